From an optimization exercise on the open Yosys and OpenROAD flow, aimed at a short achievable clock period; shortcuts taken in it are not production practice.
Function was checked by simulation only, so behaviour that the tests miss may differ from the original.
Order is by start time. A run may have started before the one above it ended, and the first run may already hold edits.
Not every run is shown, and edits may drop behaviour that the tests do not exercise.

$ cat flow/constraint.sdc
create_clock -name core_clock -period 17.0 [get_ports {CLK}]
set_input_delay 3.4000 -clock core_clock [delete_from_list [all_inputs] [get_ports {CLK}]]
set_output_delay 3.4000 -clock core_clock [all_outputs]
set_load 0.01 [all_outputs]
$ cat flow/run.sh
#!/bin/bash
# synth_recipe.tcl (not shown) runs the flow's synth.tcl, then flattens the netlist and writes it again
# the make line also repeats each setting of config.mk as NAME=value (left out here)
make -C /OpenROAD-flow-scripts/flow DESIGN_CONFIG=/design/flow/config.mk WORK_HOME=/design/flow/orfs CLKGATE_MAP_FILE= SYNTH_SCRIPT=/design/flow/synth_recipe.tcl finish
$ cat flow/config.mk
export PLATFORM = sky130hd
export DESIGN_NAME = shooter_top
export DESIGN_NICKNAME = shooter_top
export VERILOG_FILES = /design/flow/design.v
export SDC_FILE = /design/flow/constraint.sdc
export NUM_CORES = 4
export LEC_CHECK = 0
export CAP_MARGIN = 20
export CORE_MARGIN = 2
export CORE_UTILIZATION = 40
export SLEW_MARGIN = 20
$ cat flow/design.v
`default_nettype none
package shooter_pkg;
	typedef logic [3:0] heading_t;    
	typedef logic [8:0] dist_t;       
	typedef logic [3:0] points_t;
	typedef logic [19:0] bcd_score_t;
	typedef enum logic [1:0] {
		WPN_SPREAD,    
		WPN_TRIPLE,    
		WPN_CANNON     
	} weapon_t;
	typedef enum logic [1:0] {
		EN_BRUTE,
		EN_RAIDER,
		EN_DART,
		EN_TITAN
	} enemy_t;
	typedef enum logic [2:0] {
		ST_IDLE,
		ST_FIRE,
		ST_SPAWN,
		ST_MOVE,
		ST_SWEEP,
		ST_DONE
	} step_state_t;
	localparam int SCORE_DIGITS = 5;
	localparam dist_t RANGE_AXIS = 9'd240;    
	localparam dist_t RANGE_DIAG = 9'd340;    
	localparam dist_t RANGE_SKEW = 9'd260;    
	localparam dist_t BREACH_DIST = 9'd15;
	localparam logic [15:0] SPAWN_SEED = 16'hace1;
endpackage
`default_nettype wire
`timescale 1ns/1ns
`default_nettype none
import shooter_pkg::*;
module pilot_controls
(
	input  logic     CLK,
	input  logic     RESET,
	input  logic     fire,             
	input  logic     rotate_cw,
	input  logic     rotate_ccw,
	input  logic     weapon_switch,
	input  logic     fire_take,        
	output shooter_pkg::heading_t heading,
	output logic [1:0]weapon,
	output logic     fire_pending
);
	logic [3:0] sync_a;       
	logic [3:0] sync_b;
	logic [3:0] sync_prev;    
	logic [3:0] press;
	always_ff @(posedge CLK) begin
		if (RESET) begin
			sync_a <= '1;           
			sync_b <= '1;
			sync_prev <= '1;
		end else begin
			sync_a <= {weapon_switch, rotate_ccw, rotate_cw, fire};
			sync_b <= sync_a;
			sync_prev <= sync_b;
		end
	end
	assign press = sync_prev & ~sync_b;    
	function automatic logic [1:0] next_weapon(logic [1:0] w);
		case (w)
			WPN_SPREAD: next_weapon = WPN_TRIPLE;
			WPN_TRIPLE: next_weapon = WPN_CANNON;
			default:    next_weapon = WPN_SPREAD;
		endcase
	endfunction
	always_ff @(posedge CLK) begin
		if (RESET) begin
			heading <= '0;
			weapon <= WPN_SPREAD;
			fire_pending <= 1'b0;
		end else begin
			heading <= heading + {3'd0, press[2]} - {3'd0, press[1]};
			if (press[3])
				weapon <= next_weapon(weapon);
			if (press[0])
				fire_pending <= 1'b1;    
			else if (fire_take)
				fire_pending <= 1'b0;
		end
	end
endmodule
`default_nettype wire
`timescale 1ns/1ns
`default_nettype none
import shooter_pkg::*;
module step_sequencer
#(
	parameter int TICK_CYCLES = 64,
	parameter int BULLET_SLOTS = 20
) (
	input  logic                            CLK,
	input  logic                            RESET,
	input  logic                            fire_pending,
	output logic                            fire_take,
	output logic                            spawn_en,
	output logic                            move_en,
	output logic                            sweep_en,
	output logic [$clog2(BULLET_SLOTS)-1:0] sweep_slot,
	output logic                            step_done
);
	localparam int TICK_W = (TICK_CYCLES > 1) ? $clog2(TICK_CYCLES) : 1;
	localparam int SLOT_W = $clog2(BULLET_SLOTS);
	shooter_pkg::step_state_t       state;
	logic [TICK_W-1:0] tick_cnt;
	logic              tick;
	assign tick = (tick_cnt == TICK_W'(TICK_CYCLES - 1));
	always_ff @(posedge CLK) begin
		if (RESET)
			tick_cnt <= '0;
		else if (tick)
			tick_cnt <= '0;
		else
			tick_cnt <= tick_cnt + 1'b1;
	end
	always_ff @(posedge CLK) begin
		if (RESET) begin
			state <= ST_IDLE;
			sweep_slot <= '0;
		end else begin
			case (state)
				ST_IDLE: begin
					if (tick)
						state <= ST_FIRE;
				end
				ST_FIRE:  state <= ST_SPAWN;
				ST_SPAWN: state <= ST_MOVE;
				ST_MOVE: begin
					state <= ST_SWEEP;
					sweep_slot <= '0;
				end
				ST_SWEEP: begin
					if (sweep_slot == SLOT_W'(BULLET_SLOTS - 1))
						state <= ST_DONE;    
					else
						sweep_slot <= sweep_slot + 1'b1;
				end
				ST_DONE:  state <= ST_IDLE;
				default:  state <= ST_IDLE;
			endcase
		end
	end
	assign fire_take = (state == ST_FIRE) && fire_pending;
	assign spawn_en = (state == ST_SPAWN);
	assign move_en = (state == ST_MOVE);
	assign sweep_en = (state == ST_SWEEP);
	assign step_done = (state == ST_DONE);
endmodule
`default_nettype wire
`timescale 1ns/1ns
`default_nettype none
import shooter_pkg::*;
module bullet_pool
#(
	parameter int BULLET_SLOTS = 20
) (
	input  logic                            CLK,
	input  logic                            RESET,
	input  logic                            fire_take,
	input  logic [1:0]                       weapon,
	input  shooter_pkg::heading_t                        heading,
	input  logic                            move_en,
	input  logic                            sweep_en,
	input  logic [$clog2(BULLET_SLOTS)-1:0] sweep_slot,
	input  logic                            hit,
	output logic                            probe_valid,
	output shooter_pkg::heading_t                        probe_heading,
	output shooter_pkg::dist_t                           probe_dist,
	output logic [1:0]                       probe_weapon
);
	function automatic logic [8:0] range_of(logic [3:0] h);
		if (h[1:0] == 2'b00)
			range_of = RANGE_AXIS;
		else if (!h[0])
			range_of = RANGE_DIAG;
		else
			range_of = RANGE_SKEW;
	endfunction
	function automatic logic [3:0] bullet_speed(logic [1:0] w);
		case (w)
			WPN_SPREAD: bullet_speed = 4'd7;
			WPN_TRIPLE: bullet_speed = 4'd5;
			default:    bullet_speed = 4'd4;
		endcase
	endfunction
	function automatic logic [3:0] shot_ofs(logic [2:0] k);
		case (k)
			3'd0:    shot_ofs = 4'd2;
			3'd1:    shot_ofs = 4'd14;
			3'd2:    shot_ofs = 4'd1;
			3'd3:    shot_ofs = 4'd15;
			default: shot_ofs = 4'd0;
		endcase
	endfunction
	logic [BULLET_SLOTS-1:0] live;
	shooter_pkg::heading_t                b_head [BULLET_SLOTS];
	shooter_pkg::dist_t                   b_dist [BULLET_SLOTS];
	logic [1:0]               b_wpn [BULLET_SLOTS];
	logic [BULLET_SLOTS-1:0] fill;                     
	shooter_pkg::heading_t                fill_head [BULLET_SLOTS];
	function automatic logic [2:0] first_shot(logic [1:0] w);
		case (w)
			WPN_SPREAD: first_shot = 3'd0;
			WPN_TRIPLE: first_shot = 3'd2;
			default:    first_shot = 3'd4;
		endcase
	endfunction
	always_comb begin
		logic [2:0] k;
		k = first_shot(weapon);
		for (int i = 0; i < BULLET_SLOTS; i++) begin
			fill[i] = 1'b0;
			fill_head[i] = heading;
			if (!live[i] && k < 3'd5) begin
				fill[i] = 1'b1;
				fill_head[i] = heading + shot_ofs(k);
				k = k + 3'd1;
			end
		end
	end
	always_ff @(posedge CLK) begin
		if (RESET) begin
			live <= '0;
		end else begin
			for (int i = 0; i < BULLET_SLOTS; i++) begin
				if (fire_take && fill[i])
					live[i] <= 1'b1;
				else if (move_en && live[i] && b_dist[i] >= range_of(b_head[i]))
					live[i] <= 1'b0;    
			end
			if (hit)
				live[sweep_slot] <= 1'b0;    
		end
	end
	always_ff @(posedge CLK) begin
		for (int i = 0; i < BULLET_SLOTS; i++) begin
			if (fire_take && fill[i]) begin
				b_head[i] <= fill_head[i];
				b_dist[i] <= '0;
				b_wpn[i] <= weapon;
			end else if (move_en && live[i]) begin
				b_dist[i] <= b_dist[i] + {5'd0, bullet_speed(b_wpn[i])};
			end
		end
	end
	assign probe_valid = sweep_en && live[sweep_slot];
	assign probe_heading = b_head[sweep_slot];
	assign probe_dist = b_dist[sweep_slot];
	assign probe_weapon = b_wpn[sweep_slot];
endmodule
`default_nettype wire
`timescale 1ns/1ns
`default_nettype none
import shooter_pkg::*;
module enemy_pool
#(
	parameter int ENEMY_SLOTS = 8
) (
	input  logic     CLK,
	input  logic     RESET,
	input  logic     spawn_en,
	input  logic     move_en,
	input  logic     probe_valid,
	input  shooter_pkg::heading_t probe_heading,
	input  shooter_pkg::dist_t    probe_dist,
	input  logic [1:0]probe_weapon,
	output logic     hit,
	output logic     kill,
	output logic [1:0] kill_type
);
	function automatic logic [8:0] range_of(logic [3:0] h);
		if (h[1:0] == 2'b00)
			range_of = RANGE_AXIS;
		else if (!h[0])
			range_of = RANGE_DIAG;
		else
			range_of = RANGE_SKEW;
	endfunction
	function automatic logic [3:0] weapon_damage(logic [1:0] w);
		case (w)
			WPN_SPREAD: weapon_damage = 4'd2;
			WPN_TRIPLE: weapon_damage = 4'd3;
			default:    weapon_damage = 4'd9;
		endcase
	endfunction
	function automatic logic [3:0] enemy_speed(logic [1:0] t);
		case (t)
			EN_BRUTE:  enemy_speed = 4'd3;
			EN_RAIDER: enemy_speed = 4'd4;
			EN_DART:   enemy_speed = 4'd5;
			default:   enemy_speed = 4'd1;
		endcase
	endfunction
	function automatic logic [3:0] enemy_health(logic [1:0] t);
		case (t)
			EN_BRUTE:  enemy_health = 4'd6;
			EN_RAIDER: enemy_health = 4'd3;
			EN_DART:   enemy_health = 4'd2;
			default:   enemy_health = 4'd15;
		endcase
	endfunction
	localparam int IDX_W = (ENEMY_SLOTS > 1) ? $clog2(ENEMY_SLOTS) : 1;
	logic [ENEMY_SLOTS-1:0] live;
	logic [1:0]               e_type [ENEMY_SLOTS];
	shooter_pkg::heading_t               e_head [ENEMY_SLOTS];
	shooter_pkg::dist_t                  e_dist [ENEMY_SLOTS];
	logic [3:0]             e_health [ENEMY_SLOTS];
	logic [15:0]            lfsr;          
	logic                   free_found;
	logic [IDX_W-1:0]       free_idx;
	logic [IDX_W-1:0]       hit_idx;
	logic [3:0]             damage;
	shooter_pkg::heading_t               spawn_head;
	logic [1:0]               spawn_type;
	always_comb begin
		hit = 1'b0;
		hit_idx = '0;
		free_found = 1'b0;
		free_idx = '0;
		for (int i = ENEMY_SLOTS - 1; i >= 0; i--) begin
			if (probe_valid && live[i] && e_head[i] == probe_heading &&
					e_dist[i] <= probe_dist) begin
				hit = 1'b1;
				hit_idx = IDX_W'(i);
			end
			if (!live[i]) begin
				free_found = 1'b1;
				free_idx = IDX_W'(i);
			end
		end
	end
	assign damage = weapon_damage(probe_weapon);
	assign kill = hit && (damage >= e_health[hit_idx]);
	assign kill_type = e_type[hit_idx];
	assign spawn_head = lfsr[3:0];
	assign spawn_type = lfsr[5:4];
	always_ff @(posedge CLK) begin
		if (RESET) begin
			live <= '0;
			lfsr <= SPAWN_SEED;
		end else begin
			if (spawn_en)
				lfsr <= {lfsr[14:0], lfsr[15] ^ lfsr[13] ^ lfsr[12] ^ lfsr[10]};
			for (int i = 0; i < ENEMY_SLOTS; i++) begin
				if (spawn_en && free_found && free_idx == IDX_W'(i))
					live[i] <= 1'b1;
				else if (move_en && live[i] && e_dist[i] < BREACH_DIST)
					live[i] <= 1'b0;    
				else if (kill && hit_idx == IDX_W'(i))
					live[i] <= 1'b0;
			end
		end
	end
	always_ff @(posedge CLK) begin
		for (int i = 0; i < ENEMY_SLOTS; i++) begin
			if (spawn_en && free_found && free_idx == IDX_W'(i)) begin
				e_type[i] <= spawn_type;
				e_head[i] <= spawn_head;
				e_dist[i] <= range_of(spawn_head);    
				e_health[i] <= enemy_health(spawn_type);
			end else if (move_en && live[i] && e_dist[i] >= BREACH_DIST) begin
				e_dist[i] <= e_dist[i] - {5'd0, enemy_speed(e_type[i])};
			end else if (hit && !kill && hit_idx == IDX_W'(i)) begin
				e_health[i] <= e_health[i] - damage;
			end
		end
	end
endmodule
`default_nettype wire
`timescale 1ns/1ns
`default_nettype none
import shooter_pkg::*;
module score_keeper
(
	input  logic       CLK,
	input  logic       RESET,
	input  logic       fire_take,
	input  logic       kill,
	input  logic [1:0]   kill_type,
	output shooter_pkg::bcd_score_t score_bcd
);
	function automatic logic [3:0] enemy_points(logic [1:0] t);
		case (t)
			EN_BRUTE:  enemy_points = 4'd6;
			EN_RAIDER: enemy_points = 4'd3;
			EN_DART:   enemy_points = 4'd2;
			default:   enemy_points = 4'd15;
		endcase
	endfunction
	shooter_pkg::points_t    kill_pts;
	logic [4:0] add_pts;       
	shooter_pkg::bcd_score_t score_next;
	assign kill_pts = kill ? enemy_points(kill_type) : 4'd0;
	assign add_pts = {4'd0, fire_take} + {1'b0, kill_pts};
	always_comb begin
		logic [4:0] carry;
		logic [4:0] sum;
		carry = add_pts;
		for (int d = 0; d < SCORE_DIGITS; d++) begin
			sum = {1'b0, score_bcd[4*d +: 4]} + carry;
			if (sum >= 5'd20) begin
				score_next[4*d +: 4] = 4'(sum - 5'd20);
				carry = 5'd2;
			end else if (sum >= 5'd10) begin
				score_next[4*d +: 4] = 4'(sum - 5'd10);
				carry = 5'd1;
			end else begin
				score_next[4*d +: 4] = sum[3:0];
				carry = 5'd0;
			end
		end
	end
	always_ff @(posedge CLK) begin
		if (RESET)
			score_bcd <= '0;
		else if (fire_take || kill)
			score_bcd <= score_next;
	end
endmodule
`default_nettype wire
`timescale 1ns/1ns
`default_nettype none
module shooter_top #(
	parameter int TICK_CYCLES = 64,
	parameter int BULLET_SLOTS = 20,
	parameter int ENEMY_SLOTS = 8
) (
	input  logic                   CLK,
	input  logic                   RESET,
	input  logic                   fire,
	input  logic                   rotate_cw,
	input  logic                   rotate_ccw,
	input  logic                   weapon_switch,
	output shooter_pkg::heading_t  heading,
	output logic [1:0] weapon,
	output shooter_pkg::bcd_score_t score_bcd,
	output logic                   kill,
	output logic [1:0]  kill_type,
	output logic                   step_done
);
	logic                            fire_pending;
	logic                            fire_take;
	logic                            spawn_en;
	logic                            move_en;
	logic                            sweep_en;
	logic [$clog2(BULLET_SLOTS)-1:0] sweep_slot;
	logic                            probe_valid;    
	shooter_pkg::heading_t           probe_heading;
	shooter_pkg::dist_t              probe_dist;
	logic [1:0]          probe_weapon;
	logic                            hit;
	pilot_controls u_pilot_controls (
		.CLK(CLK), .RESET(RESET),
		.fire(fire), .rotate_cw(rotate_cw), .rotate_ccw(rotate_ccw),
		.weapon_switch(weapon_switch), .fire_take(fire_take),
		.heading(heading), .weapon(weapon), .fire_pending(fire_pending)
	);
	step_sequencer #(.TICK_CYCLES(TICK_CYCLES), .BULLET_SLOTS(BULLET_SLOTS)) u_step_sequencer (
		.CLK(CLK), .RESET(RESET), .fire_pending(fire_pending),
		.fire_take(fire_take), .spawn_en(spawn_en), .move_en(move_en),
		.sweep_en(sweep_en), .sweep_slot(sweep_slot), .step_done(step_done)
	);
	bullet_pool #(.BULLET_SLOTS(BULLET_SLOTS)) u_bullet_pool (
		.CLK(CLK), .RESET(RESET),
		.fire_take(fire_take), .weapon(weapon), .heading(heading),
		.move_en(move_en), .sweep_en(sweep_en), .sweep_slot(sweep_slot), .hit(hit),
		.probe_valid(probe_valid), .probe_heading(probe_heading),
		.probe_dist(probe_dist), .probe_weapon(probe_weapon)
	);
	enemy_pool #(.ENEMY_SLOTS(ENEMY_SLOTS)) u_enemy_pool (
		.CLK(CLK), .RESET(RESET),
		.spawn_en(spawn_en), .move_en(move_en),
		.probe_valid(probe_valid), .probe_heading(probe_heading),
		.probe_dist(probe_dist), .probe_weapon(probe_weapon),
		.hit(hit), .kill(kill), .kill_type(kill_type)
	);
	score_keeper u_score_keeper (
		.CLK(CLK), .RESET(RESET),
		.fire_take(fire_take), .kill(kill), .kill_type(kill_type),
		.score_bcd(score_bcd)
	);
endmodule
`default_nettype wire
==> flow_metrics.env, run 1 <==
export IMPL_nets=4959
export IMPL_skew_ps=34.4
export IMPL_synthSimpleGateAreaFrac_pct=17.8
export IMPL_syn_inst=4383
export IMPL_crit_buf_inv=13
export IMPL_syn_area_per_cell_um2=8.95
export IMPL_hpwlAfterDp_um=88900
export IMPL_synth_area_leaders="edfxtp_1 21%, dfxtp_1 14%, ha_1 14%, nor2_1 4.8%, xnor2_1 4.3%"
export IMPL_clkSlewWorstSetupHoldPaths_ps=60
export IMPL_synth_adder_area_share_pct=17.3
export IMPL_met1_length_um=54400
export IMPL_grt_max_degree=110
export IMPL_dp_cells=5629
export IMPL_rows=114
export IMPL_drive_gt1_share_pct=9.79
export IMPL_synth_distinct_cells=106
export IMPL_async_reset_ff_share_pct=0
export IMPL_vias_per_cell=5.58
export IMPL_finalSetupViolations=0
export IMPL_io_pins=36
export IMPL_period_share_pct=94.7
export IMPL_synthXorXnorAreaFrac_pct=7.57
export IMPL_synth_flop_cell="dfxtp_1"
export IMPL_highest_signal_layer="met4"
export IMPL_n_antenna_cell=0
export IMPL_cts_buffers=68
export IMPL_fp_dieH_um=317
export IMPL_die_area_um2=101000
export IMPL_rr_startpoint="u_bullet_pool.live[0]"
export IMPL_wirelength_um=119000
export IMPL_wl_met2_um=52700
export IMPL_synth_comb_area_leader="simple AND/OR/NAND/NOR gates"
export IMPL_synthMuxAreaShare_pct=1.61
export IMPL_crit_type="reg2reg"
export IMPL_finalHoldViolCount=0
export IMPL_status="no timing/DRC/antenna violations"
export IMPL_cp_max_fo=7
export IMPL_maxSlewHeadroom_pct=23.2
export IMPL_cts_max_level=3
export IMPL_finalNonFillerCells=5779
export IMPL_grt_pass1_vias=30500
export IMPL_yosys_area_top_type_share_pct=20.8
export IMPL_min_path_type="reg2reg"
export IMPL_ys_ff_latch=549
export IMPL_fp_coreArea_um2=96900
export IMPL_synth_common_cells="502 x nor2_1, 442 x ha_1, 381 x nand2_1"
export IMPL_yosysWarnings=13
export IMPL_postCtsHoldBufs=0
export IMPL_synth_compound_area_share_pct=15.3
export IMPL_period_needed_ps=16090
export IMPL_synth_seq_area_share_pct=35.0
export IMPL_grt_pass1_wl_um=183000
export IMPL_yosys_area_top_type="edfxtp_1"
export IMPL_antenna_found_initial=4
export IMPL_synth_fp_nets=4894
export IMPL_syn2layout_area_growth_pct=12.8
export IMPL_vias=32300
export IMPL_min_from="u_pilot_controls.sync_a[2]"
export IMPL_timing_critical_path_required_ps=17360
export IMPL_route_detailed_drc=0
export IMPL_drv_slew=0
export IMPL_ant_nets=0
export IMPL_synth_edff_count=272
export IMPL_worstMarginPinSlew_ps=1150
export IMPL_grt_overflow=0
export IMPL_startpoint="u_bullet_pool.live[0]"
export IMPL_cp_top_family="adder cells"
export IMPL_syn_area_um2=39200
export IMPL_yosys_cell_count_top_type="nor2_1"
export IMPL_cpMaxStageDelayCell="or3_4"
export IMPL_port_buffers=35
export IMPL_fmax_ghz=0.0621
export IMPL_drtIter0Drc=3129
export IMPL_route_detailed_wl_per_inst_um=20.6
export IMPL_insertion_delay_ps=640
export IMPL_fill_cells=9252
export IMPL_crit_top_cell="ha_1"
export IMPL_cts_sinks=549
export IMPL_clock_root_buffer="clkbuf_16"
export IMPL_first_pass_iters=7
export IMPL_grtUsageTotal_pct=23.5
export IMPL_cts_tree="done"
export IMPL_start_util_pct=40.5
export IMPL_fin_tns_setup_ps=0
export IMPL_crit_arrival_ps=16450
export IMPL_critPathLaunchType="flop"
export IMPL_end_kind="flop"
export IMPL_die_x_um=317
export IMPL_ctsLongestPathBuffers=3
export IMPL_gp_congestion=0.959
export IMPL_dr_wl_met3_um=7380
export IMPL_slowest_delay_ps=410
export IMPL_cap_viol_max_count=0
## timing repair
action,in CTS,in global routing
pin swaps,0,16
endpoints found under the hold margin,0,0
setup endpoints to repair,4,30
gates resized for setup,4,51
setup buffers,0,25
## state kept, by name (all words and copies together) (netlist names)
register                       flops
u_enemy_pool.e_head               32
u_score_keeper.score_bcd          20
u_pilot_controls.sync_a            4
u_bullet_pool.b_dist             180
u_enemy_pool.lfsr                 16
u_enemy_pool.e_dist               72
u_bullet_pool.b_head              80
u_pilot_controls.heading           4
u_enemy_pool.e_type               16
u_step_sequencer.tick_cnt          6
u_pilot_controls.weapon            2
u_enemy_pool.e_health             32
u_step_sequencer.state             3
u_enemy_pool.live                  8
u_bullet_pool.b_wpn               40
u_pilot_controls.sync_b            4
u_step_sequencer.sweep_slot        5
u_pilot_controls.sync_prev         4
u_bullet_pool.live                20
u_pilot_controls.fire_pending      1
## layout by cell type (no fill, tap or decap), types with 18 or more instances in the layout
cell type and instances:
and2_1 21, a211o_1 22, buf_4 131, a21oi_1 285, clkbuf_16 70, xnor2_1 190, mux2i_1 41, nor3_1 49
ha_1 439, nand3b_1 35, nand2b_1 67, fa_1 63, clkdlybuf4s50_1 34, and3_1 27, nand3_1 131, edfxtp_1 272
a222oi_1 30, a211oi_1 38, inv_1 357, o21ai_0 186, or2_2 65, dfxtp_1 270, nor2b_1 75, nor4_1 18
o21a_1 27, nor2_1 489, xor2_1 145, nand4_1 55, a21o_1 41, nand2_1 381, a22oi_1 90
## worst reg2reg max path: cells and delay by family, from the launching register on
kind	cells	cell delay, ps
buffers and inverters	13	1310
and+or+nand+nor	22	4120
AOI/OAI and AO/OA	26	4590
adders and majority gates	19	5390
DFF	1	350
xor gates and xnor gates	1	70
## final cells by class
type	count	area, um^2	share of cell area (%)
Clock buffer	95	1960	4.42
Clock inverter	30	330	0.747
Inverter	375	1410	3.19
Multi-Input combinational cell	3282	23800	53.8
Sequential cell	549	13700	31.0
Tap cell	1276	1600	3.61
Timing Repair Buffer	172	1440	3.25
## through the flow
step | area (um^2) | hold WS (ps) | setup slack, ps | utilization, %
final | 44200 | 399 | 908 | 45.7
after global routing | 44200 | 413 | -121 | 45.7
after CTS | 43800 | 387 | -0.972 | 45.2
after detailed placement | 41500 | 397 | -283 | 42.8
after global placement | 41400 | 399 | 284 | 42.8
after floorplan | 39200 | 389 | 42.9 | -
## routing by layer
metal / vias to the layer above / global-route usage [%]
met3: 221 / 2.70
met2: 992 / 36.6
met1: 15600 / 33.6
li1: 15500 / -
met4: 0 / 8.40
met5: - / 0
## cell families after synthesis
family                     Yosys count
buffers and inverters              552
AOI/OAI and AO/OA                  895
xor gates and xnor gates           339
adders and majority gates          506
muxes                               54
DFF                                549
and+or+nand+nor                   1488
## final timing paths
| kind | to | slack, ps | cells after the start |
|---|---|---|---|
| hold reg to reg | u_pilot_controls.sync_b[2] | 400 | 1 |
| setup reg to reg | u_bullet_pool.b_head[19][3] | 910 | 81 |
| setup / recovery | u_bullet_pool.b_head[19][3] | 910 | 81 |
| hold / removal | u_pilot_controls.sync_b[2] | 400 | 1 |
Power of run 1 is not shown: the default activity estimate is doubtful for this run.
==> run 2: changes to the inputs <==
==> flow/design.v (replaced) <==
`default_nettype none
package shooter_pkg;
	typedef logic [3:0] heading_t;    
	typedef logic [8:0] dist_t;       
	typedef logic [3:0] points_t;
	typedef logic [19:0] bcd_score_t;
	typedef enum logic [1:0] {
		WPN_SPREAD,    
		WPN_TRIPLE,    
		WPN_CANNON     
	} weapon_t;
	typedef enum logic [1:0] {
		EN_BRUTE,
		EN_RAIDER,
		EN_DART,
		EN_TITAN
	} enemy_t;
	typedef enum logic [2:0] {
		ST_IDLE,
		ST_FIRE,
		ST_SPAWN,
		ST_MOVE,
		ST_SWEEP,
		ST_DONE
	} step_state_t;
	localparam int SCORE_DIGITS = 5;
	localparam dist_t RANGE_AXIS = 9'd240;    
	localparam dist_t RANGE_DIAG = 9'd340;    
	localparam dist_t RANGE_SKEW = 9'd260;    
	localparam dist_t BREACH_DIST = 9'd15;
	localparam logic [15:0] SPAWN_SEED = 16'hace1;
endpackage
`default_nettype wire
`timescale 1ns/1ns
`default_nettype none
import shooter_pkg::*;
module pilot_controls
(
	input  logic     CLK,
	input  logic     RESET,
	input  logic     fire,             
	input  logic     rotate_cw,
	input  logic     rotate_ccw,
	input  logic     weapon_switch,
	input  logic     fire_take,        
	output shooter_pkg::heading_t heading,
	output logic [1:0]weapon,
	output logic     fire_pending
);
	logic [3:0] sync_a;       
	logic [3:0] sync_b;
	logic [3:0] sync_prev;    
	logic [3:0] press;
	always_ff @(posedge CLK) begin
		if (RESET) begin
			sync_a <= '1;           
			sync_b <= '1;
			sync_prev <= '1;
		end else begin
			sync_a <= {weapon_switch, rotate_ccw, rotate_cw, fire};
			sync_b <= sync_a;
			sync_prev <= sync_b;
		end
	end
	assign press = sync_prev & ~sync_b;    
	function automatic logic [1:0] next_weapon(logic [1:0] w);
		case (w)
			WPN_SPREAD: next_weapon = WPN_TRIPLE;
			WPN_TRIPLE: next_weapon = WPN_CANNON;
			default:    next_weapon = WPN_SPREAD;
		endcase
	endfunction
	always_ff @(posedge CLK) begin
		if (RESET) begin
			heading <= '0;
			weapon <= WPN_SPREAD;
			fire_pending <= 1'b0;
		end else begin
			heading <= heading + {3'd0, press[2]} - {3'd0, press[1]};
			if (press[3])
				weapon <= next_weapon(weapon);
			if (press[0])
				fire_pending <= 1'b1;    
			else if (fire_take)
				fire_pending <= 1'b0;
		end
	end
endmodule
`default_nettype wire
`timescale 1ns/1ns
`default_nettype none
import shooter_pkg::*;
module step_sequencer
#(
	parameter int TICK_CYCLES = 64,
	parameter int BULLET_SLOTS = 20
) (
	input  logic                    CLK,
	input  logic                    RESET,
	output logic                    ph_fire,     
	output logic                    ph_spawn,    
	output logic                    ph_move,     
	output logic [BULLET_SLOTS-1:0] ph_sweep,    
	output logic                    step_done    
);
	localparam int TICK_W = (TICK_CYCLES > 1) ? $clog2(TICK_CYCLES) : 1;
	logic [TICK_W-1:0] tick_cnt;
	logic              tick;
	assign tick = (tick_cnt == TICK_W'(TICK_CYCLES - 1));
	always_ff @(posedge CLK) begin
		if (RESET) begin
			tick_cnt <= '0;
			ph_fire <= 1'b0;
			ph_spawn <= 1'b0;
			ph_move <= 1'b0;
			ph_sweep <= '0;
			step_done <= 1'b0;
		end else begin
			tick_cnt <= tick ? '0 : tick_cnt + 1'b1;
			ph_fire <= tick;
			ph_spawn <= ph_fire;
			ph_move <= ph_spawn;
			ph_sweep <= {ph_sweep[BULLET_SLOTS-2:0], ph_move};
			step_done <= ph_sweep[BULLET_SLOTS-1];
		end
	end
endmodule
`default_nettype wire
`timescale 1ns/1ns
`default_nettype none
import shooter_pkg::*;
module bullet_pool
#(
	parameter int BULLET_SLOTS = 20
) (
	input  logic                    CLK,
	input  logic                    RESET,
	input  logic                    ph_fire,
	input  logic                    fire_take,
	input  logic [1:0]              weapon,
	input  shooter_pkg::heading_t   heading,
	input  logic                    advance,     
	input  logic [BULLET_SLOTS-1:0] row_sel,     
	input  logic [BULLET_SLOTS-1:0] spent,       
	output logic                    row_live,
	output shooter_pkg::heading_t   row_head,
	output shooter_pkg::dist_t      row_dist,
	output logic [1:0]              row_wpn
);
	function automatic logic [8:0] range_of(logic [3:0] h);
		if (h[1:0] == 2'b00)
			range_of = RANGE_AXIS;
		else if (!h[0])
			range_of = RANGE_DIAG;
		else
			range_of = RANGE_SKEW;
	endfunction
	function automatic logic [3:0] bullet_speed(logic [1:0] w);
		case (w)
			WPN_SPREAD: bullet_speed = 4'd7;
			WPN_TRIPLE: bullet_speed = 4'd5;
			default:    bullet_speed = 4'd4;
		endcase
	endfunction
	logic [BULLET_SLOTS-1:0] live;
	logic [BULLET_SLOTS-1:0] leave;            
	shooter_pkg::heading_t   b_head [BULLET_SLOTS];
	shooter_pkg::dist_t      b_dist [BULLET_SLOTS];
	logic [1:0]              b_wpn [BULLET_SLOTS];
	logic [2:0]              rank [BULLET_SLOTS];  
	logic [BULLET_SLOTS-1:0] fill;
	shooter_pkg::heading_t   fill_head [BULLET_SLOTS];
	shooter_pkg::heading_t   shot_head [5];
	always_ff @(posedge CLK) begin
		for (int i = 0; i < BULLET_SLOTS; i++) begin
			logic [4:0] n;
			n = 5'd0;
			for (int j = 0; j < i; j++)
				n = n + {4'd0, ~live[j]};
			rank[i] <= (n > 5'd5) ? 3'd5 : n[2:0];
		end
	end
	assign shot_head[0] = heading + 4'd2;
	assign shot_head[1] = heading + 4'd14;
	assign shot_head[2] = heading + 4'd1;
	assign shot_head[3] = heading + 4'd15;
	assign shot_head[4] = heading;
	always_comb begin
		for (int i = 0; i < BULLET_SLOTS; i++) begin
			fill[i] = 1'b0;
			fill_head[i] = shot_head[4];
			case (weapon)
				WPN_SPREAD: begin
					fill[i] = !live[i] && rank[i] < 3'd5;
					case (rank[i])
						3'd0:    fill_head[i] = shot_head[0];
						3'd1:    fill_head[i] = shot_head[1];
						3'd2:    fill_head[i] = shot_head[2];
						3'd3:    fill_head[i] = shot_head[3];
						default: fill_head[i] = shot_head[4];
					endcase
				end
				WPN_TRIPLE: begin
					fill[i] = !live[i] && rank[i] < 3'd3;
					case (rank[i])
						3'd0:    fill_head[i] = shot_head[2];
						3'd1:    fill_head[i] = shot_head[3];
						default: fill_head[i] = shot_head[4];
					endcase
				end
				default: begin
					fill[i] = !live[i] && rank[i] == 3'd0;
				end
			endcase
		end
	end
	always_ff @(posedge CLK) begin
		if (RESET)
			live <= '0;
		else if (ph_fire)
			live <= (live & ~leave) | (fire_take ? fill : '0);
		else
			live <= live & ~spent;
	end
	always_ff @(posedge CLK) begin
		for (int i = 0; i < BULLET_SLOTS; i++) begin
			if (fire_take && fill[i]) begin
				b_head[i] <= fill_head[i];
				b_dist[i] <= {5'd0, bullet_speed(weapon)};
				b_wpn[i] <= weapon;
			end else if (advance) begin
				leave[i] <= b_dist[i] >= range_of(b_head[i]);
				b_dist[i] <= b_dist[i] + {5'd0, bullet_speed(b_wpn[i])};
			end
		end
	end
	always_comb begin
		row_live = 1'b0;
		row_head = '0;
		row_dist = '0;
		row_wpn = '0;
		for (int i = 0; i < BULLET_SLOTS; i++) begin
			row_live = row_live | (row_sel[i] & live[i]);
			row_head = row_head | ({4{row_sel[i]}} & b_head[i]);
			row_dist = row_dist | ({9{row_sel[i]}} & b_dist[i]);
			row_wpn = row_wpn | ({2{row_sel[i]}} & b_wpn[i]);
		end
	end
endmodule
`default_nettype wire
`timescale 1ns/1ns
`default_nettype none
import shooter_pkg::*;
module enemy_pool
#(
	parameter int ENEMY_SLOTS = 8
) (
	input  logic                  CLK,
	input  logic                  RESET,
	input  logic                  ph_fire,      
	input  logic                  advance,      
	input  logic                  resolve,      
	input  logic                  row_live,
	input  shooter_pkg::heading_t row_head,
	input  shooter_pkg::dist_t    row_dist,
	input  logic [1:0]            row_wpn,
	output logic                  hit,
	output logic                  kill,
	output logic [1:0]            kill_type
);
	function automatic logic [8:0] range_of(logic [3:0] h);
		if (h[1:0] == 2'b00)
			range_of = RANGE_AXIS;
		else if (!h[0])
			range_of = RANGE_DIAG;
		else
			range_of = RANGE_SKEW;
	endfunction
	function automatic logic [3:0] weapon_damage(logic [1:0] w);
		case (w)
			WPN_SPREAD: weapon_damage = 4'd2;
			WPN_TRIPLE: weapon_damage = 4'd3;
			default:    weapon_damage = 4'd9;
		endcase
	endfunction
	function automatic logic [3:0] enemy_speed(logic [1:0] t);
		case (t)
			EN_BRUTE:  enemy_speed = 4'd3;
			EN_RAIDER: enemy_speed = 4'd4;
			EN_DART:   enemy_speed = 4'd5;
			default:   enemy_speed = 4'd1;
		endcase
	endfunction
	function automatic logic [3:0] enemy_health(logic [1:0] t);
		case (t)
			EN_BRUTE:  enemy_health = 4'd6;
			EN_RAIDER: enemy_health = 4'd3;
			EN_DART:   enemy_health = 4'd2;
			default:   enemy_health = 4'd15;
		endcase
	endfunction
	logic [ENEMY_SLOTS-1:0] live;
	logic [ENEMY_SLOTS-1:0] breach;      
	logic [1:0]             e_type [ENEMY_SLOTS];
	shooter_pkg::heading_t  e_head [ENEMY_SLOTS];
	shooter_pkg::dist_t     e_dist [ENEMY_SLOTS];
	logic [3:0]             e_health [ENEMY_SLOTS];
	logic [15:0]            lfsr;        
	logic [ENEMY_SLOTS-1:0] spawn_at;    
	shooter_pkg::heading_t  spawn_head;
	logic [1:0]             spawn_type;
	logic [ENEMY_SLOTS-1:0] match;       
	logic [1:0]             match_wpn;
	logic [ENEMY_SLOTS-1:0] cand;
	logic [ENEMY_SLOTS-1:0] first;       
	logic [ENEMY_SLOTS-1:0] slain;
	logic [3:0]             damage;
	logic                   kill_now;
	logic [1:0]             type_now;
	assign spawn_head = lfsr[3:0];
	assign spawn_type = lfsr[5:4];
	always_comb begin
		logic taken;
		taken = 1'b0;
		for (int i = 0; i < ENEMY_SLOTS; i++) begin
			spawn_at[i] = !live[i] && !taken;
			taken = taken | !live[i];
		end
	end
	always_ff @(posedge CLK) begin
		for (int i = 0; i < ENEMY_SLOTS; i++)
			match[i] <= row_live && e_head[i] == row_head && e_dist[i] <= row_dist;
		match_wpn <= row_wpn;
	end
	assign cand = match & live;
	assign damage = weapon_damage(match_wpn);
	always_comb begin
		logic seen;
		seen = 1'b0;
		kill_now = 1'b0;
		type_now = '0;
		for (int i = 0; i < ENEMY_SLOTS; i++) begin
			first[i] = cand[i] && !seen;
			seen = seen | cand[i];
			slain[i] = first[i] && damage >= e_health[i];
			kill_now = kill_now | slain[i];
			type_now = type_now | ({2{first[i]}} & e_type[i]);
		end
	end
	assign hit = resolve && |cand;
	always_ff @(posedge CLK) begin
		if (RESET) begin
			kill <= 1'b0;
		end else begin
			kill <= resolve && kill_now;
		end
		kill_type <= type_now;
	end
	always_ff @(posedge CLK) begin
		if (RESET) begin
			live <= '0;
			lfsr <= SPAWN_SEED;
		end else if (ph_fire) begin
			lfsr <= {lfsr[14:0], lfsr[15] ^ lfsr[13] ^ lfsr[12] ^ lfsr[10]};
			live <= (live & ~breach) | spawn_at;
		end else if (resolve) begin
			live <= live & ~slain;
		end
	end
	always_ff @(posedge CLK) begin
		for (int i = 0; i < ENEMY_SLOTS; i++) begin
			if (ph_fire && spawn_at[i]) begin
				e_type[i] <= spawn_type;
				e_head[i] <= spawn_head;
				e_dist[i] <= range_of(spawn_head) - {5'd0, enemy_speed(spawn_type)};
				e_health[i] <= enemy_health(spawn_type);
			end else if (advance) begin
				breach[i] <= e_dist[i] < BREACH_DIST;
				if (e_dist[i] >= BREACH_DIST)
					e_dist[i] <= e_dist[i] - {5'd0, enemy_speed(e_type[i])};
			end else if (resolve && first[i] && !slain[i]) begin
				e_health[i] <= e_health[i] - damage;
			end
		end
	end
endmodule
`default_nettype wire
`timescale 1ns/1ns
`default_nettype none
import shooter_pkg::*;
module score_keeper
(
	input  logic       CLK,
	input  logic       RESET,
	input  logic       fire_take,
	input  logic       kill,
	input  logic [1:0]   kill_type,
	output shooter_pkg::bcd_score_t score_bcd
);
	function automatic logic [3:0] enemy_points(logic [1:0] t);
		case (t)
			EN_BRUTE:  enemy_points = 4'd6;
			EN_RAIDER: enemy_points = 4'd3;
			EN_DART:   enemy_points = 4'd2;
			default:   enemy_points = 4'd15;
		endcase
	endfunction
	shooter_pkg::points_t    kill_pts;
	logic [4:0] add_pts;       
	shooter_pkg::bcd_score_t score_next;
	assign kill_pts = kill ? enemy_points(kill_type) : 4'd0;
	assign add_pts = {4'd0, fire_take} + {1'b0, kill_pts};
	always_comb begin
		logic [4:0] carry;
		logic [4:0] sum;
		carry = add_pts;
		for (int d = 0; d < SCORE_DIGITS; d++) begin
			sum = {1'b0, score_bcd[4*d +: 4]} + carry;
			if (sum >= 5'd20) begin
				score_next[4*d +: 4] = 4'(sum - 5'd20);
				carry = 5'd2;
			end else if (sum >= 5'd10) begin
				score_next[4*d +: 4] = 4'(sum - 5'd10);
				carry = 5'd1;
			end else begin
				score_next[4*d +: 4] = sum[3:0];
				carry = 5'd0;
			end
		end
	end
	always_ff @(posedge CLK) begin
		if (RESET)
			score_bcd <= '0;
		else if (fire_take || kill)
			score_bcd <= score_next;
	end
endmodule
`default_nettype wire
`timescale 1ns/1ns
`default_nettype none
module shooter_top #(
	parameter int TICK_CYCLES = 64,
	parameter int BULLET_SLOTS = 20,
	parameter int ENEMY_SLOTS = 8
) (
	input  logic                   CLK,
	input  logic                   RESET,
	input  logic                   fire,
	input  logic                   rotate_cw,
	input  logic                   rotate_ccw,
	input  logic                   weapon_switch,
	output shooter_pkg::heading_t  heading,
	output logic [1:0] weapon,
	output shooter_pkg::bcd_score_t score_bcd,
	output logic                   kill,
	output logic [1:0]  kill_type,
	output logic                   step_done
);
	logic                    fire_pending;
	logic                    fire_take;
	logic                    ph_fire;
	logic                    ph_spawn;
	logic                    ph_move;
	logic [BULLET_SLOTS-1:0] ph_sweep;
	logic [BULLET_SLOTS-1:0] row_sel;     
	logic [BULLET_SLOTS-1:0] res_sel;     
	logic                    resolve;
	logic                    row_live;
	shooter_pkg::heading_t   row_head;
	shooter_pkg::dist_t      row_dist;
	logic [1:0]              row_wpn;
	logic                    hit;
	assign row_sel = {ph_sweep[BULLET_SLOTS-3:0], ph_move, ph_spawn};
	assign res_sel = {ph_sweep[BULLET_SLOTS-2:0], ph_move};
	assign resolve = |res_sel;
	assign fire_take = ph_fire && fire_pending;
	pilot_controls u_pilot_controls (
		.CLK(CLK), .RESET(RESET),
		.fire(fire), .rotate_cw(rotate_cw), .rotate_ccw(rotate_ccw),
		.weapon_switch(weapon_switch), .fire_take(fire_take),
		.heading(heading), .weapon(weapon), .fire_pending(fire_pending)
	);
	step_sequencer #(.TICK_CYCLES(TICK_CYCLES), .BULLET_SLOTS(BULLET_SLOTS)) u_step_sequencer (
		.CLK(CLK), .RESET(RESET),
		.ph_fire(ph_fire), .ph_spawn(ph_spawn), .ph_move(ph_move),
		.ph_sweep(ph_sweep), .step_done(step_done)
	);
	bullet_pool #(.BULLET_SLOTS(BULLET_SLOTS)) u_bullet_pool (
		.CLK(CLK), .RESET(RESET),
		.ph_fire(ph_fire), .fire_take(fire_take), .weapon(weapon), .heading(heading),
		.advance(step_done), .row_sel(row_sel), .spent(hit ? res_sel : '0),
		.row_live(row_live), .row_head(row_head), .row_dist(row_dist), .row_wpn(row_wpn)
	);
	enemy_pool #(.ENEMY_SLOTS(ENEMY_SLOTS)) u_enemy_pool (
		.CLK(CLK), .RESET(RESET),
		.ph_fire(ph_fire), .advance(step_done), .resolve(resolve),
		.row_live(row_live), .row_head(row_head), .row_dist(row_dist), .row_wpn(row_wpn),
		.hit(hit), .kill(kill), .kill_type(kill_type)
	);
	score_keeper u_score_keeper (
		.CLK(CLK), .RESET(RESET),
		.fire_take(fire_take), .kill(kill), .kill_type(kill_type),
		.score_bcd(score_bcd)
	);
endmodule
`default_nettype wire
==> run 2 against run 1 <==
Global-route usage is 2.1 points higher. Final cell count up 5.0%. Sequential cell count up 111. Fmax grew 74%. Worst hold slack better by 6.4 ps. Clock skew decreased by 7.2 ps. Core utilization decreased by 1.4 points. Highest routed layer is now met5.
==> flow_metrics.env, run 2 <==
export IMPL_drtIter0Drc=3246
export IMPL_timing_critical_path_required_ps=17490
export IMPL_rsz0062_at_grt="false"
export IMPL_rr_startpoint="u_step_sequencer.ph_fire"
export IMPL_reg2reg_to="u_score_keeper.score_bcd[17]"
export IMPL_post_cts_setup_buffer_count=0
export IMPL_ctsLongestPathBuffers=3
export IMPL_finalHoldViolCount=0
export IMPL_drv_slew=0
export IMPL_grt_overflow=0
export IMPL_cpMaxStageDelayCell="fa_1"
export IMPL_crit_type="reg2reg"
export IMPL_start_util_pct=40.2
export IMPL_finalSetupViolations=0
export IMPL_hold_end="u_pilot_controls.sync_b[0]"
export IMPL_skew_ps=27.1
export IMPL_status="no timing/DRC/antenna violations"
export IMPL_die_area_um2=110000
export IMPL_nets=5012
export IMPL_vias=34900
export IMPL_highest_signal_layer="met5"
export IMPL_yosys_cell_count_top_type="nor2_1"
export IMPL_postCtsHoldBufs=0
export IMPL_r2r_cells=41
export IMPL_largest_register_ffs=180
export IMPL_slowest_delay_ps=560
export IMPL_die_x_um=331
export IMPL_cts_buffers=78
export IMPL_holdPathStages=1
export IMPL_synth_seq_area_share_pct=39.7
export IMPL_maxSlewHeadroom_pct=16.7
export IMPL_synth_flop_cell="edfxtp_1"
export IMPL_antenna_found_initial=3
export IMPL_async_reset_ff_share_pct=0
export IMPL_crit_arrival_ps=9720
export IMPL_cts_resized_gates=0
export IMPL_min_path_type="reg2reg"
export IMPL_route_detailed_drc=0
export IMPL_grt_pass1_wl_um=211000
export IMPL_route_detailed_wl_per_inst_um=23.4
export IMPL_first_pass_iters=6
export IMPL_cp_max_fo=24
export IMPL_fp_dieH_um=331
export IMPL_clkSlewWorstSetupHoldPaths_ps=60
export IMPL_worst_r2r_setup_slack_ps=7760
export IMPL_yosys_area_top_type_share_pct=26.6
export IMPL_rows=120
export IMPL_hpwlAfterDp_um=103000
export IMPL_clock_root_buffer="clkbuf_16"
export IMPL_crit_buf_inv=9
export IMPL_met1_length_um=57800
export IMPL_end_kind="flop"
export IMPL_drive_gt1_share_pct=7.27
export IMPL_synth_common_cells="425 x nor2_1, 380 x edfxtp_1, 368 x nand2_1"
export IMPL_top_register="u_bullet_pool.b_dist"
export IMPL_yosys_area_top_type="edfxtp_1"
export IMPL_synth_edff_count=380
export IMPL_layout_commonest_cell="nor2_1"
export IMPL_period_needed_ps=9240
export IMPL_wl_met2_um=65200
export IMPL_port_buffers=35
export IMPL_io_pins=36
export IMPL_insertion_delay_ps=670
export IMPL_critPathLaunchType="flop"
export IMPL_cts_max_level=3
export IMPL_wirelength_um=142000
export IMPL_grtUsageTotal_pct=25.6
export IMPL_fmax_ghz=0.108
export IMPL_dr_wl_met3_um=9230
export IMPL_synth_distinct_cells=86
export IMPL_cap_viol_max_count=0
export IMPL_synth_area_leaders="edfxtp_1 27%, dfxtp_1 13%, ha_1 11%, xnor2_1 4.3%, a21oi_1 3.8%"
export IMPL_synth_fp_nets=5060
export IMPL_n_antenna_cell=0
export IMPL_syn_area_per_cell_um2=9.21
export IMPL_worstMarginPinSlew_ps=1250
export IMPL_syn2layout_area_growth_pct=10.3
export IMPL_grt_max_degree=67
export IMPL_grt_pass1_vias=32800
export IMPL_gp_congestion=0.990
export IMPL_ant_nets=0
export IMPL_final_cell_mix="416 x nor2_1, 380 x edfxtp_1, 367 x nand2_1"
export IMPL_syn_inst=4648
export IMPL_fp_coreArea_um2=107000
export IMPL_cts_tree="done"
export IMPL_top_regs="u_bullet_pool.b_dist (180), u_bullet_pool.b_head (80), u_enemy_pool.e_dist (72)"
export IMPL_cp_top_family="adder cells"
export IMPL_fin_tns_setup_ps=0
export IMPL_cts_sinks=660
export IMPL_vias_per_cell=5.75
export IMPL_min_from="u_pilot_controls.sync_a[0]"
export IMPL_yosysWarnings=15
export IMPL_ys_ff_latch=660
export IMPL_syn_area_um2=42800
export IMPL_period_share_pct=54.3
export IMPL_startpoint="u_step_sequencer.ph_fire"
export IMPL_crit_top_cell="inv_1"
## run 2: cell types whose count changed after synthesis, sizes merged, moves of 43 or more
cell,delta
o21ai,+121
ha,-82
a221oi,+51
edfxtp,+108
nor2,-78
a22o,+50
nand3,+45
clkbuf,+43
## run 2: routing by layer
metal  GRT usage, %  vias to the layer above
li1               -                    16400
met1           32.4                    16900
met2           41.6                     1291
met3           3.60                      342
met4           15.2                        2
met5              0                        -
## run 2: worst reg2reg max path: cells and delay by family (launching register included)
kind / cells / cell delay [ps]
adders and majority gates: 11 / 3990
AOI/OAI and AO/OA: 12 / 2370
buffers and inverters: 9 / 1130
and+or+nand+nor: 8 / 920
DFF: 1 / 380
xor gates and xnor gates: 1 / 260
## run 2: area by class of cell
type / count / area [um^2]
fillers: 10200 / 59400
multi-input cells: 3421 / 23700
flip-flops and latches: 660 / 17000
clock buffers: 114 / 2310
well taps: 1403 / 1760
inverters: 338 / 1270
repair buffers: 101 / 843
clock inverters: 32 / 329
## run 2: logic make-up (layout without fill, tap and decap cells)
| kind of cell | count (synthesis) | count (layout) | share of synthesized area (%) |
|---|---|---|---|
| compound gates | 1096 | 1096 | 16.2 |
| simple gates | 1468 | 1468 | 16.4 |
| xor+xnor | 379 | 379 | 8.30 |
| flops | 660 | 660 | 39.7 |
| buf+inv | 567 | 585 | 5.03 |
| fa+ha+maj | 406 | 406 | 12.7 |
| mux | 72 | 72 | 1.72 |
## run 2: worst max-delay path by stage
stage | to | slack, ps | cells after the start
after floorplan | u_bullet_pool.rank[19][2] | 9080 | 27
after global placement | u_score_keeper.score_bcd[17] | 7920 | 41
after detailed placement | u_score_keeper.score_bcd[17] | 7900 | 41
after CTS | u_score_keeper.score_bcd[17] | 7840 | 41
after global routing | u_score_keeper.score_bcd[17] | 7150 | 41
final | u_score_keeper.score_bcd[17] | 7760 | 41
## run 2: metrics by stage
step	utilization, %	instances	hold slack (ps)	worst slack [ps]	cell area, um^2
floorplan	-	4648	389	9080	42800
global placement	41.8	5923	394	7920	44600
detailed placement	41.8	5923	392	7900	44600
CTS	44.3	6069	406	7840	47200
global route	44.3	6069	418	7150	47200
finish	44.3	6069	405	7760	47200
Power of run 2 is not shown: the default activity estimate is doubtful for this run.
==> run 3: changes to the inputs <==
--- a/flow/design.v
+++ b/flow/design.v
@@ -167,18 +167,14 @@
 	shooter_pkg::heading_t   b_head [BULLET_SLOTS];
 	shooter_pkg::dist_t      b_dist [BULLET_SLOTS];
 	logic [1:0]              b_wpn [BULLET_SLOTS];
-	logic [2:0]              rank [BULLET_SLOTS];  
+	logic [4:0]              more [BULLET_SLOTS];
 	logic [BULLET_SLOTS-1:0] fill;
 	shooter_pkg::heading_t   fill_head [BULLET_SLOTS];
 	shooter_pkg::heading_t   shot_head [5];
 	always_ff @(posedge CLK) begin
-		for (int i = 0; i < BULLET_SLOTS; i++) begin
-			logic [4:0] n;
-			n = 5'd0;
-			for (int j = 0; j < i; j++)
-				n = n + {4'd0, ~live[j]};
-			rank[i] <= (n > 5'd5) ? 3'd5 : n[2:0];
-		end
+		more[0] <= '0;
+		for (int i = 1; i < BULLET_SLOTS; i++)
+			more[i] <= live[i-1] ? more[i-1] : {more[i-1][3:0], 1'b1};
 	end
 	assign shot_head[0] = heading + 4'd2;
 	assign shot_head[1] = heading + 4'd14;
@@ -187,29 +183,22 @@
 	assign shot_head[4] = heading;
 	always_comb begin
 		for (int i = 0; i < BULLET_SLOTS; i++) begin
-			fill[i] = 1'b0;
-			fill_head[i] = shot_head[4];
+			logic [4:0] at;     
+			at = {more[i][3] & ~more[i][4], more[i][2] & ~more[i][3],
+				more[i][1] & ~more[i][2], more[i][0] & ~more[i][1], ~more[i][0]};
 			case (weapon)
 				WPN_SPREAD: begin
-					fill[i] = !live[i] && rank[i] < 3'd5;
-					case (rank[i])
-						3'd0:    fill_head[i] = shot_head[0];
-						3'd1:    fill_head[i] = shot_head[1];
-						3'd2:    fill_head[i] = shot_head[2];
-						3'd3:    fill_head[i] = shot_head[3];
-						default: fill_head[i] = shot_head[4];
-					endcase
+					fill[i] = !live[i] && !more[i][4];
+					fill_head[i] = at[0] ? shot_head[0] : at[1] ? shot_head[1] :
+						at[2] ? shot_head[2] : at[3] ? shot_head[3] : shot_head[4];
 				end
 				WPN_TRIPLE: begin
-					fill[i] = !live[i] && rank[i] < 3'd3;
-					case (rank[i])
-						3'd0:    fill_head[i] = shot_head[2];
-						3'd1:    fill_head[i] = shot_head[3];
-						default: fill_head[i] = shot_head[4];
-					endcase
+					fill[i] = !live[i] && !more[i][2];
+					fill_head[i] = at[0] ? shot_head[2] : at[1] ? shot_head[3] : shot_head[4];
 				end
 				default: begin
-					fill[i] = !live[i] && rank[i] == 3'd0;
+					fill[i] = !live[i] && !more[i][0];
+					fill_head[i] = shot_head[4];
 				end
 			endcase
 		end
@@ -397,37 +386,283 @@
 	input  logic [1:0]   kill_type,
 	output shooter_pkg::bcd_score_t score_bcd
 );
-	function automatic logic [3:0] enemy_points(logic [1:0] t);
-		case (t)
-			EN_BRUTE:  enemy_points = 4'd6;
-			EN_RAIDER: enemy_points = 4'd3;
-			EN_DART:   enemy_points = 4'd2;
-			default:   enemy_points = 4'd15;
-		endcase
-	endfunction
-	shooter_pkg::points_t    kill_pts;
-	logic [4:0] add_pts;       
+	logic [5:0] d0_p1;
+	logic [5:0] d0_p2;
+	logic [5:0] d0_p3;
+	logic [5:0] d0_p4;
+	logic [5:0] d0_p6;
+	logic [5:0] d0_p7;
+	logic [5:0] d0_p15;
+	logic [5:0] d0_p16;
+	logic [5:0] d1_p1;
+	logic [5:0] d1_p2;
+	logic [5:0] d2_p1;
+	logic [5:0] d3_p1;
+	logic [5:0] d4_p1;
+	logic [7:0] add_sel;     
+	logic [5:0] d0_sum;
+	logic       c1;
+	logic       c2;
+	logic       c3;
 	shooter_pkg::bcd_score_t score_next;
-	assign kill_pts = kill ? enemy_points(kill_type) : 4'd0;
-	assign add_pts = {4'd0, fire_take} + {1'b0, kill_pts};
+	assign d0_p1 =
+		({6{score_bcd[3:0] == 4'd0}} & 6'd1) |
+		({6{score_bcd[3:0] == 4'd1}} & 6'd2) |
+		({6{score_bcd[3:0] == 4'd2}} & 6'd3) |
+		({6{score_bcd[3:0] == 4'd3}} & 6'd4) |
+		({6{score_bcd[3:0] == 4'd4}} & 6'd5) |
+		({6{score_bcd[3:0] == 4'd5}} & 6'd6) |
+		({6{score_bcd[3:0] == 4'd6}} & 6'd7) |
+		({6{score_bcd[3:0] == 4'd7}} & 6'd8) |
+		({6{score_bcd[3:0] == 4'd8}} & 6'd9) |
+		({6{score_bcd[3:0] == 4'd9}} & 6'd16) |
+		({6{score_bcd[3:0] == 4'd10}} & 6'd17) |
+		({6{score_bcd[3:0] == 4'd11}} & 6'd18) |
+		({6{score_bcd[3:0] == 4'd12}} & 6'd19) |
+		({6{score_bcd[3:0] == 4'd13}} & 6'd20) |
+		({6{score_bcd[3:0] == 4'd14}} & 6'd21) |
+		({6{score_bcd[3:0] == 4'd15}} & 6'd22);
+	assign d0_p2 =
+		({6{score_bcd[3:0] == 4'd0}} & 6'd2) |
+		({6{score_bcd[3:0] == 4'd1}} & 6'd3) |
+		({6{score_bcd[3:0] == 4'd2}} & 6'd4) |
+		({6{score_bcd[3:0] == 4'd3}} & 6'd5) |
+		({6{score_bcd[3:0] == 4'd4}} & 6'd6) |
+		({6{score_bcd[3:0] == 4'd5}} & 6'd7) |
+		({6{score_bcd[3:0] == 4'd6}} & 6'd8) |
+		({6{score_bcd[3:0] == 4'd7}} & 6'd9) |
+		({6{score_bcd[3:0] == 4'd8}} & 6'd16) |
+		({6{score_bcd[3:0] == 4'd9}} & 6'd17) |
+		({6{score_bcd[3:0] == 4'd10}} & 6'd18) |
+		({6{score_bcd[3:0] == 4'd11}} & 6'd19) |
+		({6{score_bcd[3:0] == 4'd12}} & 6'd20) |
+		({6{score_bcd[3:0] == 4'd13}} & 6'd21) |
+		({6{score_bcd[3:0] == 4'd14}} & 6'd22) |
+		({6{score_bcd[3:0] == 4'd15}} & 6'd23);
+	assign d0_p3 =
+		({6{score_bcd[3:0] == 4'd0}} & 6'd3) |
+		({6{score_bcd[3:0] == 4'd1}} & 6'd4) |
+		({6{score_bcd[3:0] == 4'd2}} & 6'd5) |
+		({6{score_bcd[3:0] == 4'd3}} & 6'd6) |
+		({6{score_bcd[3:0] == 4'd4}} & 6'd7) |
+		({6{score_bcd[3:0] == 4'd5}} & 6'd8) |
+		({6{score_bcd[3:0] == 4'd6}} & 6'd9) |
+		({6{score_bcd[3:0] == 4'd7}} & 6'd16) |
+		({6{score_bcd[3:0] == 4'd8}} & 6'd17) |
+		({6{score_bcd[3:0] == 4'd9}} & 6'd18) |
+		({6{score_bcd[3:0] == 4'd10}} & 6'd19) |
+		({6{score_bcd[3:0] == 4'd11}} & 6'd20) |
+		({6{score_bcd[3:0] == 4'd12}} & 6'd21) |
+		({6{score_bcd[3:0] == 4'd13}} & 6'd22) |
+		({6{score_bcd[3:0] == 4'd14}} & 6'd23) |
+		({6{score_bcd[3:0] == 4'd15}} & 6'd24);
+	assign d0_p4 =
+		({6{score_bcd[3:0] == 4'd0}} & 6'd4) |
+		({6{score_bcd[3:0] == 4'd1}} & 6'd5) |
+		({6{score_bcd[3:0] == 4'd2}} & 6'd6) |
+		({6{score_bcd[3:0] == 4'd3}} & 6'd7) |
+		({6{score_bcd[3:0] == 4'd4}} & 6'd8) |
+		({6{score_bcd[3:0] == 4'd5}} & 6'd9) |
+		({6{score_bcd[3:0] == 4'd6}} & 6'd16) |
+		({6{score_bcd[3:0] == 4'd7}} & 6'd17) |
+		({6{score_bcd[3:0] == 4'd8}} & 6'd18) |
+		({6{score_bcd[3:0] == 4'd9}} & 6'd19) |
+		({6{score_bcd[3:0] == 4'd10}} & 6'd20) |
+		({6{score_bcd[3:0] == 4'd11}} & 6'd21) |
+		({6{score_bcd[3:0] == 4'd12}} & 6'd22) |
+		({6{score_bcd[3:0] == 4'd13}} & 6'd23) |
+		({6{score_bcd[3:0] == 4'd14}} & 6'd24) |
+		({6{score_bcd[3:0] == 4'd15}} & 6'd25);
+	assign d0_p6 =
+		({6{score_bcd[3:0] == 4'd0}} & 6'd6) |
+		({6{score_bcd[3:0] == 4'd1}} & 6'd7) |
+		({6{score_bcd[3:0] == 4'd2}} & 6'd8) |
+		({6{score_bcd[3:0] == 4'd3}} & 6'd9) |
+		({6{score_bcd[3:0] == 4'd4}} & 6'd16) |
+		({6{score_bcd[3:0] == 4'd5}} & 6'd17) |
+		({6{score_bcd[3:0] == 4'd6}} & 6'd18) |
+		({6{score_bcd[3:0] == 4'd7}} & 6'd19) |
+		({6{score_bcd[3:0] == 4'd8}} & 6'd20) |
+		({6{score_bcd[3:0] == 4'd9}} & 6'd21) |
+		({6{score_bcd[3:0] == 4'd10}} & 6'd22) |
+		({6{score_bcd[3:0] == 4'd11}} & 6'd23) |
+		({6{score_bcd[3:0] == 4'd12}} & 6'd24) |
+		({6{score_bcd[3:0] == 4'd13}} & 6'd25) |
+		({6{score_bcd[3:0] == 4'd14}} & 6'd32) |
+		({6{score_bcd[3:0] == 4'd15}} & 6'd33);
+	assign d0_p7 =
+		({6{score_bcd[3:0] == 4'd0}} & 6'd7) |
+		({6{score_bcd[3:0] == 4'd1}} & 6'd8) |
+		({6{score_bcd[3:0] == 4'd2}} & 6'd9) |
+		({6{score_bcd[3:0] == 4'd3}} & 6'd16) |
+		({6{score_bcd[3:0] == 4'd4}} & 6'd17) |
+		({6{score_bcd[3:0] == 4'd5}} & 6'd18) |
+		({6{score_bcd[3:0] == 4'd6}} & 6'd19) |
+		({6{score_bcd[3:0] == 4'd7}} & 6'd20) |
+		({6{score_bcd[3:0] == 4'd8}} & 6'd21) |
+		({6{score_bcd[3:0] == 4'd9}} & 6'd22) |
+		({6{score_bcd[3:0] == 4'd10}} & 6'd23) |
+		({6{score_bcd[3:0] == 4'd11}} & 6'd24) |
+		({6{score_bcd[3:0] == 4'd12}} & 6'd25) |
+		({6{score_bcd[3:0] == 4'd13}} & 6'd32) |
+		({6{score_bcd[3:0] == 4'd14}} & 6'd33) |
+		({6{score_bcd[3:0] == 4'd15}} & 6'd34);
+	assign d0_p15 =
+		({6{score_bcd[3:0] == 4'd0}} & 6'd21) |
+		({6{score_bcd[3:0] == 4'd1}} & 6'd22) |
+		({6{score_bcd[3:0] == 4'd2}} & 6'd23) |
+		({6{score_bcd[3:0] == 4'd3}} & 6'd24) |
+		({6{score_bcd[3:0] == 4'd4}} & 6'd25) |
+		({6{score_bcd[3:0] == 4'd5}} & 6'd32) |
+		({6{score_bcd[3:0] == 4'd6}} & 6'd33) |
+		({6{score_bcd[3:0] == 4'd7}} & 6'd34) |
+		({6{score_bcd[3:0] == 4'd8}} & 6'd35) |
+		({6{score_bcd[3:0] == 4'd9}} & 6'd36) |
+		({6{score_bcd[3:0] == 4'd10}} & 6'd37) |
+		({6{score_bcd[3:0] == 4'd11}} & 6'd38) |
+		({6{score_bcd[3:0] == 4'd12}} & 6'd39) |
+		({6{score_bcd[3:0] == 4'd13}} & 6'd40) |
+		({6{score_bcd[3:0] == 4'd14}} & 6'd41) |
+		({6{score_bcd[3:0] == 4'd15}} & 6'd42);
+	assign d0_p16 =
+		({6{score_bcd[3:0] == 4'd0}} & 6'd22) |
+		({6{score_bcd[3:0] == 4'd1}} & 6'd23) |
+		({6{score_bcd[3:0] == 4'd2}} & 6'd24) |
+		({6{score_bcd[3:0] == 4'd3}} & 6'd25) |
+		({6{score_bcd[3:0] == 4'd4}} & 6'd32) |
+		({6{score_bcd[3:0] == 4'd5}} & 6'd33) |
+		({6{score_bcd[3:0] == 4'd6}} & 6'd34) |
+		({6{score_bcd[3:0] == 4'd7}} & 6'd35) |
+		({6{score_bcd[3:0] == 4'd8}} & 6'd36) |
+		({6{score_bcd[3:0] == 4'd9}} & 6'd37) |
+		({6{score_bcd[3:0] == 4'd10}} & 6'd38) |
+		({6{score_bcd[3:0] == 4'd11}} & 6'd39) |
+		({6{score_bcd[3:0] == 4'd12}} & 6'd40) |
+		({6{score_bcd[3:0] == 4'd13}} & 6'd41) |
+		({6{score_bcd[3:0] == 4'd14}} & 6'd42) |
+		({6{score_bcd[3:0] == 4'd15}} & 6'd43);
+	assign d1_p1 =
+		({6{score_bcd[7:4] == 4'd0}} & 6'd1) |
+		({6{score_bcd[7:4] == 4'd1}} & 6'd2) |
+		({6{score_bcd[7:4] == 4'd2}} & 6'd3) |
+		({6{score_bcd[7:4] == 4'd3}} & 6'd4) |
+		({6{score_bcd[7:4] == 4'd4}} & 6'd5) |
+		({6{score_bcd[7:4] == 4'd5}} & 6'd6) |
+		({6{score_bcd[7:4] == 4'd6}} & 6'd7) |
+		({6{score_bcd[7:4] == 4'd7}} & 6'd8) |
+		({6{score_bcd[7:4] == 4'd8}} & 6'd9) |
+		({6{score_bcd[7:4] == 4'd9}} & 6'd16) |
+		({6{score_bcd[7:4] == 4'd10}} & 6'd17) |
+		({6{score_bcd[7:4] == 4'd11}} & 6'd18) |
+		({6{score_bcd[7:4] == 4'd12}} & 6'd19) |
+		({6{score_bcd[7:4] == 4'd13}} & 6'd20) |
+		({6{score_bcd[7:4] == 4'd14}} & 6'd21) |
+		({6{score_bcd[7:4] == 4'd15}} & 6'd22);
+	assign d1_p2 =
+		({6{score_bcd[7:4] == 4'd0}} & 6'd2) |
+		({6{score_bcd[7:4] == 4'd1}} & 6'd3) |
+		({6{score_bcd[7:4] == 4'd2}} & 6'd4) |
+		({6{score_bcd[7:4] == 4'd3}} & 6'd5) |
+		({6{score_bcd[7:4] == 4'd4}} & 6'd6) |
+		({6{score_bcd[7:4] == 4'd5}} & 6'd7) |
+		({6{score_bcd[7:4] == 4'd6}} & 6'd8) |
+		({6{score_bcd[7:4] == 4'd7}} & 6'd9) |
+		({6{score_bcd[7:4] == 4'd8}} & 6'd16) |
+		({6{score_bcd[7:4] == 4'd9}} & 6'd17) |
+		({6{score_bcd[7:4] == 4'd10}} & 6'd18) |
+		({6{score_bcd[7:4] == 4'd11}} & 6'd19) |
+		({6{score_bcd[7:4] == 4'd12}} & 6'd20) |
+		({6{score_bcd[7:4] == 4'd13}} & 6'd21) |
+		({6{score_bcd[7:4] == 4'd14}} & 6'd22) |
+		({6{score_bcd[7:4] == 4'd15}} & 6'd23);
+	assign d2_p1 =
+		({6{score_bcd[11:8] == 4'd0}} & 6'd1) |
+		({6{score_bcd[11:8] == 4'd1}} & 6'd2) |
+		({6{score_bcd[11:8] == 4'd2}} & 6'd3) |
+		({6{score_bcd[11:8] == 4'd3}} & 6'd4) |
+		({6{score_bcd[11:8] == 4'd4}} & 6'd5) |
+		({6{score_bcd[11:8] == 4'd5}} & 6'd6) |
+		({6{score_bcd[11:8] == 4'd6}} & 6'd7) |
+		({6{score_bcd[11:8] == 4'd7}} & 6'd8) |
+		({6{score_bcd[11:8] == 4'd8}} & 6'd9) |
+		({6{score_bcd[11:8] == 4'd9}} & 6'd16) |
+		({6{score_bcd[11:8] == 4'd10}} & 6'd17) |
+		({6{score_bcd[11:8] == 4'd11}} & 6'd18) |
+		({6{score_bcd[11:8] == 4'd12}} & 6'd19) |
+		({6{score_bcd[11:8] == 4'd13}} & 6'd20) |
+		({6{score_bcd[11:8] == 4'd14}} & 6'd21) |
+		({6{score_bcd[11:8] == 4'd15}} & 6'd22);
+	assign d3_p1 =
+		({6{score_bcd[15:12] == 4'd0}} & 6'd1) |
+		({6{score_bcd[15:12] == 4'd1}} & 6'd2) |
+		({6{score_bcd[15:12] == 4'd2}} & 6'd3) |
+		({6{score_bcd[15:12] == 4'd3}} & 6'd4) |
+		({6{score_bcd[15:12] == 4'd4}} & 6'd5) |
+		({6{score_bcd[15:12] == 4'd5}} & 6'd6) |
+		({6{score_bcd[15:12] == 4'd6}} & 6'd7) |
+		({6{score_bcd[15:12] == 4'd7}} & 6'd8) |
+		({6{score_bcd[15:12] == 4'd8}} & 6'd9) |
+		({6{score_bcd[15:12] == 4'd9}} & 6'd16) |
+		({6{score_bcd[15:12] == 4'd10}} & 6'd17) |
+		({6{score_bcd[15:12] == 4'd11}} & 6'd18) |
+		({6{score_bcd[15:12] == 4'd12}} & 6'd19) |
+		({6{score_bcd[15:12] == 4'd13}} & 6'd20) |
+		({6{score_bcd[15:12] == 4'd14}} & 6'd21) |
+		({6{score_bcd[15:12] == 4'd15}} & 6'd22);
+	assign d4_p1 =
+		({6{score_bcd[19:16] == 4'd0}} & 6'd1) |
+		({6{score_bcd[19:16] == 4'd1}} & 6'd2) |
+		({6{score_bcd[19:16] == 4'd2}} & 6'd3) |
+		({6{score_bcd[19:16] == 4'd3}} & 6'd4) |
+		({6{score_bcd[19:16] == 4'd4}} & 6'd5) |
+		({6{score_bcd[19:16] == 4'd5}} & 6'd6) |
+		({6{score_bcd[19:16] == 4'd6}} & 6'd7) |
+		({6{score_bcd[19:16] == 4'd7}} & 6'd8) |
+		({6{score_bcd[19:16] == 4'd8}} & 6'd9) |
+		({6{score_bcd[19:16] == 4'd9}} & 6'd16) |
+		({6{score_bcd[19:16] == 4'd10}} & 6'd17) |
+		({6{score_bcd[19:16] == 4'd11}} & 6'd18) |
+		({6{score_bcd[19:16] == 4'd12}} & 6'd19) |
+		({6{score_bcd[19:16] == 4'd13}} & 6'd20) |
+		({6{score_bcd[19:16] == 4'd14}} & 6'd21) |
+		({6{score_bcd[19:16] == 4'd15}} & 6'd22);
 	always_comb begin
-		logic [4:0] carry;
-		logic [4:0] sum;
-		carry = add_pts;
-		for (int d = 0; d < SCORE_DIGITS; d++) begin
-			sum = {1'b0, score_bcd[4*d +: 4]} + carry;
-			if (sum >= 5'd20) begin
-				score_next[4*d +: 4] = 4'(sum - 5'd20);
-				carry = 5'd2;
-			end else if (sum >= 5'd10) begin
-				score_next[4*d +: 4] = 4'(sum - 5'd10);
-				carry = 5'd1;
-			end else begin
-				score_next[4*d +: 4] = sum[3:0];
-				carry = 5'd0;
-			end
+		add_sel = '0;
+		if (kill) begin
+			case (kill_type)
+				EN_BRUTE:  add_sel = fire_take ? 8'b00100000 : 8'b00010000;
+				EN_RAIDER: add_sel = fire_take ? 8'b00001000 : 8'b00000100;
+				EN_DART:   add_sel = fire_take ? 8'b00000100 : 8'b00000010;
+				default:   add_sel = fire_take ? 8'b10000000 : 8'b01000000;
+			endcase
+		end else if (fire_take) begin
+			add_sel = 8'b00000001;
 		end
 	end
+	always_comb begin
+		d0_sum = {2'd0, score_bcd[3:0]};
+		if (add_sel[0]) d0_sum = d0_p1;
+		if (add_sel[1]) d0_sum = d0_p2;
+		if (add_sel[2]) d0_sum = d0_p3;
+		if (add_sel[3]) d0_sum = d0_p4;
+		if (add_sel[4]) d0_sum = d0_p6;
+		if (add_sel[5]) d0_sum = d0_p7;
+		if (add_sel[6]) d0_sum = d0_p15;
+		if (add_sel[7]) d0_sum = d0_p16;
+	end
+	assign score_next[3:0] = d0_sum[3:0];
+	always_comb begin
+		case (d0_sum[5:4])
+			2'd1:    {c1, score_next[7:4]} = {d1_p1[4], d1_p1[3:0]};
+			2'd2:    {c1, score_next[7:4]} = {d1_p2[4], d1_p2[3:0]};
+			default: {c1, score_next[7:4]} = {1'b0, score_bcd[7:4]};
+		endcase
+	end
+	assign c2 = c1 && d2_p1[4];
+	assign c3 = c2 && d3_p1[4];
+	assign score_next[11:8] = c1 ? d2_p1[3:0] : score_bcd[11:8];
+	assign score_next[15:12] = c2 ? d3_p1[3:0] : score_bcd[15:12];
+	assign score_next[19:16] = c3 ? d4_p1[3:0] : score_bcd[19:16];
 	always_ff @(posedge CLK) begin
 		if (RESET)
 			score_bcd <= '0;
==> flow/flow/run.sh (new file) <==
#!/bin/bash
# Standard ORFS layout, with repair_timing aiming well below the 17 ns clock
set -euo pipefail
bash standard.sh SETUP_SLACK_MARGIN=13 finish > make_finish.log 2>&1
==> flow/standard.sh (new file) <==
#!/bin/bash
# synth_recipe.tcl (not shown) runs the flow's synth.tcl, then flattens the netlist and writes it again
# the make line also repeats each setting of config.mk as NAME=value (left out here)
make -C /OpenROAD-flow-scripts/flow DESIGN_CONFIG=/design/flow/config.mk WORK_HOME=/design/flow/orfs CLKGATE_MAP_FILE= SYNTH_SCRIPT=/design/flow/synth_recipe.tcl "${@:-finish}"
--- a/flow/config.mk
+++ b/flow/config.mk
@@ -5,6 +5,7 @@
 export SDC_FILE = /design/flow/constraint.sdc
 export NUM_CORES = 4
 export LEC_CHECK = 0
+export ABC_CLOCK_PERIOD_IN_PS = 4000
 export CAP_MARGIN = 20
 export CORE_MARGIN = 2
 export CORE_UTILIZATION = 40
removed: flow/run.sh
==> run 3 against run 2 <==
Clock-buffer cell count decreased by 4. First-iteration DRC count increased by 34%. Clock skew about the same. Sequential share of layout area increased by 0.53 points. Design area increased by 2.7%. Register-to-register slack improved by 5400 ps. Global-route usage increased by 0.14 points. Routed wire length increased by 2.9%. Worst setup slack improved by 4600 ps. Die area increased by 1.1%. Critical path type is now reg2out. Largest cell class unchanged. Highest routed layer is now met4.
==> flow_metrics.env, run 3 <==
export IMPL_clock_root_buffer="clkbuf_16"
export IMPL_critPathLaunchType="flop"
export IMPL_postCtsHoldBufs=0
export IMPL_fmax_ghz=0.215
export IMPL_antenna_found_initial=5
export IMPL_period_share_pct=27.4
export IMPL_yosys_area_top_type="edfxtp_1"
export IMPL_syn_area_per_cell_um2=9.36
export IMPL_skew_ps=27.2
export IMPL_gp_congestion=1.00
export IMPL_fp_dieH_um=333
export IMPL_ys_ff_latch=691
export IMPL_yosys_area_top_type_share_pct=26.4
export IMPL_cap_viol_max_count=0
export IMPL_hpwlAfterDp_um=101000
export IMPL_synth_edff_count=380
export IMPL_top_register="u_bullet_pool.b_dist"
export IMPL_cts_max_level=3
export IMPL_syn_area_um2=43300
export IMPL_grt_max_degree=68
export IMPL_synth_common_cells="437 x nor2_1, 380 x edfxtp_1, 335 x nand2_1"
export IMPL_synth_fp_nets=4986
export IMPL_end_kind="output pin"
export IMPL_maxSlewHeadroom_pct=28.1
export IMPL_layout_commonest_cell="nor2_1"
export IMPL_synth_distinct_cells=88
export IMPL_die_area_um2=111000
export IMPL_grt_pass1_vias=33700
export IMPL_syn2layout_area_growth_pct=12.0
export IMPL_grt_overflow=0
export IMPL_route_detailed_wl_per_inst_um=24.1
export IMPL_synth_flop_cell="edfxtp_1"
export IMPL_status="no timing/DRC/antenna violations"
export IMPL_async_reset_ff_share_pct=0
export IMPL_ctsLongestPathBuffers=3
export IMPL_io_pins=36
export IMPL_grt_pass1_wl_um=218000
export IMPL_crit_arrival_ps=1260
export IMPL_top_regs="u_bullet_pool.b_dist (180), u_bullet_pool.more (85), u_bullet_pool.b_head (80)"
export IMPL_clkSlewWorstSetupHoldPaths_ps=60
export IMPL_drive_gt1_share_pct=11.6
export IMPL_vias_per_cell=5.99
export IMPL_worstMarginPinSlew_ps=1080
export IMPL_vias=36200
export IMPL_insertion_delay_ps=690
export IMPL_drtIter0Drc=4341
export IMPL_nets=4927
export IMPL_rsz0062_at_grt="true"
export IMPL_period_needed_ps=4660
export IMPL_min_path_type="reg2reg"
export IMPL_syn_inst=4625
export IMPL_cts_tree="done"
export IMPL_cts_sinks=691
export IMPL_fin_tns_setup_ps=0
export IMPL_wirelength_um=146000
export IMPL_start_util_pct=40.4
export IMPL_synth_area_leaders="edfxtp_1 26%, dfxtp_1 14%, ha_1 9.2%, nor2_1 3.8%, xnor2_1 3.3%"
export IMPL_first_pass_iters=9
export IMPL_fp_coreArea_um2=107000
export IMPL_cp_max_fo=2
export IMPL_crit_type="reg2out"
export IMPL_yosysWarnings=15
export IMPL_timing_critical_path_required_ps=13600
export IMPL_drv_slew=0
export IMPL_die_x_um=333
export IMPL_final_cell_mix="433 x nor2_1, 380 x edfxtp_1, 334 x nand2_1"
export IMPL_largest_register_ffs=180
export IMPL_ant_nets=0
export IMPL_finalSetupViolations=0
export IMPL_finalHoldViolCount=0
export IMPL_route_detailed_drc=0
export IMPL_cts_buffers=82
export IMPL_grtUsageTotal_pct=25.7
export IMPL_synth_seq_area_share_pct=40.7
export IMPL_yosys_cell_count_top_type="nor2_1"
export IMPL_rows=120
export IMPL_port_buffers=35
[run 3: cell count changes in the layout (fill, tap and decap cells not counted), moves of 47 or more]
| cell | previous run | this run |
|---|---|---|
| ha_1 | 360 | 313 |
| a21oi_1 | 322 | 252 |
| nand3_1 | 175 | 101 |
| buf_4 | 67 | 117 |
| xnor2_1 | 211 | 163 |
| o21ai_0 | 314 | 225 |
| mux2_2 | 2 | 76 |
[run 3: area by class of cell]
type | instances | area (um^2)
inverters | 290 | 1090
diodes | 1 | 2.50
clock buffers | 110 | 2360
flip-flops and latches | 691 | 17700
clock inverters | 44 | 499
multi-input cells | 3342 | 23600
fillers | 10300 | 58700
repair buffers | 159 | 1440
well taps | 1403 | 1760
[run 3: logic make-up after synthesis]
family,after synthesis,share of synthesized area [%]
AOI/OAI and AO/OA,1107,17.1
muxes,167,4.08
DFF,691,40.7
xor gates and xnor gates,270,5.46
and+or+nand+nor,1443,16.4
adders and majority gates,355,10.9
buffers and inverters,592,5.35
[run 3: critical path: stages, from the launching register on]
cell	delay, ps
dfxtp_4	350
buf_12	120
buf_6	110
[run 3: timing repair]
| item | CTS | global route |
|---|---|---|
| gates cloned | 3 | 0 |
| gates resized for setup | 211 | 18 |
| pin swaps | 0 | 4 |
| setup endpoints to repair | 104 | 75 |
| setup buffers | 31 | 4 |
[run 3: stage by stage]
stage                     area [um^2]  setup WS [ps]  hold slack (ps)  utilization [%]  std cells
after floorplan                 43400          12940              391                -       4625
after global placement          45000          11950              410             42.0       5847
after detailed placement        45000          11960              417             42.0       5847
after CTS                       48400          12300              430             45.1       6035
after global routing            48500          12320              442             45.2       6039
final                           48500          12340              427             45.2       6040
[run 3: final timing paths]
kind                               start                    endpoint  slack [ps]  depth (start not counted)
max          u_pilot_controls.heading[1]                  heading[1]       12340                          2
min           u_pilot_controls.sync_a[1]  u_pilot_controls.sync_b[1]         430                          1
max reg2reg   u_bullet_pool.b_dist[9][0]       u_enemy_pool.match[5]       13120                          9
min reg2reg   u_pilot_controls.sync_a[1]  u_pilot_controls.sync_b[1]         430                          1
[run 3: metal layers]
metal	global-route usage [%]	vias up	routed length [um]
met1	36.2	17600	63400
met4	11.4	0	6480
met2	38.8	1696	62900
met5	0	-	0
li1	-	16500	-
met3	4.23	316	13100
Power of run 3 is not shown: the default activity estimate is doubtful for this run.
==> run 4: changes to the inputs <==
--- a/flow/config.mk
+++ b/flow/config.mk
@@ -8,5 +8,5 @@
 export ABC_CLOCK_PERIOD_IN_PS = 4000
 export CAP_MARGIN = 20
 export CORE_MARGIN = 2
-export CORE_UTILIZATION = 40
+export CORE_UTILIZATION = 65
 export SLEW_MARGIN = 20
==> run 4 against run 3 <==
Register-to-register slack got worse by 120 ps. Die area is 38% lower. Critical endpoint is now heading[2]. Routed wire length shrank 3.3%. Synthesized cell count unchanged. Worst setup slack gained 38 ps. Non-clock buffer count up 12. Still clean. Clock skew shrank 1.0 ps. Sequential cell count stayed put. Sequential share of layout area rose by 0.54 points. Critical path type unchanged. Largest cell class unchanged. First-iteration DRC count rose by 25%. Worst hold slack better by 2.0 ps. Highest routed layer is now met5. Final cell count decreased by 8.9%.
==> flow_metrics.env, run 4 <==
export IMPL_ctsLongestPathBuffers=3
export IMPL_place_ws_ps=11710
export IMPL_crit_type="reg2out"
export IMPL_first_pass_iters=7
export IMPL_synth_comb_area_leader="compound AO/OA/AOI/OAI gates"
export IMPL_status="no timing/DRC/antenna violations"
export IMPL_syn_area_um2=43300
export IMPL_rr_startpoint="u_step_sequencer.ph_sweep[11]"
export IMPL_synthXorXnorAreaFrac_pct=5.46
export IMPL_synth_flop_cell="edfxtp_1"
export IMPL_route_detailed_drc=0
export IMPL_cts_tree="done"
export IMPL_die_x_um=262
export IMPL_cp_top_family="flip-flops"
export IMPL_drive_gt1_share_pct=11.3
export IMPL_syn2layout_area_growth_pct=10.3
export IMPL_die_area_um2=68700
export IMPL_gp_congestion=1.02
export IMPL_syn_inst=4625
export IMPL_top_register="u_bullet_pool.b_dist"
export IMPL_grt_pass1_wl_um=208000
export IMPL_ys_ff_latch=691
export IMPL_cp_max_fo=2
export IMPL_largest_register_ffs=180
export IMPL_slowest_delay_ps=360
export IMPL_io_pins=36
export IMPL_wirelength_um=141000
export IMPL_rows=94
export IMPL_yosysWarnings=15
export IMPL_vias=36700
export IMPL_cpMaxStageDelayCell="dfxtp_4"
export IMPL_crit_path_cell_trace="buf_12 > buf_6"
export IMPL_grt_pass1_vias=33800
export IMPL_layout_commonest_cell="nor2_1"
export IMPL_cap_viol_max_count=0
export IMPL_synth_distinct_cells=88
export IMPL_period_needed_ps=4620
export IMPL_drv_slew=0
export IMPL_syn_area_per_cell_um2=9.36
export IMPL_synth_seq_area_share_pct=40.7
export IMPL_yosys_area_top_type_share_pct=26.4
export IMPL_end_kind="output pin"
export IMPL_synth_fp_nets=4986
export IMPL_port_buffers=35
export IMPL_route_detailed_wl_per_inst_um=25.6
export IMPL_synth_adder_area_share_pct=10.9
export IMPL_fp_dieH_um=262
export IMPL_skew_ps=26.2
export IMPL_final_cell_mix="435 x nor2_1, 380 x edfxtp_1, 334 x nand2_1"
export IMPL_grt_overflow=0
export IMPL_top_regs="u_bullet_pool.b_dist (180), u_bullet_pool.more (85), u_bullet_pool.b_head (80)"
export IMPL_cts_buffers=78
export IMPL_fp_coreArea_um2=65900
export IMPL_hpwlAfterDp_um=96100
export IMPL_timing_critical_path_required_ps=13600
export IMPL_period_share_pct=27.2
export IMPL_vias_per_cell=6.67
export IMPL_clkSlewWorstSetupHoldPaths_ps=60
export IMPL_synth_edff_count=380
export IMPL_crit_arrival_ps=1220
export IMPL_worstMarginPinSlew_ps=1130
export IMPL_min_path_type="reg2reg"
export IMPL_synth_compound_area_share_pct=17.1
export IMPL_synthSimpleGateAreaFrac_pct=16.4
export IMPL_drtIter0Drc=5424
export IMPL_async_reset_ff_share_pct=0
export IMPL_nets=4935
export IMPL_grt_max_degree=64
export IMPL_antenna_found_initial=4
export IMPL_crit_buf_inv=2
export IMPL_startpoint="u_pilot_controls.heading[2]"
export IMPL_finalSetupViolations=0
export IMPL_setup_ws_ps=12380
export IMPL_ant_nets=0
export IMPL_insertion_delay_ps=630
export IMPL_cts_sinks=691
export IMPL_clock_root_buffer="clkbuf_16"
export IMPL_fmax_ghz=0.217
export IMPL_maxSlewHeadroom_pct=23.8
export IMPL_fin_tns_setup_ps=0
export IMPL_yosys_area_top_type="edfxtp_1"
export IMPL_critPathLaunchType="flop"
export IMPL_synth_area_leaders="edfxtp_1 26%, dfxtp_1 14%, ha_1 9.2%, nor2_1 3.8%, xnor2_1 3.3%"
export IMPL_finalHoldViolCount=0
export IMPL_min_from="u_pilot_controls.sync_b[0]"
export IMPL_rsz0062_at_grt="true"
export IMPL_grtUsageTotal_pct=40.4
export IMPL_cts_max_level=3
export IMPL_start_util_pct=65.8
export IMPL_yosys_cell_count_top_type="nor2_1"
export IMPL_synth_common_cells="437 x nor2_1, 380 x edfxtp_1, 335 x nand2_1"
export IMPL_synthMuxAreaShare_pct=4.08
## run 4: cell types whose count changed in the layout (fill, tap and decap cells not counted), sizes merged
cell	delta
clkinvlp	-3
clkinv	-8
clkbuf	+9
buf	+7
bufbuf	+5
inv	-2
bufinv	-4
## run 4: through the flow
stage               std cells  hold slack (ps)  cell area (um^2)  utilization [%]
finish                   5505              429             47800             72.5
global placement         5311              413             44400             67.4
global route             5504              447             47800             72.5
floorplan                4625              391             43400                -
detailed placement       5312              417             44400             67.4
CTS                      5501              431             47700             72.4
## run 4: logic make-up after synthesis
logic type | count (synthesis)
AO/OA/AOI/OAI | 1107
XOR/XNOR | 270
adder cells (fa/ha/maj) | 355
buffers and inverters | 592
flip-flops | 691
multiplexers | 167
AND/OR/NAND/NOR | 1443
## run 4: path summary, 6_finish.rpt
check | slack (ps) | end | cells past startpoint
worst min-delay path | 430 | u_pilot_controls.sync_prev[0] | 2
worst min register to register | 430 | u_pilot_controls.sync_prev[0] | 2
worst max-delay path | 12380 | heading[2] | 2
worst max register to register | 13000 | u_enemy_pool.match[5] | 9
## run 4: timing repair
action                     4_1_cts  5_1_grt
setup buffers                   35        3
gates resized for setup        223        9
cloned                           8        0
hold buffers                     0        0
setup endpoints to repair      121       41
pin swaps                        0        2
## run 4: routing by layer
| layer | GRT usage, % | vias up | part of all wire [%] |
|---|---|---|---|
| li1 | - | 16500 | - |
| met1 | 57.0 | 17400 | 40 |
| met2 | 59.5 | 2331 | 42 |
| met3 | 8.37 | 498 | 13 |
| met4 | 18.9 | 6 | 5.5 |
| met5 | 0.764 | - | 0.073 |
## run 4: layout make-up
type / instances / area (um^2)
Multi-Input combinational cell: 3342 / 23600
Fill cell: 4971 / 18100
Sequential cell: 691 / 17700
Clock buffer: 119 / 2320
Timing Repair Buffer: 171 / 1730
Inverter: 290 / 1090
Tap cell: 864 / 1080
Clock inverter: 27 / 234
Antenna cell: 1 / 2.50
## run 4: worst min-delay path, cell delays in order (launching register included)
cell	delay (ps)
dfxtp_1	310
inv_1	50
nand2_1	50
Power of run 4 is not shown: the default activity estimate is doubtful for this run.
==> run 5: changes to the inputs <==
--- a/flow/design.v
+++ b/flow/design.v
@@ -43,8 +43,10 @@
 	input  logic     rotate_ccw,
 	input  logic     weapon_switch,
 	input  logic     fire_take,        
-	output shooter_pkg::heading_t heading,
+	output shooter_pkg::heading_t heading,      
 	output logic [1:0]weapon,
+	output shooter_pkg::heading_t heading_i,    
+	output logic [1:0]weapon_i,
 	output logic     fire_pending
 );
 	logic [3:0] sync_a;       
@@ -70,15 +72,26 @@
 			default:    next_weapon = WPN_SPREAD;
 		endcase
 	endfunction
+	shooter_pkg::heading_t heading_n;
+	logic [1:0]            weapon_n;
+	shooter_pkg::heading_t heading_next;
+	logic [1:0]            weapon_next;
+	assign heading_i = ~heading_n;
+	assign weapon_i = ~weapon_n;
+	assign heading_next = heading_i + {3'd0, press[2]} - {3'd0, press[1]};
+	assign weapon_next = press[3] ? next_weapon(weapon_i) : weapon_i;
 	always_ff @(posedge CLK) begin
 		if (RESET) begin
 			heading <= '0;
+			heading_n <= '1;
 			weapon <= WPN_SPREAD;
+			weapon_n <= 2'b11;
 			fire_pending <= 1'b0;
 		end else begin
-			heading <= heading + {3'd0, press[2]} - {3'd0, press[1]};
-			if (press[3])
-				weapon <= next_weapon(weapon);
+			heading <= heading_next;
+			heading_n <= ~heading_next;
+			weapon <= weapon_next;
+			weapon_n <= ~weapon_next;
 			if (press[0])
 				fire_pending <= 1'b1;    
 			else if (fire_take)
@@ -101,11 +114,14 @@
 	output logic                    ph_spawn,    
 	output logic                    ph_move,     
 	output logic [BULLET_SLOTS-1:0] ph_sweep,    
-	output logic                    step_done    
+	output logic                    step_done,   
+	output logic                    done         
 );
 	localparam int TICK_W = (TICK_CYCLES > 1) ? $clog2(TICK_CYCLES) : 1;
 	logic [TICK_W-1:0] tick_cnt;
 	logic              tick;
+	logic              done_n;    
+	assign done = ~done_n;
 	assign tick = (tick_cnt == TICK_W'(TICK_CYCLES - 1));
 	always_ff @(posedge CLK) begin
 		if (RESET) begin
@@ -115,6 +131,7 @@
 			ph_move <= 1'b0;
 			ph_sweep <= '0;
 			step_done <= 1'b0;
+			done_n <= 1'b1;
 		end else begin
 			tick_cnt <= tick ? '0 : tick_cnt + 1'b1;
 			ph_fire <= tick;
@@ -122,6 +139,7 @@
 			ph_move <= ph_spawn;
 			ph_sweep <= {ph_sweep[BULLET_SLOTS-2:0], ph_move};
 			step_done <= ph_sweep[BULLET_SLOTS-1];
+			done_n <= ~ph_sweep[BULLET_SLOTS-1];
 		end
 	end
 endmodule
@@ -254,8 +272,10 @@
 	input  shooter_pkg::dist_t    row_dist,
 	input  logic [1:0]            row_wpn,
 	output logic                  hit,
-	output logic                  kill,
-	output logic [1:0]            kill_type
+	output logic                  kill,         
+	output logic [1:0]            kill_type,
+	output logic                  kill_i,       
+	output logic [1:0]            kill_type_i
 );
 	function automatic logic [8:0] range_of(logic [3:0] h);
 		if (h[1:0] == 2'b00)
@@ -337,13 +357,20 @@
 		end
 	end
 	assign hit = resolve && |cand;
+	logic       kill_n;
+	logic [1:0] kill_type_n;
+	assign kill_i = ~kill_n;
+	assign kill_type_i = ~kill_type_n;
 	always_ff @(posedge CLK) begin
 		if (RESET) begin
 			kill <= 1'b0;
+			kill_n <= 1'b1;
 		end else begin
 			kill <= resolve && kill_now;
+			kill_n <= !(resolve && kill_now);
 		end
 		kill_type <= type_now;
+		kill_type_n <= ~type_now;
 	end
 	always_ff @(posedge CLK) begin
 		if (RESET) begin
@@ -405,227 +432,230 @@
 	logic       c2;
 	logic       c3;
 	shooter_pkg::bcd_score_t score_next;
+	shooter_pkg::bcd_score_t score_n;     
+	shooter_pkg::bcd_score_t score_i;     
+	assign score_i = ~score_n;
 	assign d0_p1 =
-		({6{score_bcd[3:0] == 4'd0}} & 6'd1) |
-		({6{score_bcd[3:0] == 4'd1}} & 6'd2) |
-		({6{score_bcd[3:0] == 4'd2}} & 6'd3) |
-		({6{score_bcd[3:0] == 4'd3}} & 6'd4) |
-		({6{score_bcd[3:0] == 4'd4}} & 6'd5) |
-		({6{score_bcd[3:0] == 4'd5}} & 6'd6) |
-		({6{score_bcd[3:0] == 4'd6}} & 6'd7) |
-		({6{score_bcd[3:0] == 4'd7}} & 6'd8) |
-		({6{score_bcd[3:0] == 4'd8}} & 6'd9) |
-		({6{score_bcd[3:0] == 4'd9}} & 6'd16) |
-		({6{score_bcd[3:0] == 4'd10}} & 6'd17) |
-		({6{score_bcd[3:0] == 4'd11}} & 6'd18) |
-		({6{score_bcd[3:0] == 4'd12}} & 6'd19) |
-		({6{score_bcd[3:0] == 4'd13}} & 6'd20) |
-		({6{score_bcd[3:0] == 4'd14}} & 6'd21) |
-		({6{score_bcd[3:0] == 4'd15}} & 6'd22);
+		({6{score_i[3:0] == 4'd0}} & 6'd1) |
+		({6{score_i[3:0] == 4'd1}} & 6'd2) |
+		({6{score_i[3:0] == 4'd2}} & 6'd3) |
+		({6{score_i[3:0] == 4'd3}} & 6'd4) |
+		({6{score_i[3:0] == 4'd4}} & 6'd5) |
+		({6{score_i[3:0] == 4'd5}} & 6'd6) |
+		({6{score_i[3:0] == 4'd6}} & 6'd7) |
+		({6{score_i[3:0] == 4'd7}} & 6'd8) |
+		({6{score_i[3:0] == 4'd8}} & 6'd9) |
+		({6{score_i[3:0] == 4'd9}} & 6'd16) |
+		({6{score_i[3:0] == 4'd10}} & 6'd17) |
+		({6{score_i[3:0] == 4'd11}} & 6'd18) |
+		({6{score_i[3:0] == 4'd12}} & 6'd19) |
+		({6{score_i[3:0] == 4'd13}} & 6'd20) |
+		({6{score_i[3:0] == 4'd14}} & 6'd21) |
+		({6{score_i[3:0] == 4'd15}} & 6'd22);
 	assign d0_p2 =
-		({6{score_bcd[3:0] == 4'd0}} & 6'd2) |
-		({6{score_bcd[3:0] == 4'd1}} & 6'd3) |
-		({6{score_bcd[3:0] == 4'd2}} & 6'd4) |
-		({6{score_bcd[3:0] == 4'd3}} & 6'd5) |
-		({6{score_bcd[3:0] == 4'd4}} & 6'd6) |
-		({6{score_bcd[3:0] == 4'd5}} & 6'd7) |
-		({6{score_bcd[3:0] == 4'd6}} & 6'd8) |
-		({6{score_bcd[3:0] == 4'd7}} & 6'd9) |
-		({6{score_bcd[3:0] == 4'd8}} & 6'd16) |
-		({6{score_bcd[3:0] == 4'd9}} & 6'd17) |
-		({6{score_bcd[3:0] == 4'd10}} & 6'd18) |
-		({6{score_bcd[3:0] == 4'd11}} & 6'd19) |
-		({6{score_bcd[3:0] == 4'd12}} & 6'd20) |
-		({6{score_bcd[3:0] == 4'd13}} & 6'd21) |
-		({6{score_bcd[3:0] == 4'd14}} & 6'd22) |
-		({6{score_bcd[3:0] == 4'd15}} & 6'd23);
+		({6{score_i[3:0] == 4'd0}} & 6'd2) |
+		({6{score_i[3:0] == 4'd1}} & 6'd3) |
+		({6{score_i[3:0] == 4'd2}} & 6'd4) |
+		({6{score_i[3:0] == 4'd3}} & 6'd5) |
+		({6{score_i[3:0] == 4'd4}} & 6'd6) |
+		({6{score_i[3:0] == 4'd5}} & 6'd7) |
+		({6{score_i[3:0] == 4'd6}} & 6'd8) |
+		({6{score_i[3:0] == 4'd7}} & 6'd9) |
+		({6{score_i[3:0] == 4'd8}} & 6'd16) |
+		({6{score_i[3:0] == 4'd9}} & 6'd17) |
+		({6{score_i[3:0] == 4'd10}} & 6'd18) |
+		({6{score_i[3:0] == 4'd11}} & 6'd19) |
+		({6{score_i[3:0] == 4'd12}} & 6'd20) |
+		({6{score_i[3:0] == 4'd13}} & 6'd21) |
+		({6{score_i[3:0] == 4'd14}} & 6'd22) |
+		({6{score_i[3:0] == 4'd15}} & 6'd23);
 	assign d0_p3 =
-		({6{score_bcd[3:0] == 4'd0}} & 6'd3) |
-		({6{score_bcd[3:0] == 4'd1}} & 6'd4) |
-		({6{score_bcd[3:0] == 4'd2}} & 6'd5) |
-		({6{score_bcd[3:0] == 4'd3}} & 6'd6) |
-		({6{score_bcd[3:0] == 4'd4}} & 6'd7) |
-		({6{score_bcd[3:0] == 4'd5}} & 6'd8) |
-		({6{score_bcd[3:0] == 4'd6}} & 6'd9) |
-		({6{score_bcd[3:0] == 4'd7}} & 6'd16) |
-		({6{score_bcd[3:0] == 4'd8}} & 6'd17) |
-		({6{score_bcd[3:0] == 4'd9}} & 6'd18) |
-		({6{score_bcd[3:0] == 4'd10}} & 6'd19) |
-		({6{score_bcd[3:0] == 4'd11}} & 6'd20) |
-		({6{score_bcd[3:0] == 4'd12}} & 6'd21) |
-		({6{score_bcd[3:0] == 4'd13}} & 6'd22) |
-		({6{score_bcd[3:0] == 4'd14}} & 6'd23) |
-		({6{score_bcd[3:0] == 4'd15}} & 6'd24);
+		({6{score_i[3:0] == 4'd0}} & 6'd3) |
+		({6{score_i[3:0] == 4'd1}} & 6'd4) |
+		({6{score_i[3:0] == 4'd2}} & 6'd5) |
+		({6{score_i[3:0] == 4'd3}} & 6'd6) |
+		({6{score_i[3:0] == 4'd4}} & 6'd7) |
+		({6{score_i[3:0] == 4'd5}} & 6'd8) |
+		({6{score_i[3:0] == 4'd6}} & 6'd9) |
+		({6{score_i[3:0] == 4'd7}} & 6'd16) |
+		({6{score_i[3:0] == 4'd8}} & 6'd17) |
+		({6{score_i[3:0] == 4'd9}} & 6'd18) |
+		({6{score_i[3:0] == 4'd10}} & 6'd19) |
+		({6{score_i[3:0] == 4'd11}} & 6'd20) |
+		({6{score_i[3:0] == 4'd12}} & 6'd21) |
+		({6{score_i[3:0] == 4'd13}} & 6'd22) |
+		({6{score_i[3:0] == 4'd14}} & 6'd23) |
+		({6{score_i[3:0] == 4'd15}} & 6'd24);
 	assign d0_p4 =
-		({6{score_bcd[3:0] == 4'd0}} & 6'd4) |
-		({6{score_bcd[3:0] == 4'd1}} & 6'd5) |
-		({6{score_bcd[3:0] == 4'd2}} & 6'd6) |
-		({6{score_bcd[3:0] == 4'd3}} & 6'd7) |
-		({6{score_bcd[3:0] == 4'd4}} & 6'd8) |
-		({6{score_bcd[3:0] == 4'd5}} & 6'd9) |
-		({6{score_bcd[3:0] == 4'd6}} & 6'd16) |
-		({6{score_bcd[3:0] == 4'd7}} & 6'd17) |
-		({6{score_bcd[3:0] == 4'd8}} & 6'd18) |
-		({6{score_bcd[3:0] == 4'd9}} & 6'd19) |
-		({6{score_bcd[3:0] == 4'd10}} & 6'd20) |
-		({6{score_bcd[3:0] == 4'd11}} & 6'd21) |
-		({6{score_bcd[3:0] == 4'd12}} & 6'd22) |
-		({6{score_bcd[3:0] == 4'd13}} & 6'd23) |
-		({6{score_bcd[3:0] == 4'd14}} & 6'd24) |
-		({6{score_bcd[3:0] == 4'd15}} & 6'd25);
+		({6{score_i[3:0] == 4'd0}} & 6'd4) |
+		({6{score_i[3:0] == 4'd1}} & 6'd5) |
+		({6{score_i[3:0] == 4'd2}} & 6'd6) |
+		({6{score_i[3:0] == 4'd3}} & 6'd7) |
+		({6{score_i[3:0] == 4'd4}} & 6'd8) |
+		({6{score_i[3:0] == 4'd5}} & 6'd9) |
+		({6{score_i[3:0] == 4'd6}} & 6'd16) |
+		({6{score_i[3:0] == 4'd7}} & 6'd17) |
+		({6{score_i[3:0] == 4'd8}} & 6'd18) |
+		({6{score_i[3:0] == 4'd9}} & 6'd19) |
+		({6{score_i[3:0] == 4'd10}} & 6'd20) |
+		({6{score_i[3:0] == 4'd11}} & 6'd21) |
+		({6{score_i[3:0] == 4'd12}} & 6'd22) |
+		({6{score_i[3:0] == 4'd13}} & 6'd23) |
+		({6{score_i[3:0] == 4'd14}} & 6'd24) |
+		({6{score_i[3:0] == 4'd15}} & 6'd25);
 	assign d0_p6 =
-		({6{score_bcd[3:0] == 4'd0}} & 6'd6) |
-		({6{score_bcd[3:0] == 4'd1}} & 6'd7) |
-		({6{score_bcd[3:0] == 4'd2}} & 6'd8) |
-		({6{score_bcd[3:0] == 4'd3}} & 6'd9) |
-		({6{score_bcd[3:0] == 4'd4}} & 6'd16) |
-		({6{score_bcd[3:0] == 4'd5}} & 6'd17) |
-		({6{score_bcd[3:0] == 4'd6}} & 6'd18) |
-		({6{score_bcd[3:0] == 4'd7}} & 6'd19) |
-		({6{score_bcd[3:0] == 4'd8}} & 6'd20) |
-		({6{score_bcd[3:0] == 4'd9}} & 6'd21) |
-		({6{score_bcd[3:0] == 4'd10}} & 6'd22) |
-		({6{score_bcd[3:0] == 4'd11}} & 6'd23) |
-		({6{score_bcd[3:0] == 4'd12}} & 6'd24) |
-		({6{score_bcd[3:0] == 4'd13}} & 6'd25) |
-		({6{score_bcd[3:0] == 4'd14}} & 6'd32) |
-		({6{score_bcd[3:0] == 4'd15}} & 6'd33);
+		({6{score_i[3:0] == 4'd0}} & 6'd6) |
+		({6{score_i[3:0] == 4'd1}} & 6'd7) |
+		({6{score_i[3:0] == 4'd2}} & 6'd8) |
+		({6{score_i[3:0] == 4'd3}} & 6'd9) |
+		({6{score_i[3:0] == 4'd4}} & 6'd16) |
+		({6{score_i[3:0] == 4'd5}} & 6'd17) |
+		({6{score_i[3:0] == 4'd6}} & 6'd18) |
+		({6{score_i[3:0] == 4'd7}} & 6'd19) |
+		({6{score_i[3:0] == 4'd8}} & 6'd20) |
+		({6{score_i[3:0] == 4'd9}} & 6'd21) |
+		({6{score_i[3:0] == 4'd10}} & 6'd22) |
+		({6{score_i[3:0] == 4'd11}} & 6'd23) |
+		({6{score_i[3:0] == 4'd12}} & 6'd24) |
+		({6{score_i[3:0] == 4'd13}} & 6'd25) |
+		({6{score_i[3:0] == 4'd14}} & 6'd32) |
+		({6{score_i[3:0] == 4'd15}} & 6'd33);
 	assign d0_p7 =
-		({6{score_bcd[3:0] == 4'd0}} & 6'd7) |
-		({6{score_bcd[3:0] == 4'd1}} & 6'd8) |
-		({6{score_bcd[3:0] == 4'd2}} & 6'd9) |
-		({6{score_bcd[3:0] == 4'd3}} & 6'd16) |
-		({6{score_bcd[3:0] == 4'd4}} & 6'd17) |
-		({6{score_bcd[3:0] == 4'd5}} & 6'd18) |
-		({6{score_bcd[3:0] == 4'd6}} & 6'd19) |
-		({6{score_bcd[3:0] == 4'd7}} & 6'd20) |
-		({6{score_bcd[3:0] == 4'd8}} & 6'd21) |
-		({6{score_bcd[3:0] == 4'd9}} & 6'd22) |
-		({6{score_bcd[3:0] == 4'd10}} & 6'd23) |
-		({6{score_bcd[3:0] == 4'd11}} & 6'd24) |
-		({6{score_bcd[3:0] == 4'd12}} & 6'd25) |
-		({6{score_bcd[3:0] == 4'd13}} & 6'd32) |
-		({6{score_bcd[3:0] == 4'd14}} & 6'd33) |
-		({6{score_bcd[3:0] == 4'd15}} & 6'd34);
+		({6{score_i[3:0] == 4'd0}} & 6'd7) |
+		({6{score_i[3:0] == 4'd1}} & 6'd8) |
+		({6{score_i[3:0] == 4'd2}} & 6'd9) |
+		({6{score_i[3:0] == 4'd3}} & 6'd16) |
+		({6{score_i[3:0] == 4'd4}} & 6'd17) |
+		({6{score_i[3:0] == 4'd5}} & 6'd18) |
+		({6{score_i[3:0] == 4'd6}} & 6'd19) |
+		({6{score_i[3:0] == 4'd7}} & 6'd20) |
+		({6{score_i[3:0] == 4'd8}} & 6'd21) |
+		({6{score_i[3:0] == 4'd9}} & 6'd22) |
+		({6{score_i[3:0] == 4'd10}} & 6'd23) |
+		({6{score_i[3:0] == 4'd11}} & 6'd24) |
+		({6{score_i[3:0] == 4'd12}} & 6'd25) |
+		({6{score_i[3:0] == 4'd13}} & 6'd32) |
+		({6{score_i[3:0] == 4'd14}} & 6'd33) |
+		({6{score_i[3:0] == 4'd15}} & 6'd34);
 	assign d0_p15 =
-		({6{score_bcd[3:0] == 4'd0}} & 6'd21) |
-		({6{score_bcd[3:0] == 4'd1}} & 6'd22) |
-		({6{score_bcd[3:0] == 4'd2}} & 6'd23) |
-		({6{score_bcd[3:0] == 4'd3}} & 6'd24) |
-		({6{score_bcd[3:0] == 4'd4}} & 6'd25) |
-		({6{score_bcd[3:0] == 4'd5}} & 6'd32) |
-		({6{score_bcd[3:0] == 4'd6}} & 6'd33) |
-		({6{score_bcd[3:0] == 4'd7}} & 6'd34) |
-		({6{score_bcd[3:0] == 4'd8}} & 6'd35) |
-		({6{score_bcd[3:0] == 4'd9}} & 6'd36) |
-		({6{score_bcd[3:0] == 4'd10}} & 6'd37) |
-		({6{score_bcd[3:0] == 4'd11}} & 6'd38) |
-		({6{score_bcd[3:0] == 4'd12}} & 6'd39) |
-		({6{score_bcd[3:0] == 4'd13}} & 6'd40) |
-		({6{score_bcd[3:0] == 4'd14}} & 6'd41) |
-		({6{score_bcd[3:0] == 4'd15}} & 6'd42);
+		({6{score_i[3:0] == 4'd0}} & 6'd21) |
+		({6{score_i[3:0] == 4'd1}} & 6'd22) |
+		({6{score_i[3:0] == 4'd2}} & 6'd23) |
+		({6{score_i[3:0] == 4'd3}} & 6'd24) |
+		({6{score_i[3:0] == 4'd4}} & 6'd25) |
+		({6{score_i[3:0] == 4'd5}} & 6'd32) |
+		({6{score_i[3:0] == 4'd6}} & 6'd33) |
+		({6{score_i[3:0] == 4'd7}} & 6'd34) |
+		({6{score_i[3:0] == 4'd8}} & 6'd35) |
+		({6{score_i[3:0] == 4'd9}} & 6'd36) |
+		({6{score_i[3:0] == 4'd10}} & 6'd37) |
+		({6{score_i[3:0] == 4'd11}} & 6'd38) |
+		({6{score_i[3:0] == 4'd12}} & 6'd39) |
+		({6{score_i[3:0] == 4'd13}} & 6'd40) |
+		({6{score_i[3:0] == 4'd14}} & 6'd41) |
+		({6{score_i[3:0] == 4'd15}} & 6'd42);
 	assign d0_p16 =
-		({6{score_bcd[3:0] == 4'd0}} & 6'd22) |
-		({6{score_bcd[3:0] == 4'd1}} & 6'd23) |
-		({6{score_bcd[3:0] == 4'd2}} & 6'd24) |
-		({6{score_bcd[3:0] == 4'd3}} & 6'd25) |
-		({6{score_bcd[3:0] == 4'd4}} & 6'd32) |
-		({6{score_bcd[3:0] == 4'd5}} & 6'd33) |
-		({6{score_bcd[3:0] == 4'd6}} & 6'd34) |
-		({6{score_bcd[3:0] == 4'd7}} & 6'd35) |
-		({6{score_bcd[3:0] == 4'd8}} & 6'd36) |
-		({6{score_bcd[3:0] == 4'd9}} & 6'd37) |
-		({6{score_bcd[3:0] == 4'd10}} & 6'd38) |
-		({6{score_bcd[3:0] == 4'd11}} & 6'd39) |
-		({6{score_bcd[3:0] == 4'd12}} & 6'd40) |
-		({6{score_bcd[3:0] == 4'd13}} & 6'd41) |
-		({6{score_bcd[3:0] == 4'd14}} & 6'd42) |
-		({6{score_bcd[3:0] == 4'd15}} & 6'd43);
+		({6{score_i[3:0] == 4'd0}} & 6'd22) |
+		({6{score_i[3:0] == 4'd1}} & 6'd23) |
+		({6{score_i[3:0] == 4'd2}} & 6'd24) |
+		({6{score_i[3:0] == 4'd3}} & 6'd25) |
+		({6{score_i[3:0] == 4'd4}} & 6'd32) |
+		({6{score_i[3:0] == 4'd5}} & 6'd33) |
+		({6{score_i[3:0] == 4'd6}} & 6'd34) |
+		({6{score_i[3:0] == 4'd7}} & 6'd35) |
+		({6{score_i[3:0] == 4'd8}} & 6'd36) |
+		({6{score_i[3:0] == 4'd9}} & 6'd37) |
+		({6{score_i[3:0] == 4'd10}} & 6'd38) |
+		({6{score_i[3:0] == 4'd11}} & 6'd39) |
+		({6{score_i[3:0] == 4'd12}} & 6'd40) |
+		({6{score_i[3:0] == 4'd13}} & 6'd41) |
+		({6{score_i[3:0] == 4'd14}} & 6'd42) |
+		({6{score_i[3:0] == 4'd15}} & 6'd43);
 	assign d1_p1 =
-		({6{score_bcd[7:4] == 4'd0}} & 6'd1) |
-		({6{score_bcd[7:4] == 4'd1}} & 6'd2) |
-		({6{score_bcd[7:4] == 4'd2}} & 6'd3) |
-		({6{score_bcd[7:4] == 4'd3}} & 6'd4) |
-		({6{score_bcd[7:4] == 4'd4}} & 6'd5) |
-		({6{score_bcd[7:4] == 4'd5}} & 6'd6) |
-		({6{score_bcd[7:4] == 4'd6}} & 6'd7) |
-		({6{score_bcd[7:4] == 4'd7}} & 6'd8) |
-		({6{score_bcd[7:4] == 4'd8}} & 6'd9) |
-		({6{score_bcd[7:4] == 4'd9}} & 6'd16) |
-		({6{score_bcd[7:4] == 4'd10}} & 6'd17) |
-		({6{score_bcd[7:4] == 4'd11}} & 6'd18) |
-		({6{score_bcd[7:4] == 4'd12}} & 6'd19) |
-		({6{score_bcd[7:4] == 4'd13}} & 6'd20) |
-		({6{score_bcd[7:4] == 4'd14}} & 6'd21) |
-		({6{score_bcd[7:4] == 4'd15}} & 6'd22);
+		({6{score_i[7:4] == 4'd0}} & 6'd1) |
+		({6{score_i[7:4] == 4'd1}} & 6'd2) |
+		({6{score_i[7:4] == 4'd2}} & 6'd3) |
+		({6{score_i[7:4] == 4'd3}} & 6'd4) |
+		({6{score_i[7:4] == 4'd4}} & 6'd5) |
+		({6{score_i[7:4] == 4'd5}} & 6'd6) |
+		({6{score_i[7:4] == 4'd6}} & 6'd7) |
+		({6{score_i[7:4] == 4'd7}} & 6'd8) |
+		({6{score_i[7:4] == 4'd8}} & 6'd9) |
+		({6{score_i[7:4] == 4'd9}} & 6'd16) |
+		({6{score_i[7:4] == 4'd10}} & 6'd17) |
+		({6{score_i[7:4] == 4'd11}} & 6'd18) |
+		({6{score_i[7:4] == 4'd12}} & 6'd19) |
+		({6{score_i[7:4] == 4'd13}} & 6'd20) |
+		({6{score_i[7:4] == 4'd14}} & 6'd21) |
+		({6{score_i[7:4] == 4'd15}} & 6'd22);
 	assign d1_p2 =
-		({6{score_bcd[7:4] == 4'd0}} & 6'd2) |
-		({6{score_bcd[7:4] == 4'd1}} & 6'd3) |
-		({6{score_bcd[7:4] == 4'd2}} & 6'd4) |
-		({6{score_bcd[7:4] == 4'd3}} & 6'd5) |
-		({6{score_bcd[7:4] == 4'd4}} & 6'd6) |
-		({6{score_bcd[7:4] == 4'd5}} & 6'd7) |
-		({6{score_bcd[7:4] == 4'd6}} & 6'd8) |
-		({6{score_bcd[7:4] == 4'd7}} & 6'd9) |
-		({6{score_bcd[7:4] == 4'd8}} & 6'd16) |
-		({6{score_bcd[7:4] == 4'd9}} & 6'd17) |
-		({6{score_bcd[7:4] == 4'd10}} & 6'd18) |
-		({6{score_bcd[7:4] == 4'd11}} & 6'd19) |
-		({6{score_bcd[7:4] == 4'd12}} & 6'd20) |
-		({6{score_bcd[7:4] == 4'd13}} & 6'd21) |
-		({6{score_bcd[7:4] == 4'd14}} & 6'd22) |
-		({6{score_bcd[7:4] == 4'd15}} & 6'd23);
+		({6{score_i[7:4] == 4'd0}} & 6'd2) |
+		({6{score_i[7:4] == 4'd1}} & 6'd3) |
+		({6{score_i[7:4] == 4'd2}} & 6'd4) |
+		({6{score_i[7:4] == 4'd3}} & 6'd5) |
+		({6{score_i[7:4] == 4'd4}} & 6'd6) |
+		({6{score_i[7:4] == 4'd5}} & 6'd7) |
+		({6{score_i[7:4] == 4'd6}} & 6'd8) |
+		({6{score_i[7:4] == 4'd7}} & 6'd9) |
+		({6{score_i[7:4] == 4'd8}} & 6'd16) |
+		({6{score_i[7:4] == 4'd9}} & 6'd17) |
+		({6{score_i[7:4] == 4'd10}} & 6'd18) |
+		({6{score_i[7:4] == 4'd11}} & 6'd19) |
+		({6{score_i[7:4] == 4'd12}} & 6'd20) |
+		({6{score_i[7:4] == 4'd13}} & 6'd21) |
+		({6{score_i[7:4] == 4'd14}} & 6'd22) |
+		({6{score_i[7:4] == 4'd15}} & 6'd23);
 	assign d2_p1 =
-		({6{score_bcd[11:8] == 4'd0}} & 6'd1) |
-		({6{score_bcd[11:8] == 4'd1}} & 6'd2) |
-		({6{score_bcd[11:8] == 4'd2}} & 6'd3) |
-		({6{score_bcd[11:8] == 4'd3}} & 6'd4) |
-		({6{score_bcd[11:8] == 4'd4}} & 6'd5) |
-		({6{score_bcd[11:8] == 4'd5}} & 6'd6) |
-		({6{score_bcd[11:8] == 4'd6}} & 6'd7) |
-		({6{score_bcd[11:8] == 4'd7}} & 6'd8) |
-		({6{score_bcd[11:8] == 4'd8}} & 6'd9) |
-		({6{score_bcd[11:8] == 4'd9}} & 6'd16) |
-		({6{score_bcd[11:8] == 4'd10}} & 6'd17) |
-		({6{score_bcd[11:8] == 4'd11}} & 6'd18) |
-		({6{score_bcd[11:8] == 4'd12}} & 6'd19) |
-		({6{score_bcd[11:8] == 4'd13}} & 6'd20) |
-		({6{score_bcd[11:8] == 4'd14}} & 6'd21) |
-		({6{score_bcd[11:8] == 4'd15}} & 6'd22);
+		({6{score_i[11:8] == 4'd0}} & 6'd1) |
+		({6{score_i[11:8] == 4'd1}} & 6'd2) |
+		({6{score_i[11:8] == 4'd2}} & 6'd3) |
+		({6{score_i[11:8] == 4'd3}} & 6'd4) |
+		({6{score_i[11:8] == 4'd4}} & 6'd5) |
+		({6{score_i[11:8] == 4'd5}} & 6'd6) |
+		({6{score_i[11:8] == 4'd6}} & 6'd7) |
+		({6{score_i[11:8] == 4'd7}} & 6'd8) |
+		({6{score_i[11:8] == 4'd8}} & 6'd9) |
+		({6{score_i[11:8] == 4'd9}} & 6'd16) |
+		({6{score_i[11:8] == 4'd10}} & 6'd17) |
+		({6{score_i[11:8] == 4'd11}} & 6'd18) |
+		({6{score_i[11:8] == 4'd12}} & 6'd19) |
+		({6{score_i[11:8] == 4'd13}} & 6'd20) |
+		({6{score_i[11:8] == 4'd14}} & 6'd21) |
+		({6{score_i[11:8] == 4'd15}} & 6'd22);
 	assign d3_p1 =
-		({6{score_bcd[15:12] == 4'd0}} & 6'd1) |
-		({6{score_bcd[15:12] == 4'd1}} & 6'd2) |
-		({6{score_bcd[15:12] == 4'd2}} & 6'd3) |
-		({6{score_bcd[15:12] == 4'd3}} & 6'd4) |
-		({6{score_bcd[15:12] == 4'd4}} & 6'd5) |
-		({6{score_bcd[15:12] == 4'd5}} & 6'd6) |
-		({6{score_bcd[15:12] == 4'd6}} & 6'd7) |
-		({6{score_bcd[15:12] == 4'd7}} & 6'd8) |
-		({6{score_bcd[15:12] == 4'd8}} & 6'd9) |
-		({6{score_bcd[15:12] == 4'd9}} & 6'd16) |
-		({6{score_bcd[15:12] == 4'd10}} & 6'd17) |
-		({6{score_bcd[15:12] == 4'd11}} & 6'd18) |
-		({6{score_bcd[15:12] == 4'd12}} & 6'd19) |
-		({6{score_bcd[15:12] == 4'd13}} & 6'd20) |
-		({6{score_bcd[15:12] == 4'd14}} & 6'd21) |
-		({6{score_bcd[15:12] == 4'd15}} & 6'd22);
+		({6{score_i[15:12] == 4'd0}} & 6'd1) |
+		({6{score_i[15:12] == 4'd1}} & 6'd2) |
+		({6{score_i[15:12] == 4'd2}} & 6'd3) |
+		({6{score_i[15:12] == 4'd3}} & 6'd4) |
+		({6{score_i[15:12] == 4'd4}} & 6'd5) |
+		({6{score_i[15:12] == 4'd5}} & 6'd6) |
+		({6{score_i[15:12] == 4'd6}} & 6'd7) |
+		({6{score_i[15:12] == 4'd7}} & 6'd8) |
+		({6{score_i[15:12] == 4'd8}} & 6'd9) |
+		({6{score_i[15:12] == 4'd9}} & 6'd16) |
+		({6{score_i[15:12] == 4'd10}} & 6'd17) |
+		({6{score_i[15:12] == 4'd11}} & 6'd18) |
+		({6{score_i[15:12] == 4'd12}} & 6'd19) |
+		({6{score_i[15:12] == 4'd13}} & 6'd20) |
+		({6{score_i[15:12] == 4'd14}} & 6'd21) |
+		({6{score_i[15:12] == 4'd15}} & 6'd22);
 	assign d4_p1 =
-		({6{score_bcd[19:16] == 4'd0}} & 6'd1) |
-		({6{score_bcd[19:16] == 4'd1}} & 6'd2) |
-		({6{score_bcd[19:16] == 4'd2}} & 6'd3) |
-		({6{score_bcd[19:16] == 4'd3}} & 6'd4) |
-		({6{score_bcd[19:16] == 4'd4}} & 6'd5) |
-		({6{score_bcd[19:16] == 4'd5}} & 6'd6) |
-		({6{score_bcd[19:16] == 4'd6}} & 6'd7) |
-		({6{score_bcd[19:16] == 4'd7}} & 6'd8) |
-		({6{score_bcd[19:16] == 4'd8}} & 6'd9) |
-		({6{score_bcd[19:16] == 4'd9}} & 6'd16) |
-		({6{score_bcd[19:16] == 4'd10}} & 6'd17) |
-		({6{score_bcd[19:16] == 4'd11}} & 6'd18) |
-		({6{score_bcd[19:16] == 4'd12}} & 6'd19) |
-		({6{score_bcd[19:16] == 4'd13}} & 6'd20) |
-		({6{score_bcd[19:16] == 4'd14}} & 6'd21) |
-		({6{score_bcd[19:16] == 4'd15}} & 6'd22);
+		({6{score_i[19:16] == 4'd0}} & 6'd1) |
+		({6{score_i[19:16] == 4'd1}} & 6'd2) |
+		({6{score_i[19:16] == 4'd2}} & 6'd3) |
+		({6{score_i[19:16] == 4'd3}} & 6'd4) |
+		({6{score_i[19:16] == 4'd4}} & 6'd5) |
+		({6{score_i[19:16] == 4'd5}} & 6'd6) |
+		({6{score_i[19:16] == 4'd6}} & 6'd7) |
+		({6{score_i[19:16] == 4'd7}} & 6'd8) |
+		({6{score_i[19:16] == 4'd8}} & 6'd9) |
+		({6{score_i[19:16] == 4'd9}} & 6'd16) |
+		({6{score_i[19:16] == 4'd10}} & 6'd17) |
+		({6{score_i[19:16] == 4'd11}} & 6'd18) |
+		({6{score_i[19:16] == 4'd12}} & 6'd19) |
+		({6{score_i[19:16] == 4'd13}} & 6'd20) |
+		({6{score_i[19:16] == 4'd14}} & 6'd21) |
+		({6{score_i[19:16] == 4'd15}} & 6'd22);
 	always_comb begin
 		add_sel = '0;
 		if (kill) begin
@@ -640,7 +670,7 @@
 		end
 	end
 	always_comb begin
-		d0_sum = {2'd0, score_bcd[3:0]};
+		d0_sum = {2'd0, score_i[3:0]};
 		if (add_sel[0]) d0_sum = d0_p1;
 		if (add_sel[1]) d0_sum = d0_p2;
 		if (add_sel[2]) d0_sum = d0_p3;
@@ -655,19 +685,22 @@
 		case (d0_sum[5:4])
 			2'd1:    {c1, score_next[7:4]} = {d1_p1[4], d1_p1[3:0]};
 			2'd2:    {c1, score_next[7:4]} = {d1_p2[4], d1_p2[3:0]};
-			default: {c1, score_next[7:4]} = {1'b0, score_bcd[7:4]};
+			default: {c1, score_next[7:4]} = {1'b0, score_i[7:4]};
 		endcase
 	end
 	assign c2 = c1 && d2_p1[4];
 	assign c3 = c2 && d3_p1[4];
-	assign score_next[11:8] = c1 ? d2_p1[3:0] : score_bcd[11:8];
-	assign score_next[15:12] = c2 ? d3_p1[3:0] : score_bcd[15:12];
-	assign score_next[19:16] = c3 ? d4_p1[3:0] : score_bcd[19:16];
+	assign score_next[11:8] = c1 ? d2_p1[3:0] : score_i[11:8];
+	assign score_next[15:12] = c2 ? d3_p1[3:0] : score_i[15:12];
+	assign score_next[19:16] = c3 ? d4_p1[3:0] : score_i[19:16];
 	always_ff @(posedge CLK) begin
-		if (RESET)
+		if (RESET) begin
 			score_bcd <= '0;
-		else if (fire_take || kill)
+			score_n <= '1;
+		end else if (fire_take || kill) begin
 			score_bcd <= score_next;
+			score_n <= ~score_next;
+		end
 	end
 endmodule
 `default_nettype wire
@@ -705,6 +738,11 @@
 	shooter_pkg::dist_t      row_dist;
 	logic [1:0]              row_wpn;
 	logic                    hit;
+	shooter_pkg::heading_t   heading_i;    
+	logic [1:0]              weapon_i;
+	logic                    done;
+	logic                    kill_i;
+	logic [1:0]              kill_type_i;
 	assign row_sel = {ph_sweep[BULLET_SLOTS-3:0], ph_move, ph_spawn};
 	assign res_sel = {ph_sweep[BULLET_SLOTS-2:0], ph_move};
 	assign resolve = |res_sel;
@@ -713,28 +751,30 @@
 		.CLK(CLK), .RESET(RESET),
 		.fire(fire), .rotate_cw(rotate_cw), .rotate_ccw(rotate_ccw),
 		.weapon_switch(weapon_switch), .fire_take(fire_take),
-		.heading(heading), .weapon(weapon), .fire_pending(fire_pending)
+		.heading(heading), .weapon(weapon),
+		.heading_i(heading_i), .weapon_i(weapon_i), .fire_pending(fire_pending)
 	);
 	step_sequencer #(.TICK_CYCLES(TICK_CYCLES), .BULLET_SLOTS(BULLET_SLOTS)) u_step_sequencer (
 		.CLK(CLK), .RESET(RESET),
 		.ph_fire(ph_fire), .ph_spawn(ph_spawn), .ph_move(ph_move),
-		.ph_sweep(ph_sweep), .step_done(step_done)
+		.ph_sweep(ph_sweep), .step_done(step_done), .done(done)
 	);
 	bullet_pool #(.BULLET_SLOTS(BULLET_SLOTS)) u_bullet_pool (
 		.CLK(CLK), .RESET(RESET),
-		.ph_fire(ph_fire), .fire_take(fire_take), .weapon(weapon), .heading(heading),
-		.advance(step_done), .row_sel(row_sel), .spent(hit ? res_sel : '0),
+		.ph_fire(ph_fire), .fire_take(fire_take), .weapon(weapon_i), .heading(heading_i),
+		.advance(done), .row_sel(row_sel), .spent(hit ? res_sel : '0),
 		.row_live(row_live), .row_head(row_head), .row_dist(row_dist), .row_wpn(row_wpn)
 	);
 	enemy_pool #(.ENEMY_SLOTS(ENEMY_SLOTS)) u_enemy_pool (
 		.CLK(CLK), .RESET(RESET),
-		.ph_fire(ph_fire), .advance(step_done), .resolve(resolve),
+		.ph_fire(ph_fire), .advance(done), .resolve(resolve),
 		.row_live(row_live), .row_head(row_head), .row_dist(row_dist), .row_wpn(row_wpn),
-		.hit(hit), .kill(kill), .kill_type(kill_type)
+		.hit(hit), .kill(kill), .kill_type(kill_type),
+		.kill_i(kill_i), .kill_type_i(kill_type_i)
 	);
 	score_keeper u_score_keeper (
 		.CLK(CLK), .RESET(RESET),
-		.fire_take(fire_take), .kill(kill), .kill_type(kill_type),
+		.fire_take(fire_take), .kill(kill_i), .kill_type(kill_type_i),
 		.score_bcd(score_bcd)
 	);
 endmodule
==> run 5 against run 4 <==
Synthesized cell count rose by 3.2%. Register-to-register slack improved by 180 ps. Largest cell class unchanged. Non-clock buffer count fell by 37. Sequential cell count rose by 30. Worst setup slack improved by 110 ps. Routed wire length fell by 3.1%. Still clean. Fmax rose by 2.5%.
==> flow_metrics.env, run 5 <==
export IMPL_status="no timing/DRC/antenna violations"
export IMPL_fp_dieH_um=266
export IMPL_yosys_area_top_type_share_pct=25.6
export IMPL_async_reset_ff_share_pct=0
export IMPL_register_area_um2=18300
export IMPL_grt_overflow=0
export IMPL_drv_slew=0
export IMPL_r2r_cells=10
export IMPL_synth_flop_cell="edfxtp_1"
export IMPL_cts_tree="done"
export IMPL_multiInputGateArea_um2=24100
export IMPL_grt_max_degree=76
export IMPL_cp_max_fo=2
export IMPL_crit_cells=1
export IMPL_cpMaxStageDelayCell="dfxtp_2"
export IMPL_yosys_area_top_type="edfxtp_1"
export IMPL_antenna_found_initial=7
export IMPL_clock_root_buffer="clkbuf_16"
export IMPL_synth_seq_area_share_pct=40.9
export IMPL_nets=5049
export IMPL_startpoint="u_score_keeper.score_bcd[3]"
export IMPL_ys_ff_latch=721
export IMPL_synth_common_cells="406 x nor2_1, 380 x edfxtp_1, 348 x a21oi_1, 348 x nand2_1, 341 x dfxtp_1"
export IMPL_fill_cells=5256
export IMPL_top_register="u_bullet_pool.b_dist"
export IMPL_worstMarginPinSlew_ps=1160
export IMPL_gp_congestion=0.968
export IMPL_io_pins=36
export IMPL_vias=37000
export IMPL_synth_area_leaders="edfxtp_1 26%, dfxtp_1 15%, ha_1 8.9%, xnor2_1 4.1%, a21oi_1 3.9%"
export IMPL_end_kind="output pin"
export IMPL_min_path_type="reg2reg"
export IMPL_yosysWarnings=15
export IMPL_drtIter0Drc=4398
export IMPL_syn_inst=4774
export IMPL_die_area_um2=70700
export IMPL_synth_distinct_cells=86
export IMPL_route_detailed_drc=0
export IMPL_grtUsageTotal_pct=38.1
export IMPL_slowest_delay_ps=360
export IMPL_first_pass_iters=6
export IMPL_rr_startpoint="u_enemy_pool.lfsr[5]"
export IMPL_clkSlewWorstSetupHoldPaths_ps=60
export IMPL_finalSetupViolations=0
export IMPL_cap_viol_max_count=0
export IMPL_insertion_delay_ps=650
export IMPL_rsz0062_at_grt="true"
export IMPL_cts_max_level=3
export IMPL_holdPathStages=1
export IMPL_route_detailed_wl_per_inst_um=24.3
export IMPL_maxSlewHeadroom_pct=22.4
export IMPL_die_x_um=266
export IMPL_final_cell_mix="401 x nor2_1, 380 x edfxtp_1, 347 x nand2_1, 347 x a21oi_1, 318 x o21ai_0"
export IMPL_crit_type="reg2out"
export IMPL_grt_pass1_vias=34100
export IMPL_top_regs="u_bullet_pool.b_dist (180), u_bullet_pool.more (85), u_bullet_pool.b_head (80)"
export IMPL_fmax_ghz=0.222
export IMPL_crit_arrival_ps=1110
export IMPL_skew_ps=26.0
export IMPL_yosys_cell_count_top_type="nor2_1"
export IMPL_synth_fp_nets=5135
export IMPL_rows=95
export IMPL_timing_critical_path_required_ps=13600
export IMPL_grt_pass1_wl_um=207000
export IMPL_ctsLongestPathBuffers=3
export IMPL_min_from="u_pilot_controls.sync_a[3]"
export IMPL_syn_area_um2=44600
export IMPL_worst_r2r_setup_slack_ps=13180
export IMPL_ant_nets=0
export IMPL_start_util_pct=66.0
export IMPL_drive_gt1_share_pct=9.90
export IMPL_finalHoldViolCount=0
export IMPL_fp_coreArea_um2=67500
export IMPL_period_needed_ps=4510
export IMPL_period_share_pct=26.5
export IMPL_fin_tns_setup_ps=0
export IMPL_layout_commonest_cell="nor2_1"
export IMPL_syn2layout_area_growth_pct=8.64
export IMPL_port_buffers=35
export IMPL_crit_buf_inv=1
export IMPL_vias_per_cell=6.57
export IMPL_wirelength_um=137000
export IMPL_critPathLaunchType="flop"
export IMPL_cts_buffers=80
export IMPL_largest_register_ffs=180
export IMPL_synth_edff_count=380
export IMPL_crit_path_cell_trace="buf_6"
export IMPL_cts_sinks=721
export IMPL_syn_area_per_cell_um2=9.33
export IMPL_cp_top_family="flip-flops"
export IMPL_hpwlAfterDp_um=94100
export IMPL_postCtsHoldBufs=0
[run 5: changes by cell type in the layout (fill, tap and decap cells not counted), moves of 24 or more]
cell      delta
nand2b_1    -28
nor2b_1     +24
nor2_1      -34
dfxtp_1     +29
xnor2_1     +43
o21ai_1     -24
a21oi_1     +95
o21ai_0     +93
a31oi_1     -27
and3_1      -50
nor3b_1     +33
xor2_1      -33
or3_1       +60
buf_4       -24
[run 5: logic make-up after synthesis]
family          synth area share (%)
fa+ha+maj                       10.6
simple gates                    16.3
compound gates                  17.6
flops                           40.9
buf+inv                         5.45
mux                             3.60
xor+xnor                        5.52
[run 5: final timing paths]
| kind | endpoint |
|---|---|
| max | score_bcd[3] |
| min | u_pilot_controls.sync_b[3] |
| max reg2reg | u_enemy_pool.e_dist[5][5] |
| min reg2reg | u_pilot_controls.sync_b[3] |
[run 5: area by class of cell]
| cell class | instances | area share (%) |
|---|---|---|
| multi-input combinational | 3449 | 49.7 |
| sequential | 721 | 37.8 |
| clock buffer | 129 | 5.07 |
| timing repair buffer | 134 | 2.38 |
| inverter | 301 | 2.35 |
| tap | 873 | 2.26 |
| clock inverter | 21 | 0.421 |
| timing repair inverter | 1 | 0.0155 |
| antenna | 1 | 0.00517 |
[run 5: stage by stage]
stage          setup slack [ps]  std cells  hold slack, ps  utilization, %  cell area (um^2)
4_1_cts                   12470       5628             408            71.6             48300
3_3_place_gp              11950       5469             392            67.5             45600
2_1_floorplan             12850       4774             389               -             44700
6_report                  12490       5630             408            71.7             48400
3_5_place_dp              11920       5470             395            67.5             45600
5_1_grt                   12470       5629             420            71.7             48400
[run 5: timing repair]
item	CTS	global route
cloned	1	1
gates resized for setup	173	18
hold endpoints to repair	0	0
setup endpoints to repair	121	58
setup buffers	7	0
[run 5: layer usage]
metal	vias to the layer above	GRT usage [%]	share of wire [%]
met5	-	0	0.029
met4	6	14.9	4.3
met3	382	7.26	12
met2	2109	56.4	43
met1	17600	55.2	41
li1	16900	-	-
Power of run 5 is not shown: the default activity estimate is doubtful for this run.
==> run 6: changes to the inputs <==
--- a/flow/config.mk
+++ b/flow/config.mk
@@ -8,5 +8,8 @@
 export ABC_CLOCK_PERIOD_IN_PS = 4000
 export CAP_MARGIN = 20
 export CORE_MARGIN = 2
-export CORE_UTILIZATION = 65
+export CORE_UTILIZATION = 75
+export CTS_BUF_LIST = sky130_fd_sc_hd__clkbuf_16
+export CTS_CLUSTER_DIAMETER = 100
+export CTS_CLUSTER_SIZE = 25
 export SLEW_MARGIN = 20
==> run 6 against run 5 <==
Clock-buffer cell count down 92. Non-clock buffer count down 11. Global-route usage up 4.8 points. Worst setup slack better by 49 ps. Via count up 1.4%. Critical path depth unchanged. Fmax up 1.1%. First-iteration DRC count up 16%. Worst hold slack better by 9.0 ps. Critical path type unchanged. Critical endpoint unchanged.
==> flow_metrics.env, run 6 <==
export IMPL_status="no timing/DRC/antenna violations"
export IMPL_fp_dieH_um=248
export IMPL_end_kind="output pin"
export IMPL_yosys_area_top_type="edfxtp_1"
export IMPL_timing_critical_path_required_ps=13600
export IMPL_dp_cells=5361
export IMPL_synth_comb_area_leader="compound AO/OA/AOI/OAI gates"
export IMPL_cp_top_family="flip-flops"
export IMPL_gp_congestion=0.999
export IMPL_crit_buf_inv=1
export IMPL_grt_pass1_vias=34800
export IMPL_clkSlewWorstSetupHoldPaths_ps=100
export IMPL_rows=89
export IMPL_period_needed_ps=4460
export IMPL_antenna_found_initial=6
export IMPL_ctsLongestPathBuffers=3
export IMPL_crit_type="reg2out"
export IMPL_grt_pass1_wl_um=201000
export IMPL_synth_edff_count=380
export IMPL_vias_per_cell=6.90
export IMPL_nets=4994
export IMPL_die_x_um=248
export IMPL_drtIter0Drc=5096
export IMPL_cp_max_fo=2
export IMPL_finalNonFillerCells=5437
export IMPL_multiInputGateArea_um2=24100
export IMPL_synth_compound_area_share_pct=17.6
export IMPL_register_area_um2=18300
export IMPL_cap_viol_max_count=0
export IMPL_synth_seq_area_share_pct=40.9
export IMPL_period_share_pct=26.2
export IMPL_synth_adder_area_share_pct=10.6
export IMPL_grtUsageTotal_pct=42.9
export IMPL_cpMaxStageDelayCell="dfxtp_2"
export IMPL_slowest_delay_ps=340
export IMPL_fin_tns_setup_ps=0
export IMPL_ys_ff_latch=721
export IMPL_vias=37500
export IMPL_fill_cells=3960
export IMPL_fmax_ghz=0.224
export IMPL_largest_register_ffs=180
export IMPL_postCtsHoldBufs=0
export IMPL_maxSlewHeadroom_pct=13.8
export IMPL_crit_arrival_ps=1060
export IMPL_insertion_delay_ps=610
export IMPL_synthSimpleGateAreaFrac_pct=16.3
export IMPL_critPathLaunchType="flop"
export IMPL_syn_area_per_cell_um2=9.33
export IMPL_layout_commonest_cell="nor2_1"
export IMPL_ant_nets=0
export IMPL_drive_gt1_share_pct=8.46
export IMPL_syn_area_um2=44600
export IMPL_syn_inst=4774
export IMPL_cts_max_level=2
export IMPL_finalSetupViolations=0
export IMPL_top_register="u_bullet_pool.b_dist"
export IMPL_die_area_um2=61400
export IMPL_final_cell_mix="400 x nor2_1, 380 x edfxtp_1, 348 x a21oi_1"
export IMPL_route_detailed_drc=0
export IMPL_synth_area_leaders="edfxtp_1 26%, dfxtp_1 15%, ha_1 8.9%, xnor2_1 4.1%, a21oi_1 3.9%"
export IMPL_drv_slew=0
export IMPL_synth_flop_cell="edfxtp_1"
export IMPL_port_buffers=35
export IMPL_yosys_cell_count_top_type="nor2_1"
export IMPL_first_pass_iters=6
export IMPL_hpwlAfterDp_um=92900
export IMPL_finalHoldViolCount=0
export IMPL_synthMuxAreaShare_pct=3.60
export IMPL_wirelength_um=133000
export IMPL_cts_tree="done"
export IMPL_hold_ws_ps=417
export IMPL_grt_overflow=0
export IMPL_worstMarginPinSlew_ps=1280
export IMPL_syn2layout_area_growth_pct=4.61
export IMPL_clock_root_buffer="clkbuf_16"
export IMPL_io_pins=36
export IMPL_rsz0062_at_grt="true"
export IMPL_fp_coreArea_um2=58900
export IMPL_crit_path_cell_trace="buf_6"
export IMPL_route_detailed_wl_per_inst_um=24.5
export IMPL_yosys_area_top_type_share_pct=25.6
export IMPL_synthXorXnorAreaFrac_pct=5.52
export IMPL_grt_max_degree=75
export IMPL_synth_fp_nets=5135
export IMPL_top_regs="u_bullet_pool.b_dist (180), u_bullet_pool.more (85), u_bullet_pool.b_head (80)"
export IMPL_yosysWarnings=15
export IMPL_fin_util_pct=79.1
export IMPL_cts_sinks=721
export IMPL_cts_buffers=36
export IMPL_synth_distinct_cells=86
export IMPL_start_util_pct=75.6
export IMPL_synth_common_cells="406 x nor2_1, 380 x edfxtp_1, 348 x a21oi_1, 348 x nand2_1, 341 x dfxtp_1"
export IMPL_min_path_type="reg2reg"
export IMPL_skew_ps=24.3
export IMPL_async_reset_ff_share_pct=0
==> run 6: worst paths after layout <==
path	to	startpoint	slack [ps]	depth (start not counted)
min	u_pilot_controls.sync_b[2]	u_pilot_controls.sync_a[2]	420	1
max reg2reg	u_enemy_pool.e_dist[3][5]	u_enemy_pool.lfsr[4]	13040	9
min reg2reg	u_pilot_controls.sync_b[2]	u_pilot_controls.sync_a[2]	420	1
max	score_bcd[3]	u_score_keeper.score_bcd[3]	12540	1
==> run 6: layer usage <==
layer	vias up	routed length, um	share of wire [%]	GRT usage (%)
li1	16800	-	-	-
met1	17600	50500	38	59.6
met2	2556	56000	42	62.9
met3	522	18700	14	10.4
met4	8	7680	5.8	21.2
met5	-	138	0.10	0
==> run 6: final cells by class <==
type,instances,area share [%]
repair inverters,1,0.0161
repair buffers,123,2.23
well taps,773,2.07
diodes,5,0.0268
inverters,301,2.43
flip-flops and latches,721,39.2
multi-input cells,3449,51.7
clock inverters,27,0.341
clock buffers,37,1.99
==> run 6: logic make-up after synthesis <==
kind of cell | after synthesis
compound gates | 1206
xor+xnor | 281
fa+ha+maj | 356
buf+inv | 604
flops | 721
mux | 149
simple gates | 1457
==> run 6: what timing repair did <==
| item | 4_1_cts | 5_1_grt |
|---|---|---|
| gates cloned | 1 | 0 |
| setup buffers | 3 | 3 |
| endpoints found under the setup margin | 150 | 92 |
| gates resized for setup | 175 | 17 |
| pin swaps | 0 | 0 |
| endpoints found under the hold margin | 0 | 0 |
==> run 6: per-stage QoR <==
step | area, um^2 | setup slack (ps)
final | 46600 | 12540
after global routing | 46600 | 12520
after CTS | 46500 | 12520
after detailed placement | 45400 | 11950
after global placement | 45400 | 12050
after floorplan | 44700 | 12850
Power of run 6 is not shown: the default activity estimate is doubtful for this run.
==> run 7: changes to the inputs <==
--- a/flow/design.v
+++ b/flow/design.v
@@ -700,7 +700,9 @@
 		end else if (fire_take || kill) begin
 			score_bcd <= score_next;
 			score_n <= ~score_next;
-		end
+		end else begin
+			score_bcd <= score_i;    
+		end                          
 	end
 endmodule
 `default_nettype wire
==> run 7 against run 6 <==
Via count fell by 2.6%. Synthesized cell count decreased by 4.5%. Clock-buffer cell count unchanged. Sequential cell count did not move. Synthesized area decreased by 2.0%. Register-to-register slack better by 90 ps. Still clean. Core utilization is 0.88 points higher. Critical path depth stayed put. Routed wire length fell by 0.45%. Fmax about the same. Critical endpoint is now score_bcd[19]. Design area down 1.2%.
==> flow_metrics.env, run 7 <==
export IMPL_status="no timing/DRC/antenna violations"
export IMPL_route_detailed_wl_per_inst_um=25.4
export IMPL_dr_wl_met3_um=18100
export IMPL_synth_flop_cell="edfxtp_1"
export IMPL_crit_buf_inv=1
export IMPL_hpwlAfterDp_um=91900
export IMPL_highest_signal_layer="met5"
export IMPL_period_needed_ps=4460
export IMPL_wirelength_um=132000
export IMPL_grt_overflow=0
export IMPL_post_dp_cell_area_um2=44800
export IMPL_syn_inst=4557
export IMPL_async_reset_ff_share_pct=0
export IMPL_ys_ff_latch=721
export IMPL_synth_area_leaders="edfxtp_1 26%, dfxtp_1 16%, ha_1 9.1%, xnor2_1 4.3%, a21oi_1 3.4%"
export IMPL_cp_top_family="flip-flops"
export IMPL_yosys_area_top_type="edfxtp_1"
export IMPL_fmax_ghz=0.224
export IMPL_insertion_delay_ps=610
export IMPL_cpMaxStageDelayCell="dfxtp_2"
export IMPL_critPathLaunchType="flop"
export IMPL_syn_area_per_cell_um2=9.58
export IMPL_clkSlewWorstSetupHoldPaths_ps=100
export IMPL_synth_seq_area_share_pct=41.8
export IMPL_drtIter0Drc=5783
export IMPL_startpoint="u_score_keeper.score_bcd[19]"
export IMPL_synth_edff_count=380
export IMPL_rr_startpoint="u_step_sequencer.ph_sweep[5]"
export IMPL_die_x_um=245
export IMPL_final_cell_mix="380 x edfxtp_1, 333 x inv_1, 326 x nor2_1"
export IMPL_maxSlewHeadroom_pct=23.1
export IMPL_grt_max_degree=85
export IMPL_grt_pass1_wl_um=199000
export IMPL_syn2layout_area_growth_pct=5.50
export IMPL_design_area_um2=46100
export IMPL_cts_sinks=721
export IMPL_port_buffers=35
export IMPL_synth_fp_nets=4918
export IMPL_cts_buffers=35
export IMPL_fp_dieH_um=245
export IMPL_ant_nets=0
export IMPL_vias_per_cell=6.99
export IMPL_cts_max_level=2
export IMPL_largest_register_ffs=180
export IMPL_drive_gt1_share_pct=9.47
export IMPL_fin_tns_setup_ps=0
export IMPL_finalHoldViolCount=0
export IMPL_rsz0062_at_grt="true"
export IMPL_crit_path_cell_trace="buf_6"
export IMPL_top_regs="u_bullet_pool.b_dist (180), u_bullet_pool.more (85), u_bullet_pool.b_head (80)"
export IMPL_slowest_delay_ps=340
export IMPL_nets=4789
export IMPL_io_pins=36
export IMPL_grt_pass1_vias=34000
export IMPL_wl_met2_um=56700
export IMPL_timing_critical_path_required_ps=13600
export IMPL_antenna_found_initial=4
export IMPL_synth_common_cells="380 x edfxtp_1, 341 x dfxtp_1, 330 x nor2_1"
export IMPL_cts_tree="done"
export IMPL_end_kind="output pin"
export IMPL_yosysWarnings=15
export IMPL_gp_congestion=1.04
export IMPL_min_from="u_pilot_controls.sync_a[1]"
export IMPL_ctsLongestPathBuffers=3
export IMPL_first_pass_iters=6
export IMPL_vias=36500
export IMPL_met1_length_um=49800
export IMPL_route_detailed_drc=0
export IMPL_skew_ps=27.8
export IMPL_crit_arrival_ps=1060
export IMPL_cap_viol_max_count=0
export IMPL_period_share_pct=26.2
export IMPL_start_util_pct=75.8
export IMPL_grtUsageTotal_pct=43.1
export IMPL_crit_type="reg2out"
export IMPL_yosys_cell_count_top_type="edfxtp_1"
export IMPL_fp_coreArea_um2=57600
export IMPL_yosys_area_top_type_share_pct=26.1
export IMPL_worstMarginPinSlew_ps=1150
export IMPL_min_path_type="reg2reg"
export IMPL_clock_root_buffer="clkbuf_16"
export IMPL_rows=88
export IMPL_top_register="u_bullet_pool.b_dist"
export IMPL_cp_max_fo=1
export IMPL_die_area_um2=60200
export IMPL_syn_area_um2=43700
export IMPL_drv_slew=0
export IMPL_hold_ws_ps=416
export IMPL_finalSetupViolations=0
export IMPL_layout_commonest_cell="edfxtp_1"
export IMPL_synth_distinct_cells=84
-- run 7: stage by stage --
step / cells / setup slack (ps) / utilization, %
after floorplan: 4557 / 12900 / -
after global placement: 5147 / 11510 / 77.7
after detailed placement: 5148 / 11450 / 77.8
after CTS: 5216 / 12510 / 79.7
after global routing: 5220 / 12520 / 80.0
final: 5222 / 12540 / 80.0
-- run 7: cells by family (layout without fill, tap and decap cells) --
| group | Yosys count | in the layout | synth area share [%] |
|---|---|---|---|
| other | 0 | 2 | 0 |
| and+or+nand+nor | 1277 | 1277 | 15.0 |
| DFF | 721 | 721 | 41.8 |
| AOI/OAI and AO/OA | 1154 | 1154 | 17.5 |
| buffers and inverters | 609 | 507 | 5.33 |
| muxes | 167 | 167 | 4.11 |
| adders and majority gates | 355 | 355 | 10.8 |
| xor gates and xnor gates | 274 | 274 | 5.49 |
-- run 7: area by class of cell --
type	instances	area, um^2
Clock inverter	27	161
Timing Repair Buffer	122	1050
Clock buffer	37	926
Antenna cell	2	5.00
Inverter	321	1230
Fill cell	3832	11500
Tap cell	765	957
Sequential cell	721	18300
Multi-Input combinational cell	3227	23500
-- run 7: final timing paths --
kind                                                   end  slack [ps]  cells past startpoint
worst max-delay path                         score_bcd[19]       12540                      1
worst min-delay path            u_pilot_controls.sync_b[1]         420                      1
worst max register to register       u_enemy_pool.match[1]       13130                     13
worst min register to register  u_pilot_controls.sync_b[1]         420                      1
-- run 7: per-layer routing --
| layer | up-vias | GRT usage (%) |
|---|---|---|
| met3 | 536 | 8.80 |
| met1 | 17200 | 60.4 |
| li1 | 16100 | - |
| met2 | 2646 | 63.8 |
| met4 | 2 | 21.4 |
| met5 | - | 0 |
-- run 7: repair_timing --
item	in CTS	in global routing
endpoints found under the hold margin	0	0
gates cloned	0	1
setup buffers	4	3
resized for setup	155	26
setup endpoints to repair	100	56
pin swaps	1	2
hold buffers	0	0
Power of run 7 is not shown: the default activity estimate is doubtful for this run.
==> run 8: changes to the inputs <==
--- a/flow/config.mk
+++ b/flow/config.mk
@@ -8,7 +8,7 @@
 export ABC_CLOCK_PERIOD_IN_PS = 4000
 export CAP_MARGIN = 20
 export CORE_MARGIN = 2
-export CORE_UTILIZATION = 75
+export CORE_UTILIZATION = 82
 export CTS_BUF_LIST = sky130_fd_sc_hd__clkbuf_16
 export CTS_CLUSTER_DIAMETER = 100
 export CTS_CLUSTER_SIZE = 25
==> run 8 against run 7 <==
Still clean on timing, DRC and antenna. Synthesized cell count unchanged. Sequential share of layout area grew 0.17 points. Die area fell by 8.4%. Worst setup slack got worse by 20 ps. Core utilization is 7.1 points higher. Worst hold slack improved by 3.9 ps. Routed wire length is 3.8% higher. Via count rose by 3.2%. Sequential cell count unchanged. Register-to-register slack got worse by 60 ps. First-iteration DRC count grew 19%. Critical path type unchanged.
==> flow_metrics.env, run 8 <==
export IMPL_layout_commonest_cell="edfxtp_1"
export IMPL_die_x_um=235
export IMPL_insertion_delay_ps=630
export IMPL_synth_common_cells="380 x edfxtp_1, 341 x dfxtp_1, 330 x nor2_1"
export IMPL_grt_pass1_vias=36500
export IMPL_synth_area_leaders="edfxtp_1 26%, dfxtp_1 16%, ha_1 9.1%, xnor2_1 4.3%, a21oi_1 3.4%"
export IMPL_port_buffers=35
export IMPL_grtUsageTotal_pct=48.7
export IMPL_syn_area_per_cell_um2=9.58
export IMPL_cp_max_fo=1
export IMPL_post_dp_cell_area_um2=44600
export IMPL_period_share_pct=26.3
export IMPL_crit_buf_inv=1
export IMPL_wirelength_um=137000
export IMPL_rows=84
export IMPL_gp_congestion=1.10
export IMPL_maxSlewHeadroom_pct=15.5
export IMPL_cts_buffers=35
export IMPL_top_regs="u_bullet_pool.b_dist (180), u_bullet_pool.more (85), u_bullet_pool.b_head (80)"
export IMPL_ys_ff_latch=721
export IMPL_drv_slew=0
export IMPL_place_ws_ps=11460
export IMPL_clock_root_buffer="clkbuf_16"
export IMPL_hpwlAfterDp_um=93000
export IMPL_fin_tns_setup_ps=0
export IMPL_antenna_found_initial=11
export IMPL_syn_inst=4557
export IMPL_ant_nets=0
export IMPL_largest_register_ffs=180
export IMPL_finalSetupViolations=0
export IMPL_hold_end="u_pilot_controls.sync_b[2]"
export IMPL_synth_edff_count=380
export IMPL_crit_type="reg2out"
export IMPL_worstMarginPinSlew_ps=1250
export IMPL_clkSlewWorstSetupHoldPaths_ps=100
export IMPL_timing_critical_path_required_ps=13600
export IMPL_synth_seq_area_share_pct=41.8
export IMPL_grt_overflow=0
export IMPL_fp_dieH_um=235
export IMPL_cpMaxStageDelayCell="dfxtp_2"
export IMPL_first_pass_iters=10
export IMPL_grt_max_degree=85
export IMPL_vias=37700
export IMPL_start_util_pct=82.9
export IMPL_fp_coreArea_um2=52700
export IMPL_top_register="u_bullet_pool.b_dist"
export IMPL_async_reset_ff_share_pct=0
export IMPL_rsz0062_at_grt="true"
export IMPL_yosys_area_top_type="edfxtp_1"
export IMPL_hold_ws_ps=420
export IMPL_die_area_um2=55100
export IMPL_synth_fp_nets=4918
export IMPL_r2r_cells=13
export IMPL_yosys_area_top_type_share_pct=26.1
export IMPL_slowest_delay_ps=360
export IMPL_final_cell_mix="380 x edfxtp_1, 335 x inv_1, 324 x nor2_1"
export IMPL_cts_tree="done"
export IMPL_skew_ps=22.7
export IMPL_yosysWarnings=15
export IMPL_postCtsHoldBufs=0
export IMPL_drtIter0Drc=6860
export IMPL_route_detailed_wl_per_inst_um=26.7
export IMPL_crit_arrival_ps=1080
export IMPL_vias_per_cell=7.34
export IMPL_route_detailed_drc=0
export IMPL_syn2layout_area_growth_pct=5.02
export IMPL_holdPathStages=1
export IMPL_critPathLaunchType="flop"
export IMPL_io_pins=36
export IMPL_period_needed_ps=4480
export IMPL_status="no timing/DRC/antenna violations"
export IMPL_nets=4781
export IMPL_drive_gt1_share_pct=9.20
export IMPL_finalHoldViolCount=0
export IMPL_crit_path_cell_trace="buf_6"
export IMPL_yosys_cell_count_top_type="edfxtp_1"
export IMPL_ctsLongestPathBuffers=3
export IMPL_cap_viol_max_count=0
export IMPL_setup_ws_ps=12520
export IMPL_rr_startpoint="u_step_sequencer.ph_sweep[1]"
export IMPL_grt_pass1_wl_um=209000
export IMPL_design_area_um2=45900
export IMPL_reg2reg_to="u_enemy_pool.match[0]"
export IMPL_end_kind="output pin"
export IMPL_worst_r2r_setup_slack_ps=13070
export IMPL_cts_max_level=2
export IMPL_syn_area_um2=43700
export IMPL_synth_flop_cell="edfxtp_1"
export IMPL_min_path_type="reg2reg"
export IMPL_cp_top_family="flip-flops"
export IMPL_fmax_ghz=0.223
export IMPL_synth_distinct_cells=84
export IMPL_cts_sinks=721
export IMPL_fill_cells=2725
export IMPL_min_from="u_pilot_controls.sync_a[2]"
==> run 8: final cells by class <==
| cell class | instances | area [um^2] | share of cell area [%] |
|---|---|---|---|
| Clock buffer | 37 | 926 | 2.02 |
| Tap cell | 688 | 861 | 1.88 |
| Inverter | 321 | 1240 | 2.70 |
| Multi-Input combinational cell | 3227 | 23500 | 51.2 |
| Antenna cell | 4 | 10.0 | 0.0218 |
| Timing Repair Buffer | 114 | 960 | 2.09 |
| Clock inverter | 26 | 120 | 0.262 |
| Sequential cell | 721 | 18300 | 39.8 |
==> run 8: repair_timing <==
action | 4_1_cts | 5_1_grt
setup buffers | 1 | 4
resized for setup | 166 | 16
endpoints found under the setup margin | 97 | 55
pin swaps | 1 | 1
gates cloned | 0 | 1
==> run 8: stage by stage <==
stage	std cells	util, %
after floorplan	4557	-
after global placement	5065	84.8
after detailed placement	5065	84.8
after CTS	5129	86.9
after global routing	5134	87.1
final	5138	87.1
==> run 8: cells by family (layout without fill, tap and decap cells) <==
logic type / Yosys count / after routing / synth area share (%)
muxes: 167 / 167 / 4.11
buffers and inverters: 609 / 498 / 5.33
AOI/OAI and AO/OA: 1154 / 1154 / 17.5
adders and majority gates: 355 / 355 / 10.8
xor gates and xnor gates: 274 / 274 / 5.49
DFF: 721 / 721 / 41.8
and+or+nand+nor: 1277 / 1277 / 15.0
other: 0 / 4 / 0
==> run 8: worst max-delay path by stage <==
stage	startpoint	to	slack [ps]	depth (start not counted)
3_3_place_gp	RESET	u_score_keeper.score_bcd[13]	11480	5
6_report	u_score_keeper.score_bcd[18]	score_bcd[18]	12520	1
3_5_place_dp	RESET	u_score_keeper.score_bcd[13]	11460	5
4_1_cts	u_score_keeper.score_bcd[18]	score_bcd[18]	12520	1
5_1_grt	u_score_keeper.score_bcd[18]	score_bcd[18]	12500	1
2_1_floorplan	RESET	u_score_keeper.score_n[17]	12900	4
==> run 8: per-layer routing <==
layer  global-route usage, %  routed length [um]
met1                    62.5               46900
met2                    72.3               57900
met3                    15.9               21700
met4                    28.9               10700
met5                       0                 189
Power of run 8 is not shown: the default activity estimate is doubtful for this run.

static timing again, ports no longer ideal:
No port has a modelled driver above. Below, the same layouts with a new extraction and two added sets of constraints. Step 1 (the two cells are an assumption about what drives the block):
set clk [get_ports {CLK}]
set_driving_cell -lib_cell sky130_fd_sc_hd__clkbuf_16 $clk
set_driving_cell -lib_cell sky130_fd_sc_hd__buf_2 [delete_from_list [all_inputs] $clk]
Step 2 adds t to the input delays and takes it off the output delays; t is the mean of the earliest and latest rising clock arrival at the registers after step 1. Input paths then give back, and output paths get back, about the clock's delay inside the block. Three values: ideal, step 1, step 2; two values: the first two.
run | t (ns) | slack for setup (ns) | worst setup path at the end | clock arrival spread, ns | worst register clock-pin slew, ns
run 1 | 0.688 | 0.908 / 0.908 / 0.908 | register to register | 0.035 / 0.035 | 0.06 / 0.06
run 2 | 0.724 | 7.765 / 7.765 / 7.765 | register to register | 0.027 / 0.027 | 0.07 / 0.07
run 3 | 0.738 | 12.344 / 12.278 / 12.408 | input to register | 0.034 / 0.033 | 0.07 / 0.07
run 4 | 0.691 | 12.383 / 12.314 / 12.446 | input to register | 0.027 / 0.027 | 0.06 / 0.06
run 5 | 0.704 | 12.495 / 12.427 / 12.476 | input to register | 0.030 / 0.031 | 0.07 / 0.07
run 6 | 0.661 | 12.544 / 12.481 / 12.507 | input to register | 0.026 / 0.026 | 0.11 / 0.11
run 7 | 0.669 | 12.542 / 12.473 / 12.351 | input to register | 0.029 / 0.028 | 0.11 / 0.11
run 8 | 0.677 | 12.522 / 12.460 / 12.291 | input to register | 0.027 / 0.026 | 0.11 / 0.11
After both steps every run listed still meets setup and hold. For run 8, which loses most, drivers alone change the setup slack by -0.062 ns; drivers and shift together by -0.231 ns.
